This design comes from an exercise in tuning for small area on the open sky130 flow, not from production work. At most, simulation tests tie the RTL to the original design; equivalence was not proved. The runs stand in the order in which they began. Some may have run side by side, so a run need not build on the results above it, and the first need not be the original design. Some runs may be left out. An edit can pass the tests and still lose a function that they never use. No functional check of the RTL was part of run 10. Power figures rest on the tool's default switching activity, not on a simulated workload.

==> design/flow/design.v <==
`default_nettype none
package synth_pkg;
	localparam int LEVEL_BITS = 9;                  
	localparam int NUM_HARMONICS = 16;              
	localparam int SAMPLE_INTERVAL = 1500;          
	localparam int OUT_SHIFT = 4;                   
	localparam int SINE_SHIFT = 13;                 
	localparam int FRAME_BITS = 32;                 
	localparam int SAMPLE_MAX = 32767;              
	localparam int INDEX_BITS = $clog2(NUM_HARMONICS);
	localparam int TIMER_BITS = $clog2(SAMPLE_INTERVAL);
	localparam int STEP_BITS = $clog2(LEVEL_BITS + 1);
	localparam int FRAME_COUNT_BITS = $clog2(2 * FRAME_BITS);
	localparam int FREQ_DEFAULT = 50;
	localparam int RATE_DEFAULT = 270;
	localparam int INITIAL_DEFAULT = 511;
	localparam int SPREAD_DEFAULT = 120;
	typedef logic [15:0] phase_t;                   
	typedef logic signed [15:0] sample_t;           
	typedef logic [LEVEL_BITS-1:0] level_t;         
	typedef logic signed [31:0] total_t;            
	typedef logic [7:0] harmonic_t;                 
	typedef enum logic [2:0] {
		seq_idle,         
		seq_level_step,   
		seq_wait_part,    
		seq_start_add,    
		seq_drain,        
		seq_latch,        
		seq_clear,        
		seq_wait_tick     
	} seq_state_t;
endpackage
`default_nettype wire
`default_nettype none
import synth_pkg::*;
module synth_param_regs (
	input wire ADC_Data_Received,
	input wire reset,
	input wire i_param_load,                       
	input wire [15:0] i_param_freq,
	input wire [LEVEL_BITS-1:0] i_param_rate,
	input wire [LEVEL_BITS-1:0] i_param_initial,
	input wire [15:0] i_param_spread,
	input wire i_snapshot,                         
	output logic [15:0] o_freq,
	output logic [LEVEL_BITS-1:0] o_rate,
	output logic [LEVEL_BITS-1:0] o_initial,
	output logic [15:0] o_spread
);
	synth_pkg::phase_t r_freq;                                
	synth_pkg::level_t r_rate;
	synth_pkg::level_t r_initial;
	synth_pkg::phase_t r_spread;
	always_ff @(posedge ADC_Data_Received) begin
		if (reset) begin
			r_freq <= 16'(FREQ_DEFAULT);
			r_rate <= LEVEL_BITS'(RATE_DEFAULT);
			r_initial <= LEVEL_BITS'(INITIAL_DEFAULT);
			r_spread <= 16'(SPREAD_DEFAULT);
			o_freq <= 16'(FREQ_DEFAULT);          
			o_rate <= LEVEL_BITS'(RATE_DEFAULT);
			o_initial <= LEVEL_BITS'(INITIAL_DEFAULT);
			o_spread <= 16'(SPREAD_DEFAULT);
		end else begin
			if (i_param_load) begin
				r_freq <= i_param_freq;
				r_rate <= i_param_rate;
				r_initial <= i_param_initial;
				r_spread <= i_param_spread;
			end
			if (i_snapshot) begin
				o_freq <= r_freq;
				o_rate <= r_rate;
				o_initial <= r_initial;
				o_spread <= r_spread;
			end
		end
	end
endmodule
`default_nettype wire
`default_nettype none
import synth_pkg::*;
module harmonic_phase (
	input wire ADC_Data_Received,
	input wire reset,
	input wire i_request,                          
	input wire [7:0] i_harmonic,
	input wire [15:0] i_freq,                     
	input wire [15:0] i_spread,                   
	output logic signed [15:0] o_partial,
	output logic o_partial_valid,                  
	output logic o_too_high                        
);
	synth_pkg::phase_t phase_mem [NUM_HARMONICS];             
	synth_pkg::phase_t r_phase;                               
	synth_pkg::phase_t r_advance;
	logic [INDEX_BITS-1:0] r_index;
	logic r_stage;
	synth_pkg::phase_t w_advance;
	logic [14:0] w_x;
	logic [15:0] w_span;
	logic [31:0] w_product;
	logic [31:0] w_magnitude;
	synth_pkg::sample_t w_shaped;
	always_comb begin
		w_advance = i_freq * (16'(i_harmonic) + 16'd1) + i_spread * 16'(i_harmonic);
		w_x = r_phase[14:0];
		w_span = 16'd32768 - {1'b0, w_x};
		w_product = {17'd0, w_x} * {16'd0, w_span};
		w_magnitude = w_product >> SINE_SHIFT;
		if (w_magnitude > 32'(SAMPLE_MAX))
			w_magnitude = 32'(SAMPLE_MAX);            
		w_shaped = r_phase[15] ? -$signed(16'(w_magnitude[15:0])) : $signed(16'(w_magnitude[15:0]));
	end
	always_ff @(posedge ADC_Data_Received) begin
		if (reset) begin
			for (int i = 0; i < NUM_HARMONICS; i++)
				phase_mem[i] <= '0;                     
			r_stage <= 1'b0;
			o_partial_valid <= 1'b0;
			o_too_high <= 1'b0;
		end else begin
			r_stage <= i_request;
			o_partial_valid <= r_stage;
			if (i_request) begin
				r_phase <= phase_mem[i_harmonic[INDEX_BITS-1:0]];
				r_advance <= w_advance;
				r_index <= i_harmonic[INDEX_BITS-1:0];
			end
			if (r_stage) begin
				phase_mem[r_index] <= r_phase + r_advance;
				o_partial <= w_shaped;                  
				o_too_high <= r_advance[15];
			end
		end
	end
endmodule
`default_nettype wire
`default_nettype none
import synth_pkg::*;
module harmonic_level (
	input wire ADC_Data_Received,
	input wire reset,
	input wire i_restart,                          
	input wire i_step,                             
	input wire [LEVEL_BITS-1:0] i_initial,
	input wire [LEVEL_BITS-1:0] i_rate,                     
	output logic [LEVEL_BITS-1:0] o_level
);
	logic [2*LEVEL_BITS-1:0] w_product;
	assign w_product = o_level * i_rate;
	always_ff @(posedge ADC_Data_Received) begin
		if (reset) begin
			o_level <= '0;
		end else if (i_restart) begin
			o_level <= i_initial;
		end else if (i_step) begin
			o_level <= w_product[2*LEVEL_BITS-1:LEVEL_BITS];
		end
	end
endmodule
`default_nettype wire
`default_nettype none
import synth_pkg::*;
module scaling_accumulator (
	input wire ADC_Data_Received,
	input wire reset,
	input wire i_start,                            
	input wire i_clear,                            
	input wire signed [15:0] i_partial,
	input wire [LEVEL_BITS-1:0] i_level,
	output logic signed [31:0] o_total,
	output logic o_busy                            
);
	synth_pkg::total_t r_multiplicand;                        
	synth_pkg::level_t r_multiplier;                          
	synth_pkg::total_t r_product;
	logic [STEP_BITS-1:0] r_step;
	always_ff @(posedge ADC_Data_Received) begin
		if (reset) begin
			o_total <= '0;
			o_busy <= 1'b0;
			r_step <= '0;
		end else begin
			if (i_clear)
				o_total <= '0;
			if (i_start) begin
				r_multiplicand <= $signed(32'(i_partial));    
				r_multiplier <= i_level;
				r_product <= '0;
				r_step <= '0;
				o_busy <= 1'b1;
			end else if (o_busy) begin
				r_step <= r_step + 1'b1;
				if (r_step < STEP_BITS'(LEVEL_BITS)) begin
					if (r_multiplier[0])
						r_product <= r_product + r_multiplicand;
					r_multiplicand <= r_multiplicand <<< 1;
					r_multiplier <= r_multiplier >> 1;
				end else begin
					o_total <= o_total + (r_product >>> LEVEL_BITS);
					o_busy <= 1'b0;
				end
			end
		end
	end
endmodule
`default_nettype wire
`default_nettype none
import synth_pkg::*;
module harmonic_sequencer (
	input wire ADC_Data_Received,
	input wire reset,
	input wire i_partial_valid,
	input wire i_too_high,                         
	input wire i_busy_left,
	input wire i_busy_right,
	output logic o_snapshot,
	output logic o_request,
	output logic [7:0] o_harmonic,
	output logic o_level_restart,
	output logic o_level_step,
	output logic o_start_left,                     
	output logic o_start_right,                    
	output logic o_clear,
	output logic o_dac_start
);
	synth_pkg::seq_state_t r_state;
	logic [TIMER_BITS-1:0] r_timer;                
	logic w_tick;
	logic w_free;                                  
	logic w_last;                                  
	assign w_tick = (r_timer == TIMER_BITS'(SAMPLE_INTERVAL - 1));
	assign w_free = o_harmonic[0] ? !i_busy_right : !i_busy_left;
	assign w_last = i_too_high || (o_harmonic == 8'(NUM_HARMONICS - 1));
	assign o_dac_start = (r_state == seq_idle);
	assign o_clear = (r_state == seq_idle);
	assign o_snapshot = (r_state == seq_idle);
	assign o_level_restart = (r_state == seq_latch);
	assign o_level_step = (r_state == seq_level_step);
	assign o_request = (r_state == seq_latch) || (r_state == seq_level_step);
	assign o_start_left = (r_state == seq_start_add) && !o_harmonic[0] && !i_busy_left;
	assign o_start_right = (r_state == seq_start_add) && o_harmonic[0] && !i_busy_right;
	always_ff @(posedge ADC_Data_Received) begin
		if (reset) begin
			r_timer <= '0;
			r_state <= seq_clear;                     
			o_harmonic <= '0;
		end else begin
			r_timer <= w_tick ? '0 : r_timer + 1'b1;
			case (r_state)
				seq_idle: r_state <= seq_clear;        
				seq_clear: begin
					o_harmonic <= '0;
					r_state <= seq_latch;
				end
				seq_latch: r_state <= seq_wait_part;
				seq_level_step: r_state <= seq_wait_part;
				seq_wait_part: begin
					if (i_partial_valid)
						r_state <= seq_start_add;
				end
				seq_start_add: begin
					if (w_free) begin
						if (w_last) begin
							r_state <= seq_drain;         
						end else begin
							o_harmonic <= o_harmonic + 1'b1;
							r_state <= seq_level_step;
						end
					end
				end
				seq_drain: begin
					if (!i_busy_left && !i_busy_right)
						r_state <= seq_wait_tick;
				end
				seq_wait_tick: begin
					if (w_tick)
						r_state <= seq_idle;
				end
				default: r_state <= seq_clear;
			endcase
		end
	end
endmodule
`default_nettype wire
`default_nettype none
import synth_pkg::*;
module dac_serializer (
	input wire ADC_Data_Received,
	input wire reset,
	input wire i_start,                            
	input wire signed [31:0] i_total_left,
	input wire signed [31:0] i_total_right,
	output logic o_dac_cs,                         
	output logic o_dac_clock,
	output logic o_dac_bit
);
	logic [FRAME_BITS-1:0] r_shift;                
	logic [FRAME_COUNT_BITS-1:0] r_count;          
	logic r_active;
	function automatic logic signed [15:0] saturate(input logic signed [31:0] total);
		logic signed [31:0] scaled;
		scaled = total >>> OUT_SHIFT;
		if (scaled > $signed(32'(SAMPLE_MAX)))
			saturate = $signed(16'(SAMPLE_MAX));
		else if (scaled < -$signed(32'(SAMPLE_MAX)))
			saturate = -$signed(16'(SAMPLE_MAX));
		else
			saturate = scaled[15:0];
	endfunction
	always_ff @(posedge ADC_Data_Received) begin
		if (reset) begin
			o_dac_cs <= 1'b1;
			o_dac_clock <= 1'b0;
			o_dac_bit <= 1'b0;
			r_count <= '0;
			r_active <= 1'b0;
		end else if (i_start) begin
			r_shift <= {saturate(i_total_left), saturate(i_total_right)};
			o_dac_bit <= saturate(i_total_left) >= 0 ? 1'b0 : 1'b1;    
			o_dac_cs <= 1'b0;
			o_dac_clock <= 1'b0;
			r_count <= '0;
			r_active <= 1'b1;
		end else if (r_active) begin
			r_count <= r_count + 1'b1;
			if (!r_count[0]) begin
				o_dac_clock <= 1'b1;                    
			end else if (r_count == FRAME_COUNT_BITS'(2 * FRAME_BITS - 1)) begin
				o_dac_clock <= 1'b0;
				o_dac_cs <= 1'b1;
				o_dac_bit <= 1'b0;
				r_active <= 1'b0;
			end else begin
				o_dac_clock <= 1'b0;
				o_dac_bit <= r_shift[FRAME_BITS-2];  
				r_shift <= r_shift << 1;
			end
		end
	end
endmodule
`default_nettype wire
`default_nettype none
import synth_pkg::*;
module additive_synth_top (
	input wire ADC_Data_Received,
	input wire reset,
	input wire i_param_load,
	input wire [15:0] i_param_freq,
	input wire [LEVEL_BITS-1:0] i_param_rate,
	input wire [LEVEL_BITS-1:0] i_param_initial,
	input wire [15:0] i_param_spread,
	output logic o_dac_cs,
	output logic o_dac_clock,
	output logic o_dac_bit
);
	synth_pkg::phase_t freq;                                  
	synth_pkg::level_t rate;
	synth_pkg::level_t initial_level;
	synth_pkg::phase_t spread;
	logic snapshot;
	logic request;
	synth_pkg::harmonic_t harmonic;
	synth_pkg::sample_t partial;
	logic partial_valid;
	logic too_high;
	logic level_restart;
	logic level_step;
	synth_pkg::level_t level;
	logic start_left;
	logic start_right;
	logic busy_left;
	logic busy_right;
	logic acc_clear;
	synth_pkg::total_t total_left;
	synth_pkg::total_t total_right;
	logic dac_start;
	synth_param_regs u_synth_param_regs (
		.ADC_Data_Received(ADC_Data_Received), .reset(reset),
		.i_param_load(i_param_load), .i_param_freq(i_param_freq), .i_param_rate(i_param_rate),
		.i_param_initial(i_param_initial), .i_param_spread(i_param_spread),
		.i_snapshot(snapshot), .o_freq(freq), .o_rate(rate), .o_initial(initial_level),
		.o_spread(spread));
	harmonic_phase u_harmonic_phase (
		.ADC_Data_Received(ADC_Data_Received), .reset(reset),
		.i_request(request), .i_harmonic(harmonic), .i_freq(freq), .i_spread(spread),
		.o_partial(partial), .o_partial_valid(partial_valid), .o_too_high(too_high));
	harmonic_level u_harmonic_level (
		.ADC_Data_Received(ADC_Data_Received), .reset(reset),
		.i_restart(level_restart), .i_step(level_step), .i_initial(initial_level),
		.i_rate(rate), .o_level(level));
	harmonic_sequencer u_harmonic_sequencer (
		.ADC_Data_Received(ADC_Data_Received), .reset(reset),
		.i_partial_valid(partial_valid), .i_too_high(too_high),
		.i_busy_left(busy_left), .i_busy_right(busy_right), .o_snapshot(snapshot),
		.o_request(request), .o_harmonic(harmonic), .o_level_restart(level_restart),
		.o_level_step(level_step), .o_start_left(start_left), .o_start_right(start_right),
		.o_clear(acc_clear), .o_dac_start(dac_start));
	scaling_accumulator u_acc_left (
		.ADC_Data_Received(ADC_Data_Received), .reset(reset),
		.i_start(start_left), .i_clear(acc_clear), .i_partial(partial), .i_level(level),
		.o_total(total_left), .o_busy(busy_left));
	scaling_accumulator u_acc_right (
		.ADC_Data_Received(ADC_Data_Received), .reset(reset),
		.i_start(start_right), .i_clear(acc_clear), .i_partial(partial), .i_level(level),
		.o_total(total_right), .o_busy(busy_right));
	dac_serializer u_dac_serializer (
		.ADC_Data_Received(ADC_Data_Received), .reset(reset),
		.i_start(dac_start), .i_total_left(total_left), .i_total_right(total_right),
		.o_dac_cs(o_dac_cs), .o_dac_clock(o_dac_clock), .o_dac_bit(o_dac_bit));
endmodule
`default_nettype wire
==> design/flow/run.sh <==
#!/bin/bash
# synth_recipe.tcl (not shown) runs the flow's synth.tcl, then flattens the netlist and writes it again
# the make line also repeats each setting of config.mk as NAME=value (left out here)
make -C /OpenROAD-flow-scripts/flow DESIGN_CONFIG=/design/flow/config.mk WORK_HOME=/design/flow/orfs CLKGATE_MAP_FILE= SYNTH_SCRIPT=/design/flow/synth_recipe.tcl finish
==> design/flow/config.mk <==
export PLATFORM = sky130hd
export DESIGN_NAME = additive_synth_top
export DESIGN_NICKNAME = additive_synth_top
export VERILOG_FILES = /design/flow/design.v
export SDC_FILE = /design/flow/constraint.sdc
export NUM_CORES = 4
export LEC_CHECK = 0
export CAP_MARGIN = 20
export CORE_MARGIN = 2
export CORE_UTILIZATION = 40
export PLACE_DENSITY = 0.6
export SLEW_MARGIN = 20
==> design/flow/constraint.sdc <==
create_clock -name core_clock -period 12.0 [get_ports {ADC_Data_Received}]
set_input_delay 2.4000 -clock core_clock [delete_from_list [all_inputs] [get_ports {ADC_Data_Received}]]
set_output_delay 2.4000 -clock core_clock [all_outputs]
set_load 0.01 [all_outputs]
==> impl_metrics.env, run 1 <==
export IMPL_p_int_mw=6.62
export IMPL_fmax_ghz=0.0939
export IMPL_p_sw_mw=4.89
export IMPL_synth_edff_count=485
export IMPL_coreArea_sq_um=126000
export IMPL_area_delta_synth_final_pct=9.16
export IMPL_synthCells=4994
export IMPL_worst_pin_slew_ns=1.12
export IMPL_nNetsFinal=5711
export IMPL_hold_violations=0
export IMPL_place_congestion=0.833
export IMPL_grt_pass1_wl_mm=197
export IMPL_post_cts_setup_buffer_count=0
export IMPL_highest_layer="met5"
export IMPL_synth_area_leaders="edfxtp_1, fa_1, dfxtp_1, ha_1, nand2_1"
export IMPL_grt_pass1_vias=35581
export IMPL_ir_worst_vdd_mv=0.417
export IMPL_num_rows=130
export IMPL_die_y_microns=360
export IMPL_hp_class="reg2reg"
export IMPL_cts_tree="done"
export IMPL_cpMaxStageDelayCell="edfxtp_1"
export IMPL_cts_hold_buf=0
export IMPL_placed_cells=6510
export IMPL_synthArstFlopShare_pct=0
export IMPL_dieArea_sq_um=129000
export IMPL_slowest_delay_ns=0.56
export IMPL_critPathBufInv=5
export IMPL_powerDensity_nw_per_um2=208
export IMPL_cts_made_buffers=77
export IMPL_cp_top_family="adder cells"
export IMPL_tns_ns=0
export IMPL_critPathArrivalTime_ns=11.00
export IMPL_ys_flop_type="edfxtp_1"
export IMPL_yosysWarnings=6
export IMPL_power_leakage_nw=22.7
export IMPL_synthMostInstantiatedCell="nand2_1"
export IMPL_drc=0
export IMPL_cts_root_buf="clkbuf_16"
export IMPL_setup_viol=0
export IMPL_met3WireLength_mm=7.00
export IMPL_post_route_min_period_ns=10.65
export IMPL_synth_top_area_share_pct=28.8
export IMPL_netlist_top_cells_count="nand2_1, nor2_1, edfxtp_1, inv_1, fa_1"
export IMPL_synth_top_cell_by_area="edfxtp_1"
export IMPL_start_kind="flop"
export IMPL_syn_cell_area_sq_um=50600
export IMPL_routed_wl_met2_mm=55.2
export IMPL_crit_path_frequent_cell="fa_1"
export IMPL_status="finished clean"
export IMPL_wl_met1_mm=56.7
export IMPL_holdWs_ns=0.449
export IMPL_clock_sinks=702
export IMPL_critPathKind="reg2reg"
export IMPL_grt_max_degree=97
export IMPL_r2r_cells=36
export IMPL_place_ws_ns=1.37
export IMPL_initial_core_util_pct=40.3
export IMPL_comb_power_share_pct=54.1
export IMPL_drt_wl_total_mm=121
export IMPL_ys_seq_area_share_pct=37.4
export IMPL_clkPwrFrac_pct=20.6
export IMPL_first_pass_iters=6
export IMPL_critPathMaxFanout=27
export IMPL_relSlewSlack_pct=25.2
export IMPL_max_cap_violations=0
export IMPL_h_tree_depth=3
export IMPL_io_pin_count=56
export IMPL_ys_ff_latch=702
export IMPL_post_route_period_util_pct=88.8
export IMPL_yosysUniqueCellTypes=84
export IMPL_power_frac_seq_pct=25.4
export IMPL_rrSetupSlack_ns=1.35
export IMPL_swShare_pct=42.5
export IMPL_drive_gt1_share_pct=5.68
export IMPL_vias=34975
export IMPL_die_width_microns=360
export IMPL_grt_ovfl_total=0
export IMPL_drtIter0Drc=2336
export IMPL_worst_slack_ns=1.35
export IMPL_crit_required_ns=12.35
export IMPL_track_usage_pct=18.9
export IMPL_cp_depth=36
export IMPL_drv_slew=0
export IMPL_viasPerCell=5.26
export IMPL_post_drt_wl_per_cell_microns=18.2
export IMPL_antenna_found_initial=4
export IMPL_antenna_left=0
export IMPL_clockBufferDepth=3
export IMPL_hold_path_depth=2
export IMPL_portBuffers=55
export IMPL_insertion_delay_ns=0.65
export IMPL_power_mw=11.5
export IMPL_fin_skew_ns=0.0197
export IMPL_rsz0062_at_grt="no"
export IMPL_syn_area_per_cell_sq_um=10.1
export IMPL_clk_pin_slew_ns=0.06
export IMPL_cts_resized=0
export IMPL_cp_end_kind="flop"
export IMPL_final_cells=6652
export IMPL_hpwl_mm=86.5
[final cells by class]
type / instances / area [sq um]
Fill cell: 11974 / 70400
Multi-Input combinational cell: 3574 / 29000
Clock buffer: 105 / 2160
Timing Repair Buffer: 104 / 920
Sequential cell: 702 / 18900
Clock inverter: 36 / 348
Antenna cell: 1 / 2.50
Tap cell: 1650 / 2060
Inverter: 480 / 1800
[kinds of logic after synthesis]
logic type	after synthesis	share of synthesized area, %
other	2	0.0149
flip-flops	702	37.4
buffers and inverters	732	5.50
AO/OA/AOI/OAI	642	8.21
AND/OR/NAND/NOR	1861	17.3
XOR/XNOR	202	3.51
multiplexers	134	4.65
adder cells (fa/ha/maj)	719	23.5
[layer usage]
layer | up-vias | track usage, %
met5 | - | 0
met4 | 6 | 4.34
met3 | 127 | 3.14
met2 | 814 | 30.3
met1 | 17369 | 26.8
li1 | 16659 | -
[tightest hold or removal path: stages (launching register included)]
cell	delay [ns]
dfxtp_1	0.30
nand2_1	0.05
a21oi_1	0.05
[power groups by stage]
stage | clock (mW) | sequential, mW | combinational [mW]
5_1_grt | 2.52 | 2.93 | 7.05
3_5_place_dp | 0 | 2.97 | 6.24
4_1_cts | 2.42 | 2.92 | 6.30
6_report | 2.36 | 2.92 | 6.22
3_3_place_gp | 0 | 2.97 | 6.14
2_1_floorplan | 0 | 2.86 | 4.88
[sequential cells by signal (all words and copies together), names as in the netlist, 31 cells and up]
| name | flops |
|---|---|
| u_acc_right.o_total | 32 |
| u_acc_left.o_total | 32 |
| u_acc_right.r_product | 32 |
| u_acc_left.r_multiplicand | 32 |
| u_acc_left.r_product | 32 |
| u_acc_right.r_multiplicand | 32 |
| u_dac_serializer.r_shift | 31 |
| u_harmonic_phase.phase_mem | 256 |
[layout by cell type, fill, tap and decap left out, drive strengths merged, types with 100 or more instances in the layout]
cell type    n
clkbuf     106
dfxtp      217
nor2       570
a21oi      192
nor2b      135
a21o       100
edfxtp     485
xnor2      122
o21ai      102
and2       134
nand2b     142
ha         337
fa         382
inv        483
nand2      579
[final timing paths]
kind                                                            startpoint                                    endpoint
worst min register to register  u_synth_param_regs.r_freq[10]$_SDFFE_PP0P_  u_synth_param_regs.o_freq[10]$_SDFFE_PP0P_
worst max-delay path                 u_harmonic_phase.r_phase[1]$_DFFE_PP_    u_harmonic_phase.o_partial[14]$_DFFE_PP_
worst max register to register       u_harmonic_phase.r_phase[1]$_DFFE_PP_    u_harmonic_phase.o_partial[14]$_DFFE_PP_
worst min-delay path            u_synth_param_regs.r_freq[10]$_SDFFE_PP0P_  u_synth_param_regs.o_freq[10]$_SDFFE_PP0P_
[metrics by stage]
stage	utilization, %	instance area, sq um
detailed placement	42.0	52700
floorplan	-	50600
global route	44.0	55200
CTS	44.0	55200
global placement	42.0	52700
finish	44.0	55200
==> run 2, diff against run 1 <==
==> design/flow/design.v (replaced) <==
`default_nettype none
package synth_pkg;
	localparam int SAMPLE_INTERVAL = 1500;          
	localparam int FREQ_DEFAULT = 50;               
	localparam int RATE_DEFAULT = 270;
	localparam int INITIAL_DEFAULT = 511;
	localparam int SPREAD_DEFAULT = 120;
endpackage
`default_nettype wire
`default_nettype none
import synth_pkg::*;
module additive_synth_top (
	input wire ADC_Data_Received,
	input wire reset,
	input wire i_param_load,
	input wire [15:0] i_param_freq,
	input wire [8:0] i_param_rate,
	input wire [8:0] i_param_initial,
	input wire [15:0] i_param_spread,
	output logic o_dac_cs,
	output logic o_dac_clock,
	output logic o_dac_bit
);
	logic [10:0] cnt;                  
	logic active;                      
	logic [7:0] rc;                    
	logic [3:0] b;
	logic copy;                        
	assign b = rc[3:0];
	assign copy = (cnt == 11'd1499) || (cnt == 11'd2047);
	always_ff @(posedge ADC_Data_Received) begin
		if (reset) begin
			cnt <= 11'd2047;
			active <= 1'b0;
			rc <= 8'd0;
		end else begin
			cnt <= copy ? 11'd0 : cnt + 11'd1;
			if (cnt == 11'd1499)
				active <= 1'b1;
			rc <= rc + 8'd1;
		end
	end
	logic [15:0] live_freq, live_spread, snap_freq, snap_spread;
	logic [8:0] live_rate, live_init, snap_rate;
	always_ff @(posedge ADC_Data_Received) begin
		if (reset) begin
			live_freq <= 16'(FREQ_DEFAULT);
			live_rate <= 9'(RATE_DEFAULT);
			live_init <= 9'(INITIAL_DEFAULT);
			live_spread <= 16'(SPREAD_DEFAULT);
		end else if (i_param_load) begin
			live_freq <= i_param_freq;
			live_rate <= i_param_rate;
			live_init <= i_param_initial;
			live_spread <= i_param_spread;
		end
	end
	always_ff @(posedge ADC_Data_Received) begin
		if (!reset && copy) begin
			snap_freq <= live_freq;
			snap_rate <= live_rate;
			snap_spread <= live_spread;
		end
	end
	logic wk;                          
	logic [1:0] w;                     
	logic [4:0] k;                     
	logic kz;
	logic alive;                       
	logic last_word;
	assign kz = (k == 5'd0);
	assign last_word = (b == 4'd15);
	logic [255:0] ring;
	logic head, tap, head_val, head_in, pc, pcn;
	logic [15:0] adv;
	logic adv_out, adv_in, ac, acn, op;
	logic clearing, pa;
	assign head = ring[255];
	assign tap = ring[239];
	assign clearing = !active && (cnt[10:8] == 3'd0);
	assign head_val = head && !clearing;
	assign pa = wk && (w == 2'd1) && alive;
	assign adv_out = adv[0];
	assign {pcn, head_in} = head_val + (pa && adv_out) + (pc && (b != 4'd0));
	always_comb begin
		if ((w == 2'd1) || (w == 2'd0 && kz))
			op = snap_freq[b];
		else if (w == 2'd2)
			op = snap_spread[b];
		else
			op = 1'b0;
	end
	assign {acn, adv_in} = adv_out + op + (ac && (b != 4'd0));
	always_ff @(posedge ADC_Data_Received) begin
		ring <= {ring[254:0], head_in};
		pc <= pcn;
		adv <= {wk ? adv_in : 1'b0, adv[15:1]};
		ac <= acn;
	end
	logic [14:0] x;
	logic s;
	logic seen_a, ain, out_a, clip, magbit;
	logic [14:0] acc_a;
	logic [15:0] sum_a;
	assign ain = (w == 2'd1) && (b != 4'd15) && (head ^ seen_a);
	assign sum_a = {1'b0, acc_a} + (ain ? {1'b0, x} : 16'd0);
	assign out_a = sum_a[0];
	assign clip = (x == 15'h4000);
	assign magbit = out_a || clip;
	always_ff @(posedge ADC_Data_Received) begin
		if (w == 2'd0 && b != 4'd15)
			x <= {tap, x[14:1]};
		if (w == 2'd1 && b == 4'd15)
			s <= head;
		seen_a <= !last_word && (seen_a || head);
		acc_a <= sum_a[15:1];
	end
	logic [8:0] lvl, acc_b;
	logic [9:0] sum_b;
	logic magwin, ratewin, bin, out_b, seen_b, rate_bit;
	logic [3:0] ri;
	assign magwin = (w == 2'd1 && b >= 4'd13) || (w == 2'd2 && b <= 4'd11);
	assign ratewin = wk && !kz && ((w == 2'd0 && b >= 4'd9) || (w == 2'd1 && b <= 4'd1));
	assign ri = b - 4'd9;
	assign rate_bit = snap_rate[ri];
	assign bin = magwin ? magbit : (ratewin && rate_bit);
	assign sum_b = {1'b0, acc_b} + (bin ? {1'b0, lvl} : 10'd0);
	assign out_b = sum_b[0];
	always_ff @(posedge ADC_Data_Received) begin
		acc_b <= sum_b[9:1];
		seen_b <= !(w == 2'd1 && b == 4'd12) && (seen_b || out_b);
		if (!reset && copy)
			lvl <= live_init;
		else if (wk && !kz && w == 2'd1 && b == 4'd2)
			lvl <= acc_b;
	end
	logic [18:0] tl, tr;
	logic vflag, par, first, aw, tc, tcn, t_op, cbit, t_in;
	assign cbit = vflag && (out_b ^ (s && seen_b));
	assign t_op = !first && (par ? tr[0] : tl[0]);
	assign {tcn, t_in} = t_op + cbit + (tc && !(w == 2'd2 && b == 4'd6));
	always_ff @(posedge ADC_Data_Received) begin
		if (w == 2'd1 && b == 4'd15) begin
			vflag <= alive;
			par <= k[0];
			first <= (k[4:1] == 4'd0);
		end
		tc <= tcn;
		if (aw && !par)
			tl <= {t_in, tl[18:1]};
		if (aw && par)
			tr <= {t_in, tr[18:1]};
	end
	always_ff @(posedge ADC_Data_Received) begin
		if (reset) begin
			wk <= 1'b0;
			w <= 2'd0;
			k <= 5'd0;
			alive <= 1'b0;
			aw <= 1'b0;
		end else begin
			if (!wk) begin
				if (rc == 8'd255 && cnt[10:8] == 3'd1) begin
					wk <= 1'b1;
					alive <= 1'b1;
				end
			end else if (last_word) begin
				if (w == 2'd1 && (adv_out || k == 5'd15))
					alive <= 1'b0;
				if (w == 2'd2) begin
					w <= 2'd0;
					k <= k + 5'd1;
				end else if (w == 2'd0 && k == 5'd16) begin
					wk <= 1'b0;
					k <= 5'd0;
				end else begin
					w <= w + 2'd1;
				end
			end
			if (w == 2'd2 && b == 4'd5)
				aw <= 1'b1;
			else if (w == 2'd0 && b == 4'd8)
				aw <= 1'b0;
		end
	end
	logic fr;
	logic [4:0] n;
	logic [18:0] tsel;
	logic [3:0] m;
	assign fr = active && (cnt[10:6] == 5'd0);
	assign n = cnt[5:1];
	assign tsel = n[4] ? tr : tl;
	assign m = n[3:0];
	assign o_dac_cs = !fr;
	assign o_dac_clock = fr && cnt[0];
	assign o_dac_bit = fr && ((m == 4'd0) ? tsel[18] : tsel[5'd19 - {1'b0, m}]);
endmodule
`default_nettype wire
==> run 2 against run 1 <==
Die area decreased by 70%. Sequential power decreased by 39%. Flip-flop and latch count decreased by 214. Combinational power decreased by 97%. Global-route usage decreased by 6.5 points. Critical endpoint is now o_dac_bit. Power decreased by 70%. Synthesized area decreased by 70%. Core utilization increased by 3.9 points.
==> impl_metrics.env, run 2 <==
export IMPL_status="finished clean"
export IMPL_clk_pin_slew_ns=0.06
export IMPL_start_kind="flop"
export IMPL_critPathKind="reg2out"
export IMPL_ys_flop_type="dfxtp_1"
export IMPL_post_route_min_period_ns=5.49
export IMPL_track_usage_pct=12.4
export IMPL_yosysWarnings=1
export IMPL_worst_pin_slew_ns=0.906
export IMPL_initial_core_util_pct=40.8
export IMPL_die_width_microns=198
export IMPL_tns_ns=0
export IMPL_crit_required_ns=9.60
export IMPL_setup_viol=0
export IMPL_yosysUniqueCellTypes=62
export IMPL_final_common_cell="dfxtp_1"
export IMPL_cts_resized=0
export IMPL_ir_worst_vdd_mv=0.120
export IMPL_io_pin_count=56
export IMPL_cpMaxStageDelayCell="dfxtp_1"
export IMPL_place_congestion=0.772
export IMPL_fin_area_sq_um=17600
export IMPL_final_cell_mix="dfxtp_1, edfxtp_1, nor2_1"
export IMPL_critPathBufInv=1
export IMPL_num_rows=70
export IMPL_rsz0062_at_grt="no"
export IMPL_largestRegisters="ring: 256 flops, tl: 19 flops, tr: 19 flops"
export IMPL_setup_worst_path_start="cnt[5]$_SDFF_PP1_"
export IMPL_coreArea_sq_um=36800
export IMPL_ys_ff_latch=488
export IMPL_slowest_delay_ns=0.75
export IMPL_r2r_start="rc[2]$_SDFF_PP0_"
export IMPL_fin_skew_ns=0.0378
export IMPL_regMostFlops="ring"
export IMPL_drtIter0Drc=470
export IMPL_cts_hold_buf=0
export IMPL_place_area_sq_um=16000
export IMPL_holdWs_ns=0.299
export IMPL_cp_end_kind="output port"
export IMPL_grt_pass1_vias=7574
export IMPL_relSlewSlack_pct=39.6
export IMPL_antenna_left=0
export IMPL_drive_gt1_share_pct=9.92
export IMPL_hp_class="reg2reg"
export IMPL_synth_top_area_share_pct=50.9
export IMPL_viasPerCell=4.75
export IMPL_power_mw=3.49
export IMPL_h_tree_depth=2
export IMPL_diodes=0
export IMPL_insertion_delay_ns=0.59
export IMPL_clockBufferDepth=3
export IMPL_cts_tree="done"
export IMPL_min_delay_start="ring[124]$_DFF_P_"
export IMPL_synthCells=1062
export IMPL_synth_area_leaders="dfxtp_1, edfxtp_1, ha_1, mux2i_1, mux4_2"
export IMPL_syn_area_per_cell_sq_um=14.1
export IMPL_cts_made_buffers=48
export IMPL_hpwl_mm=14.1
export IMPL_max_cap_violations=0
export IMPL_synthMostInstantiatedCell="dfxtp_1"
export IMPL_critPathArrivalTime_ns=3.09
export IMPL_grt_pass1_wl_mm=39.1
export IMPL_cp_top_family="flip-flops"
export IMPL_final_cells=1637
export IMPL_grt_max_degree=81
export IMPL_clock_sinks=488
export IMPL_synth_top_cell_by_area="dfxtp_1"
export IMPL_hold_violations=0
export IMPL_placed_cells=1549
export IMPL_synthArstFlopShare_pct=0
export IMPL_synth_edff_count=107
export IMPL_netlist_top_cells_count="dfxtp_1, edfxtp_1, nor2_1, mux2i_1, ha_1"
export IMPL_drc=0
export IMPL_portBuffers=55
export IMPL_grt_ovfl_total=0
export IMPL_cp_cell_sequence="mux4_2, nand3_1, nor4bb_1, o21ai_0, and4_1, clkdlybuf4s50_1"
export IMPL_fmax_ghz=0.182
export IMPL_cts_root_buf="clkbuf_16"
export IMPL_ys_seq_area_share_pct=72.3
export IMPL_post_route_period_util_pct=45.7
export IMPL_first_pass_iters=5
export IMPL_area_delta_synth_final_pct=17.4
export IMPL_drv_slew=0
export IMPL_dieArea_sq_um=39000
export IMPL_antenna_found_initial=0
export IMPL_post_cts_setup_buffer_count=0
export IMPL_syn_cell_area_sq_um=15000
export IMPL_largest_register_ffs=256
export IMPL_die_y_microns=198
export IMPL_power_leakage_nw=6.88
export IMPL_drt_wl_total_mm=23.3
export IMPL_critPathMaxFanout=12
export IMPL_vias=7770
export IMPL_post_drt_wl_per_cell_microns=14.2
export IMPL_powerDensity_nw_per_um2=198
export IMPL_nNetsFinal=1224
[run 2: changes by cell type in the layout (fill, tap and decap cells not counted), sizes merged, moves of 302 or more]
| cell | change |
|---|---|
| fa | -377 |
| inv | -453 |
| edfxtp | -378 |
| nand2 | -548 |
| ha | -302 |
| nor2 | -500 |
[run 2: logic make-up (layout without fill, tap and decap cells)]
family	Yosys count	after routing	synth area share (%)
buffers and inverters	65	172	1.86
DFF	488	488	72.3
muxes	69	69	6.32
xor gates and xnor gates	33	33	1.93
adders and majority gates	40	40	3.59
and+or+nand+nor	234	234	8.09
AOI/OAI and AO/OA	133	133	5.92
[run 2: worst reg2reg max path, cell delays in order (launching register included)]
cell	delay (ns)
dfxtp_1	0.65
and2_1	0.39
nand2_1	0.21
and3_1	0.34
and2_1	0.22
ha_1	0.27
a41o_1	0.34
nand3_1	0.13
o21ai_0	0.10
ha_1	0.23
fa_1	0.40
a21o_1	0.19
a21oi_1	0.22
o21ai_0	0.17
o41ai_1	0.35
xnor2_1	0.16
[run 2: metal layers]
layer	up-vias	global-route usage, %	routed length [microns]
li1	3885	-	-
met1	3682	17.9	11800
met2	148	17.7	9710
met3	55	3.02	1130
met4	0	5.29	696
met5	-	0	0
[run 2: through the flow]
step / setup slack [ns] / utilization (%)
2_1_floorplan: 7.89 / -
3_3_place_gp: 7.13 / 43.4
3_5_place_dp: 7.06 / 43.4
4_1_cts: 6.43 / 47.8
5_1_grt: 6.32 / 47.8
6_report: 6.51 / 47.8
[run 2: power by group]
group	switching (mW)	leakage, nW	internal [mW]
Clock	0.620	0.802	0.869
Combinational	0.102	1.97	0.115
Sequential	0.0552	4.11	1.73
Total	0.777	6.88	2.71
[run 2: layout make-up]
type / instances / area, sq um
Sequential cell: 488 / 10800
Fill cell: 3202 / 19200
Clock buffer: 65 / 1360
Clock inverter: 23 / 264
Multi-Input combinational cell: 509 / 3890
Tap cell: 468 / 586
Timing Repair Buffer: 60 / 578
Inverter: 24 / 90.1
[run 2: path summary, 6_finish.rpt]
path / to / slack (ns) / cells past startpoint
setup / recovery: o_dac_bit / 6.51 / 6
setup reg to reg: acc_b[7]$_DFF_P_ / 7.57 / 15
hold / removal: ring[125]$_DFF_P_ / 0.30 / 0
hold reg to reg: ring[125]$_DFF_P_ / 0.30 / 0
==> run 3, diff against run 2 <==
--- a/design/flow/config.mk
+++ b/design/flow/config.mk
@@ -10,2 +10,3 @@
 export CORE_UTILIZATION = 40
+export CTS_BUF_LIST = sky130_fd_sc_hd__clkbuf_2 sky130_fd_sc_hd__clkbuf_4 sky130_fd_sc_hd__clkbuf_8
 export PLACE_DENSITY = 0.6
==> run 3 against run 2 <==
Setup slack lost 0.051 ns. Combinational power is essentially flat. Synthesized area is the same. Worst hold slack lost 0.0037 ns. Cell count grew 2.6%. Global-route usage grew 0.21 points. Flip-flop and latch count is the same. Die area is the same. Still clean on timing, DRC and antenna. Critical path depth is the same. Sequential share of layout area grew 0.24 points. Via count grew 1.8%. Clock-buffer cell count grew 43.
==> impl_metrics.env, run 3 <==
export IMPL_initial_core_util_pct=40.8
export IMPL_io_pin_count=56
export IMPL_tns_ns=0
export IMPL_hp_class="reg2reg"
export IMPL_synth_edff_count=107
export IMPL_ys_seq_area_share_pct=72.3
export IMPL_cts_root_buf="clkbuf_8"
export IMPL_portBuffers=55
export IMPL_nNetsFinal=1251
export IMPL_cts_tree="done"
export IMPL_netlist_top_cells_count="dfxtp_1, edfxtp_1, nor2_1, mux2i_1, ha_1"
export IMPL_critPathKind="reg2out"
export IMPL_h_tree_depth=3
export IMPL_drv_slew=0
export IMPL_num_rows=70
export IMPL_grt_ovfl_total=0
export IMPL_fmax_ghz=0.181
export IMPL_insertion_delay_ns=0.62
export IMPL_post_drt_wl_per_cell_microns=14.0
export IMPL_fin_area_sq_um=17500
export IMPL_synthCells=1062
export IMPL_drtIter0Drc=403
export IMPL_final_util_pct=47.7
export IMPL_grt_max_degree=81
export IMPL_largest_register_ffs=256
export IMPL_rsz0062_at_grt="no"
export IMPL_die_width_microns=198
export IMPL_drive_gt1_share_pct=14.0
export IMPL_antenna_found_initial=0
export IMPL_relSlewSlack_pct=35.1
export IMPL_regMostFlops="ring"
export IMPL_clock_sinks=488
export IMPL_final_cells=1679
export IMPL_clk_pin_slew_ns=0.06
export IMPL_fin_skew_ns=0.0412
export IMPL_final_cell_mix="dfxtp_1, edfxtp_1, clkbuf_8"
export IMPL_setup_viol=0
export IMPL_ys_ff_latch=488
export IMPL_synthArstFlopShare_pct=0
export IMPL_cts_made_buffers=75
export IMPL_power_mw=3.40
export IMPL_hold_violations=0
export IMPL_hpwl_mm=14.1
export IMPL_ir_worst_vdd_mv=0.0932
export IMPL_power_leakage_nw=6.91
export IMPL_yosysUniqueCellTypes=62
export IMPL_critPathArrivalTime_ns=3.14
export IMPL_status="finished clean"
export IMPL_post_route_period_util_pct=46.2
export IMPL_synth_top_area_share_pct=50.9
export IMPL_largestRegisters="ring: 256 flops, tl: 19 flops, tr: 19 flops"
export IMPL_dieArea_sq_um=39000
export IMPL_grt_pass1_wl_mm=39.6
export IMPL_die_y_microns=198
export IMPL_fillers=3224
export IMPL_syn_cell_area_sq_um=15000
export IMPL_first_pass_iters=5
export IMPL_post_route_min_period_ns=5.54
export IMPL_track_usage_pct=12.6
export IMPL_antenna_left=0
export IMPL_synth_area_leaders="dfxtp_1, edfxtp_1, ha_1, mux2i_1, mux4_2"
export IMPL_final_common_cell="dfxtp_1"
export IMPL_start_kind="flop"
export IMPL_synth_top_cell_by_area="dfxtp_1"
export IMPL_drt_wl_total_mm=23.5
export IMPL_clockBufferDepth=3
export IMPL_rrSetupSlack_ns=7.56
export IMPL_crit_required_ns=9.60
export IMPL_grt_pass1_vias=7865
export IMPL_cts_hold_buf=0
export IMPL_area_delta_synth_final_pct=16.9
export IMPL_seqCellArea_sq_um=10800
export IMPL_synthMostInstantiatedCell="dfxtp_1"
export IMPL_drc=0
export IMPL_critPathMaxFanout=12
export IMPL_ys_flop_type="dfxtp_1"
export IMPL_diodes=0
export IMPL_viasPerCell=4.71
export IMPL_cts_resized=0
export IMPL_multi_input_area_sq_um=3890
export IMPL_max_cap_violations=0
export IMPL_worst_pin_slew_ns=0.973
export IMPL_place_area_sq_um=16000
export IMPL_powerDensity_nw_per_um2=194
export IMPL_vias=7908
export IMPL_coreArea_sq_um=36800
export IMPL_cp_end_kind="output port"
export IMPL_placed_cells=1549
export IMPL_yosysWarnings=1
export IMPL_syn_area_per_cell_sq_um=14.1
export IMPL_post_cts_setup_buffer_count=0
export IMPL_place_congestion=0.772
[run 3: cell counts after synthesis]
Identical to the previous run, type by type.
[run 3: cell type report]
cell class | count | area share [%]
Tap cell | 468 | 3.34
Timing Repair Buffer | 60 | 3.30
Clock buffer | 108 | 7.59
Sequential cell | 488 | 61.8
Clock inverter | 22 | 1.26
Inverter | 24 | 0.514
Multi-Input combinational cell | 509 | 22.2
[run 3: worst max-delay path, stage by stage (launching register included)]
cell and delay, ns:
dfxtp_1 0.76, mux4_2 0.59, nand3_1 0.09, nor4bb_1 0.29, o21ai_0 0.11, and4_1 0.20, clkdlybuf4s50_1 0.48
[run 3: final timing paths]
kind	startpoint	end	cells past startpoint
worst max-delay path	cnt[5]$_SDFF_PP1_	o_dac_bit	6
worst min-delay path	adv[1]$_DFF_P_	adv[0]$_DFF_P_	0
worst max register to register	rc[2]$_SDFF_PP0_	acc_b[7]$_DFF_P_	15
worst min register to register	adv[1]$_DFF_P_	adv[0]$_DFF_P_	0
[run 3: cell families (layout without fill, tap and decap cells)]
family                   Yosys count  in the layout  share of synthesized area, %
flip-flops                       488            488                          72.3
adder cells (fa/ha/maj)           40             40                          3.59
buffers and inverters             65            214                          1.86
AND/OR/NAND/NOR                  234            234                          8.09
XOR/XNOR                          33             33                          1.93
AO/OA/AOI/OAI                    133            133                          5.92
multiplexers                      69             69                          6.32
[run 3: power by group]
part	switching (mW)	total [mW]	internal, mW
clock	0.610	1.39	0.785
combinational	0.102	0.217	0.115
sequential	0.0553	1.79	1.73
[run 3: per-stage QoR]
step,hold WS [ns],worst slack (ns)
6_report,0.295,6.46
2_1_floorplan,0.310,7.89
3_3_place_gp,0.310,7.13
3_5_place_dp,0.312,7.06
5_1_grt,0.314,6.24
4_1_cts,0.290,6.35
[run 3: layer usage]
metal | wire [microns] | vias to the layer above | GRT usage, %
met1 | 12000 | 3755 | 17.9
met5 | 0 | - | 0
li1 | - | 3947 | -
met3 | 1030 | 58 | 3.40
met4 | 706 | 0 | 6.46
met2 | 9840 | 148 | 17.6
==> run 4, diff against run 3 <==
--- a/design/flow/config.mk
+++ b/design/flow/config.mk
@@ -10,3 +10,4 @@
 export CORE_UTILIZATION = 40
-export CTS_BUF_LIST = sky130_fd_sc_hd__clkbuf_2 sky130_fd_sc_hd__clkbuf_4 sky130_fd_sc_hd__clkbuf_8
+export CTS_BUF_LIST = sky130_fd_sc_hd__clkbuf_4
+export CTS_CLUSTER_SIZE = 30
 export PLACE_DENSITY = 0.6
==> run 4 against run 3 <==
Still clean. Synthesized cell count stayed put. Critical path type unchanged. Sequential power hardly changed. Cell count grew 5.2%. First-iteration DRC count rose by 8.2%. Highest routed layer unchanged. Critical endpoint unchanged. Core utilization about the same.
==> impl_metrics.env, run 4 <==
export IMPL_status="finished clean"
export IMPL_final_common_cell="dfxtp_1"
export IMPL_grt_pass1_wl_mm=40.4
export IMPL_regMostFlops="ring"
export IMPL_insertion_delay_ns=0.81
export IMPL_power_mw=3.33
export IMPL_num_rows=70
export IMPL_cpMaxStageDelayCell="dfxtp_1"
export IMPL_yosysWarnings=1
export IMPL_synth_area_leaders="dfxtp_1, edfxtp_1, ha_1, mux2i_1, mux4_2"
export IMPL_cp_cell_sequence="mux4_2, nand3_1, nor4bb_1, o21ai_0, and4_1, clkdlybuf4s50_1"
export IMPL_syn_cell_area_sq_um=15000
export IMPL_drt_wl_total_mm=23.8
export IMPL_grt_ovfl_total=0
export IMPL_die_width_microns=198
export IMPL_critPathMaxFanout=12
export IMPL_clock_sinks=488
export IMPL_max_cap_violations=0
export IMPL_fin_skew_ns=0.0657
export IMPL_cts_made_buffers=116
export IMPL_min_delay_start="ring[68]$_DFF_P_"
export IMPL_initial_core_util_pct=40.8
export IMPL_ys_seq_area_share_pct=72.3
export IMPL_cp_depth=6
export IMPL_critPathBufInv=1
export IMPL_viasPerCell=4.62
export IMPL_netlist_top_cells_count="dfxtp_1, edfxtp_1, nor2_1, mux2i_1, ha_1"
export IMPL_start_kind="flop"
export IMPL_place_area_sq_um=16000
export IMPL_cts_hold_buf=0
export IMPL_drive_gt1_share_pct=17.4
export IMPL_first_pass_iters=5
export IMPL_post_drt_wl_per_cell_microns=13.5
export IMPL_io_pin_count=56
export IMPL_place_congestion=0.772
export IMPL_area_delta_synth_final_pct=16.9
export IMPL_rsz0062_at_grt="no"
export IMPL_nNetsFinal=1292
export IMPL_reg2reg_to="acc_b[7]$_DFF_P_"
export IMPL_synthArstFlopShare_pct=0
export IMPL_synthSimpleGateAreaFrac_pct=8.09
export IMPL_dieArea_sq_um=39000
export IMPL_cp_end_kind="output port"
export IMPL_tns_ns=0
export IMPL_final_util_pct=47.6
export IMPL_h_tree_depth=3
export IMPL_portBuffers=55
export IMPL_drc=0
export IMPL_synthMuxAreaShare_pct=6.32
export IMPL_r2r_start="rc[1]$_SDFF_PP0_"
export IMPL_cts_tree="done"
export IMPL_drv_slew=0
export IMPL_synth_top_cell_by_area="dfxtp_1"
export IMPL_drtIter0Drc=436
export IMPL_final_cell_mix="dfxtp_1, clkbuf_4, edfxtp_1"
export IMPL_r2r_cells=15
export IMPL_track_usage_pct=12.9
export IMPL_relSlewSlack_pct=40.3
export IMPL_die_y_microns=198
export IMPL_cp_top_family="flip-flops"
export IMPL_ir_worst_vdd_mv=0.0860
export IMPL_synthCells=1062
export IMPL_hold_violations=0
export IMPL_powerDensity_nw_per_um2=190
export IMPL_critPathArrivalTime_ns=3.30
export IMPL_hp_class="reg2reg"
export IMPL_synth_xor_area_share_pct=1.93
export IMPL_synthAdderAreaFrac_pct=3.59
export IMPL_largest_register_ffs=256
export IMPL_largestRegisters="ring: 256 flops, tl: 19 flops, tr: 19 flops"
export IMPL_setup_worst_path_start="cnt[5]$_SDFF_PP1_"
export IMPL_worst_pin_slew_ns=0.896
export IMPL_power_leakage_nw=6.99
export IMPL_hold_path_end="ring[69]$_DFF_P_"
export IMPL_hpwl_mm=14.1
export IMPL_coreArea_sq_um=36800
export IMPL_post_route_period_util_pct=47.5
export IMPL_clockBufferDepth=3
export IMPL_slowest_delay_ns=0.78
export IMPL_crit_required_ns=9.60
export IMPL_synthMostInstantiatedCell="dfxtp_1"
export IMPL_ys_ff_latch=488
export IMPL_setup_viol=0
export IMPL_synth_compound_area_share_pct=5.92
export IMPL_vias=8162
export IMPL_hold_path_depth=0
export IMPL_synth_top_area_share_pct=50.9
export IMPL_placed_cells=1549
export IMPL_rrSetupSlack_ns=7.59
export IMPL_yosysUniqueCellTypes=62
export IMPL_ys_flop_type="dfxtp_1"
export IMPL_syn_area_per_cell_sq_um=14.1
export IMPL_post_route_min_period_ns=5.70
export IMPL_synth_edff_count=107
export IMPL_post_cts_setup_buffer_count=0
export IMPL_final_cells=1766
export IMPL_cts_root_buf="clkbuf_4"
export IMPL_fmax_ghz=0.175
export IMPL_antenna_found_initial=1
export IMPL_fin_area_sq_um=17500
export IMPL_cts_resized=0
export IMPL_clk_pin_slew_ns=0.06
export IMPL_critPathKind="reg2out"
export IMPL_synth_comb_area_leader="simple AND/OR/NAND/NOR gates"
export IMPL_grt_max_degree=81
export IMPL_grt_pass1_vias=8239
export IMPL_antenna_left=0
-- run 4: cells by family after synthesis --
kind of cell / Yosys count
flip-flops: 488
AND/OR/NAND/NOR: 234
AO/OA/AOI/OAI: 133
multiplexers: 69
buffers and inverters: 65
adder cells (fa/ha/maj): 40
XOR/XNOR: 33
-- run 4: worst max-delay path by stage --
stage	slack (ns)	end
6_report	6.30	o_dac_bit
5_1_grt	6.08	o_dac_bit
4_1_cts	6.20	o_dac_bit
3_5_place_dp	7.06	o_dac_bit
3_3_place_gp	7.13	o_dac_bit
2_1_floorplan	7.89	o_dac_bit
-- run 4: metal layers --
layer	GRT usage, %	part of all wire [%]	vias to the layer above
met5	0	0	-
met1	18.0	51	3831
met4	6.88	2.6	0
met2	17.8	42	178
li1	-	-	4105
met3	3.89	4.7	48
-- run 4: report_power, final --
group	total (mW)	internal [mW]	switching, mW
logic	0.217	0.115	0.102
registers	1.78	1.73	0.0554
clock network	1.33	0.695	0.633
total	3.33	2.54	0.790
-- run 4: layout make-up --
cell class                      instances  area, sq um
Fill cell                            3326        19300
Sequential cell                       488        10800
Tap cell                              468          586
Clock buffer                          174         1310
Multi-Input combinational cell        509         3890
Antenna cell                            1         2.50
Timing Repair Buffer                   60          578
Clock inverter                         42          239
Inverter                               24         90.1
-- run 4: per-stage QoR --
stage | setup slack [ns] | hold slack (ns)
2_1_floorplan | 7.89 | 0.310
3_3_place_gp | 7.13 | 0.310
3_5_place_dp | 7.06 | 0.312
4_1_cts | 6.20 | 0.304
5_1_grt | 6.08 | 0.318
6_report | 6.30 | 0.317
==> run 5, diff against run 4 <==
--- a/design/flow/config.mk
+++ b/design/flow/config.mk
@@ -10,4 +10,5 @@
 export CORE_UTILIZATION = 40
-export CTS_BUF_LIST = sky130_fd_sc_hd__clkbuf_4
-export CTS_CLUSTER_SIZE = 30
+export CTS_BUF_LIST = sky130_fd_sc_hd__clkbuf_8
+export CTS_CLUSTER_DIAMETER = 60
+export CTS_CLUSTER_SIZE = 18
 export PLACE_DENSITY = 0.6
==> run 5 against run 4 <==
Clock-buffer cell count is 138 lower. Die area stayed put. Sequential power hardly changed. First-iteration DRC count is 0.46% lower. Setup slack better by 0.18 ns. Still clean. Clock skew is 0.027 ns lower. Fmax is 3.3% higher. Highest routed layer unchanged. Non-clock buffer count stayed put.
==> impl_metrics.env, run 5 <==
export IMPL_fillers=3290
export IMPL_netlist_top_cells_count="dfxtp_1, edfxtp_1, nor2_1, mux2i_1, ha_1"
export IMPL_comb_power_share_pct=7.5
export IMPL_clk_pin_slew_ns=0.11
export IMPL_final_common_cell="dfxtp_1"
export IMPL_fin_skew_ns=0.0390
export IMPL_cts_made_buffers=35
export IMPL_yosysUniqueCellTypes=62
export IMPL_diodes=0
export IMPL_insertion_delay_ns=0.62
export IMPL_crit_required_ns=9.60
export IMPL_initial_core_util_pct=40.8
export IMPL_met2_usage_pct=17.3
export IMPL_fin_area_sq_um=16700
export IMPL_setup_viol=0
export IMPL_rsz0062_at_grt="no"
export IMPL_antenna_left=0
export IMPL_syn_area_per_cell_sq_um=14.1
export IMPL_ys_flop_type="dfxtp_1"
export IMPL_die_y_microns=198
export IMPL_viasPerCell=4.74
export IMPL_hpwl_mm=14.1
export IMPL_regMostFlops="ring"
export IMPL_grt_max_degree=81
export IMPL_cts_root_buf="clkbuf_8"
export IMPL_reg2reg_to="acc_b[7]$_DFF_P_"
export IMPL_p_sw_mw=0.666
export IMPL_setup_worst_path_start="cnt[5]$_SDFF_PP1_"
export IMPL_drt_wl_total_mm=22.9
export IMPL_crit_end="o_dac_bit"
export IMPL_fmax_ghz=0.181
export IMPL_grt_util_met1_pct=17.9
export IMPL_synthCells=1062
export IMPL_hold_violations=0
export IMPL_min_delay_start="ring[224]$_DFF_P_"
export IMPL_place_congestion=0.772
export IMPL_syn_cell_area_sq_um=15000
export IMPL_swShare_pct=23.1
export IMPL_r2r_cells=15
export IMPL_post_route_period_util_pct=46.0
export IMPL_h_tree_depth=2
export IMPL_area_delta_synth_final_pct=11.5
export IMPL_first_pass_iters=6
export IMPL_seqCellArea_sq_um=10800
export IMPL_synthArstFlopShare_pct=0
export IMPL_synth_area_leaders="dfxtp_1, edfxtp_1, ha_1, mux2i_1, mux4_2"
export IMPL_grt_pass1_vias=7384
export IMPL_relSlewSlack_pct=39.9
export IMPL_num_rows=70
export IMPL_r2r_start="rc[2]$_SDFF_PP0_"
export IMPL_max_cap_violations=0
export IMPL_final_cell_mix="dfxtp_1, edfxtp_1, nor2_1"
export IMPL_multi_input_area_sq_um=3890
export IMPL_yosysWarnings=1
export IMPL_drc=0
export IMPL_powerDensity_nw_per_um2=173
export IMPL_place_area_sq_um=16000
export IMPL_critPathMaxFanout=12
export IMPL_grt_pass1_wl_mm=38.3
export IMPL_grt_ovfl_total=0
export IMPL_status="finished clean"
export IMPL_post_drt_wl_per_cell_microns=14.3
export IMPL_critPathArrivalTime_ns=3.12
export IMPL_p_int_mw=2.22
export IMPL_synthMostInstantiatedCell="dfxtp_1"
export IMPL_ys_ff_latch=488
export IMPL_nNetsFinal=1211
export IMPL_power_frac_seq_pct=61.8
export IMPL_tns_ns=0
export IMPL_worst_pin_slew_ns=0.902
export IMPL_coreArea_sq_um=36800
export IMPL_hp_class="reg2reg"
export IMPL_clkPwrFrac_pct=30.7
export IMPL_clock_sinks=488
export IMPL_grt_util_met3_pct=2.61
export IMPL_post_route_min_period_ns=5.52
export IMPL_synth_top_area_share_pct=50.9
export IMPL_track_usage_pct=12.2
export IMPL_cts_resized=0
export IMPL_ys_seq_area_share_pct=72.3
export IMPL_largest_register_ffs=256
export IMPL_drive_gt1_share_pct=7.72
export IMPL_drv_slew=0
export IMPL_die_width_microns=198
export IMPL_io_pin_count=56
export IMPL_start_kind="flop"
export IMPL_clockBufferDepth=3
export IMPL_grt_busiest_layer="met1"
export IMPL_portBuffers=55
export IMPL_ir_worst_vdd_mv=0.0953
export IMPL_antenna_found_initial=0
export IMPL_largestRegisters="ring: 256 flops, tl: 19 flops, tr: 19 flops"
export IMPL_vias=7626
export IMPL_power_mw=2.89
export IMPL_critPathKind="reg2out"
export IMPL_cts_hold_buf=0
export IMPL_synth_top_cell_by_area="dfxtp_1"
export IMPL_rrSetupSlack_ns=7.57
export IMPL_cts_tree="done"
export IMPL_drtIter0Drc=434
export IMPL_cp_end_kind="output port"
export IMPL_dieArea_sq_um=39000
export IMPL_synth_edff_count=107
export IMPL_power_leakage_nw=6.49
export IMPL_post_cts_setup_buffer_count=0
## run 5: worst min-delay path by stage
stage	to	cells past startpoint
finish	ring[225]$_DFF_P_	0
global route	ring[225]$_DFF_P_	0
CTS	ring[225]$_DFF_P_	0
detailed placement	adv[13]$_DFF_P_	0
global placement	adv[11]$_DFF_P_	0
floorplan	adv[0]$_DFF_P_	0
## run 5: stage by stage
step                      util (%)  worst slack, ns  std cells  hold slack, ns
after floorplan                  -             7.89       1062           0.310
after global placement        43.4             7.13       1549           0.310
after detailed placement      43.4             7.06       1549           0.312
after CTS                     45.4             6.37       1608           0.305
after global routing          45.4             6.27       1608           0.317
final                         45.4             6.48       1608           0.305
## run 5: kinds of logic after synthesis
| kind of cell | synth area share (%) |
|---|---|
| multiplexers | 6.32 |
| AND/OR/NAND/NOR | 8.09 |
| flip-flops | 72.3 |
| AO/OA/AOI/OAI | 5.92 |
| buffers and inverters | 1.86 |
| XOR/XNOR | 1.93 |
| adder cells (fa/ha/maj) | 3.59 |
## run 5: layer usage
layer  vias up  routed length [microns]
met5         -                        0
li1       3840                        -
met1      3632                    11900
met4         0                      632
met2       111                     9480
met3        43                      957
## run 5: final cells by class
cell class,count,area share [%]
Sequential cell,488,64.9
Inverter,24,0.539
Multi-Input combinational cell,509,23.3
Tap cell,468,3.50
Clock inverter,23,1.42
Timing Repair Buffer,60,3.46
Clock buffer,36,2.96
## run 5: critical path: stages, from the launching register on
cell and delay [ns]:
dfxtp_1 0.77, mux4_2 0.59, nand3_1 0.09, nor4bb_1 0.28, o21ai_0 0.11, and4_1 0.21, clkdlybuf4s50_1 0.48
## run 5: power by group through the flow
| stage | Sequential (mW) | Clock, mW | Combinational [mW] |
|---|---|---|---|
| final | 1.78 | 0.887 | 0.217 |
| after CTS | 1.78 | 0.932 | 0.218 |
| after global placement | 1.82 | 0 | 0.214 |
| after detailed placement | 1.82 | 0 | 0.217 |
| after floorplan | 1.78 | 0 | 0.203 |
| after global routing | 1.79 | 0.992 | 0.241 |
==> run 6, diff against run 5 <==
--- a/design/flow/config.mk
+++ b/design/flow/config.mk
@@ -10,5 +10,5 @@
 export CORE_UTILIZATION = 40
-export CTS_BUF_LIST = sky130_fd_sc_hd__clkbuf_8
-export CTS_CLUSTER_DIAMETER = 60
-export CTS_CLUSTER_SIZE = 18
+export CTS_BUF_LIST = sky130_fd_sc_hd__clkbuf_16
+export CTS_CLUSTER_DIAMETER = 80
+export CTS_CLUSTER_SIZE = 30
 export PLACE_DENSITY = 0.6
==> run 6 against run 5 <==
Sequential power about the same. Combinational power about the same. Largest power group unchanged. Die area unchanged.
==> impl_metrics.env, run 6 <==
export IMPL_status="finished clean"
export IMPL_grt_pass1_wl_mm=37.7
export IMPL_worst_pin_slew_ns=0.893
export IMPL_final_cell_mix="dfxtp_1, edfxtp_1, nor2_1"
export IMPL_syn_cell_area_sq_um=15000
export IMPL_nNetsFinal=1199
export IMPL_post_route_min_period_ns=5.52
export IMPL_drc=0
export IMPL_antenna_left=0
export IMPL_cts_made_buffers=23
export IMPL_cts_resized=0
export IMPL_start_kind="flop"
export IMPL_reg2reg_to="acc_b[7]$_DFF_P_"
export IMPL_critPathMaxFanout=12
export IMPL_max_cap_violations=0
export IMPL_clk_pin_slew_ns=0.10
export IMPL_largestRegisters="ring: 256 flops, tl: 19 flops, tr: 19 flops"
export IMPL_antenna_found_initial=0
export IMPL_die_width_microns=198
export IMPL_yosysUniqueCellTypes=62
export IMPL_cts_root_buf="clkbuf_16"
export IMPL_min_delay_start="ring[224]$_DFF_P_"
export IMPL_cpMaxStageDelayCell="dfxtp_1"
export IMPL_synth_area_leaders="dfxtp_1, edfxtp_1, ha_1, mux2i_1, mux4_2"
export IMPL_power_mw=2.91
export IMPL_r2r_cells=15
export IMPL_cts_tree="done"
export IMPL_vias=7498
export IMPL_synth_top_cell_by_area="dfxtp_1"
export IMPL_hold_path_end="ring[225]$_DFF_P_"
export IMPL_track_usage_pct=11.7
export IMPL_ir_worst_vdd_mv=0.104
export IMPL_powerDensity_nw_per_um2=174
export IMPL_place_congestion=0.772
export IMPL_drt_wl_total_mm=22.4
export IMPL_crit_required_ns=9.60
export IMPL_post_route_period_util_pct=46.0
export IMPL_tns_ns=0
export IMPL_yosysWarnings=1
export IMPL_clockBufferDepth=3
export IMPL_dieArea_sq_um=39000
export IMPL_portBuffers=55
export IMPL_syn_area_per_cell_sq_um=14.1
export IMPL_synth_edff_count=107
export IMPL_die_y_microns=198
export IMPL_cts_hold_buf=0
export IMPL_hold_path_depth=0
export IMPL_clock_sinks=488
export IMPL_rrSetupSlack_ns=7.56
export IMPL_post_cts_setup_buffer_count=0
export IMPL_synthArstFlopShare_pct=0
export IMPL_ys_flop_type="dfxtp_1"
export IMPL_diodes=0
export IMPL_synthMostInstantiatedCell="dfxtp_1"
export IMPL_drv_slew=0
export IMPL_post_drt_wl_per_cell_microns=14.1
export IMPL_critPathKind="reg2out"
export IMPL_synthCells=1062
export IMPL_hpwl_mm=14.1
export IMPL_h_tree_depth=1
export IMPL_initial_core_util_pct=40.8
export IMPL_first_pass_iters=5
export IMPL_hp_class="reg2reg"
export IMPL_final_common_cell="dfxtp_1"
export IMPL_critPathBufInv=1
export IMPL_ys_ff_latch=488
export IMPL_io_pin_count=56
export IMPL_rsz0062_at_grt="no"
export IMPL_area_delta_synth_final_pct=11.5
export IMPL_setup_viol=0
export IMPL_slowest_delay_ns=0.80
export IMPL_hold_violations=0
export IMPL_cp_cell_sequence="mux4_2, nand3_1, nor4bb_1, o21ai_0, and4_1, clkdlybuf4s50_1"
export IMPL_synth_top_area_share_pct=50.9
export IMPL_insertion_delay_ns=0.57
export IMPL_drtIter0Drc=369
export IMPL_regMostFlops="ring"
export IMPL_largest_register_ffs=256
export IMPL_critPathArrivalTime_ns=3.12
export IMPL_coreArea_sq_um=36800
export IMPL_power_leakage_nw=6.46
export IMPL_ys_seq_area_share_pct=72.3
export IMPL_holdWs_ns=0.326
export IMPL_num_rows=70
export IMPL_grt_pass1_vias=7255
export IMPL_r2r_start="rc[1]$_SDFF_PP0_"
export IMPL_grt_max_degree=81
export IMPL_viasPerCell=4.72
export IMPL_cp_top_family="flip-flops"
export IMPL_cp_end_kind="output port"
export IMPL_grt_ovfl_total=0
export IMPL_fin_skew_ns=0.0284
export IMPL_drive_gt1_share_pct=6.78
export IMPL_fmax_ghz=0.181
export IMPL_netlist_top_cells_count="dfxtp_1, edfxtp_1, nor2_1, mux2i_1, ha_1"
export IMPL_relSlewSlack_pct=40.5
[run 6: cells by family (layout without fill, tap and decap cells)]
group	after synthesis	count (layout)	share of synthesized area [%]
AO/OA/AOI/OAI	133	133	5.92
AND/OR/NAND/NOR	234	234	8.09
XOR/XNOR	33	33	1.93
buffers and inverters	65	124	1.86
multiplexers	69	69	6.32
adder cells (fa/ha/maj)	40	40	3.59
flip-flops	488	488	72.3
[run 6: power by group]
group | switching [mW] | internal (mW) | total [mW] | leakage [nW]
combinational | 0.102 | 0.115 | 0.217 | 1.97
sequential | 0.0556 | 1.73 | 1.78 | 4.11
clock | 0.529 | 0.380 | 0.909 | 0.382
[run 6: stage by stage]
step | setup WS (ns) | utilization [%] | std cells | area [sq um]
finish | 6.48 | 45.5 | 1589 | 16700
floorplan | 7.89 | - | 1062 | 15000
global route | 6.31 | 45.5 | 1589 | 16700
CTS | 6.43 | 45.5 | 1589 | 16700
global placement | 7.13 | 43.4 | 1549 | 16000
detailed placement | 7.06 | 43.4 | 1549 | 16000
[run 6: worst max path at each step]
stage / startpoint / to / slack (ns) / cells past startpoint
2_1_floorplan: cnt[5]$_SDFF_PP1_ / o_dac_bit / 7.89 / 6
3_3_place_gp: cnt[5]$_SDFF_PP1_ / o_dac_bit / 7.13 / 6
3_5_place_dp: cnt[5]$_SDFF_PP1_ / o_dac_bit / 7.06 / 6
4_1_cts: cnt[5]$_SDFF_PP1_ / o_dac_bit / 6.43 / 6
5_1_grt: cnt[5]$_SDFF_PP1_ / o_dac_bit / 6.31 / 6
6_report: cnt[5]$_SDFF_PP1_ / o_dac_bit / 6.48 / 6
[run 6: cell type report]
type | count | area (sq um)
tap | 468 | 586
fill | 3256 | 20100
inverter | 24 | 90.1
clock buffer | 23 | 576
multi-input combinational | 509 | 3890
sequential | 488 | 10800
clock inverter | 17 | 170
timing repair buffer | 60 | 578
[run 6: routing by layer]
metal / share of wire [%] / global-route usage [%] / up-vias / wire [microns]
met5: 0 / 0 / - / 0
li1: - / - / 3813 / -
met4: 2.4 / 3.29 / 0 / 529
met1: 53 / 18.0 / 3550 / 11800
met3: 3.3 / 1.84 / 31 / 749
met2: 42 / 17.1 / 104 / 9300
==> run 7, diff against run 6 <==
==> design/flow/flow/run.sh (new file) <==
#!/bin/bash
# Standard ORFS layout with a leaner clock tree (large leaf clusters of
# clkbuf_16, no dummy loads) and the smallest buffer on each port.
set -uo pipefail
bash standard.sh \
  "CTS_ARGS=-sink_clustering_enable -repair_clock_nets -buf_list sky130_fd_sc_hd__clkbuf_16 -sink_clustering_size 30 -sink_clustering_max_diameter 80 -dont_use_dummy_load" \
  "BUFFER_PORTS_ARGS=-buffer_cell sky130_fd_sc_hd__buf_1" \
  finish > orfs_make.log 2>&1
status=$?
cp -r orfs/logs orfs_logs 2>/dev/null || true
exit $status
==> design/flow/standard.sh (new file) <==
#!/bin/bash
# synth_recipe.tcl (not shown) runs the flow's synth.tcl, then flattens the netlist and writes it again
# the make line also repeats each setting of config.mk as NAME=value (left out here)
make -C /OpenROAD-flow-scripts/flow DESIGN_CONFIG=/design/flow/config.mk WORK_HOME=/design/flow/orfs CLKGATE_MAP_FILE= SYNTH_SCRIPT=/design/flow/synth_recipe.tcl "${@:-finish}"
--- a/design/flow/config.mk
+++ b/design/flow/config.mk
@@ -10,5 +10,2 @@
 export CORE_UTILIZATION = 40
-export CTS_BUF_LIST = sky130_fd_sc_hd__clkbuf_16
-export CTS_CLUSTER_DIAMETER = 80
-export CTS_CLUSTER_SIZE = 30
 export PLACE_DENSITY = 0.6
removed: design/flow/run.sh
==> run 7 against run 6 <==
Synthesized area unchanged. Wire length down 1.1%. Sequential power about the same. Critical path depth unchanged. Critical path type unchanged. Largest cell class unchanged.
==> impl_metrics.env, run 7 <==
export IMPL_cts_root_buf="clkbuf_16"
export IMPL_antenna_found_initial=0
export IMPL_cts_hold_buf=0
export IMPL_synthMostInstantiatedCell="dfxtp_1"
export IMPL_die_width_microns=198
export IMPL_rsz0062_at_grt="no"
export IMPL_power_mw=2.81
export IMPL_fillers=3339
export IMPL_fin_skew_ns=0.0548
export IMPL_area_delta_synth_final_pct=8.37
export IMPL_clock_sinks=488
export IMPL_hold_path_depth=0
export IMPL_r2r_cells=15
export IMPL_track_usage_pct=11.7
export IMPL_grt_pass1_vias=7294
export IMPL_regMostFlops="ring"
export IMPL_cpMaxStageDelayCell="dfxtp_1"
export IMPL_cts_tree="done"
export IMPL_cp_cell_sequence="mux4_2, nand3_1, nor4bb_1, o21ai_0, and4_1, buf_1"
export IMPL_grt_max_degree=81
export IMPL_ys_flop_type="dfxtp_1"
export IMPL_start_kind="flop"
export IMPL_die_y_microns=198
export IMPL_drc=0
export IMPL_grt_pass1_wl_mm=37.4
export IMPL_netlist_top_cells_count="dfxtp_1, edfxtp_1, nor2_1, mux2i_1, ha_1"
export IMPL_syn_cell_area_sq_um=15000
export IMPL_hold_violations=0
export IMPL_cts_made_buffers=24
export IMPL_grt_ovfl_total=0
export IMPL_synthCells=1062
export IMPL_synth_edff_count=107
export IMPL_power_leakage_nw=6.23
export IMPL_post_route_period_util_pct=42.5
export IMPL_ir_worst_vdd_mv=0.143
export IMPL_viasPerCell=4.77
export IMPL_post_drt_wl_per_cell_microns=14.1
export IMPL_syn_area_per_cell_sq_um=14.1
export IMPL_largest_register_ffs=256
export IMPL_insertion_delay_ns=0.57
export IMPL_cts_resized=0
export IMPL_h_tree_depth=1
export IMPL_clk_pin_slew_ns=0.11
export IMPL_tns_ns=0
export IMPL_num_rows=70
export IMPL_drv_slew=0
export IMPL_powerDensity_nw_per_um2=173
export IMPL_portBuffers=55
export IMPL_hpwl_mm=14.1
export IMPL_initial_core_util_pct=40.8
export IMPL_critPathMaxFanout=12
export IMPL_final_util_pct=44.2
export IMPL_final_common_cell="dfxtp_1"
export IMPL_drive_gt1_share_pct=5.79
export IMPL_hp_class="reg2reg"
export IMPL_drt_wl_total_mm=22.1
export IMPL_status="finished clean"
export IMPL_largestRegisters="ring: 256 flops, tl: 19 flops, tr: 19 flops"
export IMPL_synth_top_area_share_pct=50.9
export IMPL_slowest_delay_ns=0.76
export IMPL_nNetsFinal=1200
export IMPL_post_route_min_period_ns=5.11
export IMPL_synth_area_leaders="dfxtp_1, edfxtp_1, ha_1, mux2i_1, mux4_2"
export IMPL_first_pass_iters=5
export IMPL_dieArea_sq_um=39000
export IMPL_worst_pin_slew_ns=0.928
export IMPL_crit_required_ns=9.60
export IMPL_yosysWarnings=1
export IMPL_yosysUniqueCellTypes=62
export IMPL_post_cts_setup_buffer_count=0
export IMPL_final_cell_mix="dfxtp_1, edfxtp_1, nor2_1"
export IMPL_clockBufferDepth=3
export IMPL_critPathKind="reg2out"
export IMPL_cp_end_kind="output port"
export IMPL_ys_ff_latch=488
export IMPL_setup_viol=0
export IMPL_ys_seq_area_share_pct=72.3
export IMPL_critPathArrivalTime_ns=2.71
export IMPL_drtIter0Drc=443
export IMPL_io_pin_count=56
export IMPL_vias=7504
export IMPL_synthArstFlopShare_pct=0
export IMPL_fmax_ghz=0.196
export IMPL_synth_top_cell_by_area="dfxtp_1"
export IMPL_diodes=0
export IMPL_place_congestion=0.771
export IMPL_antenna_left=0
export IMPL_relSlewSlack_pct=38.1
export IMPL_coreArea_sq_um=36800
export IMPL_max_cap_violations=0
run 7: cell counts after synthesis:
Identical to the previous run, type by type.
run 7: layout make-up:
cell class              count  area [sq um]  area share (%)
flip-flops and latches    488         10800            66.7
clock buffers              24           601            3.70
well taps                 468           586            3.60
multi-input cells         509          3890            23.9
repair buffers             60           246            1.52
inverters                  24          90.1           0.554
run 7: final timing paths:
| check | from | to | slack [ns] |
|---|---|---|---|
| worst max-delay path | cnt[5]$_SDFF_PP1_ | o_dac_bit | 6.89 |
| worst min-delay path | ring[1]$_DFF_P_ | ring[2]$_DFF_P_ | 0.29 |
| worst max register to register | rc[1]$_SDFF_PP0_ | acc_b[7]$_DFF_P_ | 7.61 |
| worst min register to register | ring[1]$_DFF_P_ | ring[2]$_DFF_P_ | 0.29 |
run 7: worst max-delay path, delay by kind of cell (launching register included):
| kind | cells | cell delay (ns) |
|---|---|---|
| compound gates | 1 | 0.11 |
| mux | 1 | 0.58 |
| flops | 1 | 0.76 |
| simple gates | 3 | 0.56 |
| buf+inv | 1 | 0.14 |
run 7: report_power, final:
| group | internal [mW] | leakage (nW) | switching (mW) | total [mW] |
|---|---|---|---|---|
| clock network | 0.357 | 0.296 | 0.464 | 0.821 |
| registers | 1.73 | 4.11 | 0.0539 | 1.78 |
| logic | 0.105 | 1.83 | 0.0997 | 0.204 |
run 7: stage by stage:
step	setup slack, ns	std cells	area, sq um	hold WS (ns)
global placement	7.39	1549	15600	0.310
floorplan	7.89	1062	15000	0.310
global route	6.69	1573	16200	0.293
detailed placement	7.37	1549	15600	0.312
CTS	6.84	1573	16200	0.295
finish	6.89	1573	16200	0.294
run 7: cells by family (layout without fill, tap and decap cells):
| family | Yosys count | in the layout | share of synthesized area [%] |
|---|---|---|---|
| flops | 488 | 488 | 72.3 |
| compound gates | 133 | 133 | 5.92 |
| simple gates | 234 | 234 | 8.09 |
| buf+inv | 65 | 108 | 1.86 |
| mux | 69 | 69 | 6.32 |
| fa+ha+maj | 40 | 40 | 3.59 |
| xor+xnor | 33 | 33 | 1.93 |
run 7: metal layers:
| layer | share of wire, % | track usage, % |
|---|---|---|
| met5 | 0 | 0 |
| met3 | 4.5 | 2.10 |
| met4 | 2.3 | 3.01 |
| met2 | 41 | 17.3 |
| met1 | 52 | 17.6 |
==> run 8, diff against run 7 <==
--- a/design/flow/design.v
+++ b/design/flow/design.v
@@ -120,7 +120,7 @@
 	logic magwin, ratewin, bin, out_b, seen_b, rate_bit;
-	logic [3:0] ri;
+	logic [15:0] rate_vec;
 	assign magwin = (w == 2'd1 && b >= 4'd13) || (w == 2'd2 && b <= 4'd11);
 	assign ratewin = wk && !kz && ((w == 2'd0 && b >= 4'd9) || (w == 2'd1 && b <= 4'd1));
-	assign ri = b - 4'd9;
-	assign rate_bit = snap_rate[ri];
+	assign rate_vec = {snap_rate[6:0], 7'b0, snap_rate[8], snap_rate[7]};
+	assign rate_bit = rate_vec[b];
 	assign bin = magwin ? magbit : (ratewin && rate_bit);
@@ -186,12 +186,8 @@
 	logic fr;
-	logic [4:0] n;
-	logic [18:0] tsel;
-	logic [3:0] m;
+	logic [31:0] word;
+	assign word = {tl[18], tl[18:4], tr[18], tr[18:4]};
 	assign fr = active && (cnt[10:6] == 5'd0);
-	assign n = cnt[5:1];
-	assign tsel = n[4] ? tr : tl;
-	assign m = n[3:0];
 	assign o_dac_cs = !fr;
 	assign o_dac_clock = fr && cnt[0];
-	assign o_dac_bit = fr && ((m == 4'd0) ? tsel[18] : tsel[5'd19 - {1'b0, m}]);
+	assign o_dac_bit = fr && word[~cnt[5:1]];
 endmodule
==> run 8 against run 7 <==
Sequential power barely moved. Largest power group unchanged. Design area decreased by 2.2%. Synthesized area shrank 2.1%.
==> impl_metrics.env, run 8 <==
export IMPL_final_util_pct=43.7
export IMPL_relSlewSlack_pct=40.2
export IMPL_drive_gt1_share_pct=5.25
export IMPL_largestRegisters="ring: 256 flops, tl: 19 flops, tr: 19 flops"
export IMPL_r2r_cells=15
export IMPL_final_common_cell="dfxtp_1"
export IMPL_status="finished clean"
export IMPL_powerDensity_nw_per_um2=170
export IMPL_cts_made_buffers=20
export IMPL_cts_resized=0
export IMPL_place_congestion=0.776
export IMPL_grt_ovfl_total=0
export IMPL_grt_pass1_vias=7164
export IMPL_final_cells=1535
export IMPL_netlist_top_cells_count="dfxtp_1, edfxtp_1, nor2_1, nor2b_1, mux2i_1"
export IMPL_largest_register_ffs=256
export IMPL_die_y_microns=196
export IMPL_antenna_found_initial=0
export IMPL_synth_top_area_share_pct=51.9
export IMPL_critPathMaxFanout=6
export IMPL_hp_class="reg2reg"
export IMPL_viasPerCell=4.66
export IMPL_coreArea_sq_um=36300
export IMPL_ys_seq_area_share_pct=73.8
export IMPL_synth_top_cell_by_area="dfxtp_1"
export IMPL_synthArstFlopShare_pct=0
export IMPL_drtIter0Drc=502
export IMPL_diodes=0
export IMPL_max_cap_violations=0
export IMPL_start_kind="flop"
export IMPL_ys_ff_latch=488
export IMPL_rsz0062_at_grt="no"
export IMPL_ir_worst_vdd_mv=0.112
export IMPL_ys_flop_type="dfxtp_1"
export IMPL_syn_cell_area_sq_um=14700
export IMPL_post_drt_wl_per_cell_microns=14.0
export IMPL_post_cts_setup_buffer_count=0
export IMPL_vias=7155
export IMPL_setup_viol=0
export IMPL_final_cell_mix="dfxtp_1, edfxtp_1, nor2_1"
export IMPL_die_width_microns=196
export IMPL_track_usage_pct=11.5
export IMPL_clockBufferDepth=3
export IMPL_synthMostInstantiatedCell="dfxtp_1"
export IMPL_yosysWarnings=1
export IMPL_post_route_min_period_ns=5.15
export IMPL_regMostFlops="ring"
export IMPL_synthCells=1024
export IMPL_initial_core_util_pct=40.4
export IMPL_worst_pin_slew_ns=0.895
export IMPL_syn_area_per_cell_sq_um=14.3
export IMPL_area_delta_synth_final_pct=8.22
export IMPL_nNetsFinal=1160
export IMPL_hpwl_mm=13.5
export IMPL_synth_area_leaders="dfxtp_1, edfxtp_1, ha_1, mux2i_1, mux4_2"
export IMPL_hold_violations=0
export IMPL_critPathKind="reg2out"
export IMPL_hold_path_depth=0
export IMPL_yosysUniqueCellTypes=58
export IMPL_fillers=3229
export IMPL_h_tree_depth=1
export IMPL_cts_hold_buf=0
export IMPL_power_leakage_nw=6.12
export IMPL_portBuffers=55
export IMPL_antenna_left=0
export IMPL_synth_edff_count=107
export IMPL_fmax_ghz=0.194
export IMPL_holdWs_ns=0.311
export IMPL_dieArea_sq_um=38300
export IMPL_post_route_period_util_pct=43.0
export IMPL_tns_ns=0
export IMPL_grt_pass1_wl_mm=36.7
export IMPL_cp_end_kind="output port"
export IMPL_cts_root_buf="clkbuf_16"
export IMPL_clk_pin_slew_ns=0.10
export IMPL_insertion_delay_ns=0.55
export IMPL_critPathArrivalTime_ns=2.75
export IMPL_grt_max_degree=81
export IMPL_drv_slew=0
export IMPL_io_pin_count=56
export IMPL_num_rows=70
export IMPL_fin_skew_ns=0.0510
export IMPL_clock_sinks=488
export IMPL_drt_wl_total_mm=21.4
export IMPL_crit_required_ns=9.60
export IMPL_cts_tree="done"
export IMPL_drc=0
export IMPL_first_pass_iters=4
export IMPL_placed_cells=1515
run 8: per-layer routing:
metal | track usage [%] | part of all wire [%] | vias up | routed length [microns]
met1 | 17.6 | 53 | 3403 | 11300
met2 | 17.3 | 42 | 85 | 9010
li1 | - | - | 3637 | -
met5 | 0 | 0 | - | 0
met3 | 1.76 | 3.7 | 30 | 788
met4 | 2.63 | 1.6 | 0 | 353
run 8: where the power goes:
group          internal, mW  total, mW  switching [mW]
Combinational        0.0891      0.179          0.0895
Clock                 0.301      0.747           0.445
Sequential             1.73       1.78          0.0473
run 8: final cells by class:
type	instances	area, sq um	area share, %
Inverter	21	78.8	0.496
Clock buffer	20	500	3.15
Multi-Input combinational cell	478	3640	22.9
Tap cell	468	586	3.68
Timing Repair Buffer	60	246	1.55
Sequential cell	488	10800	68.2
run 8: final timing paths:
check                                        from               end  slack [ns]
worst max-delay path            cnt[9]$_SDFF_PP1_         o_dac_bit        6.85
worst min-delay path             ring[10]$_DFF_P_  ring[11]$_DFF_P_        0.31
worst max register to register   rc[1]$_SDFF_PP0_  acc_b[7]$_DFF_P_        7.33
worst min register to register   ring[10]$_DFF_P_  ring[11]$_DFF_P_        0.31
run 8: cell families after synthesis:
family	share of synthesized area [%]
buffers and inverters	1.52
AO/OA/AOI/OAI	5.91
flip-flops	73.8
adder cells (fa/ha/maj)	3.49
XOR/XNOR	2.03
AND/OR/NAND/NOR	7.73
multiplexers	5.51
run 8: through the flow:
| stage | setup slack, ns | power, mW | instance area (sq um) |
|---|---|---|---|
| 3_3_place_gp | 7.40 | 1.99 | 15400 |
| 2_1_floorplan | 7.64 | 1.95 | 14700 |
| 4_1_cts | 6.82 | 2.74 | 15900 |
| 5_1_grt | 6.72 | 2.83 | 15900 |
| 6_report | 6.85 | 2.70 | 15900 |
| 3_5_place_dp | 7.24 | 2.00 | 15400 |
run 8: worst max-delay path, cell delays in order (launching register included):
cell and delay (ns):
dfxtp_1 0.37, or3_1 0.40, or4b_1 0.60, or3_1 0.39, o311ai_1 0.09, o31a_1 0.24, buf_1 0.17
==> run 9, diff against run 8 <==
==> design/flow/flow/run.sh (replaced) <==
#!/bin/bash
# Standard ORFS layout with a leaner clock tree (large leaf clusters, no
# dummy loads) and the smallest buffer on each port.
set -uo pipefail
bash standard.sh \
  "CTS_ARGS=-sink_clustering_enable -repair_clock_nets -buf_list sky130_fd_sc_hd__clkbuf_16 -sink_clustering_size 36 -sink_clustering_max_diameter 50 -dont_use_dummy_load" \
  "BUFFER_PORTS_ARGS=-buffer_cell sky130_fd_sc_hd__buf_1" \
  finish > orfs_make.log 2>&1
status=$?
cp -r orfs/logs orfs_logs 2>/dev/null || true
exit $status
--- a/design/flow/config.mk
+++ b/design/flow/config.mk
@@ -9,4 +9,4 @@
 export CORE_MARGIN = 2
-export CORE_UTILIZATION = 40
-export PLACE_DENSITY = 0.6
+export CORE_UTILIZATION = 65
+export PLACE_DENSITY = 0.75
 export SLEW_MARGIN = 20
==> run 9 against run 8 <==
Synthesized cell count unchanged. Fmax increased by 1.8%. Cell count down 11%. Clock-buffer cell count rose by 15. Design area up 0.83%. Largest power group unchanged. Highest routed layer unchanged.
==> impl_metrics.env, run 9 <==
export IMPL_yosysUniqueCellTypes=58
export IMPL_p_int_mw=2.34
export IMPL_die_y_microns=154
export IMPL_p_sw_mw=0.624
export IMPL_cp_top_family="simple AND/OR/NAND/NOR gates"
export IMPL_synthMostInstantiatedCell="dfxtp_1"
export IMPL_reg2reg_to="acc_b[7]$_DFF_P_"
export IMPL_hp_class="reg2reg"
export IMPL_cpMaxStageDelayCell="or4b_1"
export IMPL_syn_area_per_cell_sq_um=14.3
export IMPL_track_usage_pct=19.2
export IMPL_cp_end_kind="output port"
export IMPL_antenna_found_initial=0
export IMPL_max_cap_violations=0
export IMPL_grt_max_degree=81
export IMPL_drive_gt1_share_pct=6.48
export IMPL_die_width_microns=154
export IMPL_power_mw=2.96
export IMPL_rrSetupSlack_ns=7.30
export IMPL_drv_slew=0
export IMPL_setup_viol=0
export IMPL_cts_root_buf="clkbuf_16"
export IMPL_synthCells=1024
export IMPL_hold_path_end="ring[1]$_DFF_P_"
export IMPL_first_pass_iters=5
export IMPL_r2r_start="rc[0]$_SDFF_PP0_"
export IMPL_cp_depth=6
export IMPL_clk_pin_slew_ns=0.08
export IMPL_comb_power_share_pct=5.9
export IMPL_drc=0
export IMPL_post_route_period_util_pct=42.2
export IMPL_synth_area_leaders="dfxtp_1, edfxtp_1, ha_1, mux2i_1, mux4_2"
export IMPL_clkPwrFrac_pct=33.9
export IMPL_slowest_delay_ns=0.58
export IMPL_viasPerCell=5.37
export IMPL_drt_wl_total_mm=22.2
export IMPL_critPathBufInv=1
export IMPL_clockBufferDepth=3
export IMPL_drtIter0Drc=375
export IMPL_cts_hold_buf=0
export IMPL_r2r_cells=15
export IMPL_synth_edff_count=107
export IMPL_portBuffers=55
export IMPL_synthArstFlopShare_pct=0
export IMPL_yosysWarnings=1
export IMPL_status="finished clean"
export IMPL_cp_cell_sequence="or3_1, or4b_1, or3_1, o311ai_1, o31a_1, buf_1"
export IMPL_cts_resized=0
export IMPL_power_frac_seq_pct=60.2
export IMPL_vias=7306
export IMPL_swShare_pct=21.1
export IMPL_power_leakage_nw=6.30
export IMPL_grt_pass1_vias=7384
export IMPL_synth_top_area_share_pct=51.9
export IMPL_start_kind="flop"
export IMPL_clock_sinks=488
export IMPL_ys_flop_type="dfxtp_1"
export IMPL_hold_path_depth=0
export IMPL_hpwl_mm=13.3
export IMPL_syn_cell_area_sq_um=14700
export IMPL_rsz0062_at_grt="no"
export IMPL_cts_made_buffers=35
export IMPL_post_drt_wl_per_cell_microns=16.3
export IMPL_critPathKind="reg2out"
export IMPL_critPathMaxFanout=6
export IMPL_ys_ff_latch=488
export IMPL_h_tree_depth=2
export IMPL_netlist_top_cells_count="dfxtp_1, edfxtp_1, nor2_1, nor2b_1, mux2i_1"
export IMPL_cts_tree="done"
export IMPL_relSlewSlack_pct=33.6
export IMPL_dieArea_sq_um=23800
export IMPL_ys_seq_area_share_pct=73.8
export IMPL_min_delay_start="ring[0]$_DFF_P_"
export IMPL_fmax_ghz=0.198
export IMPL_insertion_delay_ns=0.52
export IMPL_fin_skew_ns=0.0365
export IMPL_crit_required_ns=9.60
export IMPL_regMostFlops="ring"
export IMPL_post_cts_setup_buffer_count=0
export IMPL_grt_pass1_wl_mm=37.0
export IMPL_fillers=1411
export IMPL_num_rows=54
export IMPL_coreArea_sq_um=22000
export IMPL_final_cell_mix="dfxtp_1, edfxtp_1, nor2_1"
export IMPL_area_delta_synth_final_pct=9.12
export IMPL_powerDensity_nw_per_um2=185
export IMPL_final_util_pct=72.8
export IMPL_initial_core_util_pct=66.7
export IMPL_hold_violations=0
export IMPL_final_common_cell="dfxtp_1"
export IMPL_tns_ns=0
export IMPL_antenna_left=0
export IMPL_place_congestion=0.801
export IMPL_diodes=0
export IMPL_io_pin_count=56
export IMPL_critPathArrivalTime_ns=2.66
export IMPL_post_route_min_period_ns=5.06
export IMPL_crit_path_frequent_cell="or3_1"
export IMPL_largestRegisters="ring: 256 flops, tl: 19 flops, tr: 19 flops"
export IMPL_largest_register_ffs=256
export IMPL_ir_worst_vdd_mv=0.154
export IMPL_grt_ovfl_total=0
export IMPL_nNetsFinal=1174
export IMPL_worst_pin_slew_ns=0.995
export IMPL_synth_top_cell_by_area="dfxtp_1"
-- run 9: cell counts after synthesis --
No cell type changed its count.
-- run 9: power by group through the flow --
stage | logic (mW) | registers [mW] | clock network [mW]
2_1_floorplan | 0.164 | 1.78 | 0
3_3_place_gp | 0.172 | 1.81 | 0
3_5_place_dp | 0.175 | 1.82 | 0
4_1_cts | 0.177 | 1.78 | 1.03
5_1_grt | 0.196 | 1.79 | 1.08
6_report | 0.176 | 1.78 | 1.00
-- run 9: worst max path at each step --
stage,start,endpoint,slack (ns)
finish,cnt[9]$_SDFF_PP1_,o_dac_bit,6.94
global route,rc[0]$_SDFF_PP0_,acc_b[7]$_DFF_P_,6.79
CTS,cnt[9]$_SDFF_PP1_,o_dac_bit,6.91
detailed placement,rc[0]$_SDFF_PP0_,acc_b[7]$_DFF_P_,7.26
global placement,rc[0]$_SDFF_PP0_,acc_b[7]$_DFF_P_,7.42
floorplan,cnt[9]$_SDFF_PP1_,o_dac_bit,7.64
-- run 9: area by class of cell --
cell class / instances / area (sq um) / share of cell area, %
clock buffers: 35 / 876 / 5.46
inverters: 21 / 78.8 / 0.492
multi-input cells: 478 / 3640 / 22.7
flip-flops and latches: 488 / 10800 / 67.6
well taps: 280 / 350 / 2.19
repair buffers: 59 / 239 / 1.49
-- run 9: stage by stage --
stage,cells,setup WS [ns],cell area (sq um),hold slack (ns)
6_report,1361,6.94,16000,0.306
5_1_grt,1361,6.79,16000,0.310
4_1_cts,1361,6.91,16000,0.311
3_5_place_dp,1326,7.26,15100,0.312
3_3_place_gp,1326,7.42,15100,0.310
2_1_floorplan,1024,7.64,14700,0.310
-- run 9: cells by family after synthesis --
kind of cell    count (synthesis)  share of synthesized area (%)
fa+ha+maj                      38                           3.49
simple gates                  222                           7.73
xor+xnor                       34                           2.03
mux                            61                           5.51
compound gates                123                           5.91
flops                         488                           73.8
buf+inv                        58                           1.52
-- run 9: per-layer routing --
layer | track usage, % | wire [microns]
met1 | 28.3 | 11100
met2 | 29.9 | 9860
met3 | 3.17 | 799
met4 | 5.60 | 452
met5 | 0 | 0
==> run 10, diff against run 9 <==
--- a/design/flow/design.v
+++ b/design/flow/design.v
@@ -57,2 +57,3 @@
 	end
+	logic [1:0] qs;
 	always_ff @(posedge ADC_Data_Received) begin
@@ -60,4 +61,8 @@
 			snap_freq <= live_freq;
+			snap_spread <= live_spread;
 			snap_rate <= live_rate;
-			snap_spread <= live_spread;
+			qs <= rc[3:2];
+		end else begin
+			snap_freq <= {snap_freq[0], snap_freq[15:1]};
+			snap_spread <= {snap_spread[0], snap_spread[15:1]};
 		end
@@ -86,5 +91,5 @@
 		if ((w == 2'd1) || (w == 2'd0 && kz))
-			op = snap_freq[b];
+			op = snap_freq[{qs, 2'b01}];
 		else if (w == 2'd2)
-			op = snap_spread[b];
+			op = snap_spread[{qs, 2'b01}];
 		else
@@ -136,6 +141,9 @@
 	end
-	logic [18:0] tl, tr;
-	logic vflag, par, first, aw, tc, tcn, t_op, cbit, t_in;
+	logic [15:0] tl_lo, tr_lo;
+	logic [2:0] tl_hi, tr_hi;
+	logic vflag, par, first, aw, hiwin, tc, tcn, t_op, t_out, cbit, t_in;
+	assign hiwin = (w == 2'd0) && (b >= 4'd6);
 	assign cbit = vflag && (out_b ^ (s && seen_b));
-	assign t_op = !first && (par ? tr[0] : tl[0]);
+	assign t_out = hiwin ? (par ? tr_hi[0] : tl_hi[0]) : (par ? tr_lo[0] : tl_lo[0]);
+	assign t_op = !first && t_out;
 	assign {tcn, t_in} = t_op + cbit + (tc && !(w == 2'd2 && b == 4'd6));
@@ -148,6 +156,8 @@
 		tc <= tcn;
-		if (aw && !par)
-			tl <= {t_in, tl[18:1]};
-		if (aw && par)
-			tr <= {t_in, tr[18:1]};
+		tl_lo <= {(aw && !hiwin && !par) ? t_in : tl_lo[0], tl_lo[15:1]};
+		tr_lo <= {(aw && !hiwin && par) ? t_in : tr_lo[0], tr_lo[15:1]};
+		if (aw && hiwin && !par)
+			tl_hi <= {t_in, tl_hi[2:1]};
+		if (aw && hiwin && par)
+			tr_hi <= {t_in, tr_hi[2:1]};
 	end
@@ -185,9 +195,16 @@
 	end
-	logic fr;
-	logic [31:0] word;
-	assign word = {tl[18], tl[18:4], tr[18], tr[18:4]};
+	logic fr, hb, lb;
+	logic [3:0] m, pos;
+	logic [15:0] lo;
+	logic [2:0] hi;
 	assign fr = active && (cnt[10:6] == 5'd0);
+	assign m = cnt[4:1];
+	assign pos = 4'd9 - m - b;
+	assign lo = cnt[5] ? tr_lo : tl_lo;
+	assign hi = cnt[5] ? tr_hi : tl_hi;
+	assign hb = (m[3:1] == 3'd0) ? hi[2] : (m[0] ? hi[0] : hi[1]);
+	assign lb = lo[pos];
 	assign o_dac_cs = !fr;
 	assign o_dac_clock = fr && cnt[0];
-	assign o_dac_bit = fr && word[~cnt[5:1]];
+	assign o_dac_bit = fr && ((m[3:2] == 2'd0) ? hb : lb);
 endmodule
==> design/flow/flow/run.sh (replaced) <==
#!/bin/bash
# Standard ORFS layout with a leaner clock tree (large leaf clusters, no
# dummy loads) and the smallest buffer on each port.
set -uo pipefail
bash standard.sh \
  "CTS_ARGS=-sink_clustering_enable -repair_clock_nets -buf_list sky130_fd_sc_hd__clkbuf_16 -sink_clustering_size 30 -sink_clustering_max_diameter 80 -dont_use_dummy_load" \
  "BUFFER_PORTS_ARGS=-buffer_cell sky130_fd_sc_hd__buf_1" \
  finish > orfs_make.log 2>&1
status=$?
cp -r orfs/logs orfs_logs 2>/dev/null || true
exit $status
--- a/design/flow/config.mk
+++ b/design/flow/config.mk
@@ -9,4 +9,4 @@
 export CORE_MARGIN = 2
-export CORE_UTILIZATION = 65
-export PLACE_DENSITY = 0.75
+export CORE_UTILIZATION = 40
+export PLACE_DENSITY = 0.6
 export SLEW_MARGIN = 20
==> run 10 against run 9 <==
Global-route usage fell by 8.0 points. Cell count rose by 15%. Design area fell by 1.4%. Register-to-register slack improved by 0.26 ns. Critical path depth rose by 3. Flip-flop and latch count rose by 2. Wire length fell by 3.9%. Still clean on timing, DRC and antenna. Largest cell class unchanged. Power fell by 3.6%. Critical endpoint unchanged. Clock skew rose by 0.011 ns.
==> impl_metrics.env, run 10 <==
export IMPL_p_sw_mw=0.624
export IMPL_nNetsFinal=1196
export IMPL_dieArea_sq_um=38200
export IMPL_syn_area_per_cell_sq_um=14.0
export IMPL_critPathArrivalTime_ns=3.14
export IMPL_ys_ff_latch=490
export IMPL_hpwl_mm=13.9
export IMPL_num_rows=70
export IMPL_fillers=3259
export IMPL_tns_ns=0
export IMPL_area_delta_synth_final_pct=7.75
export IMPL_clkPwrFrac_pct=26.7
export IMPL_worst_pin_slew_ns=0.947
export IMPL_cpMaxStageDelayCell="dfxtp_1"
export IMPL_critPathKind="reg2out"
export IMPL_start_kind="flop"
export IMPL_swShare_pct=21.9
export IMPL_synth_area_leaders="dfxtp_1, edfxtp_1, mux2_4, ha_1, mux2i_1"
export IMPL_grt_pass1_vias=7046
export IMPL_yosysWarnings=1
export IMPL_cts_resized=0
export IMPL_cp_cell_sequence="ha_1, inv_1, ha_1, fa_1, xnor2_1, nor3_1, a211o_1, a211oi_1, buf_1"
export IMPL_synth_top_cell_by_area="dfxtp_1"
export IMPL_final_cell_mix="dfxtp_1, nor2_1, buf_1"
export IMPL_yosysUniqueCellTypes=57
export IMPL_h_tree_depth=1
export IMPL_synthMostInstantiatedCell="dfxtp_1"
export IMPL_syn_cell_area_sq_um=14700
export IMPL_antenna_found_initial=0
export IMPL_synth_edff_count=45
export IMPL_setup_viol=0
export IMPL_status="finished clean"
export IMPL_cts_root_buf="clkbuf_16"
export IMPL_crit_path_frequent_cell="ha_1"
export IMPL_post_route_min_period_ns=5.54
export IMPL_viasPerCell=4.58
export IMPL_slowest_delay_ns=0.65
export IMPL_relSlewSlack_pct=36.8
export IMPL_min_delay_start="ring[247]$_DFF_P_"
export IMPL_fin_skew_ns=0.0475
export IMPL_clock_sinks=490
export IMPL_hp_class="reg2reg"
export IMPL_holdWs_ns=0.318
export IMPL_antenna_left=0
export IMPL_rrSetupSlack_ns=7.56
export IMPL_rsz0062_at_grt="no"
export IMPL_clk_pin_slew_ns=0.11
export IMPL_cts_tree="done"
export IMPL_ir_worst_vdd_mv=0.0980
export IMPL_grt_pass1_wl_mm=35.5
export IMPL_drc=0
export IMPL_hold_path_depth=0
export IMPL_ys_flop_type="dfxtp_1"
export IMPL_r2r_cells=17
export IMPL_p_int_mw=2.23
export IMPL_cts_made_buffers=21
export IMPL_insertion_delay_ns=0.53
export IMPL_vias=7170
export IMPL_drive_gt1_share_pct=8.01
export IMPL_power_frac_seq_pct=63.0
export IMPL_drt_wl_total_mm=21.3
export IMPL_ys_seq_area_share_pct=70.0
export IMPL_cp_top_family="adder cells"
export IMPL_place_congestion=0.752
export IMPL_cp_end_kind="output port"
export IMPL_critPathBufInv=2
export IMPL_power_leakage_nw=6.32
export IMPL_critPathMaxFanout=12
export IMPL_reg2reg_to="acc_b[7]$_DFF_P_"
export IMPL_diodes=0
export IMPL_coreArea_sq_um=36300
export IMPL_grt_max_degree=79
export IMPL_clockBufferDepth=3
export IMPL_drv_slew=0
export IMPL_largest_register_ffs=256
export IMPL_crit_required_ns=9.60
export IMPL_cts_hold_buf=0
export IMPL_synth_top_area_share_pct=60.8
export IMPL_io_pin_count=56
export IMPL_post_cts_setup_buffer_count=0
export IMPL_synthArstFlopShare_pct=0
export IMPL_fmax_ghz=0.180
export IMPL_hold_violations=0
export IMPL_final_common_cell="dfxtp_1"
export IMPL_grt_ovfl_total=0
export IMPL_regMostFlops="ring"
export IMPL_initial_core_util_pct=40.3
export IMPL_die_y_microns=195
export IMPL_synthCells=1051
export IMPL_die_width_microns=195
export IMPL_powerDensity_nw_per_um2=181
export IMPL_first_pass_iters=5
export IMPL_max_cap_violations=0
export IMPL_post_route_period_util_pct=46.2
export IMPL_r2r_start="rc[0]$_SDFF_PP0_"
export IMPL_portBuffers=55
export IMPL_netlist_top_cells_count="dfxtp_1, nor2_1, edfxtp_1, mux2_4"
export IMPL_comb_power_share_pct=10.2
export IMPL_track_usage_pct=11.2
export IMPL_hold_path_end="ring[248]$_DFF_P_"
export IMPL_drtIter0Drc=324
export IMPL_post_drt_wl_per_cell_microns=13.6
-- run 10: cell count changes after synthesis, sizes merged, moves of 4 or more --
cell / delta
and2b: +4
ha: +4
dfxtp: +64
clkbuf: -16
or3: -4
o21ai: +5
mux2: +33
buf: +12
a21oi: -5
nand3: -4
nor2b: -5
nor2: +5
edfxtp: -62
-- run 10: final cells by class --
cell class                      instances  area [sq um]  share of cell area [%]
Clock buffer                           21           526                    3.33
Inverter                               23          86.3                   0.546
Multi-Input combinational cell        505          4100                    26.0
Sequential cell                       490         10300                    64.9
Tap cell                              468           586                    3.71
Timing Repair Buffer                   59           239                    1.51
-- run 10: per-stage QoR --
step | cells | utilization (%) | total power, mW | setup slack, ns | instance area (sq um)
3_3_place_gp | 1545 | 42.0 | 2.12 | 7.03 | 15300
2_1_floorplan | 1051 | - | 2.09 | 7.41 | 14700
3_5_place_dp | 1545 | 42.0 | 2.13 | 7.00 | 15300
4_1_cts | 1566 | 43.4 | 2.89 | 6.41 | 15800
5_1_grt | 1566 | 43.5 | 2.99 | 6.22 | 15800
6_report | 1566 | 43.5 | 2.85 | 6.46 | 15800
-- run 10: cells by family (layout without fill, tap and decap cells) --
kind of cell,count (synthesis),count (layout),synth area share [%]
flops,490,490,70.0
simple gates,222,222,7.70
compound gates,109,109,5.08
mux,93,93,8.88
buf+inv,56,103,2.12
fa+ha+maj,43,43,3.98
xor+xnor,38,38,2.27
-- run 10: metal layers --
metal / GRT usage (%) / part of all wire, % / up-vias
li1: - / - / 3665
met2: 17.3 / 43 / 85
met4: 2.49 / 1.4 / 0
met1: 16.5 / 52 / 3401
met5: 0 / 0 / -
met3: 1.92 / 3.3 / 19
-- run 10: power groups by stage --
| stage | Combinational, mW | Sequential, mW | Clock [mW] |
|---|---|---|---|
| 2_1_floorplan | 0.285 | 1.80 | 0 |
| 3_3_place_gp | 0.287 | 1.84 | 0 |
| 3_5_place_dp | 0.295 | 1.84 | 0 |
| 4_1_cts | 0.296 | 1.80 | 0.798 |
| 5_1_grt | 0.326 | 1.81 | 0.854 |
| 6_report | 0.291 | 1.80 | 0.763 |
-- run 10: how the worst max path moves through the flow --
stage	from	end	slack, ns	depth (start not counted)
4_1_cts	rc[0]$_SDFF_PP0_	o_dac_bit	6.41	9
5_1_grt	rc[0]$_SDFF_PP0_	o_dac_bit	6.22	9
3_5_place_dp	rc[0]$_SDFF_PP0_	o_dac_bit	7.00	9
3_3_place_gp	rc[0]$_SDFF_PP0_	o_dac_bit	7.03	9
2_1_floorplan	rc[2]$_SDFF_PP0_	o_dac_bit	7.41	7
6_report	rc[0]$_SDFF_PP0_	o_dac_bit	6.46	9
==> run 11, diff against run 10 <==
--- a/design/flow/design.v
+++ b/design/flow/design.v
@@ -42,11 +42,10 @@
 	end
+	localparam logic [15:0] FREQ_ROT = 16'(FREQ_DEFAULT) << 1;
+	localparam logic [15:0] SPREAD_ROT = 16'(SPREAD_DEFAULT) << 1;
 	logic [15:0] live_freq, live_spread, snap_freq, snap_spread;
 	logic [8:0] live_rate, live_init, snap_rate;
-	always_ff @(posedge ADC_Data_Received) begin
-		if (reset) begin
-			live_freq <= 16'(FREQ_DEFAULT);
-			live_rate <= 9'(RATE_DEFAULT);
-			live_init <= 9'(INITIAL_DEFAULT);
-			live_spread <= 16'(SPREAD_DEFAULT);
-		end else if (i_param_load) begin
+	logic lv;
+	logic [1:0] qs;
+	always_ff @(posedge ADC_Data_Received) begin
+		if (i_param_load) begin
 			live_freq <= i_param_freq;
@@ -56,6 +55,14 @@
 		end
-	end
-	logic [1:0] qs;
-	always_ff @(posedge ADC_Data_Received) begin
-		if (!reset && copy) begin
+		if (reset)
+			lv <= 1'b0;
+		else if (i_param_load)
+			lv <= 1'b1;
+	end
+	always_ff @(posedge ADC_Data_Received) begin
+		if (reset) begin
+			snap_freq <= FREQ_ROT;
+			snap_spread <= SPREAD_ROT;
+			snap_rate <= 9'(RATE_DEFAULT);
+			qs <= 2'd0;
+		end else if (copy && lv) begin
 			snap_freq <= live_freq;
@@ -71,3 +78,3 @@
 	logic [1:0] w;                     
-	logic [4:0] k;                     
+	logic [3:0] k;                     
 	logic kz;
@@ -75,3 +82,3 @@
 	logic last_word;
-	assign kz = (k == 5'd0);
+	assign kz = (k == 4'd0);
 	assign last_word = (b == 4'd15);
@@ -137,3 +144,3 @@
 		if (!reset && copy)
-			lvl <= live_init;
+			lvl <= lv ? live_init : 9'(INITIAL_DEFAULT);
 		else if (wk && !kz && w == 2'd1 && b == 4'd2)
@@ -153,3 +160,3 @@
 			par <= k[0];
-			first <= (k[4:1] == 4'd0);
+			first <= (k[3:1] == 3'd0);
 		end
@@ -167,3 +174,3 @@
 			w <= 2'd0;
-			k <= 5'd0;
+			k <= 4'd0;
 			alive <= 1'b0;
@@ -177,3 +184,3 @@
 			end else if (last_word) begin
-				if (w == 2'd1 && (adv_out || k == 5'd15))
+				if (w == 2'd1 && (adv_out || k == 4'd15))
 					alive <= 1'b0;
@@ -181,6 +188,5 @@
 					w <= 2'd0;
-					k <= k + 5'd1;
-				end else if (w == 2'd0 && k == 5'd16) begin
-					wk <= 1'b0;
-					k <= 5'd0;
+					k <= k + 4'd1;
+					if (k == 4'd15)
+						wk <= 1'b0;
 				end else begin
--- a/design/flow/flow/run.sh
+++ b/design/flow/flow/run.sh
@@ -1,4 +1,4 @@
 #!/bin/bash
-# Standard ORFS layout with a leaner clock tree (large leaf clusters, no
-# dummy loads) and the smallest buffer on each port.
+# Standard ORFS layout with a leaner clock tree (large leaf clusters of
+# clkbuf_16, no dummy loads) and the smallest buffer on each port.
 set -uo pipefail
==> run 11 against run 10 <==
Critical path type unchanged. Fmax hardly changed. Die area decreased by 1.6%. Largest cell class unchanged. Design area is 1.2% lower. Sequential power down 2%. Sequential share of layout area is 3.3 points higher. Clock-buffer cell count decreased by 1. Setup slack better by 0.0032 ns.
==> impl_metrics.env, run 11 <==
export IMPL_status="finished clean"
export IMPL_power_frac_seq_pct=64.8
export IMPL_critPathBufInv=2
export IMPL_drc=0
export IMPL_grt_max_degree=75
export IMPL_coreArea_sq_um=35600
export IMPL_post_route_period_util_pct=46.2
export IMPL_cp_top_family="adder cells"
export IMPL_synthMostInstantiatedCell="dfxtp_1"
export IMPL_drv_slew=0
export IMPL_yosysWarnings=1
export IMPL_num_rows=69
export IMPL_multi_input_area_sq_um=3510
export IMPL_critPathMaxFanout=12
export IMPL_tns_ns=0
export IMPL_max_cap_violations=0
export IMPL_synthCells=1077
export IMPL_relSlewSlack_pct=31.8
export IMPL_worst_pin_slew_ns=1.02
export IMPL_clkPwrFrac_pct=27.5
export IMPL_fillers=3303
export IMPL_netlist_top_cells_count="dfxtp_1, nand2_1, edfxtp_1, a21oi_1, nor2_1"
export IMPL_hold_violations=0
export IMPL_start_kind="flop"
export IMPL_cpMaxStageDelayCell="fa_1"
export IMPL_crit_path_frequent_cell="a21oi_1"
export IMPL_post_drt_wl_per_cell_microns=13.8
export IMPL_ir_worst_vdd_mv=0.121
export IMPL_p_sw_mw=0.608
export IMPL_drtIter0Drc=476
export IMPL_power_mw=2.72
export IMPL_cp_cell_sequence="inv_1, ha_1, fa_1, nor3b_1, a2111oi_0, a21oi_1, a21oi_1, buf_1"
export IMPL_io_pin_count=56
export IMPL_ys_seq_area_share_pct=73.8
export IMPL_critPathKind="reg2out"
export IMPL_slowest_delay_ns=0.62
export IMPL_clk_pin_slew_ns=0.10
export IMPL_comb_power_share_pct=7.7
export IMPL_die_width_microns=194
export IMPL_synthArstFlopShare_pct=0
export IMPL_post_route_min_period_ns=5.54
export IMPL_rsz0062_at_grt="no"
export IMPL_grt_pass1_vias=6982
export IMPL_regMostFlops="ring"
export IMPL_grt_ovfl_total=0
export IMPL_insertion_delay_ns=0.53
export IMPL_hp_class="reg2reg"
export IMPL_powerDensity_nw_per_um2=175
export IMPL_synth_area_leaders="dfxtp_1, edfxtp_1, nand2_1, ha_1, mux4_2"
export IMPL_setup_viol=0
export IMPL_swShare_pct=22.3
export IMPL_syn_cell_area_sq_um=14400
export IMPL_grt_pass1_wl_mm=36.0
export IMPL_viasPerCell=4.59
export IMPL_vias=7280
export IMPL_power_leakage_nw=5.99
export IMPL_yosysUniqueCellTypes=61
export IMPL_synth_top_area_share_pct=56.3
export IMPL_ys_ff_latch=490
export IMPL_clockBufferDepth=3
export IMPL_cts_root_buf="clkbuf_16"
export IMPL_dieArea_sq_um=37600
export IMPL_cts_resized=0
export IMPL_cts_made_buffers=20
export IMPL_nNetsFinal=1223
export IMPL_seqCellArea_sq_um=10700
export IMPL_diodes=0
export IMPL_final_cell_mix="dfxtp_1, nand2_1, edfxtp_1"
export IMPL_min_delay_start="ring[251]$_DFF_P_"
export IMPL_critPathArrivalTime_ns=3.14
export IMPL_place_congestion=0.848
export IMPL_r2r_start="rc[3]$_SDFF_PP0_"
export IMPL_hold_path_depth=0
export IMPL_cp_depth=8
export IMPL_syn_area_per_cell_sq_um=13.4
export IMPL_final_common_cell="dfxtp_1"
export IMPL_drive_gt1_share_pct=4.71
export IMPL_synth_edff_count=84
export IMPL_cp_end_kind="output port"
export IMPL_h_tree_depth=1
export IMPL_initial_core_util_pct=40.6
export IMPL_cts_hold_buf=0
export IMPL_ys_flop_type="dfxtp_1"
export IMPL_fmax_ghz=0.180
export IMPL_track_usage_pct=11.5
export IMPL_drt_wl_total_mm=21.9
export IMPL_post_cts_setup_buffer_count=0
export IMPL_clock_sinks=490
export IMPL_hpwl_mm=14.2
export IMPL_setup_worst_path_start="rc[2]$_SDFF_PP0_"
export IMPL_area_delta_synth_final_pct=8.16
export IMPL_portBuffers=55
export IMPL_die_y_microns=194
export IMPL_p_int_mw=2.12
export IMPL_largest_register_ffs=256
export IMPL_synth_top_cell_by_area="dfxtp_1"
export IMPL_antenna_left=0
export IMPL_first_pass_iters=4
export IMPL_cts_tree="done"
export IMPL_crit_required_ns=9.60
export IMPL_r2r_cells=16
export IMPL_fin_skew_ns=0.0214
export IMPL_antenna_found_initial=0
==> run 11: cell count changes after synthesis, sizes merged, moves of 11 or more <==
cell    before  now
o21ai       19   39
nand2       29  129
nor2b       35    9
edfxtp      45   84
a21oi       24   54
mux2i       37    6
mux2        42    2
nor2        74   44
dfxtp      445  406
nand3b       1   12
a211o       23    2
==> run 11: final timing paths <==
| path | endpoint | slack (ns) |
|---|---|---|
| max reg2reg | acc_b[7]$_DFF_P_ | 7.28 |
| max | o_dac_bit | 6.46 |
| min | ring[252]$_DFF_P_ | 0.32 |
| min reg2reg | ring[252]$_DFF_P_ | 0.32 |
==> run 11: worst reg2reg max path, delay by kind of cell, from the launching register on <==
kind                       cells  cell delay, ns
adders and majority gates      3            0.91
and+or+nand+nor                5            1.10
AOI/OAI and AO/OA              7            1.84
DFF                            1            0.66
xor gates and xnor gates       1            0.16
==> run 11: routing by layer <==
metal	routed length, microns	GRT usage, %	vias up
met2	9360	17.5	95
met3	926	1.83	27
li1	-	-	3726
met1	11300	17.4	3432
met4	342	2.38	0
met5	0	0	-
==> run 11: layout make-up <==
type	count	share of cell area, %
multi-input cells	525	22.5
inverters	31	0.746
repair buffers	60	1.58
clock buffers	20	3.21
flip-flops and latches	490	68.3
well taps	461	3.70
==> run 11: cell families after synthesis <==
family | after synthesis | synth area share (%)
simple gates | 281 | 9.21
mux | 22 | 2.76
flops | 490 | 73.8
compound gates | 144 | 6.15
fa+ha+maj | 42 | 3.96
xor+xnor | 36 | 2.19
buf+inv | 62 | 1.90
==> run 11: through the flow <==
stage | util (%) | instance area [sq um] | std cells | setup slack, ns | hold slack [ns]
floorplan | - | 14400 | 1077 | 7.41 | 0.310
global placement | 42.4 | 15100 | 1567 | 7.11 | 0.310
detailed placement | 42.4 | 15100 | 1567 | 7.03 | 0.312
CTS | 43.8 | 15600 | 1587 | 6.43 | 0.320
global route | 43.9 | 15600 | 1587 | 6.24 | 0.318
finish | 43.9 | 15600 | 1587 | 6.46 | 0.316
==> run 11: power groups by stage <==
stage               clock, mW  combinational [mW]  sequential (mW)
floorplan                   0               0.183             1.78
global placement            0               0.211             1.80
detailed placement          0               0.213             1.80
CTS                     0.782               0.214             1.77
global route            0.839               0.238             1.77
finish                  0.749               0.210             1.76
==> run 12, diff against run 11 <==
==> design/flow/flow/run.sh (replaced) <==
#!/bin/bash
# Standard ORFS layout with a leaner clock tree (large leaf clusters, no
# dummy loads) and the smallest buffer on each port.
set -uo pipefail
bash standard.sh \
  "CTS_ARGS=-sink_clustering_enable -repair_clock_nets -buf_list sky130_fd_sc_hd__clkbuf_8 -sink_clustering_size 18 -sink_clustering_max_diameter 60 -dont_use_dummy_load" \
  "BUFFER_PORTS_ARGS=-buffer_cell sky130_fd_sc_hd__buf_1" \
  finish > orfs_make.log 2>&1
status=$?
cp -r orfs/logs orfs_logs 2>/dev/null || true
exit $status
==> run 12 against run 11 <==
Still clean. Core utilization about the same. Wire length up 1.5%. Sequential share of layout area about the same. Critical path type unchanged. Cell count up 1.0%. Synthesized cell count unchanged. Synthesized area unchanged. Critical endpoint unchanged.
==> impl_metrics.env, run 12 <==
export IMPL_post_drt_wl_per_cell_microns=13.9
export IMPL_netlist_top_cells_count="dfxtp_1, nand2_1, edfxtp_1, a21oi_1, nor2_1"
export IMPL_ys_flop_type="dfxtp_1"
export IMPL_status="finished clean"
export IMPL_post_cts_setup_buffer_count=0
export IMPL_ys_ff_latch=490
export IMPL_placed_cells=1567
export IMPL_synthMostInstantiatedCell="dfxtp_1"
export IMPL_cts_hold_buf=0
export IMPL_die_width_microns=194
export IMPL_place_ws_ns=7.03
export IMPL_insertion_delay_ns=0.55
export IMPL_rsz0062_at_grt="no"
export IMPL_drive_gt1_share_pct=6.04
export IMPL_hp_class="reg2reg"
export IMPL_initial_core_util_pct=40.6
export IMPL_ir_worst_vdd_mv=0.115
export IMPL_nNetsFinal=1239
export IMPL_rrSetupSlack_ns=7.28
export IMPL_largest_register_ffs=256
export IMPL_area_delta_synth_final_pct=8.13
export IMPL_final_cells=1603
export IMPL_final_cell_mix="dfxtp_1, nand2_1, edfxtp_1"
export IMPL_yosysWarnings=1
export IMPL_first_pass_iters=4
export IMPL_num_rows=69
export IMPL_antenna_left=0
export IMPL_powerDensity_nw_per_um2=173
export IMPL_clock_sinks=490
export IMPL_met2_usage_pct=17.5
export IMPL_syn_area_per_cell_sq_um=13.4
export IMPL_synth_top_cell_by_area="dfxtp_1"
export IMPL_hold_path_end="ring[36]$_DFF_P_"
export IMPL_clk_pin_slew_ns=0.11
export IMPL_cts_root_buf="clkbuf_8"
export IMPL_clockBufferDepth=3
export IMPL_critPathMaxFanout=12
export IMPL_r2r_start="rc[3]$_SDFF_PP0_"
export IMPL_power_mw=2.70
export IMPL_critPathKind="reg2out"
export IMPL_cts_made_buffers=36
export IMPL_cts_resized=0
export IMPL_power_leakage_nw=6.00
export IMPL_cts_tree="done"
export IMPL_viasPerCell=4.61
export IMPL_final_common_cell="dfxtp_1"
export IMPL_grt_max_degree=75
export IMPL_critPathArrivalTime_ns=3.12
export IMPL_cp_cell_sequence="inv_1, ha_1, fa_1, nor3b_1, a2111oi_0, a21oi_1, a21oi_1, buf_1"
export IMPL_cpMaxStageDelayCell="fa_1"
export IMPL_grt_pass1_wl_mm=36.6
export IMPL_fmax_ghz=0.181
export IMPL_grt_util_met3_pct=2.28
export IMPL_r2r_cells=16
export IMPL_reg2reg_to="acc_b[7]$_DFF_P_"
export IMPL_critPathBufInv=2
export IMPL_post_route_min_period_ns=5.52
export IMPL_hold_path_depth=0
export IMPL_die_y_microns=194
export IMPL_post_route_period_util_pct=46.0
export IMPL_drv_slew=0
export IMPL_min_delay_start="ring[35]$_DFF_P_"
export IMPL_diodes=0
export IMPL_drc=0
export IMPL_place_area_sq_um=15100
export IMPL_grt_busiest_layer="met1"
export IMPL_fillers=3319
export IMPL_grt_ovfl_total=0
export IMPL_tns_ns=0
export IMPL_ys_seq_area_share_pct=73.8
export IMPL_start_kind="flop"
export IMPL_drtIter0Drc=455
export IMPL_yosysUniqueCellTypes=61
export IMPL_coreArea_sq_um=35600
export IMPL_grt_util_met1_pct=17.7
export IMPL_vias=7389
export IMPL_synth_top_area_share_pct=56.3
export IMPL_grt_pass1_vias=7096
export IMPL_max_cap_violations=0
export IMPL_relSlewSlack_pct=28.6
export IMPL_regMostFlops="ring"
export IMPL_synth_area_leaders="dfxtp_1, edfxtp_1, nand2_1, ha_1, mux4_2"
export IMPL_synthCells=1077
export IMPL_portBuffers=55
export IMPL_setup_viol=0
export IMPL_slowest_delay_ns=0.62
export IMPL_hpwl_mm=14.2
export IMPL_antenna_found_initial=0
export IMPL_crit_required_ns=9.60
export IMPL_cp_end_kind="output port"
export IMPL_cp_top_family="adder cells"
export IMPL_crit_path_frequent_cell="a21oi_1"
export IMPL_io_pin_count=56
export IMPL_fin_skew_ns=0.0580
export IMPL_syn_cell_area_sq_um=14400
export IMPL_dieArea_sq_um=37600
export IMPL_fin_area_sq_um=15600
export IMPL_drt_wl_total_mm=22.2
export IMPL_hold_violations=0
export IMPL_worst_pin_slew_ns=1.07
export IMPL_track_usage_pct=11.8
export IMPL_h_tree_depth=2
export IMPL_place_congestion=0.848
export IMPL_synth_edff_count=84
export IMPL_worst_slack_ns=6.48
export IMPL_synthArstFlopShare_pct=0
[run 12: cell count changes in the layout (fill, tap and decap cells not counted)]
cell,change
clkbuf_16,-20
clkbuf_8,+36
[run 12: layout make-up]
class / instances / area (sq um) / share of cell area [%]
tap: 461 / 577 / 3.70
sequential: 490 / 10700 / 68.3
clock buffer: 36 / 495 / 3.18
multi-input combinational: 525 / 3510 / 22.5
timing repair buffer: 60 / 246 / 1.58
inverter: 31 / 116 / 0.746
[run 12: how the worst max path moves through the flow]
stage / start / slack [ns] / end / depth (start not counted)
global placement: rc[2]$_SDFF_PP0_ / 7.11 / o_dac_bit / 8
detailed placement: rc[2]$_SDFF_PP0_ / 7.03 / o_dac_bit / 8
CTS: rc[2]$_SDFF_PP0_ / 6.42 / o_dac_bit / 8
finish: rc[2]$_SDFF_PP0_ / 6.48 / o_dac_bit / 8
floorplan: rc[2]$_SDFF_PP0_ / 7.41 / o_dac_bit / 8
global route: rc[2]$_SDFF_PP0_ / 6.24 / o_dac_bit / 8
[run 12: kinds of logic after synthesis]
kind of cell,synth area share [%]
buf+inv,1.90
flops,73.8
fa+ha+maj,3.96
simple gates,9.21
compound gates,6.15
xor+xnor,2.19
mux,2.76
[run 12: routing by layer]
layer  wire [microns]  part of all wire [%]
met5                0                     0
met4              432                   1.9
met3              938                   4.2
met2             9500                    43
met1            11400                    51
[run 12: where the power goes]
| part | internal [mW] | switching [mW] |
|---|---|---|
| Sequential | 1.72 | 0.0430 |
| Clock | 0.271 | 0.456 |
| Combinational | 0.0929 | 0.118 |
[run 12: stage by stage]
stage	util (%)	hold slack, ns
6_report	43.8	0.304
5_1_grt	43.8	0.319
4_1_cts	43.8	0.313
3_5_place_dp	42.4	0.312
3_3_place_gp	42.4	0.310
2_1_floorplan	-	0.310
[run 12: worst reg2reg max path: stages, from the launching register on]
cell and delay, ns:
dfxtp_1 0.66, and2_1 0.31, nand2_1 0.13, and3_1 0.31, and2_1 0.22, ha_1 0.26
a41oi_1 0.27, o22ai_1 0.13, a31oi_1 0.56, nor2_1 0.12, ha_1 0.24, fa_1 0.41
a21o_1 0.17, a21oi_1 0.21, o21ai_0 0.16, o41ai_1 0.32, xnor2_1 0.16
==> run 13, diff against run 12 <==
--- a/design/flow/flow/run.sh
+++ b/design/flow/flow/run.sh
@@ -5,3 +5,3 @@
 bash standard.sh \
-  "CTS_ARGS=-sink_clustering_enable -repair_clock_nets -buf_list sky130_fd_sc_hd__clkbuf_8 -sink_clustering_size 18 -sink_clustering_max_diameter 60 -dont_use_dummy_load" \
+  "CTS_ARGS=-sink_clustering_enable -repair_clock_nets -buf_list sky130_fd_sc_hd__clkbuf_4 -sink_clustering_size 12 -sink_clustering_max_diameter 50 -dont_use_dummy_load" \
   "BUFFER_PORTS_ARGS=-buffer_cell sky130_fd_sc_hd__buf_1" \
==> run 13 against run 12 <==
Synthesized area did not move. Register-to-register slack barely moved. Critical path depth did not move. Flip-flop and latch count did not move. Largest power group unchanged. Combinational power barely moved. Clock power fell by 11%.
==> impl_metrics.env, run 13 <==
export IMPL_relSlewSlack_pct=31.9
export IMPL_ys_ff_latch=490
export IMPL_first_pass_iters=4
export IMPL_seqCellArea_sq_um=10700
export IMPL_final_cell_mix="dfxtp_1, nand2_1, edfxtp_1"
export IMPL_coreArea_sq_um=35600
export IMPL_critPathMaxFanout=12
export IMPL_grt_pass1_wl_mm=36.7
export IMPL_synth_top_cell_by_area="dfxtp_1"
export IMPL_tns_ns=0
export IMPL_crit_required_ns=9.60
export IMPL_cts_tree="done"
export IMPL_hold_path_end="ring[254]$_DFF_P_"
export IMPL_drc=0
export IMPL_crit_path_frequent_cell="a21oi_1"
export IMPL_num_rows=69
export IMPL_critPathArrivalTime_ns=3.27
export IMPL_vias=7480
export IMPL_ir_worst_vdd_mv=0.109
export IMPL_synth_area_leaders="dfxtp_1, edfxtp_1, nand2_1, ha_1, mux4_2"
export IMPL_setup_viol=0
export IMPL_multi_input_area_sq_um=3510
export IMPL_hpwl_mm=14.2
export IMPL_initial_core_util_pct=40.6
export IMPL_synth_top_area_share_pct=56.3
export IMPL_critPathKind="reg2out"
export IMPL_fillers=3347
export IMPL_post_route_min_period_ns=5.67
export IMPL_cts_hold_buf=0
export IMPL_cpMaxStageDelayCell="fa_1"
export IMPL_met3WireLength_mm=1.06
export IMPL_place_congestion=0.848
export IMPL_post_cts_setup_buffer_count=0
export IMPL_clockBufferDepth=3
export IMPL_reg2reg_to="acc_b[7]$_DFF_P_"
export IMPL_wl_met1_mm=11.4
export IMPL_synthCells=1077
export IMPL_drt_wl_total_mm=22.3
export IMPL_yosysUniqueCellTypes=61
export IMPL_min_delay_start="ring[253]$_DFF_P_"
export IMPL_post_route_period_util_pct=47.2
export IMPL_ys_flop_type="dfxtp_1"
export IMPL_place_area_sq_um=15100
export IMPL_insertion_delay_ns=0.69
export IMPL_die_width_microns=194
export IMPL_clock_sinks=490
export IMPL_rrSetupSlack_ns=7.29
export IMPL_netlist_top_cells_count="dfxtp_1, nand2_1, edfxtp_1, a21oi_1, nor2_1"
export IMPL_regMostFlops="ring"
export IMPL_rsz0062_at_grt="no"
export IMPL_synthArstFlopShare_pct=0
export IMPL_portBuffers=55
export IMPL_routed_wl_met2_mm=9.47
export IMPL_antenna_found_initial=1
export IMPL_fin_skew_ns=0.0648
export IMPL_fmax_ghz=0.176
export IMPL_cp_cell_sequence="inv_1, ha_1, fa_1, nor3b_1, a2111oi_0, a21oi_1, a21oi_1, buf_1"
export IMPL_syn_area_per_cell_sq_um=13.4
export IMPL_powerDensity_nw_per_um2=169
export IMPL_area_delta_synth_final_pct=7.31
export IMPL_dieArea_sq_um=37600
export IMPL_power_leakage_nw=5.97
export IMPL_fin_area_sq_um=15500
export IMPL_io_pin_count=56
export IMPL_cp_end_kind="output port"
export IMPL_max_cap_violations=0
export IMPL_grt_max_degree=75
export IMPL_yosysWarnings=1
export IMPL_ys_seq_area_share_pct=73.8
export IMPL_hold_violations=0
export IMPL_track_usage_pct=11.9
export IMPL_worst_pin_slew_ns=1.02
export IMPL_synthMostInstantiatedCell="dfxtp_1"
export IMPL_slowest_delay_ns=0.62
export IMPL_holdWs_ns=0.296
export IMPL_final_common_cell="dfxtp_1"
export IMPL_largest_register_ffs=256
export IMPL_nNetsFinal=1253
export IMPL_drtIter0Drc=381
export IMPL_synth_edff_count=84
export IMPL_cts_root_buf="clkbuf_4"
export IMPL_cts_resized=0
export IMPL_start_kind="flop"
export IMPL_status="finished clean"
export IMPL_hp_class="reg2reg"
export IMPL_drv_slew=0
export IMPL_h_tree_depth=2
export IMPL_viasPerCell=4.62
export IMPL_post_drt_wl_per_cell_microns=13.8
export IMPL_highest_layer="met4"
export IMPL_hold_path_depth=0
export IMPL_antenna_left=0
export IMPL_syn_cell_area_sq_um=14400
export IMPL_grt_ovfl_total=0
export IMPL_drive_gt1_share_pct=7.18
export IMPL_r2r_start="rc[3]$_SDFF_PP0_"
export IMPL_r2r_cells=16
export IMPL_grt_pass1_vias=7208
export IMPL_cts_made_buffers=50
export IMPL_clk_pin_slew_ns=0.11
export IMPL_power_mw=2.62
export IMPL_die_y_microns=194
[run 13: cell type report]
class,count,share of cell area (%)
timing repair buffer,60,1.59
clock buffer,50,2.43
sequential,490,68.8
tap,461,3.73
inverter,31,0.752
multi-input combinational,525,22.7
antenna,1,0.0162
[run 13: how the worst max path moves through the flow]
| stage | from | to | slack, ns | cells past startpoint |
|---|---|---|---|---|
| 6_report | rc[2]$_SDFF_PP0_ | o_dac_bit | 6.33 | 8 |
| 5_1_grt | rc[2]$_SDFF_PP0_ | o_dac_bit | 6.05 | 8 |
| 4_1_cts | rc[2]$_SDFF_PP0_ | o_dac_bit | 6.27 | 8 |
| 3_5_place_dp | rc[2]$_SDFF_PP0_ | o_dac_bit | 7.03 | 8 |
| 3_3_place_gp | rc[2]$_SDFF_PP0_ | o_dac_bit | 7.11 | 8 |
| 2_1_floorplan | rc[2]$_SDFF_PP0_ | o_dac_bit | 7.41 | 8 |
[run 13: layer usage]
layer,track usage [%],vias to the layer above
met3,2.63,43
met5,0,-
met4,3.45,0
met1,17.4,3504
li1,-,3800
met2,17.5,133
[run 13: metrics by stage]
step	utilization, %	setup WS [ns]	std cells
2_1_floorplan	-	7.41	1077
3_3_place_gp	42.4	7.11	1567
3_5_place_dp	42.4	7.03	1567
4_1_cts	43.5	6.27	1617
5_1_grt	43.5	6.05	1618
6_report	43.5	6.33	1618
[run 13: power by group]
part / switching, mW / internal, mW / total [mW]
sequential: 0.0432 / 1.72 / 1.77
clock: 0.453 / 0.192 / 0.645
combinational: 0.118 / 0.0929 / 0.211
total: 0.614 / 2.01 / 2.62
[run 13: logic make-up after synthesis]
group | Yosys count | synth area share, %
buffers and inverters | 62 | 1.90
and+or+nand+nor | 281 | 9.21
AOI/OAI and AO/OA | 144 | 6.15
xor gates and xnor gates | 36 | 2.19
DFF | 490 | 73.8
adders and majority gates | 42 | 3.96
muxes | 22 | 2.76
[run 13: critical path, delay by kind of cell (launching register included)]
kind | cells | cell delay [ns]
AND/OR/NAND/NOR | 1 | 0.07
flip-flops | 1 | 0.57
adder cells (fa/ha/maj) | 2 | 0.97
buffers and inverters | 2 | 0.39
AO/OA/AOI/OAI | 3 | 0.61
==> run 14, diff against run 13 <==
--- a/design/flow/design.v
+++ b/design/flow/design.v
@@ -117,3 +117,8 @@
 	assign ain = (w == 2'd1) && (b != 4'd15) && (head ^ seen_a);
-	assign sum_a = {1'b0, acc_a} + (ain ? {1'b0, x} : 16'd0);
+	logic [15:0] ca;
+	assign ca[0] = 1'b0;
+	for (genvar i = 0; i < 15; i++) begin : g_add_a
+		assign {ca[i+1], sum_a[i]} = acc_a[i] + (ain && x[i]) + ca[i];
+	end
+	assign sum_a[15] = ca[15];
 	assign out_a = sum_a[0];
@@ -138,3 +143,8 @@
 	assign bin = magwin ? magbit : (ratewin && rate_bit);
-	assign sum_b = {1'b0, acc_b} + (bin ? {1'b0, lvl} : 10'd0);
+	logic [9:0] cb;
+	assign cb[0] = 1'b0;
+	for (genvar i = 0; i < 9; i++) begin : g_add_b
+		assign {cb[i+1], sum_b[i]} = acc_b[i] + (bin && lvl[i]) + cb[i];
+	end
+	assign sum_b[9] = cb[9];
 	assign out_b = sum_b[0];
--- a/design/flow/flow/run.sh
+++ b/design/flow/flow/run.sh
@@ -5,3 +5,3 @@
 bash standard.sh \
-  "CTS_ARGS=-sink_clustering_enable -repair_clock_nets -buf_list sky130_fd_sc_hd__clkbuf_4 -sink_clustering_size 12 -sink_clustering_max_diameter 50 -dont_use_dummy_load" \
+  "CTS_ARGS=-sink_clustering_enable -repair_clock_nets -buf_list sky130_fd_sc_hd__clkbuf_8 -sink_clustering_size 18 -sink_clustering_max_diameter 60 -dont_use_dummy_load" \
   "BUFFER_PORTS_ARGS=-buffer_cell sky130_fd_sc_hd__buf_1" \
==> run 14 against run 13 <==
Design area is 2.4% lower. Clock power grew 11%. Critical endpoint is now acc_a[13]$_DFF_P_. First-iteration DRC count increased by 6.8%. Synthesized area shrank 3.1%. Critical path depth increased by 13. Cell count fell by 6.9%.
==> impl_metrics.env, run 14 <==
export IMPL_status="finished clean"
export IMPL_hold_violations=0
export IMPL_worst_pin_slew_ns=0.730
export IMPL_synth_top_cell_by_area="dfxtp_1"
export IMPL_syn_cell_area_sq_um=14000
export IMPL_final_cells=1506
export IMPL_place_area_sq_um=14600
export IMPL_h_tree_depth=2
export IMPL_netlist_top_cells_count="dfxtp_1, nand2_1, edfxtp_1, a21oi_1"
export IMPL_drc=0
export IMPL_relSlewSlack_pct=51.2
export IMPL_post_cts_setup_buffer_count=0
export IMPL_cts_root_buf="clkbuf_8"
export IMPL_fmax_ghz=0.129
export IMPL_holdWs_ns=0.289
export IMPL_initial_core_util_pct=40.6
export IMPL_hold_path_depth=0
export IMPL_track_usage_pct=11.4
export IMPL_portBuffers=55
export IMPL_hpwl_mm=12.4
export IMPL_placed_cells=1471
export IMPL_comb_power_share_pct=9.0
export IMPL_ys_ff_latch=490
export IMPL_drt_wl_total_mm=19.8
export IMPL_synth_top_area_share_pct=58.2
export IMPL_yosysWarnings=1
export IMPL_cts_resized=0
export IMPL_clockBufferDepth=3
export IMPL_ys_flop_type="dfxtp_1"
export IMPL_setup_viol=0
export IMPL_antenna_found_initial=0
export IMPL_grt_ovfl_total=0
export IMPL_critPathArrivalTime_ns=8.30
export IMPL_power_mw=2.73
export IMPL_fin_skew_ns=0.103
export IMPL_diodes=0
export IMPL_cts_tree="done"
export IMPL_post_route_min_period_ns=7.77
export IMPL_first_pass_iters=4
export IMPL_ys_seq_area_share_pct=76.2
export IMPL_critPathKind="reg2reg"
export IMPL_synthMostInstantiatedCell="dfxtp_1"
export IMPL_post_drt_wl_per_cell_microns=13.2
export IMPL_coreArea_sq_um=34500
export IMPL_yosysUniqueCellTypes=57
export IMPL_rsz0062_at_grt="no"
export IMPL_r2r_cells=21
export IMPL_drtIter0Drc=407
export IMPL_viasPerCell=4.46
export IMPL_num_rows=68
export IMPL_grt_pass1_vias=6772
export IMPL_regMostFlops="ring"
export IMPL_die_y_microns=191
export IMPL_swShare_pct=23.5
export IMPL_powerDensity_nw_per_um2=181
export IMPL_synthCells=988
export IMPL_die_width_microns=191
export IMPL_fillers=3164
export IMPL_clock_sinks=490
export IMPL_drive_gt1_share_pct=5.71
export IMPL_cts_made_buffers=35
export IMPL_tns_ns=0
export IMPL_largest_register_ffs=256
export IMPL_crit_required_ns=12.53
export IMPL_ir_worst_vdd_mv=0.112
export IMPL_clk_pin_slew_ns=0.10
export IMPL_nNetsFinal=1147
export IMPL_clkPwrFrac_pct=26.3
export IMPL_max_cap_violations=0
export IMPL_synth_edff_count=84
export IMPL_place_congestion=0.812
export IMPL_power_frac_seq_pct=64.7
export IMPL_post_route_period_util_pct=64.7
export IMPL_vias=6723
export IMPL_drv_slew=0
export IMPL_syn_area_per_cell_sq_um=14.1
export IMPL_io_pin_count=56
export IMPL_start_kind="flop"
export IMPL_grt_max_degree=54
export IMPL_area_delta_synth_final_pct=8.07
export IMPL_power_leakage_nw=5.82
export IMPL_synth_area_leaders="dfxtp_1, edfxtp_1, fa_1, nand2_1, a21oi_1"
export IMPL_synthArstFlopShare_pct=0
export IMPL_dieArea_sq_um=36500
export IMPL_cp_end_kind="flop"
export IMPL_p_int_mw=2.09
export IMPL_cts_hold_buf=0
export IMPL_fin_area_sq_um=15100
export IMPL_critPathMaxFanout=15
export IMPL_p_sw_mw=0.640
export IMPL_grt_pass1_wl_mm=33.8
export IMPL_final_common_cell="dfxtp_1"
export IMPL_hp_class="reg2reg"
export IMPL_antenna_left=0
export IMPL_insertion_delay_ns=0.58
export IMPL_final_cell_mix="dfxtp_1, nand2_1, edfxtp_1"
-- run 14: cell count changes after synthesis, sizes merged, moves of 11 or more --
cell,before,now
ha,36,15
fa,6,26
nand2,129,111
o21ai,39,25
xnor2,23,10
nor2,44,32
nor2b,9,21
o21bai,11,0
-- run 14: power groups by stage --
stage | logic, mW | registers (mW) | clock network (mW)
after floorplan | 0.212 | 1.79 | 0
after global placement | 0.244 | 1.80 | 0
after detailed placement | 0.249 | 1.80 | 0
after CTS | 0.250 | 1.77 | 0.753
after global routing | 0.280 | 1.77 | 0.807
final | 0.246 | 1.77 | 0.718
-- run 14: area by class of cell --
| cell class | instances | area, sq um | area share, % |
|---|---|---|---|
| clock buffer | 35 | 482 | 3.19 |
| multi-input combinational | 434 | 3040 | 20.1 |
| timing repair buffer | 60 | 249 | 1.65 |
| tap | 455 | 569 | 3.77 |
| sequential | 490 | 10700 | 70.5 |
| inverter | 32 | 120 | 0.795 |
-- run 14: cells by family after synthesis --
logic type	after synthesis	synth area share, %
muxes	25	2.55
and+or+nand+nor	254	8.79
adders and majority gates	41	5.07
DFF	490	76.2
xor gates and xnor gates	20	1.25
buffers and inverters	64	2.17
AOI/OAI and AO/OA	94	3.97
-- run 14: stage by stage --
step,setup WS (ns),utilization (%)
2_1_floorplan,4.42,-
3_3_place_gp,4.26,42.4
3_5_place_dp,4.11,42.4
4_1_cts,4.18,43.8
5_1_grt,3.78,43.8
6_report,4.23,43.8
-- run 14: per-layer routing --
metal  global-route usage (%)  up-vias  routed length (microns)
met5                        0        -                        0
met4                     4.00        0                      489
met3                     2.24       39                      800
met2                     17.0       86                     8330
met1                     16.6     3222                    10200
li1                         -     3376                        -
-- run 14: worst paths after layout --
check                                       start                 to  slack [ns]
worst max-delay path             rc[3]$_SDFF_PP0_  acc_a[13]$_DFF_P_        4.23
worst min-delay path            ring[211]$_DFF_P_  ring[212]$_DFF_P_        0.29
worst max register to register   rc[3]$_SDFF_PP0_  acc_a[13]$_DFF_P_        4.23
worst min register to register  ring[211]$_DFF_P_  ring[212]$_DFF_P_        0.29
-- run 14: critical path, cell delays in order (launching register included) --
cell and delay (ns):
dfxtp_1 0.61, and2_1 0.31, nand2_1 0.13, and3_1 0.33, and2_1 0.21, ha_1 0.19
fa_1 0.42, fa_1 0.42, fa_1 0.42, fa_1 0.42, fa_1 0.42, fa_1 0.42
fa_1 0.44, fa_1 0.43, fa_1 0.42, fa_1 0.43, fa_1 0.42, fa_1 0.42
fa_1 0.39, inv_1 0.08, fa_1 0.41, inv_1 0.05
==> run 15, diff against run 14 <==
--- a/design/flow/design.v
+++ b/design/flow/design.v
@@ -85,3 +85,3 @@
 	logic [255:0] ring;
-	logic head, tap, head_val, head_in, pc, pcn;
+	logic head, tap, head_val, head_sum, head_in, pc, pcn, pg, pci;
 	logic [15:0] adv;
@@ -92,6 +92,10 @@
 	assign clearing = !active && (cnt[10:8] == 3'd0);
-	assign head_val = head && !clearing;
 	assign pa = wk && (w == 2'd1) && alive;
 	assign adv_out = adv[0];
-	assign {pcn, head_in} = head_val + (pa && adv_out) + (pc && (b != 4'd0));
+	assign head_val = head & !clearing;
+	assign pg = pa & adv_out;
+	assign pci = pc & (b != 4'd0);
+	assign head_sum = head_val ^ pg ^ pci;
+	assign pcn = (head_val & pg) | (pci & (head_val ^ pg));
+	assign head_in = head_sum & !clearing;
 	always_comb begin
@@ -120,3 +124,4 @@
 	for (genvar i = 0; i < 15; i++) begin : g_add_a
-		assign {ca[i+1], sum_a[i]} = acc_a[i] + (ain && x[i]) + ca[i];
+		assign sum_a[i] = acc_a[i] ^ (ain & x[i]) ^ ca[i];
+		assign ca[i+1] = (acc_a[i] & (ain & x[i])) | (ca[i] & (acc_a[i] ^ (ain & x[i])));
 	end
@@ -146,3 +151,4 @@
 	for (genvar i = 0; i < 9; i++) begin : g_add_b
-		assign {cb[i+1], sum_b[i]} = acc_b[i] + (bin && lvl[i]) + cb[i];
+		assign sum_b[i] = acc_b[i] ^ (bin & lvl[i]) ^ cb[i];
+		assign cb[i+1] = (acc_b[i] & (bin & lvl[i])) | (cb[i] & (acc_b[i] ^ (bin & lvl[i])));
 	end
==> run 15 against run 14 <==
Via count rose by 2.0%. Fmax rose by 9.4%. Worst hold slack got worse by 0.0052 ns. Clock skew fell by 0.045 ns. First-iteration DRC count fell by 25%. Critical path type unchanged. Critical path depth rose by 5.
==> impl_metrics.env, run 15 <==
export IMPL_cp_end_kind="flop"
export IMPL_synth_area_leaders="dfxtp_1, edfxtp_1, mux2i_1, fa_1, nand2_1"
export IMPL_final_common_cell="dfxtp_1"
export IMPL_critPathArrivalTime_ns=7.54
export IMPL_ir_worst_vdd_mv=0.105
export IMPL_initial_core_util_pct=40.6
export IMPL_post_cts_setup_buffer_count=0
export IMPL_critPathKind="reg2reg"
export IMPL_track_usage_pct=11.3
export IMPL_viasPerCell=4.48
export IMPL_synthSimpleGateAreaFrac_pct=7.51
export IMPL_drt_wl_total_mm=21.2
export IMPL_start_kind="flop"
export IMPL_largest_register_ffs=256
export IMPL_cts_resized=0
export IMPL_synth_comb_area_leader="simple AND/OR/NAND/NOR gates"
export IMPL_portBuffers=55
export IMPL_final_util_pct=43.5
export IMPL_place_congestion=0.813
export IMPL_tns_ns=0
export IMPL_hp_class="reg2reg"
export IMPL_die_y_microns=194
export IMPL_syn_cell_area_sq_um=14400
export IMPL_synth_top_cell_by_area="dfxtp_1"
export IMPL_post_drt_wl_per_cell_microns=13.9
export IMPL_crit_required_ns=12.45
export IMPL_drtIter0Drc=307
export IMPL_clockBufferDepth=3
export IMPL_synth_compound_area_share_pct=3.04
export IMPL_synthAdderAreaFrac_pct=4.82
export IMPL_max_cap_violations=0
export IMPL_area_delta_synth_final_pct=7.14
export IMPL_clock_sinks=490
export IMPL_die_width_microns=194
export IMPL_post_route_period_util_pct=59.1
export IMPL_num_rows=69
export IMPL_first_pass_iters=4
export IMPL_clk_pin_slew_ns=0.10
export IMPL_setup_viol=0
export IMPL_netlist_top_cells_count="dfxtp_1, nand2_1, edfxtp_1, mux2i_1, nor2_1"
export IMPL_status="finished clean"
export IMPL_drive_gt1_share_pct=5.98
export IMPL_ys_seq_area_share_pct=73.8
export IMPL_cpMaxStageDelayCell="dfxtp_1"
export IMPL_crit_path_frequent_cell="fa_1"
export IMPL_grt_pass1_wl_mm=34.9
export IMPL_fmax_ghz=0.141
export IMPL_critPathBufInv=7
export IMPL_drv_slew=0
export IMPL_antenna_found_initial=0
export IMPL_synthMuxAreaShare_pct=6.09
export IMPL_cts_made_buffers=36
export IMPL_grt_pass1_vias=6794
export IMPL_insertion_delay_ns=0.55
export IMPL_place_area_sq_um=15000
export IMPL_ys_ff_latch=490
export IMPL_synthMostInstantiatedCell="dfxtp_1"
export IMPL_diodes=0
export IMPL_hold_violations=0
export IMPL_yosysUniqueCellTypes=62
export IMPL_power_leakage_nw=5.92
export IMPL_hpwl_mm=13.4
export IMPL_ys_flop_type="dfxtp_1"
export IMPL_synthArstFlopShare_pct=0
export IMPL_synth_xor_area_share_pct=1.25
export IMPL_vias=6860
export IMPL_syn_area_per_cell_sq_um=14.4
export IMPL_fin_area_sq_um=15500
export IMPL_coreArea_sq_um=35600
export IMPL_io_pin_count=56
export IMPL_synthCells=1005
export IMPL_rsz0062_at_grt="no"
export IMPL_cp_top_family="adder cells"
export IMPL_antenna_left=0
export IMPL_synth_edff_count=84
export IMPL_fillers=3255
export IMPL_h_tree_depth=2
export IMPL_grt_ovfl_total=0
export IMPL_grt_max_degree=77
export IMPL_critPathMaxFanout=15
export IMPL_post_route_min_period_ns=7.10
export IMPL_cts_hold_buf=0
export IMPL_cts_root_buf="clkbuf_8"
export IMPL_regMostFlops="ring"
export IMPL_cts_tree="done"
export IMPL_slowest_delay_ns=0.63
export IMPL_power_mw=2.74
export IMPL_yosysWarnings=1
export IMPL_worst_pin_slew_ns=0.989
export IMPL_dieArea_sq_um=37600
export IMPL_final_cell_mix="dfxtp_1, nand2_1, edfxtp_1"
export IMPL_synth_top_area_share_pct=56.3
export IMPL_relSlewSlack_pct=33.2
export IMPL_nNetsFinal=1166
export IMPL_powerDensity_nw_per_um2=177
export IMPL_drc=0
export IMPL_fin_skew_ns=0.0580
==> run 15: report_power, final <==
part / leakage (nW) / switching, mW / internal, mW
Sequential: 4.12 / 0.0434 / 1.72
Combinational: 1.54 / 0.138 / 0.110
Clock: 0.259 / 0.456 / 0.271
Total: 5.92 / 0.637 / 2.10
==> run 15: path summary, 6_finish.rpt <==
kind | startpoint | end | slack, ns | cells after the start
max | rc[0]$_SDFF_PP0_ | acc_a[13]$_DFF_P_ | 4.90 | 26
min | ring[55]$_DFF_P_ | ring[56]$_DFF_P_ | 0.28 | 0
max reg2reg | rc[0]$_SDFF_PP0_ | acc_a[13]$_DFF_P_ | 4.90 | 26
min reg2reg | ring[55]$_DFF_P_ | ring[56]$_DFF_P_ | 0.28 | 0
==> run 15: cells by family after synthesis <==
family | Yosys count
multiplexers | 78
flip-flops | 490
AO/OA/AOI/OAI | 64
buffers and inverters | 82
adder cells (fa/ha/maj) | 40
AND/OR/NAND/NOR | 232
XOR/XNOR | 19
==> run 15: area by class of cell <==
cell class              instances  area [sq um]  share of cell area [%]
repair buffers                 61           254                    1.64
well taps                     461           577                    3.73
clock buffers                  36           495                    3.20
inverters                      51           191                    1.24
flip-flops and latches        490         10700                    68.9
multi-input cells             433          3300                    21.3
==> run 15: through the flow <==
stage,cells,worst slack [ns],hold WS (ns)
after floorplan,1005,5.44,0.310
after global placement,1496,5.08,0.310
after detailed placement,1496,4.98,0.312
after CTS,1532,4.90,0.272
after global routing,1532,4.47,0.265
final,1532,4.90,0.284
==> run 15: metal layers <==
| metal | vias up | wire length [microns] | GRT usage [%] | part of all wire (%) |
|---|---|---|---|---|
| met2 | 89 | 9260 | 17.6 | 44 |
| met5 | - | 0 | 0 | 0 |
| met4 | 0 | 370 | 3.06 | 1.7 |
| met3 | 28 | 703 | 2.09 | 3.3 |
| met1 | 3297 | 10900 | 16.1 | 51 |
| li1 | 3446 | - | - | - |
==> run 16, diff against run 15 <==
--- a/design/flow/flow/run.sh
+++ b/design/flow/flow/run.sh
@@ -5,3 +5,3 @@
 bash standard.sh \
-  "CTS_ARGS=-sink_clustering_enable -repair_clock_nets -buf_list sky130_fd_sc_hd__clkbuf_8 -sink_clustering_size 18 -sink_clustering_max_diameter 60 -dont_use_dummy_load" \
+  "CTS_ARGS=-sink_clustering_enable -repair_clock_nets -buf_list sky130_fd_sc_hd__clkbuf_8 -sink_clustering_size 20 -sink_clustering_max_diameter 65 -dont_use_dummy_load" \
   "BUFFER_PORTS_ARGS=-buffer_cell sky130_fd_sc_hd__buf_1" \
==> run 16 against run 15 <==
Flip-flop and latch count stayed put. Wire length is 1.1% lower. Largest cell class unchanged. Design area is 0.53% lower. Core utilization is 0.23 points lower. Synthesized cell count stayed put. First-iteration DRC count is 0.65% higher. Non-clock buffer count stayed put. Largest power group unchanged. Worst hold slack better by 0.013 ns. Cell count is 0.39% lower. Still clean on timing, DRC and antenna.
==> impl_metrics.env, run 16 <==
export IMPL_grt_ovfl_total=0
export IMPL_synthMostInstantiatedCell="dfxtp_1"
export IMPL_synth_top_area_share_pct=56.3
export IMPL_hp_class="reg2reg"
export IMPL_p_sw_mw=0.625
export IMPL_initial_core_util_pct=40.6
export IMPL_synth_edff_count=84
export IMPL_die_y_microns=194
export IMPL_final_cell_mix="dfxtp_1, nand2_1, edfxtp_1"
export IMPL_synth_top_cell_by_area="dfxtp_1"
export IMPL_fmax_ghz=0.141
export IMPL_power_frac_seq_pct=65.8
export IMPL_yosysUniqueCellTypes=62
export IMPL_drt_wl_total_mm=21.0
export IMPL_die_width_microns=194
export IMPL_post_route_min_period_ns=7.07
export IMPL_largest_register_ffs=256
export IMPL_antenna_left=0
export IMPL_cts_resized=0
export IMPL_power_leakage_nw=5.88
export IMPL_ys_ff_latch=490
export IMPL_worst_pin_slew_ns=1.01
export IMPL_synth_area_leaders="dfxtp_1, edfxtp_1, mux2i_1, fa_1, nand2_1"
export IMPL_fin_skew_ns=0.0649
export IMPL_cts_root_buf="clkbuf_8"
export IMPL_comb_power_share_pct=9.2
export IMPL_cts_hold_buf=0
export IMPL_track_usage_pct=11.2
export IMPL_status="finished clean"
export IMPL_setup_viol=0
export IMPL_insertion_delay_ns=0.61
export IMPL_viasPerCell=4.49
export IMPL_grt_pass1_wl_mm=34.9
export IMPL_relSlewSlack_pct=31.7
export IMPL_drv_slew=0
export IMPL_hpwl_mm=13.4
export IMPL_final_util_pct=43.2
export IMPL_drtIter0Drc=309
export IMPL_io_pin_count=56
export IMPL_regMostFlops="ring"
export IMPL_critPathKind="reg2reg"
export IMPL_critPathArrivalTime_ns=7.61
export IMPL_antenna_found_initial=0
export IMPL_cts_tree="done"
export IMPL_syn_cell_area_sq_um=14400
export IMPL_h_tree_depth=1
export IMPL_grt_pass1_vias=6803
export IMPL_power_mw=2.68
export IMPL_start_kind="flop"
export IMPL_powerDensity_nw_per_um2=174
export IMPL_dieArea_sq_um=37600
export IMPL_worst_slack_ns=4.93
export IMPL_drc=0
export IMPL_synthArstFlopShare_pct=0
export IMPL_final_common_cell="dfxtp_1"
export IMPL_yosysWarnings=1
export IMPL_ys_flop_type="dfxtp_1"
export IMPL_drive_gt1_share_pct=5.45
export IMPL_post_drt_wl_per_cell_microns=13.8
export IMPL_clkPwrFrac_pct=24.9
export IMPL_place_congestion=0.813
export IMPL_netlist_top_cells_count="dfxtp_1, nand2_1, edfxtp_1, mux2i_1, nor2_1"
export IMPL_nNetsFinal=1160
export IMPL_clock_sinks=490
export IMPL_max_cap_violations=0
export IMPL_ys_seq_area_share_pct=73.8
export IMPL_ir_worst_vdd_mv=0.118
export IMPL_tns_ns=0
export IMPL_post_route_period_util_pct=59.0
export IMPL_p_int_mw=2.06
export IMPL_cp_end_kind="flop"
export IMPL_vias=6847
export IMPL_diodes=0
export IMPL_area_delta_synth_final_pct=6.57
export IMPL_syn_area_per_cell_sq_um=14.4
export IMPL_cts_made_buffers=30
export IMPL_swShare_pct=23.3
export IMPL_grt_max_degree=77
export IMPL_num_rows=69
export IMPL_coreArea_sq_um=35600
export IMPL_crit_required_ns=12.54
export IMPL_rsz0062_at_grt="no"
export IMPL_synthCells=1005
export IMPL_place_ws_ns=4.98
export IMPL_fillers=3265
export IMPL_hold_violations=0
export IMPL_portBuffers=55
export IMPL_critPathMaxFanout=15
export IMPL_first_pass_iters=4
export IMPL_clockBufferDepth=3
export IMPL_clk_pin_slew_ns=0.12
export IMPL_post_cts_setup_buffer_count=0
-- run 16: cell count changes in the layout (fill, tap and decap cells not counted), sizes merged --
cell    delta
clkbuf     -6
-- run 16: routing by layer --
layer / part of all wire (%) / GRT usage [%] / vias up
met4: 2.0 / 3.09 / 0
li1: - / - / 3434
met1: 51 / 16.0 / 3281
met3: 3.7 / 1.70 / 32
met5: 0 / 0 / -
met2: 44 / 17.7 / 100
-- run 16: metrics by stage --
| step | instance area [sq um] | instances | hold WS, ns |
|---|---|---|---|
| final | 15400 | 1526 | 0.297 |
| after global routing | 15400 | 1526 | 0.294 |
| after CTS | 15400 | 1526 | 0.283 |
| after detailed placement | 15000 | 1496 | 0.312 |
| after global placement | 15000 | 1496 | 0.310 |
| after floorplan | 14400 | 1005 | 0.310 |
-- run 16: power by group through the flow --
stage,logic [mW],registers (mW),clock network [mW]
finish,0.248,1.77,0.669
global route,0.275,1.77,0.762
CTS,0.250,1.77,0.705
detailed placement,0.248,1.80,0
global placement,0.246,1.80,0
floorplan,0.218,1.78,0
-- run 16: kinds of logic after synthesis --
group	after synthesis	share of synthesized area [%]
and+or+nand+nor	232	7.52
DFF	490	73.8
muxes	78	6.09
xor gates and xnor gates	19	1.25
buffers and inverters	82	3.50
AOI/OAI and AO/OA	64	3.04
adders and majority gates	40	4.82
-- run 16: cell type report --
class                   instances  area (sq um)  share of cell area, %
flip-flops and latches        490         10700                   69.2
well taps                     461           577                   3.75
multi-input cells             433          3300                   21.4
repair buffers                 61           254                   1.65
clock buffers                  30           413                   2.68
inverters                      51           191                   1.24
-- run 16: final timing paths --
check / endpoint / cells past startpoint / slack (ns) / start
worst max-delay path: acc_a[13]$_DFF_P_ / 26 / 4.93 / rc[0]$_SDFF_PP0_
worst min-delay path: ring[101]$_DFF_P_ / 0 / 0.30 / ring[100]$_DFF_P_
worst max register to register: acc_a[13]$_DFF_P_ / 26 / 4.93 / rc[0]$_SDFF_PP0_
worst min register to register: ring[101]$_DFF_P_ / 0 / 0.30 / ring[100]$_DFF_P_
-- run 16: worst max-delay path, stage by stage (launching register included) --
cell	delay, ns
dfxtp_1	0.64
ha_1	0.28
and3_1	0.43
nor2_1	0.11
buf_4	0.19
and2_1	0.16
ha_1	0.17
inv_1	0.06
fa_1	0.18
fa_1	0.17
inv_1	0.05
fa_1	0.38
fa_1	0.39
fa_1	0.38
fa_1	0.38
fa_1	0.39
fa_1	0.38
fa_1	0.39
fa_1	0.38
fa_1	0.36
inv_1	0.07
fa_1	0.15
inv_1	0.05
fa_1	0.35
inv_1	0.07
fa_1	0.40
inv_1	0.06
==> run 17, diff against run 16 <==
--- a/design/flow/design.v
+++ b/design/flow/design.v
@@ -85,3 +85,3 @@
 	logic [255:0] ring;
-	logic head, tap, head_val, head_sum, head_in, pc, pcn, pg, pci;
+	logic head, tap, head_val, head_in, pc, pcn;
 	logic [15:0] adv;
@@ -92,10 +92,6 @@
 	assign clearing = !active && (cnt[10:8] == 3'd0);
+	assign head_val = head && !clearing;
 	assign pa = wk && (w == 2'd1) && alive;
 	assign adv_out = adv[0];
-	assign head_val = head & !clearing;
-	assign pg = pa & adv_out;
-	assign pci = pc & (b != 4'd0);
-	assign head_sum = head_val ^ pg ^ pci;
-	assign pcn = (head_val & pg) | (pci & (head_val ^ pg));
-	assign head_in = head_sum & !clearing;
+	assign {pcn, head_in} = head_val + (pa && adv_out) + (pc && (b != 4'd0));
 	always_comb begin
@@ -124,4 +120,3 @@
 	for (genvar i = 0; i < 15; i++) begin : g_add_a
-		assign sum_a[i] = acc_a[i] ^ (ain & x[i]) ^ ca[i];
-		assign ca[i+1] = (acc_a[i] & (ain & x[i])) | (ca[i] & (acc_a[i] ^ (ain & x[i])));
+		assign {ca[i+1], sum_a[i]} = acc_a[i] + (ain && x[i]) + ca[i];
 	end
@@ -151,4 +146,3 @@
 	for (genvar i = 0; i < 9; i++) begin : g_add_b
-		assign sum_b[i] = acc_b[i] ^ (bin & lvl[i]) ^ cb[i];
-		assign cb[i+1] = (acc_b[i] & (bin & lvl[i])) | (cb[i] & (acc_b[i] ^ (bin & lvl[i])));
+		assign {cb[i+1], sum_b[i]} = acc_b[i] + (bin && lvl[i]) + cb[i];
 	end
--- a/design/flow/flow/run.sh
+++ b/design/flow/flow/run.sh
@@ -5,3 +5,3 @@
 bash standard.sh \
-  "CTS_ARGS=-sink_clustering_enable -repair_clock_nets -buf_list sky130_fd_sc_hd__clkbuf_8 -sink_clustering_size 20 -sink_clustering_max_diameter 65 -dont_use_dummy_load" \
+  "CTS_ARGS=-sink_clustering_enable -repair_clock_nets -buf_list sky130_fd_sc_hd__clkbuf_16 -sink_clustering_size 34 -sink_clustering_max_diameter 70 -dont_use_dummy_load" \
   "BUFFER_PORTS_ARGS=-buffer_cell sky130_fd_sc_hd__buf_1" \
==> run 17 against run 16 <==
Still clean on timing, DRC and antenna. Wire length shrank 6.0%. Fmax shrank 9.9%. First-iteration DRC count grew 49%. Core utilization grew 1.1 points. Synthesized cell count shrank 1.7%. Sequential share of layout area grew 0.49 points. Clock power grew 27%. Critical path type unchanged. Largest cell class unchanged. Largest power group unchanged.
==> impl_metrics.env, run 17 <==
export IMPL_status="finished clean"
export IMPL_post_cts_setup_buffer_count=0
export IMPL_ys_flop_type="dfxtp_1"
export IMPL_hp_class="reg2reg"
export IMPL_synthCells=988
export IMPL_cts_tree="done"
export IMPL_final_cell_mix="dfxtp_1, nand2_1, edfxtp_1"
export IMPL_clock_sinks=490
export IMPL_setup_worst_path_start="rc[1]$_SDFF_PP0_"
export IMPL_place_congestion=0.812
export IMPL_dieArea_sq_um=36500
export IMPL_netlist_top_cells_count="dfxtp_1, nand2_1, edfxtp_1, a21oi_1"
export IMPL_drt_wl_total_mm=19.8
export IMPL_powerDensity_nw_per_um2=187
export IMPL_critPathKind="reg2reg"
export IMPL_drtIter0Drc=459
export IMPL_grt_pass1_wl_mm=33.7
export IMPL_holdWs_ns=0.277
export IMPL_wl_met1_mm=10.2
export IMPL_cp_end_kind="flop"
export IMPL_relSlewSlack_pct=52.5
export IMPL_clk_pin_slew_ns=0.12
export IMPL_crit_path_frequent_cell="fa_1"
export IMPL_synth_area_leaders="dfxtp_1, edfxtp_1, fa_1, nand2_1, a21oi_1"
export IMPL_drc=0
export IMPL_initial_core_util_pct=40.6
export IMPL_ir_worst_vdd_mv=0.125
export IMPL_clockBufferDepth=3
export IMPL_p_sw_mw=0.650
export IMPL_track_usage_pct=11.2
export IMPL_post_route_period_util_pct=65.4
export IMPL_cts_made_buffers=26
export IMPL_place_ws_ns=4.11
export IMPL_start_kind="flop"
export IMPL_clkPwrFrac_pct=29.7
export IMPL_cts_root_buf="clkbuf_16"
export IMPL_num_rows=68
export IMPL_rsz0062_at_grt="no"
export IMPL_slowest_delay_ns=0.58
export IMPL_comb_power_share_pct=8.6
export IMPL_cts_resized=0
export IMPL_vias=6695
export IMPL_worst_slack_ns=4.15
export IMPL_syn_cell_area_sq_um=14000
export IMPL_regMostFlops="ring"
export IMPL_crit_required_ns=12.48
export IMPL_h_tree_depth=1
export IMPL_post_drt_wl_per_cell_microns=13.2
export IMPL_synth_edff_count=84
export IMPL_hpwl_mm=12.4
export IMPL_met3WireLength_microns=809
export IMPL_syn_area_per_cell_sq_um=14.1
export IMPL_r2r_start="rc[1]$_SDFF_PP0_"
export IMPL_viasPerCell=4.47
export IMPL_p_int_mw=2.21
export IMPL_synthMostInstantiatedCell="dfxtp_1"
export IMPL_largest_register_ffs=256
export IMPL_insertion_delay_ns=0.56
export IMPL_synthArstFlopShare_pct=0
export IMPL_power_mw=2.86
export IMPL_area_delta_synth_final_pct=9.28
export IMPL_drive_gt1_share_pct=4.89
export IMPL_yosysUniqueCellTypes=57
export IMPL_post_route_min_period_ns=7.85
export IMPL_critPathArrivalTime_ns=8.33
export IMPL_cts_hold_buf=0
export IMPL_final_common_cell="dfxtp_1"
export IMPL_portBuffers=55
export IMPL_cp_cell_sequence="ha_1, nand2_1, and3_1, and2_1, ha_1, fa_1, fa_1, fa_1, fa_1, fa_1, fa_1, fa_1, fa_1, fa_1, fa_1, fa_1, fa_1, fa_1, inv_1, fa_1, inv_1"
export IMPL_synth_top_area_share_pct=58.2
export IMPL_die_width_microns=191
export IMPL_highest_layer="met4"
export IMPL_min_delay_start="ring[50]$_DFF_P_"
export IMPL_ys_seq_area_share_pct=76.2
export IMPL_ys_ff_latch=490
export IMPL_critPathMaxFanout=15
export IMPL_fin_skew_ns=0.0603
export IMPL_fmax_ghz=0.127
export IMPL_tns_ns=0
export IMPL_power_frac_seq_pct=61.7
export IMPL_max_cap_violations=0
export IMPL_grt_ovfl_total=0
export IMPL_drv_slew=0
export IMPL_cpMaxStageDelayCell="dfxtp_1"
export IMPL_io_pin_count=56
export IMPL_antenna_found_initial=0
export IMPL_power_leakage_nw=5.89
export IMPL_die_y_microns=191
export IMPL_antenna_left=0
export IMPL_yosysWarnings=1
export IMPL_swShare_pct=22.7
export IMPL_final_cells=1497
export IMPL_diodes=0
export IMPL_grt_max_degree=54
export IMPL_hold_violations=0
export IMPL_synth_top_cell_by_area="dfxtp_1"
export IMPL_nNetsFinal=1138
export IMPL_grt_pass1_vias=6655
export IMPL_setup_viol=0
export IMPL_worst_pin_slew_ns=0.711
export IMPL_first_pass_iters=4
export IMPL_placed_cells=1471
export IMPL_routed_wl_met2_mm=8.39
export IMPL_coreArea_sq_um=34500
-- run 17: cell types whose count changed in the layout (fill, tap and decap cells not counted), sizes merged, moves of 6 or more --
cell and delta:
a31oi -6, a21oi +37, o21ai +9, mux2i -50
nor2b +14, nand2 +25, inv -19, nor2 -27
nand3 +11
-- run 17: power groups by stage --
stage          clock (mW)  combinational, mW  sequential [mW]
3_5_place_dp            0              0.249             1.80
2_1_floorplan           0              0.212             1.79
5_1_grt             0.939              0.280             1.78
3_3_place_gp            0              0.244             1.80
4_1_cts             0.883              0.250             1.77
6_report            0.850              0.245             1.77
-- run 17: layout make-up --
class / count / area, sq um
sequential: 490 / 10700
multi-input combinational: 434 / 3040
timing repair buffer: 60 / 249
fill: 3157 / 19200
clock buffer: 26 / 651
inverter: 32 / 120
tap: 455 / 569
-- run 17: path summary, 6_finish.rpt --
path | endpoint | slack (ns) | depth (start not counted)
hold reg to reg | ring[51]$_DFF_P_ | 0.28 | 0
setup reg to reg | acc_a[13]$_DFF_P_ | 4.15 | 21
hold / removal | ring[51]$_DFF_P_ | 0.28 | 0
setup / recovery | acc_a[13]$_DFF_P_ | 4.15 | 21
-- run 17: per-stage QoR --
step / util (%) / cell area (sq um)
after CTS: 44.3 / 15300
after floorplan: - / 14000
after detailed placement: 42.4 / 14600
after global placement: 42.4 / 14600
after global routing: 44.3 / 15300
final: 44.3 / 15300
-- run 17: critical path: cells and delay by family (launching register included) --
| kind | cells | cell delay, ns |
|---|---|---|
| fa+ha+maj | 16 | 6.40 |
| buf+inv | 2 | 0.13 |
| simple gates | 3 | 0.66 |
| flops | 1 | 0.58 |
-- run 17: logic make-up (layout without fill, tap and decap cells) --
| group | count (synthesis) | after routing | share of synthesized area, % |
|---|---|---|---|
| flops | 490 | 490 | 76.2 |
| simple gates | 254 | 254 | 8.79 |
| compound gates | 94 | 94 | 3.97 |
| buf+inv | 64 | 118 | 2.17 |
| fa+ha+maj | 41 | 41 | 5.07 |
| mux | 25 | 25 | 2.55 |
| xor+xnor | 20 | 20 | 1.25 |
-- run 17: routing by layer --
layer  global-route usage [%]  up-vias
met2                     17.0       86
met1                     16.8     3212
met3                     1.89       24
met4                     2.71        0
met5                        0        -
li1                         -     3373
==> run 18, diff against run 17 <==
==> design/flow/flow/run.sh (replaced) <==
#!/bin/bash
# Standard ORFS layout with a leaner clock tree (large leaf clusters, no
# dummy loads) and the smallest buffer on each port.
set -uo pipefail
bash standard.sh \
  "CTS_ARGS=-sink_clustering_enable -repair_clock_nets -buf_list sky130_fd_sc_hd__clkbuf_8 -sink_clustering_size 20 -sink_clustering_max_diameter 65 -dont_use_dummy_load" \
  "BUFFER_PORTS_ARGS=-buffer_cell sky130_fd_sc_hd__buf_1" \
  finish > orfs_make.log 2>&1
status=$?
cp -r orfs/logs orfs_logs 2>/dev/null || true
exit $status
--- a/design/flow/config.mk
+++ b/design/flow/config.mk
@@ -9,4 +9,4 @@
 export CORE_MARGIN = 2
-export CORE_UTILIZATION = 40
-export PLACE_DENSITY = 0.6
+export CORE_UTILIZATION = 55
+export PLACE_DENSITY = 0.7
 export SLEW_MARGIN = 20
==> run 18 against run 17 <==
Die area is 27% lower. Cell count is 8.1% lower. Clock power is 23% lower. Worst hold slack better by 0.011 ns. Flip-flop and latch count stayed put. Sequential share of layout area is 1.9 points higher. Power is 6.8% lower. Core utilization is 15 points higher. Register-to-register slack worse by 0.03 ns. Global-route usage is 3.8 points higher. Clock-buffer cell count is 3 higher. Critical endpoint unchanged.
==> impl_metrics.env, run 18 <==
export IMPL_critPathKind="reg2reg"
export IMPL_synth_area_leaders="dfxtp_1, edfxtp_1, fa_1, nand2_1, a21oi_1"
export IMPL_clock_sinks=490
export IMPL_start_kind="flop"
export IMPL_clk_pin_slew_ns=0.12
export IMPL_final_cells=1375
export IMPL_fmax_ghz=0.127
export IMPL_io_pin_count=56
export IMPL_relSlewSlack_pct=53.0
export IMPL_cts_hold_buf=0
export IMPL_place_ws_ns=4.09
export IMPL_post_drt_wl_per_cell_microns=13.6
export IMPL_powerDensity_nw_per_um2=179
export IMPL_hp_class="reg2reg"
export IMPL_critPathMaxFanout=15
export IMPL_rsz0062_at_grt="no"
export IMPL_drc=0
export IMPL_synth_top_cell_by_area="dfxtp_1"
export IMPL_cp_cell_sequence="ha_1, nand2_1, and3_1, and2_1, ha_1, fa_1, fa_1, fa_1, fa_1, fa_1, fa_1, fa_1, fa_1, fa_1, fa_1, fa_1, fa_1, fa_1, inv_1, fa_1, inv_1"
export IMPL_critPathBufInv=2
export IMPL_clockBufferDepth=3
export IMPL_insertion_delay_ns=0.61
export IMPL_drt_wl_total_mm=18.7
export IMPL_fillers=2010
export IMPL_cts_tree="done"
export IMPL_cts_root_buf="clkbuf_8"
export IMPL_grt_pass1_wl_mm=32.5
export IMPL_coreArea_sq_um=25000
export IMPL_fin_area_sq_um=14900
export IMPL_ys_ff_latch=490
export IMPL_critPathArrivalTime_ns=8.44
export IMPL_num_rows=58
export IMPL_drtIter0Drc=327
export IMPL_crit_path_frequent_cell="fa_1"
export IMPL_grt_pass1_vias=6559
export IMPL_antenna_left=0
export IMPL_cp_top_family="adder cells"
export IMPL_drv_slew=0
export IMPL_hpwl_mm=11.9
export IMPL_largest_register_ffs=256
export IMPL_track_usage_pct=15.0
export IMPL_grt_ovfl_total=0
export IMPL_post_route_period_util_pct=65.7
export IMPL_drive_gt1_share_pct=5.17
export IMPL_yosysUniqueCellTypes=57
export IMPL_final_util_pct=59.4
export IMPL_crit_required_ns=12.55
export IMPL_first_pass_iters=5
export IMPL_die_width_microns=163
export IMPL_ys_seq_area_share_pct=76.2
export IMPL_worst_pin_slew_ns=0.703
export IMPL_fin_skew_ns=0.110
export IMPL_synthArstFlopShare_pct=0
export IMPL_ir_worst_vdd_mv=0.142
export IMPL_tns_ns=0
export IMPL_nNetsFinal=1141
export IMPL_regMostFlops="ring"
export IMPL_placed_cells=1346
export IMPL_viasPerCell=4.82
export IMPL_ys_flop_type="dfxtp_1"
export IMPL_portBuffers=55
export IMPL_synth_edff_count=84
export IMPL_slowest_delay_ns=0.58
export IMPL_netlist_top_cells_count="dfxtp_1, nand2_1, edfxtp_1, a21oi_1"
export IMPL_hold_violations=0
export IMPL_post_route_min_period_ns=7.88
export IMPL_antenna_found_initial=0
export IMPL_area_delta_synth_final_pct=6.36
export IMPL_yosysWarnings=1
export IMPL_initial_core_util_pct=55.8
export IMPL_cts_resized=0
export IMPL_cpMaxStageDelayCell="dfxtp_1"
export IMPL_grt_max_degree=54
export IMPL_setup_viol=0
export IMPL_status="finished clean"
export IMPL_place_area_sq_um=14500
export IMPL_syn_area_per_cell_sq_um=14.1
export IMPL_final_common_cell="dfxtp_1"
export IMPL_die_y_microns=163
export IMPL_synth_top_area_share_pct=58.2
export IMPL_synthMostInstantiatedCell="dfxtp_1"
export IMPL_cp_end_kind="flop"
export IMPL_dieArea_sq_um=26700
export IMPL_h_tree_depth=1
export IMPL_cts_made_buffers=29
export IMPL_syn_cell_area_sq_um=14000
export IMPL_diodes=0
export IMPL_vias=6634
export IMPL_post_cts_setup_buffer_count=0
export IMPL_final_cell_mix="dfxtp_1, nand2_1, edfxtp_1"
export IMPL_max_cap_violations=0
export IMPL_worst_slack_ns=4.12
export IMPL_place_congestion=0.803
export IMPL_synthCells=988
export IMPL_power_leakage_nw=5.78
run 18: cell counts after synthesis:
No cell type changed its count.
run 18: cell type report:
cell class / instances / area (sq um) / area share [%]
well taps: 330 / 413 / 2.78
multi-input cells: 434 / 3040 / 20.4
inverters: 32 / 120 / 0.808
repair buffers: 60 / 249 / 1.67
clock buffers: 29 / 399 / 2.68
flip-flops and latches: 490 / 10700 / 71.6
run 18: where the power goes:
| group | internal [mW] | total [mW] | switching [mW] | leakage [nW] |
|---|---|---|---|---|
| Combinational | 0.102 | 0.243 | 0.142 | 1.44 |
| Sequential | 1.72 | 1.77 | 0.0456 | 4.13 |
| Clock | 0.217 | 0.653 | 0.435 | 0.209 |
run 18: per-stage QoR:
| step | hold slack [ns] | total power, mW |
|---|---|---|
| final | 0.288 | 2.67 |
| after floorplan | 0.310 | 2.00 |
| after global routing | 0.300 | 2.80 |
| after detailed placement | 0.312 | 2.05 |
| after global placement | 0.310 | 2.05 |
| after CTS | 0.291 | 2.69 |
run 18: metal layers:
layer,track usage (%),vias to the layer above,wire length (microns),part of all wire [%]
met5,0,-,0,0
met4,3.18,0,288,1.5
met3,2.84,24,679,3.6
met2,22.2,82,7990,43
met1,23.3,3156,9740,52
li1,-,3372,-,-
run 18: cell families after synthesis:
group / Yosys count / share of synthesized area, %
AND/OR/NAND/NOR: 254 / 8.79
XOR/XNOR: 20 / 1.25
multiplexers: 25 / 2.55
buffers and inverters: 64 / 2.17
AO/OA/AOI/OAI: 94 / 3.97
adder cells (fa/ha/maj): 41 / 5.07
flip-flops: 490 / 76.2
run 18: worst reg2reg max path, delay by kind of cell, from the launching register on:
family	cells	cell delay (ns)
adders and majority gates	16	6.41
DFF	1	0.58
and+or+nand+nor	3	0.69
buffers and inverters	2	0.14
run 18: worst paths after layout:
kind                          start           endpoint  slack, ns  cells after the start
setup / recovery   rc[1]$_SDFF_PP0_  acc_a[13]$_DFF_P_       4.12                     21
hold / removal    ring[225]$_DFF_P_  ring[226]$_DFF_P_       0.29                      0
setup reg to reg   rc[1]$_SDFF_PP0_  acc_a[13]$_DFF_P_       4.12                     21
hold reg to reg   ring[225]$_DFF_P_  ring[226]$_DFF_P_       0.29                      0
==> run 19, diff against run 18 <==
--- a/design/flow/config.mk
+++ b/design/flow/config.mk
@@ -9,4 +9,4 @@
 export CORE_MARGIN = 2
-export CORE_UTILIZATION = 55
-export PLACE_DENSITY = 0.7
+export CORE_UTILIZATION = 40
+export PLACE_DENSITY = 0.6
 export SLEW_MARGIN = 20
==> run 19 against run 18 <==
Clock power rose by 2%. Synthesized area did not move. Clock skew fell by 0.046 ns. Sequential power barely moved. Critical path depth did not move. Flip-flop and latch count did not move. Global-route usage fell by 3.8 points. Fmax rose by 1.1%. Combinational power barely moved. Critical endpoint unchanged.
==> impl_metrics.env, run 19 <==
export IMPL_io_pin_count=56
export IMPL_antenna_found_initial=0
export IMPL_viasPerCell=4.48
export IMPL_power_frac_seq_pct=65.9
export IMPL_cp_depth=21
export IMPL_crit_required_ns=12.56
export IMPL_post_drt_wl_per_cell_microns=13.1
export IMPL_die_y_microns=191
export IMPL_drtIter0Drc=402
export IMPL_crit_end="acc_a[13]$_DFF_P_"
export IMPL_slowest_delay_ns=0.60
export IMPL_place_ws_ns=4.11
export IMPL_cts_root_buf="clkbuf_8"
export IMPL_h_tree_depth=1
export IMPL_synthMostInstantiatedCell="dfxtp_1"
export IMPL_max_cap_violations=0
export IMPL_r2r_cells=21
export IMPL_insertion_delay_ns=0.61
export IMPL_critPathBufInv=2
export IMPL_synthCells=988
export IMPL_drive_gt1_share_pct=5.26
export IMPL_final_cell_mix="dfxtp_1, nand2_1, edfxtp_1"
export IMPL_cpMaxStageDelayCell="dfxtp_1"
export IMPL_crit_path_frequent_cell="fa_1"
export IMPL_fmax_ghz=0.128
export IMPL_track_usage_pct=11.2
export IMPL_p_int_mw=2.05
export IMPL_synth_edff_count=84
export IMPL_relSlewSlack_pct=52.2
export IMPL_syn_cell_area_sq_um=14000
export IMPL_drv_slew=0
export IMPL_ys_ff_latch=490
export IMPL_holdWs_ns=0.281
export IMPL_rrSetupSlack_ns=4.20
export IMPL_netlist_top_cells_count="dfxtp_1, nand2_1, edfxtp_1, a21oi_1"
export IMPL_area_delta_synth_final_pct=7.58
export IMPL_comb_power_share_pct=9.2
export IMPL_synth_top_area_share_pct=58.2
export IMPL_final_common_cell="dfxtp_1"
export IMPL_hold_violations=0
export IMPL_start_kind="flop"
export IMPL_setup_viol=0
export IMPL_powerDensity_nw_per_um2=178
export IMPL_cp_end_kind="flop"
export IMPL_antenna_left=0
export IMPL_synth_top_cell_by_area="dfxtp_1"
export IMPL_cts_made_buffers=30
export IMPL_p_sw_mw=0.630
export IMPL_fin_skew_ns=0.0637
export IMPL_grt_ovfl_total=0
export IMPL_syn_area_per_cell_sq_um=14.1
export IMPL_power_leakage_nw=5.78
export IMPL_post_route_min_period_ns=7.80
export IMPL_post_cts_setup_buffer_count=0
export IMPL_diodes=0
export IMPL_drc=0
export IMPL_cts_hold_buf=0
export IMPL_r2r_start="rc[0]$_SDFF_PP0_"
export IMPL_cts_tree="done"
export IMPL_cts_resized=0
export IMPL_hpwl_mm=12.4
export IMPL_portBuffers=55
export IMPL_yosysUniqueCellTypes=57
export IMPL_die_width_microns=191
export IMPL_critPathArrivalTime_ns=8.36
export IMPL_worst_slack_ns=4.20
export IMPL_num_rows=68
export IMPL_cp_cell_sequence="ha_1, nand2_1, and3_1, and2_1, ha_1, fa_1, fa_1, fa_1, fa_1, fa_1, fa_1, fa_1, fa_1, fa_1, fa_1, fa_1, fa_1, fa_1, inv_1, fa_1, inv_1"
export IMPL_largest_register_ffs=256
export IMPL_regMostFlops="ring"
export IMPL_rsz0062_at_grt="no"
export IMPL_grt_max_degree=54
export IMPL_placed_cells=1471
export IMPL_initial_core_util_pct=40.6
export IMPL_clk_pin_slew_ns=0.12
export IMPL_hp_class="reg2reg"
export IMPL_ys_seq_area_share_pct=76.2
export IMPL_critPathKind="reg2reg"
export IMPL_setup_worst_path_start="rc[0]$_SDFF_PP0_"
export IMPL_synth_area_leaders="dfxtp_1, edfxtp_1, fa_1, nand2_1, a21oi_1"
export IMPL_clkPwrFrac_pct=24.9
export IMPL_place_congestion=0.812
export IMPL_drt_wl_total_mm=19.6
export IMPL_ys_flop_type="dfxtp_1"
export IMPL_reg2reg_to="acc_a[13]$_DFF_P_"
export IMPL_worst_pin_slew_ns=0.715
export IMPL_clock_sinks=490
export IMPL_vias=6727
export IMPL_synthArstFlopShare_pct=0
export IMPL_grt_pass1_wl_mm=33.7
export IMPL_nNetsFinal=1142
export IMPL_final_cells=1501
export IMPL_cp_top_family="adder cells"
export IMPL_swShare_pct=23.5
export IMPL_fin_area_sq_um=15000
export IMPL_status="finished clean"
export IMPL_yosysWarnings=1
export IMPL_dieArea_sq_um=36500
export IMPL_first_pass_iters=4
export IMPL_ir_worst_vdd_mv=0.0956
export IMPL_critPathMaxFanout=15
export IMPL_grt_pass1_vias=6678
export IMPL_post_route_period_util_pct=65.0
export IMPL_coreArea_sq_um=34500
export IMPL_clockBufferDepth=3
export IMPL_tns_ns=0
export IMPL_place_area_sq_um=14600
-- run 19: cell counts after synthesis --
No cell type changed its count.
-- run 19: layout make-up --
class,count,area [sq um]
tap,455,569
fill,3159,19400
sequential,490,10700
timing repair buffer,60,249
inverter,32,120
clock buffer,30,413
multi-input combinational,434,3040
-- run 19: power groups by stage --
stage          clock network [mW]  registers, mW  logic [mW]
6_report                    0.668           1.77       0.246
5_1_grt                     0.761           1.78       0.280
4_1_cts                     0.702           1.77       0.250
3_5_place_dp                    0           1.80       0.249
3_3_place_gp                    0           1.80       0.244
2_1_floorplan                   0           1.79       0.212
-- run 19: stage by stage --
step	power, mW	util (%)
6_report	2.68	43.6
5_1_grt	2.82	43.6
4_1_cts	2.72	43.6
3_5_place_dp	2.05	42.4
3_3_place_gp	2.05	42.4
2_1_floorplan	2.00	-
-- run 19: how the worst min path moves through the flow --
stage               cells past startpoint         startpoint                end  slack (ns)
finish                                  0    ring[2]$_DFF_P_    ring[3]$_DFF_P_        0.28
global route                            0    ring[2]$_DFF_P_    ring[3]$_DFF_P_        0.25
CTS                                     0    ring[2]$_DFF_P_    ring[3]$_DFF_P_        0.26
detailed placement                      0  ring[229]$_DFF_P_  ring[230]$_DFF_P_        0.31
global placement                        0     adv[1]$_DFF_P_     adv[0]$_DFF_P_        0.31
floorplan                               0     adv[1]$_DFF_P_     adv[0]$_DFF_P_        0.31
-- run 19: cells by family after synthesis --
kind of cell	synth area share [%]
flip-flops	76.2
multiplexers	2.55
AND/OR/NAND/NOR	8.79
buffers and inverters	2.17
adder cells (fa/ha/maj)	5.07
XOR/XNOR	1.25
AO/OA/AOI/OAI	3.97
-- run 19: per-layer routing --
metal,global-route usage [%],share of wire [%]
met1,16.7,52
met2,16.8,43
met3,2.13,3.9
met4,2.95,1.9
met5,0,0
==> run 20, diff against run 19 <==
--- a/design/flow/design.v
+++ b/design/flow/design.v
@@ -85,3 +85,3 @@
 	logic [255:0] ring;
-	logic head, tap, head_val, head_in, pc, pcn;
+	logic head, tap, head_val, head_sum, head_in, pc, pcn, pg, pci;
 	logic [15:0] adv;
@@ -92,6 +92,10 @@
 	assign clearing = !active && (cnt[10:8] == 3'd0);
-	assign head_val = head && !clearing;
 	assign pa = wk && (w == 2'd1) && alive;
 	assign adv_out = adv[0];
-	assign {pcn, head_in} = head_val + (pa && adv_out) + (pc && (b != 4'd0));
+	assign head_val = head & !clearing;
+	assign pg = pa & adv_out;
+	assign pci = pc & (b != 4'd0);
+	assign head_sum = head_val ^ pg ^ pci;
+	assign pcn = (head_val & pg) | (pci & (head_val ^ pg));
+	assign head_in = head_sum & !clearing;
 	always_comb begin
@@ -120,3 +124,4 @@
 	for (genvar i = 0; i < 15; i++) begin : g_add_a
-		assign {ca[i+1], sum_a[i]} = acc_a[i] + (ain && x[i]) + ca[i];
+		assign sum_a[i] = acc_a[i] ^ (ain & x[i]) ^ ca[i];
+		assign ca[i+1] = (acc_a[i] & (ain & x[i])) | (ca[i] & (acc_a[i] ^ (ain & x[i])));
 	end
@@ -146,3 +151,4 @@
 	for (genvar i = 0; i < 9; i++) begin : g_add_b
-		assign {cb[i+1], sum_b[i]} = acc_b[i] + (bin && lvl[i]) + cb[i];
+		assign sum_b[i] = acc_b[i] ^ (bin & lvl[i]) ^ cb[i];
+		assign cb[i+1] = (acc_b[i] & (bin & lvl[i])) | (cb[i] & (acc_b[i] ^ (bin & lvl[i])));
 	end
--- a/design/flow/config.mk
+++ b/design/flow/config.mk
@@ -7,2 +7,3 @@
 export LEC_CHECK = 0
+export ABC_AREA = 1
 export CAP_MARGIN = 20
==> run 20 against run 19 <==
Still clean. Setup slack improved by 0.96 ns. Power rose by 2.1%. Synthesized cell count rose by 15%. Flip-flop and latch count is the same. Fmax up 14%. Synthesized area up 0.87%. Wire length up 7.4%. Largest cell class unchanged.
==> impl_metrics.env, run 20 <==
export IMPL_status="finished clean"
export IMPL_hpwl_mm=13.5
export IMPL_power_mw=2.74
export IMPL_vias=7361
export IMPL_final_cells=1651
export IMPL_first_pass_iters=4
export IMPL_cts_tree="done"
export IMPL_post_route_min_period_ns=6.84
export IMPL_dieArea_sq_um=36800
export IMPL_tns_ns=0
export IMPL_coreArea_sq_um=34600
export IMPL_drive_gt1_share_pct=3.85
export IMPL_post_route_period_util_pct=57.0
export IMPL_start_kind="flop"
export IMPL_hold_path_depth=0
export IMPL_crit_path_frequent_cell="fa_1"
export IMPL_track_usage_pct=11.9
export IMPL_r2r_cells=27
export IMPL_seqCellArea_sq_um=10700
export IMPL_power_leakage_nw=5.94
export IMPL_cp_top_family="adder cells"
export IMPL_portBuffers=55
export IMPL_drv_slew=0
export IMPL_io_pin_count=56
export IMPL_met3WireLength_microns=881
export IMPL_yosysUniqueCellTypes=40
export IMPL_setup_viol=0
export IMPL_diodes=0
export IMPL_synth_area_leaders="dfxtp_1, edfxtp_1, nand2_1, fa_1, nand3_1"
export IMPL_cp_depth=27
export IMPL_grt_max_degree=46
export IMPL_ys_ff_latch=490
export IMPL_hold_violations=0
export IMPL_viasPerCell=4.46
export IMPL_initial_core_util_pct=40.7
export IMPL_critPathKind="reg2reg"
export IMPL_worst_pin_slew_ns=0.963
export IMPL_highest_layer="met4"
export IMPL_synth_top_area_share_pct=57.6
export IMPL_fmax_ghz=0.146
export IMPL_relSlewSlack_pct=35.7
export IMPL_final_util_pct=43.9
export IMPL_drt_wl_total_mm=21.1
export IMPL_netlist_top_cells_count="dfxtp_1, nand2_1, inv_1, nand3_1, edfxtp_1"
export IMPL_post_drt_wl_per_cell_microns=12.8
export IMPL_cts_made_buffers=31
export IMPL_hp_class="reg2reg"
export IMPL_num_rows=68
export IMPL_antenna_found_initial=0
export IMPL_h_tree_depth=1
export IMPL_clk_pin_slew_ns=0.11
export IMPL_routed_wl_met2_mm=8.92
export IMPL_fillers=3177
export IMPL_rsz0062_at_grt="no"
export IMPL_ys_seq_area_share_pct=75.5
export IMPL_cpMaxStageDelayCell="dfxtp_1"
export IMPL_multi_input_area_sq_um=2890
export IMPL_grt_pass1_vias=7165
export IMPL_final_cell_mix="dfxtp_1, nand2_1, inv_1"
export IMPL_cts_root_buf="clkbuf_8"
export IMPL_fin_skew_ns=0.0507
export IMPL_synthArstFlopShare_pct=0
export IMPL_drtIter0Drc=302
export IMPL_synth_edff_count=84
export IMPL_wl_met1_mm=10.9
export IMPL_drc=0
export IMPL_critPathMaxFanout=12
export IMPL_antenna_left=0
export IMPL_synth_top_cell_by_area="dfxtp_1"
export IMPL_syn_cell_area_sq_um=14100
export IMPL_cts_resized=0
export IMPL_grt_ovfl_total=0
export IMPL_critPathBufInv=8
export IMPL_nNetsFinal=1291
export IMPL_die_width_microns=192
export IMPL_regMostFlops="ring"
export IMPL_critPathArrivalTime_ns=7.39
export IMPL_area_delta_synth_final_pct=7.72
export IMPL_crit_required_ns=12.56
export IMPL_post_cts_setup_buffer_count=0
export IMPL_ir_worst_vdd_mv=0.0970
export IMPL_clockBufferDepth=3
export IMPL_powerDensity_nw_per_um2=180
export IMPL_place_congestion=0.810
export IMPL_max_cap_violations=0
export IMPL_ys_flop_type="dfxtp_1"
export IMPL_final_common_cell="dfxtp_1"
export IMPL_synthMostInstantiatedCell="dfxtp_1"
export IMPL_largest_register_ffs=256
export IMPL_insertion_delay_ns=0.61
export IMPL_die_y_microns=192
export IMPL_grt_pass1_wl_mm=35.8
export IMPL_synthCells=1138
export IMPL_holdWs_ns=0.309
export IMPL_yosysWarnings=1
export IMPL_slowest_delay_ns=0.54
export IMPL_clock_sinks=490
export IMPL_cts_hold_buf=0
export IMPL_syn_area_per_cell_sq_um=12.4
export IMPL_cp_end_kind="flop"
export IMPL_placed_cells=1620
[run 20: cell count changes in the layout (fill, tap and decap cells not counted), moves of 15 or more]
cell and change:
and2_1 -19, inv_1 +71, mux2i_1 -15, nand2_1 +55
nand3_1 +77, nor2_1 +25, nor2b_1 -21
[run 20: stage by stage]
step	cell area (sq um)	worst slack, ns
after floorplan	14100	5.55
after global placement	14700	5.27
after detailed placement	14800	5.10
after CTS	15200	5.13
after global routing	15200	4.73
final	15200	5.16
[run 20: logic make-up (layout without fill, tap and decap cells)]
logic type      count (synthesis)  count (layout)  share of synthesized area, %
compound gates                104             104                          4.03
xor+xnor                        7               7                         0.435
simple gates                  359             359                          11.1
fa+ha+maj                      40              40                          4.93
flops                         490             490                          75.5
buf+inv                       138             196                          3.98
[run 20: layer usage]
| layer | global-route usage, % | vias up |
|---|---|---|
| met4 | 3.28 | 0 |
| met5 | 0 | - |
| met3 | 2.05 | 37 |
| met1 | 17.6 | 3448 |
| li1 | - | 3760 |
| met2 | 18.0 | 116 |
[run 20: worst reg2reg max path, cell delays in order, from the launching register on]
cell	delay, ns
dfxtp_1	0.54
ha_1	0.21
inv_1	0.06
nor2_1	0.15
inv_1	0.15
nand3_1	0.36
nor2_1	0.09
ha_1	0.19
inv_1	0.07
fa_1	0.17
fa_1	0.17
inv_1	0.05
fa_1	0.37
fa_1	0.38
fa_1	0.39
fa_1	0.39
fa_1	0.39
fa_1	0.39
fa_1	0.39
fa_1	0.38
fa_1	0.36
inv_1	0.08
fa_1	0.16
inv_1	0.05
fa_1	0.34
inv_1	0.07
fa_1	0.41
inv_1	0.06
[run 20: path summary, 6_finish.rpt]
path / start / endpoint / slack [ns]
setup reg to reg: rc[0]$_SDFF_PP0_ / acc_a[13]$_DFF_P_ / 5.16
hold reg to reg: adv[8]$_DFF_P_ / adv[7]$_DFF_P_ / 0.31
setup / recovery: rc[0]$_SDFF_PP0_ / acc_a[13]$_DFF_P_ / 5.16
hold / removal: adv[8]$_DFF_P_ / adv[7]$_DFF_P_ / 0.31
[run 20: cell type report]
type / instances / area share (%)
clock buffers: 31 / 2.81
multi-input cells: 510 / 19.0
inverters: 105 / 2.60
repair buffers: 60 / 1.71
well taps: 455 / 3.75
flip-flops and latches: 490 / 70.1
[run 20: where the power goes]
part	internal [mW]	switching [mW]
Combinational	0.103	0.191
Clock	0.231	0.447
Sequential	1.72	0.0392
Total	2.06	0.677
==> run 21, diff against run 20 <==
--- a/design/flow/design.v
+++ b/design/flow/design.v
@@ -85,3 +85,3 @@
 	logic [255:0] ring;
-	logic head, tap, head_val, head_sum, head_in, pc, pcn, pg, pci;
+	logic head, tap, head_val, head_in, pc, pcn;
 	logic [15:0] adv;
@@ -92,10 +92,6 @@
 	assign clearing = !active && (cnt[10:8] == 3'd0);
+	assign head_val = head && !clearing;
 	assign pa = wk && (w == 2'd1) && alive;
 	assign adv_out = adv[0];
-	assign head_val = head & !clearing;
-	assign pg = pa & adv_out;
-	assign pci = pc & (b != 4'd0);
-	assign head_sum = head_val ^ pg ^ pci;
-	assign pcn = (head_val & pg) | (pci & (head_val ^ pg));
-	assign head_in = head_sum & !clearing;
+	assign {pcn, head_in} = head_val + (pa && adv_out) + (pc && (b != 4'd0));
 	always_comb begin
@@ -124,4 +120,3 @@
 	for (genvar i = 0; i < 15; i++) begin : g_add_a
-		assign sum_a[i] = acc_a[i] ^ (ain & x[i]) ^ ca[i];
-		assign ca[i+1] = (acc_a[i] & (ain & x[i])) | (ca[i] & (acc_a[i] ^ (ain & x[i])));
+		assign {ca[i+1], sum_a[i]} = acc_a[i] + (ain && x[i]) + ca[i];
 	end
@@ -151,4 +146,3 @@
 	for (genvar i = 0; i < 9; i++) begin : g_add_b
-		assign sum_b[i] = acc_b[i] ^ (bin & lvl[i]) ^ cb[i];
-		assign cb[i+1] = (acc_b[i] & (bin & lvl[i])) | (cb[i] & (acc_b[i] ^ (bin & lvl[i])));
+		assign {cb[i+1], sum_b[i]} = acc_b[i] + (bin && lvl[i]) + cb[i];
 	end
--- a/design/flow/config.mk
+++ b/design/flow/config.mk
@@ -7,3 +7,2 @@
 export LEC_CHECK = 0
-export ABC_AREA = 1
 export CAP_MARGIN = 20
@@ -11,3 +10,3 @@
 export CORE_UTILIZATION = 40
-export PLACE_DENSITY = 0.6
+export PLACE_DENSITY = 0.8
 export SLEW_MARGIN = 20
==> run 21 against run 20 <==
Critical endpoint unchanged. Critical path depth shrank 6. Sequential share of layout area rose by 0.81 points. Core utilization shrank 0.28 points. Clock power is 4.6% lower. Sequential power hardly changed. Flip-flop and latch count unchanged. Clock skew is 0.0061 ns higher. Clock-buffer cell count decreased by 3. Global-route usage down 0.64 points. Largest cell class unchanged. Critical path type unchanged. Design area down 1.1%. Largest power group unchanged. Non-clock buffer count up 1. First-iteration DRC count up 25%.
==> impl_metrics.env, run 21 <==
export IMPL_slowest_delay_ns=0.65
export IMPL_relSlewSlack_pct=50.9
export IMPL_fillers=3056
export IMPL_critPathMaxFanout=15
export IMPL_comb_power_share_pct=9.4
export IMPL_fin_area_sq_um=15000
export IMPL_drtIter0Drc=376
export IMPL_final_common_cell="dfxtp_1"
export IMPL_status="finished clean"
export IMPL_grt_pass1_vias=6907
export IMPL_die_width_microns=191
export IMPL_ys_ff_latch=490
export IMPL_vias=6835
export IMPL_fmax_ghz=0.126
export IMPL_tns_ns=0
export IMPL_largest_register_ffs=256
export IMPL_io_pin_count=56
export IMPL_fin_skew_ns=0.0568
export IMPL_clock_sinks=490
export IMPL_portBuffers=55
export IMPL_cts_tree="done"
export IMPL_syn_area_per_cell_sq_um=14.1
export IMPL_area_delta_synth_final_pct=7.42
export IMPL_cp_cell_sequence="and2_1, nand2_1, and3_1, and2_1, ha_1, fa_1, fa_1, fa_1, fa_1, fa_1, fa_1, fa_1, fa_1, fa_1, fa_1, fa_1, fa_1, fa_1, inv_1, fa_1, inv_1"
export IMPL_netlist_top_cells_count="dfxtp_1, nand2_1, edfxtp_1, a21oi_1"
export IMPL_cts_root_buf="clkbuf_8"
export IMPL_hpwl_mm=13.0
export IMPL_max_cap_violations=0
export IMPL_power_frac_seq_pct=66.3
export IMPL_crit_path_frequent_cell="fa_1"
export IMPL_place_congestion=0.842
export IMPL_antenna_left=0
export IMPL_synth_area_leaders="dfxtp_1, edfxtp_1, fa_1, nand2_1, a21oi_1"
export IMPL_synthMostInstantiatedCell="dfxtp_1"
export IMPL_synth_top_area_share_pct=58.2
export IMPL_drv_slew=0
export IMPL_post_drt_wl_per_cell_microns=13.4
export IMPL_regMostFlops="ring"
export IMPL_hold_violations=0
export IMPL_drive_gt1_share_pct=5.17
export IMPL_die_y_microns=191
export IMPL_viasPerCell=4.56
export IMPL_clockBufferDepth=3
export IMPL_p_sw_mw=0.626
export IMPL_cts_hold_buf=0
export IMPL_critPathKind="reg2reg"
export IMPL_syn_cell_area_sq_um=14000
export IMPL_ys_flop_type="dfxtp_1"
export IMPL_h_tree_depth=1
export IMPL_p_int_mw=2.04
export IMPL_swShare_pct=23.5
export IMPL_grt_max_degree=54
export IMPL_place_area_sq_um=14600
export IMPL_ys_seq_area_share_pct=76.2
export IMPL_final_util_pct=43.6
export IMPL_power_leakage_nw=5.77
export IMPL_holdWs_ns=0.292
export IMPL_post_cts_setup_buffer_count=0
export IMPL_track_usage_pct=11.3
export IMPL_crit_required_ns=12.55
export IMPL_drt_wl_total_mm=20.1
export IMPL_drc=0
export IMPL_clkPwrFrac_pct=24.3
export IMPL_first_pass_iters=5
export IMPL_grt_ovfl_total=0
export IMPL_diodes=0
export IMPL_cp_end_kind="flop"
export IMPL_clk_pin_slew_ns=0.12
export IMPL_yosysWarnings=1
export IMPL_synth_edff_count=84
export IMPL_worst_pin_slew_ns=0.734
export IMPL_nNetsFinal=1141
export IMPL_coreArea_sq_um=34500
export IMPL_synth_top_cell_by_area="dfxtp_1"
export IMPL_synthCells=988
export IMPL_multi_input_area_sq_um=3040
export IMPL_initial_core_util_pct=40.6
export IMPL_synthArstFlopShare_pct=0
export IMPL_ir_worst_vdd_mv=0.118
export IMPL_setup_viol=0
export IMPL_final_cell_mix="dfxtp_1, nand2_1, edfxtp_1"
export IMPL_cts_resized=0
export IMPL_insertion_delay_ns=0.60
export IMPL_antenna_found_initial=0
export IMPL_post_route_period_util_pct=66.1
export IMPL_power_mw=2.66
export IMPL_hp_class="reg2reg"
export IMPL_dieArea_sq_um=36500
export IMPL_post_route_min_period_ns=7.93
export IMPL_cts_made_buffers=28
export IMPL_num_rows=68
export IMPL_grt_pass1_wl_mm=33.7
export IMPL_powerDensity_nw_per_um2=177
export IMPL_cpMaxStageDelayCell="dfxtp_1"
export IMPL_yosysUniqueCellTypes=57
export IMPL_critPathArrivalTime_ns=8.48
export IMPL_seqCellArea_sq_um=10700
export IMPL_rsz0062_at_grt="no"
export IMPL_start_kind="flop"
[run 21: power by group through the flow]
stage / combinational [mW] / sequential (mW) / clock, mW
floorplan: 0.212 / 1.79 / 0
global placement: 0.238 / 1.80 / 0
detailed placement: 0.249 / 1.80 / 0
CTS: 0.249 / 1.77 / 0.670
global route: 0.279 / 1.77 / 0.722
finish: 0.249 / 1.77 / 0.647
[run 21: layer usage]
metal	wire length [microns]	vias up	GRT usage [%]
met5	0	-	0
met4	427	0	3.16
met3	855	37	1.82
met2	9240	132	18.4
met1	9570	3300	15.5
li1	-	3366	-
[run 21: cells by family (layout without fill, tap and decap cells)]
| kind of cell | Yosys count | count (layout) | synth area share [%] |
|---|---|---|---|
| AND/OR/NAND/NOR | 254 | 254 | 8.79 |
| buffers and inverters | 64 | 121 | 2.17 |
| XOR/XNOR | 20 | 20 | 1.25 |
| flip-flops | 490 | 490 | 76.2 |
| adder cells (fa/ha/maj) | 41 | 41 | 5.07 |
| AO/OA/AOI/OAI | 94 | 94 | 3.97 |
| multiplexers | 25 | 25 | 2.55 |
[run 21: path summary, 6_finish.rpt]
kind | start | slack [ns] | to | cells after the start
setup / recovery | rc[3]$_SDFF_PP0_ | 4.07 | acc_a[13]$_DFF_P_ | 21
hold / removal | ring[60]$_DFF_P_ | 0.29 | ring[61]$_DFF_P_ | 0
setup reg to reg | rc[3]$_SDFF_PP0_ | 4.07 | acc_a[13]$_DFF_P_ | 21
hold reg to reg | ring[60]$_DFF_P_ | 0.29 | ring[61]$_DFF_P_ | 0
[run 21: critical path, delay by kind of cell, from the launching register on]
kind          cells  cell delay [ns]
simple gates      4             1.01
fa+ha+maj        15             6.09
buf+inv           2             0.15
flops             1             0.65
[run 21: cell type report]
| class | count | share of cell area (%) |
|---|---|---|
| timing repair buffer | 61 | 1.69 |
| sequential | 490 | 70.9 |
| clock buffer | 28 | 2.57 |
| inverter | 32 | 0.800 |
| multi-input combinational | 434 | 20.2 |
| tap | 455 | 3.79 |
[run 21: metrics by stage]
step | std cells | setup slack (ns)
after detailed placement | 1472 | 4.06
after global routing | 1500 | 3.65
final | 1500 | 4.07
after global placement | 1472 | 4.30
after CTS | 1500 | 4.05
after floorplan | 988 | 4.42
==> run 22, diff against run 21 <==
--- a/design/flow/config.mk
+++ b/design/flow/config.mk
@@ -10,3 +10,5 @@
 export CORE_UTILIZATION = 40
-export PLACE_DENSITY = 0.8
+export GPL_ROUTABILITY_DRIVEN = 0
+export GPL_TIMING_DRIVEN = 0
+export PLACE_DENSITY = 0.6
 export SLEW_MARGIN = 20
==> run 22 against run 21 <==
Clock power grew 5.3%. Fmax is 1.3% lower. Cell count increased by 2.0%. Via count grew 0.25%. Design area is 1.3% higher. Critical path type unchanged. Highest routed layer unchanged.
==> impl_metrics.env, run 22 <==
export IMPL_ys_flop_type="dfxtp_1"
export IMPL_grt_pass1_wl_mm=34.9
export IMPL_power_frac_seq_pct=64.9
export IMPL_nNetsFinal=1171
export IMPL_hpwl_mm=13.5
export IMPL_portBuffers=54
export IMPL_power_leakage_nw=5.87
export IMPL_viasPerCell=4.48
export IMPL_io_pin_count=56
export IMPL_max_cap_violations=0
export IMPL_fillers=3149
export IMPL_antenna_found_initial=0
export IMPL_fin_area_sq_um=15200
export IMPL_cts_resized=0
export IMPL_clk_pin_slew_ns=0.11
export IMPL_relSlewSlack_pct=52.8
export IMPL_grt_ovfl_total=0
export IMPL_yosysWarnings=1
export IMPL_synthMostInstantiatedCell="dfxtp_1"
export IMPL_syn_area_per_cell_sq_um=14.1
export IMPL_synth_area_leaders="dfxtp_1, edfxtp_1, fa_1, nand2_1, a21oi_1"
export IMPL_post_route_min_period_ns=8.04
export IMPL_place_area_sq_um=14800
export IMPL_hold_violations=0
export IMPL_synth_top_cell_by_area="dfxtp_1"
export IMPL_synthArstFlopShare_pct=0
export IMPL_cts_tree="done"
export IMPL_coreArea_sq_um=34500
export IMPL_syn_cell_area_sq_um=14000
export IMPL_initial_core_util_pct=40.6
export IMPL_h_tree_depth=1
export IMPL_drive_gt1_share_pct=5.95
export IMPL_diodes=0
export IMPL_synth_top_area_share_pct=58.2
export IMPL_rsz0062_at_grt="no"
export IMPL_p_int_mw=2.07
export IMPL_start_kind="flop"
export IMPL_die_y_microns=191
export IMPL_cts_hold_buf=0
export IMPL_ys_seq_area_share_pct=76.2
export IMPL_antenna_left=0
export IMPL_worst_slack_ns=3.96
export IMPL_cts_made_buffers=31
export IMPL_largest_register_ffs=256
export IMPL_synth_edff_count=84
export IMPL_dieArea_sq_um=36500
export IMPL_area_delta_synth_final_pct=8.84
export IMPL_vias=6852
export IMPL_clock_sinks=490
export IMPL_yosysUniqueCellTypes=57
export IMPL_cp_end_kind="flop"
export IMPL_grt_pass1_vias=6888
export IMPL_post_drt_wl_per_cell_microns=13.4
export IMPL_critPathMaxFanout=10
export IMPL_final_common_cell="dfxtp_1"
export IMPL_drtIter0Drc=346
export IMPL_critPathArrivalTime_ns=8.62
export IMPL_setup_viol=0
export IMPL_fin_skew_ns=0.0820
export IMPL_final_util_pct=44.2
export IMPL_cts_root_buf="clkbuf_8"
export IMPL_critPathKind="reg2reg"
export IMPL_first_pass_iters=4
export IMPL_drv_slew=0
export IMPL_hp_class="reg2reg"
export IMPL_tns_ns=0
export IMPL_clockBufferDepth=3
export IMPL_post_route_period_util_pct=67.0
export IMPL_insertion_delay_ns=0.63
export IMPL_p_sw_mw=0.642
export IMPL_netlist_top_cells_count="dfxtp_1, nand2_1, edfxtp_1, a21oi_1"
export IMPL_grt_max_degree=33
export IMPL_final_cell_mix="dfxtp_1, nand2_1, edfxtp_1"
export IMPL_place_ws_ns=3.86
export IMPL_drt_wl_total_mm=20.5
export IMPL_worst_pin_slew_ns=0.704
export IMPL_post_cts_setup_buffer_count=0
export IMPL_track_usage_pct=11.8
export IMPL_powerDensity_nw_per_um2=178
export IMPL_status="finished clean"
export IMPL_clkPwrFrac_pct=25.1
export IMPL_die_width_microns=191
export IMPL_synthCells=988
export IMPL_swShare_pct=23.7
export IMPL_crit_required_ns=12.59
export IMPL_comb_power_share_pct=10.0
export IMPL_num_rows=68
export IMPL_regMostFlops="ring"
export IMPL_ys_ff_latch=490
export IMPL_fmax_ghz=0.124
export IMPL_drc=0
export IMPL_ir_worst_vdd_mv=0.115
[run 22: cell counts after synthesis]
No cell type changed its count.
[run 22: kinds of logic (layout without fill, tap and decap cells)]
family | Yosys count | after routing | synth area share (%)
DFF | 490 | 490 | 76.2
muxes | 25 | 25 | 2.55
AOI/OAI and AO/OA | 94 | 94 | 3.97
buffers and inverters | 64 | 151 | 2.17
xor gates and xnor gates | 20 | 20 | 1.25
and+or+nand+nor | 254 | 254 | 8.79
adders and majority gates | 41 | 41 | 5.07
[run 22: worst paths after layout]
check	from	slack [ns]	cells after the start	to
setup reg to reg	rc[2]$_SDFF_PP0_	3.96	24	acc_a[13]$_DFF_P_
hold / removal	ring[3]$_DFF_P_	0.26	0	ring[4]$_DFF_P_
setup / recovery	rc[2]$_SDFF_PP0_	3.96	24	acc_a[13]$_DFF_P_
hold reg to reg	ring[3]$_DFF_P_	0.26	0	ring[4]$_DFF_P_
[run 22: power by group through the flow]
stage          logic, mW  clock network [mW]  registers [mW]
2_1_floorplan      0.212                   0            1.79
3_3_place_gp       0.264                   0            1.80
3_5_place_dp       0.271                   0            1.80
4_1_cts            0.271               0.715            1.76
5_1_grt            0.303               0.773            1.77
6_report           0.271               0.681            1.76
[run 22: layer usage]
| layer | track usage (%) | share of wire [%] | wire length, microns | vias up |
|---|---|---|---|---|
| li1 | - | - | - | 3433 |
| met3 | 2.18 | 4.5 | 924 | 34 |
| met4 | 3.37 | 2.5 | 510 | 0 |
| met1 | 17.4 | 51 | 10500 | 3291 |
| met5 | 0 | 0 | 0 | - |
| met2 | 17.6 | 42 | 8610 | 94 |
[run 22: critical path: stages, from the launching register on]
cell and delay, ns:
dfxtp_1 0.33, buf_2 0.22, and2_1 0.15, clkbuf_1 0.26, nand2_1 0.15, and3_1 0.27, clkbuf_1 0.22, and2_1 0.21
ha_1 0.19, fa_1 0.41, fa_1 0.43, fa_1 0.42, fa_1 0.42, fa_1 0.42, fa_1 0.42, fa_1 0.42
fa_1 0.42, fa_1 0.42, fa_1 0.42, fa_1 0.42, fa_1 0.43, fa_1 0.40, inv_1 0.08, fa_1 0.41
inv_1 0.06
[run 22: through the flow]
stage,power (mW),cells,hold slack [ns]
floorplan,2.00,988,0.310
global placement,2.06,1497,0.312
detailed placement,2.07,1499,0.312
CTS,2.75,1530,0.259
global route,2.85,1530,0.295
finish,2.71,1530,0.263
[run 22: cell type report]
class                   count  area (sq um)  area share, %
clock buffers              31           427           2.80
plain buffers              32           183           1.20
multi-input cells         434          3030           19.9
inverters                  32           120          0.790
well taps                 455           569           3.74
repair buffers             56           235           1.55
flip-flops and latches    490         10700           70.0
==> run 23, diff against run 22 <==
--- a/design/flow/flow/run.sh
+++ b/design/flow/flow/run.sh
@@ -5,3 +5,3 @@
 bash standard.sh \
-  "CTS_ARGS=-sink_clustering_enable -repair_clock_nets -buf_list sky130_fd_sc_hd__clkbuf_8 -sink_clustering_size 20 -sink_clustering_max_diameter 65 -dont_use_dummy_load" \
+  "CTS_ARGS=-sink_clustering_enable -repair_clock_nets -buf_list sky130_fd_sc_hd__clkbuf_4 -sink_clustering_size 12 -sink_clustering_max_diameter 50 -dont_use_dummy_load" \
   "BUFFER_PORTS_ARGS=-buffer_cell sky130_fd_sc_hd__buf_1" \
--- a/design/flow/config.mk
+++ b/design/flow/config.mk
@@ -10,4 +10,2 @@
 export CORE_UTILIZATION = 40
-export GPL_ROUTABILITY_DRIVEN = 0
-export GPL_TIMING_DRIVEN = 0
 export PLACE_DENSITY = 0.6
==> run 23 against run 22 <==
Still clean on timing, DRC and antenna. Worst hold slack gained 0.013 ns. Register-to-register slack gained 0.23 ns. Synthesized area is the same. Cell count shrank 0.59%. Sequential power is essentially flat. Fmax grew 2.9%. Clock-buffer cell count grew 18. Design area shrank 1.4%. Via count shrank 0.35%. Flip-flop and latch count is the same. Die area is the same. Critical path type unchanged. Largest cell class unchanged.
==> impl_metrics.env, run 23 <==
export IMPL_status="finished clean"
export IMPL_grt_max_degree=54
export IMPL_max_cap_violations=0
export IMPL_largest_register_ffs=256
export IMPL_multi_input_area_sq_um=3040
export IMPL_antenna_left=0
export IMPL_cts_root_buf="clkbuf_4"
export IMPL_io_pin_count=56
export IMPL_final_cell_mix="dfxtp_1, nand2_1, edfxtp_1"
export IMPL_worst_slack_ns=4.19
export IMPL_syn_cell_area_sq_um=14000
export IMPL_cts_hold_buf=0
export IMPL_synth_edff_count=84
export IMPL_comb_power_share_pct=9.3
export IMPL_powerDensity_nw_per_um2=177
export IMPL_relSlewSlack_pct=51.3
export IMPL_post_cts_setup_buffer_count=0
export IMPL_drt_wl_total_mm=20.0
export IMPL_portBuffers=55
export IMPL_fin_skew_ns=0.0711
export IMPL_power_frac_seq_pct=66.5
export IMPL_swShare_pct=24.2
export IMPL_track_usage_pct=11.6
export IMPL_place_congestion=0.812
export IMPL_grt_ovfl_total=0
export IMPL_synth_area_leaders="dfxtp_1, edfxtp_1, fa_1, nand2_1, a21oi_1"
export IMPL_cts_made_buffers=49
export IMPL_critPathArrivalTime_ns=8.47
export IMPL_num_rows=68
export IMPL_ys_seq_area_share_pct=76.2
export IMPL_hpwl_mm=12.4
export IMPL_clkPwrFrac_pct=24.2
export IMPL_seqCellArea_sq_um=10700
export IMPL_crit_required_ns=12.66
export IMPL_fmax_ghz=0.128
export IMPL_p_int_mw=2.02
export IMPL_insertion_delay_ns=0.70
export IMPL_die_y_microns=191
export IMPL_rsz0062_at_grt="no"
export IMPL_setup_viol=0
export IMPL_cts_resized=0
export IMPL_critPathKind="reg2reg"
export IMPL_first_pass_iters=4
export IMPL_grt_pass1_vias=6869
export IMPL_post_route_min_period_ns=7.81
export IMPL_nNetsFinal=1161
export IMPL_grt_pass1_wl_mm=34.3
export IMPL_synthMostInstantiatedCell="dfxtp_1"
export IMPL_tns_ns=0
export IMPL_h_tree_depth=2
export IMPL_clk_pin_slew_ns=0.12
export IMPL_cp_end_kind="flop"
export IMPL_start_kind="flop"
export IMPL_drv_slew=0
export IMPL_regMostFlops="ring"
export IMPL_ys_flop_type="dfxtp_1"
export IMPL_cts_tree="done"
export IMPL_critPathMaxFanout=15
export IMPL_yosysWarnings=1
export IMPL_hold_violations=0
export IMPL_vias=6828
export IMPL_initial_core_util_pct=40.6
export IMPL_synth_top_cell_by_area="dfxtp_1"
export IMPL_p_sw_mw=0.642
export IMPL_drtIter0Drc=367
export IMPL_clock_sinks=490
export IMPL_viasPerCell=4.49
export IMPL_post_drt_wl_per_cell_microns=13.2
export IMPL_drc=0
export IMPL_hp_class="reg2reg"
export IMPL_synth_top_area_share_pct=58.2
export IMPL_synthArstFlopShare_pct=0
export IMPL_clockBufferDepth=3
export IMPL_yosysUniqueCellTypes=57
export IMPL_fillers=3179
export IMPL_synthCells=988
export IMPL_die_width_microns=191
export IMPL_antenna_found_initial=1
export IMPL_netlist_top_cells_count="dfxtp_1, nand2_1, edfxtp_1, a21oi_1"
export IMPL_coreArea_sq_um=34500
export IMPL_power_leakage_nw=5.79
export IMPL_power_mw=2.66
export IMPL_syn_area_per_cell_sq_um=14.1
export IMPL_area_delta_synth_final_pct=7.28
export IMPL_worst_pin_slew_ns=0.728
export IMPL_ys_ff_latch=490
export IMPL_post_route_period_util_pct=65.1
export IMPL_final_util_pct=43.5
export IMPL_dieArea_sq_um=36500
export IMPL_drive_gt1_share_pct=6.95
export IMPL_final_common_cell="dfxtp_1"
export IMPL_ir_worst_vdd_mv=0.0946
export IMPL_place_ws_ns=4.11
## run 23: cell counts after synthesis
No cell type changed its count.
## run 23: final timing paths
| path | end | startpoint | slack [ns] | cells past startpoint |
|---|---|---|---|---|
| worst max register to register | acc_a[13]$_DFF_P_ | rc[0]$_SDFF_PP0_ | 4.19 | 21 |
| worst min register to register | ring[212]$_DFF_P_ | ring[211]$_DFF_P_ | 0.28 | 0 |
| worst max-delay path | acc_a[13]$_DFF_P_ | rc[0]$_SDFF_PP0_ | 4.19 | 21 |
| worst min-delay path | ring[212]$_DFF_P_ | ring[211]$_DFF_P_ | 0.28 | 0 |
## run 23: layout make-up
type                            count  share of cell area (%)
Timing Repair Buffer               60                    1.66
Inverter                           32                   0.801
Multi-Input combinational cell    434                    20.2
Sequential cell                   490                    71.0
Clock buffer                       49                    2.45
Tap cell                          455                    3.80
Antenna cell                        1                  0.0167
## run 23: metrics by stage
step                      hold WS, ns  cells  area (sq um)
after floorplan                 0.310    988         14000
after global placement          0.310   1471         14600
after detailed placement        0.312   1471         14600
after CTS                       0.278   1520         15000
after global routing            0.269   1521         15000
final                           0.277   1521         15000
## run 23: power by group through the flow
stage | Clock, mW | Sequential [mW] | Combinational [mW]
finish | 0.644 | 1.77 | 0.247
global placement | 0 | 1.80 | 0.244
global route | 0.745 | 1.78 | 0.280
detailed placement | 0 | 1.80 | 0.249
CTS | 0.684 | 1.77 | 0.250
floorplan | 0 | 1.79 | 0.212
## run 23: metal layers
layer	track usage (%)	wire, microns
met1	16.8	10300
met4	3.94	399
met2	16.9	8530
met3	2.66	826
met5	0	0
## run 23: kinds of logic after synthesis
group,share of synthesized area (%)
AOI/OAI and AO/OA,3.97
DFF,76.2
adders and majority gates,5.07
buffers and inverters,2.17
muxes,2.55
and+or+nand+nor,8.79
xor gates and xnor gates,1.25
## run 23: worst max-delay path: stages (launching register included)
cell	delay, ns
dfxtp_1	0.62
ha_1	0.30
nand2_1	0.12
and3_1	0.33
and2_1	0.22
ha_1	0.19
fa_1	0.42
fa_1	0.43
fa_1	0.42
fa_1	0.42
fa_1	0.42
fa_1	0.42
fa_1	0.43
fa_1	0.43
fa_1	0.42
fa_1	0.43
fa_1	0.42
fa_1	0.42
fa_1	0.39
inv_1	0.08
fa_1	0.41
inv_1	0.06
==> run 24, diff against run 23 <==
--- a/design/flow/flow/run.sh
+++ b/design/flow/flow/run.sh
@@ -5,3 +5,3 @@
 bash standard.sh \
-  "CTS_ARGS=-sink_clustering_enable -repair_clock_nets -buf_list sky130_fd_sc_hd__clkbuf_4 -sink_clustering_size 12 -sink_clustering_max_diameter 50 -dont_use_dummy_load" \
+  "CTS_ARGS=-sink_clustering_enable -repair_clock_nets -buf_list sky130_fd_sc_hd__clkbuf_4 -sink_clustering_size 11 -sink_clustering_max_diameter 45 -dont_use_dummy_load" \
   "BUFFER_PORTS_ARGS=-buffer_cell sky130_fd_sc_hd__buf_1" \
==> run 24 against run 23 <==
Still clean. Non-clock buffer count is the same. Setup slack worse by 0.0044 ns. Combinational power is essentially flat. Clock-buffer cell count rose by 3. Design area is 0.15% higher. Power up 0.42%. Flip-flop and latch count stayed put. Core utilization rose by 0.065 points. Sequential power hardly changed. Via count up 0.19%. Synthesized area is the same. Critical path depth unchanged. Critical endpoint unchanged.
==> impl_metrics.env, run 24 <==
export IMPL_status="finished clean"
export IMPL_hold_path_end="ring[129]$_DFF_P_"
export IMPL_place_congestion=0.812
export IMPL_wl_met1_mm=10.1
export IMPL_clk_pin_slew_ns=0.12
export IMPL_fmax_ghz=0.128
export IMPL_synthCells=988
export IMPL_grt_max_degree=54
export IMPL_syn_area_per_cell_sq_um=14.1
export IMPL_cp_end_kind="flop"
export IMPL_critPathMaxFanout=15
export IMPL_final_common_cell="dfxtp_1"
export IMPL_setup_viol=0
export IMPL_r2r_cells=21
export IMPL_clkPwrFrac_pct=24.6
export IMPL_rsz0062_at_grt="no"
export IMPL_swShare_pct=24.1
export IMPL_critPathKind="reg2reg"
export IMPL_synth_top_cell_by_area="dfxtp_1"
export IMPL_slowest_delay_ns=0.63
export IMPL_vias=6841
export IMPL_p_sw_mw=0.643
export IMPL_relSlewSlack_pct=51.2
export IMPL_area_delta_synth_final_pct=7.44
export IMPL_yosysUniqueCellTypes=57
export IMPL_critPathArrivalTime_ns=8.48
export IMPL_cp_cell_sequence="and2_1, nand2_1, and3_1, and2_1, ha_1, fa_1, fa_1, fa_1, fa_1, fa_1, fa_1, fa_1, fa_1, fa_1, fa_1, fa_1, fa_1, fa_1, inv_1, fa_1, inv_1"
export IMPL_clockBufferDepth=3
export IMPL_met3WireLength_microns=860
export IMPL_cpMaxStageDelayCell="dfxtp_1"
export IMPL_ys_flop_type="dfxtp_1"
export IMPL_die_width_microns=191
export IMPL_final_cell_mix="dfxtp_1, nand2_1, edfxtp_1"
export IMPL_syn_cell_area_sq_um=14000
export IMPL_cts_tree="done"
export IMPL_fin_skew_ns=0.0972
export IMPL_hpwl_mm=12.4
export IMPL_place_ws_ns=4.11
export IMPL_drt_wl_total_mm=19.9
export IMPL_start_kind="flop"
export IMPL_r2r_start="rc[3]$_SDFF_PP0_"
export IMPL_drive_gt1_share_pct=7.21
export IMPL_hold_path_depth=0
export IMPL_ys_ff_latch=490
export IMPL_worst_pin_slew_ns=0.730
export IMPL_insertion_delay_ns=0.71
export IMPL_post_route_min_period_ns=7.81
export IMPL_power_leakage_nw=5.81
export IMPL_ir_worst_vdd_mv=0.0957
export IMPL_worst_slack_ns=4.19
export IMPL_initial_core_util_pct=40.6
export IMPL_die_y_microns=191
export IMPL_crit_required_ns=12.67
export IMPL_highest_layer="met4"
export IMPL_synth_top_area_share_pct=58.2
export IMPL_synth_edff_count=84
export IMPL_ys_seq_area_share_pct=76.2
export IMPL_fillers=3190
export IMPL_regMostFlops="ring"
export IMPL_drtIter0Drc=391
export IMPL_max_cap_violations=0
export IMPL_synthMostInstantiatedCell="dfxtp_1"
export IMPL_track_usage_pct=11.5
export IMPL_hp_class="reg2reg"
export IMPL_post_drt_wl_per_cell_microns=13.1
export IMPL_io_pin_count=56
export IMPL_cts_root_buf="clkbuf_4"
export IMPL_first_pass_iters=4
export IMPL_antenna_left=0
export IMPL_antenna_found_initial=1
export IMPL_crit_path_frequent_cell="fa_1"
export IMPL_synth_area_leaders="dfxtp_1, edfxtp_1, fa_1, nand2_1, a21oi_1"
export IMPL_min_delay_start="ring[128]$_DFF_P_"
export IMPL_placed_cells=1471
export IMPL_clock_sinks=490
export IMPL_grt_pass1_wl_mm=34.3
export IMPL_comb_power_share_pct=9.2
export IMPL_power_mw=2.67
export IMPL_hold_violations=0
export IMPL_cts_resized=0
export IMPL_post_cts_setup_buffer_count=0
export IMPL_grt_ovfl_total=0
export IMPL_final_cells=1524
export IMPL_reg2reg_to="acc_a[13]$_DFF_P_"
export IMPL_viasPerCell=4.49
export IMPL_synthArstFlopShare_pct=0
export IMPL_post_route_period_util_pct=65.1
export IMPL_cts_made_buffers=52
export IMPL_drv_slew=0
export IMPL_largest_register_ffs=256
export IMPL_num_rows=68
export IMPL_portBuffers=55
export IMPL_grt_pass1_vias=6904
export IMPL_powerDensity_nw_per_um2=178
export IMPL_coreArea_sq_um=34500
export IMPL_cts_hold_buf=0
export IMPL_drc=0
export IMPL_tns_ns=0
export IMPL_yosysWarnings=1
export IMPL_nNetsFinal=1164
export IMPL_netlist_top_cells_count="dfxtp_1, nand2_1, edfxtp_1, a21oi_1"
export IMPL_rrSetupSlack_ns=4.19
export IMPL_h_tree_depth=2
export IMPL_routed_wl_met2_mm=8.41
export IMPL_p_int_mw=2.03
export IMPL_dieArea_sq_um=36500
export IMPL_power_frac_seq_pct=66.2
[run 24: critical path, delay by kind of cell, from the launching register on]
kind	cells	cell delay (ns)
DFF	1	0.63
adders and majority gates	15	6.06
buffers and inverters	2	0.13
and+or+nand+nor	4	0.99
[run 24: how the worst max path moves through the flow]
stage / from / to / slack (ns) / depth (start not counted)
final: rc[3]$_SDFF_PP0_ / acc_a[13]$_DFF_P_ / 4.19 / 21
after global routing: rc[3]$_SDFF_PP0_ / acc_a[13]$_DFF_P_ / 3.75 / 21
after CTS: rc[3]$_SDFF_PP0_ / acc_a[13]$_DFF_P_ / 4.18 / 21
after detailed placement: rc[3]$_SDFF_PP0_ / acc_a[13]$_DFF_P_ / 4.11 / 21
after global placement: rc[3]$_SDFF_PP0_ / acc_a[13]$_DFF_P_ / 4.26 / 21
after floorplan: rc[2]$_SDFF_PP0_ / acc_a[13]$_DFF_P_ / 4.42 / 24
[run 24: logic make-up after synthesis]
kind of cell / count (synthesis) / synth area share, %
AOI/OAI and AO/OA: 94 / 3.97
xor gates and xnor gates: 20 / 1.25
adders and majority gates: 41 / 5.07
buffers and inverters: 64 / 2.17
DFF: 490 / 76.2
muxes: 25 / 2.55
and+or+nand+nor: 254 / 8.79
[run 24: stage by stage]
step | util [%] | cell area, sq um | hold slack, ns
after floorplan | - | 14000 | 0.310
after global placement | 42.4 | 14600 | 0.310
after detailed placement | 42.4 | 14600 | 0.312
after CTS | 43.6 | 15000 | 0.283
after global routing | 43.6 | 15000 | 0.281
final | 43.6 | 15000 | 0.298
[run 24: layout make-up]
type	count	area [sq um]	area share [%]
Multi-Input combinational cell	434	3040	20.2
Timing Repair Buffer	60	249	1.66
Sequential cell	490	10700	70.9
Inverter	32	120	0.800
Tap cell	455	569	3.79
Clock buffer	52	390	2.60
Antenna cell	1	2.50	0.0167
[run 24: routing by layer]
metal  vias to the layer above  global-route usage (%)
met5                         -                       0
met4                         0                    4.41
met3                        50                    2.37
met2                       102                    17.0
met1                      3251                    16.7
li1                       3438                       -
[run 24: power groups by stage]
| stage | Sequential, mW | Combinational (mW) | Clock, mW |
|---|---|---|---|
| floorplan | 1.79 | 0.212 | 0 |
| global placement | 1.80 | 0.244 | 0 |
| detailed placement | 1.80 | 0.249 | 0 |
| CTS | 1.77 | 0.251 | 0.692 |
| global route | 1.78 | 0.281 | 0.751 |
| finish | 1.77 | 0.246 | 0.656 |

-- afterwards: timing with drivers on the ports --
The results above use ideal ports. As a check the final layouts listed here were re-extracted and re-timed, cells and wires unchanged.
Step 1 (the two cells are an assumption about what drives the block):
set clk [get_ports {ADC_Data_Received}]
set_driving_cell -lib_cell sky130_fd_sc_hd__clkbuf_16 $clk
set_driving_cell -lib_cell sky130_fd_sc_hd__buf_2 [delete_from_list [all_inputs] $clk]
Step 2 adds t to the input delays and takes it off the output delays; t is the mean of the earliest and latest rising clock arrival at the registers after step 1. Input paths then give back, and output paths get back, about the clock's delay inside the block.
Slacks: no drivers / after step 1 / after step 2; pairs: no drivers / after step 1.
run | shift t [ns] | setup slack, ns | latest minus earliest clock arrival (ns)
run 1 | 0.710 | 1.350 / 1.350 / 1.350 | 0.022 / 0.023
run 2 | 0.621 | 6.511 / 6.464 / 7.085 | 0.042 / 0.042
run 3 | 0.647 | 6.461 / 6.414 / 7.061 | 0.047 / 0.048
run 4 | 0.822 | 6.300 / 6.254 / 7.075 | 0.070 / 0.071
run 5 | 0.640 | 6.481 / 6.437 / 7.077 | 0.042 / 0.042
run 6 | 0.607 | 6.483 / 6.434 / 7.040 | 0.032 / 0.031
run 7 | 0.577 | 6.894 / 6.845 / 7.361 | 0.083 / 0.083
run 8 | 0.561 | 6.845 / 6.799 / 7.327 | 0.060 / 0.061
run 9 | 0.546 | 6.937 / 6.890 / 7.299 | 0.049 / 0.049
run 10 | 0.560 | 6.455 / 6.403 / 6.963 | 0.049 / 0.048
run 11 | 0.568 | 6.459 / 6.415 / 6.982 | 0.023 / 0.023
run 12 | 0.556 | 6.478 / 6.437 / 6.993 | 0.080 / 0.080
run 13 | 0.693 | 6.333 / 6.294 / 6.986 | 0.067 / 0.067
run 14 | 0.571 | 4.232 / 4.232 / 4.232 | 0.103 / 0.104
run 15 | 0.562 | 4.902 / 4.902 / 4.902 | 0.060 / 0.060
run 16 | 0.611 | 4.926 / 4.926 / 4.926 | 0.065 / 0.065
run 17 | 0.578 | 4.151 / 4.151 / 4.151 | 0.064 / 0.064
run 18 | 0.595 | 4.116 / 4.116 / 4.116 | 0.110 / 0.111
run 19 | 0.623 | 4.201 / 4.201 / 4.201 | 0.064 / 0.064
run 20 | 0.621 | 5.165 / 5.165 / 5.165 | 0.051 / 0.051
run 21 | 0.613 | 4.069 / 4.069 / 4.069 | 0.058 / 0.058
run 22 | 0.633 | 3.964 / 3.964 / 3.964 | 0.083 / 0.083
run 23 | 0.704 | 4.191 / 4.191 / 4.191 | 0.078 / 0.078
run 24 | 0.702 | 4.186 / 4.186 / 4.186 | 0.097 / 0.097
After both steps every run listed still meets setup and hold.
